Background: an optimization exercise with open tools, aiming at small area, a short achievable clock period and few clock cycles per item. Do not read the settings as production practice.
Where RTL was checked, it was by simulation tests only, not by an equivalence proof against the original.
Runs are listed by start time; runs that overlapped did not see each other's results, and the first one shown may already differ from the original design.
Some runs may be left out. An edit can pass the tests and still lose a function that they never use.
The RTL of run 2 was laid out without a check of its function.
Power figures rest on the tool's default switching activity, not on a simulated workload.

==> design/flow/design.v <==
package ffa_pkg;
    localparam logic OP_ALLOC = 1'b0;
    localparam logic OP_FREE  = 1'b1;
    localparam logic [1:0] ST_ALLOCATED = 2'd0;
    localparam logic [1:0] ST_NO_FIT    = 2'd1;
    localparam logic [1:0] ST_FREED     = 2'd2;
    localparam logic [1:0] ST_NOT_FOUND = 2'd3;
    localparam int BYTES_W = 10;
endpackage
import ffa_pkg::*;
module first_fit_block_allocator
#(
    parameter int ARENA_BYTES  = 1024,
    parameter int ALIGN_BYTES  = 16,
    parameter int HEADER_BYTES = 16
)
(
    input  logic                clk,
    input  logic                rst_n,
    input  logic                req_valid,
    output logic                req_stall,
    input  logic                operation,
    input  logic [BYTES_W-1:0]  request_bytes,
    input  logic [BYTES_W-1:0]  free_offset,
    output logic                rsp_valid,
    input  logic                rsp_stall,
    output logic [1:0]          status,
    output logic [BYTES_W-1:0]  data_offset
);
    localparam int N = 64;
    logic       ir_valid;
    logic       ir_op;
    logic [6:0] ir_arg;      
    logic       sk_valid;
    logic       proc;
    logic [6:0] arg_in;
    always_comb
    begin
        if (operation == OP_FREE)
            arg_in = {(free_offset[3:0] == 4'd0) && (free_offset[9:4] != 6'd0), free_offset[9:4]};
        else
            arg_in = {1'b0, request_bytes[9:4]} + {6'd0, |request_bytes[3:0]};
    end
    assign req_stall = ir_valid & sk_valid;
    assign proc      = ir_valid & ~sk_valid;
    always_ff @(posedge clk or negedge rst_n)
    begin
        if (!rst_n)
            ir_valid <= 1'b0;
        else if (!req_stall)
            ir_valid <= req_valid;
    end
    always_ff @(posedge clk)
    begin
        if (!req_stall)
        begin
            ir_op  <= operation;
            ir_arg <= arg_in;
        end
    end
    logic [N-1:0] fr;
    logic [N-1:1] st_r;
    logic [N-1:0] st;
    assign st = {st_r, 1'b1};
    logic [N-1:0] d  [7];
    logic [N-1:0] e  [8];
    logic [N-1:0] ep [8];
    always_comb
    begin
        d[0] = fr;
        for (int j = 0; j < 6; j++)
            d[j+1] = d[j] & (d[j] >> (1 << j));
        e[0]  = fr;
        ep[0] = fr;
        for (int j = 0; j < 7; j++)
        begin
            e[j+1]  = ir_arg[j] ? (d[j] & (e[j] >> (1 << j)))                 : e[j];
            ep[j+1] = ir_arg[j] ? ((d[j] << ((1 << j) - 1)) & (ep[j] << (1 << j))) : ep[j];
        end
    end
    logic [N-1:0] t1, t2;    
    always_comb
    begin
        t1[0] = e[7][0];
        t2[0] = ep[7][0];
        for (int x = 1; x < N; x++)
        begin
            t1[x] = t1[x-1] | e[7][x];
            t2[x] = t2[x-1] | ep[7][x];
        end
    end
    logic [N-1:0] a_mask, a_hdr;     
    logic [N:0]   fr_x;
    assign fr_x   = {1'b0, fr};
    assign a_mask = t1 & ~{t2[N-2:0], 1'b0};
    assign a_hdr  = {t2[N-2:0], 1'b0} & ~{t2[N-3:0], 2'b0};
    logic [N-1:0] fr_a, st_a;
    assign fr_a = fr & ~a_mask & ~(a_hdr & ~fr_x[N:1]);
    assign st_a = st | (a_hdr & fr & fr_x[N:1]);
    logic       a_fit;
    logic [5:0] a_off;       
    assign a_fit = t1[N-1];
    logic [N-1:0] a_one;     
    assign a_one = t1 & ~{t1[N-2:0], 1'b0};
    always_comb
    begin
        a_off = '0;
        for (int x = 0; x < N - 1; x++)
            if (a_one[x])
                a_off = a_off | 6'(x + 1);
    end
    logic [N-1:0] f_ge, f_eq, f_in, f_t, f_blk;
    always_comb
    begin
        for (int x = 0; x < N; x++)
        begin
            f_ge[x] = ir_arg[6] && (7'(x + 1) >= {1'b0, ir_arg[5:0]});
            f_eq[x] = ir_arg[6] && (7'(x + 1) == {1'b0, ir_arg[5:0]});
        end
    end
    assign f_in = f_ge & (st ^ f_eq);
    always_comb
    begin
        f_t[0] = f_in[0];
        for (int x = 1; x < N; x++)
            f_t[x] = f_t[x-1] | f_in[x];
    end
    assign f_blk = f_ge & ~f_t;
    logic [N-1:0] fr_f, st_f;
    logic         f_found;
    assign fr_f    = fr | f_blk;
    assign st_f    = st & ~(fr_f & {fr_f[N-2:0], 1'b0});
    assign f_found = |(st & f_eq);
    always_ff @(posedge clk or negedge rst_n)
    begin
        if (!rst_n)
        begin
            fr   <= {N{1'b1}};
            st_r <= '0;
        end
        else if (proc)
        begin
            if (ir_op == OP_FREE)
            begin
                fr   <= fr_f;
                st_r <= st_f[N-1:1];
            end
            else
            begin
                fr   <= fr_a;
                st_r <= st_a[N-1:1];
            end
        end
    end
    logic [1:0] n_st;
    logic [5:0] n_off;
    always_comb
    begin
        if (ir_op == OP_FREE)
        begin
            n_st  = f_found ? ST_FREED : ST_NOT_FOUND;
            n_off = '0;
        end
        else
        begin
            n_st  = a_fit ? ST_ALLOCATED : ST_NO_FIT;
            n_off = a_off;
        end
    end
    logic       take;
    logic       rv_reg;
    logic [1:0] h_st, s_st;
    logic [5:0] h_off, s_off;
    assign take = rv_reg & ~rsp_stall;
    always_ff @(posedge clk or negedge rst_n)
    begin
        if (!rst_n)
        begin
            rv_reg   <= 1'b0;
            sk_valid <= 1'b0;
        end
        else
        begin
            if (!rv_reg || take)
                rv_reg <= sk_valid | proc;
            if (sk_valid)
                sk_valid <= ~take;
            else
                sk_valid <= proc & rv_reg & ~take;
        end
    end
    always_ff @(posedge clk)
    begin
        if (!rv_reg || take)
        begin
            h_st  <= sk_valid ? s_st  : n_st;
            h_off <= sk_valid ? s_off : n_off;
        end
        if (!sk_valid)
        begin
            s_st  <= n_st;
            s_off <= n_off;
        end
    end
    assign rsp_valid   = rv_reg;
    assign status      = h_st;
    assign data_offset = {h_off, 4'd0};
endmodule
==> design/flow/run.sh <==
#!/bin/bash
# synth_recipe.tcl (not shown) runs the flow's synth.tcl, then flattens the netlist and writes it again
# the make line also repeats each setting of config.mk as NAME=value (left out here)
make -C /OpenROAD-flow-scripts/flow DESIGN_CONFIG=/design/flow/config.mk WORK_HOME=/design/flow/orfs CLKGATE_MAP_FILE= SYNTH_SCRIPT=/design/flow/synth_recipe.tcl finish
==> design/flow/config.mk <==
export PLATFORM = sky130hd
export DESIGN_NAME = first_fit_block_allocator
export DESIGN_NICKNAME = first_fit_block_allocator
export VERILOG_FILES = /design/flow/design.v
export SDC_FILE = /design/flow/constraint.sdc
export NUM_CORES = 4
export LEC_CHECK = 0
export CAP_MARGIN = 20
export CORE_MARGIN = 2
export CORE_UTILIZATION = 40
export SLEW_MARGIN = 20
==> design/flow/constraint.sdc <==
create_clock -name core_clock -period 5.0 [get_ports {clk}]
set_input_delay 1.0000 -clock core_clock [delete_from_list [all_inputs] [get_ports {clk}]]
set_output_delay 1.0000 -clock core_clock [all_outputs]
set_load 0.01 [all_outputs]
==> summary.md, run 1 <==
| Metric | Value |
|---|---|
| Final worst slack | -204.9 ps |
| H-tree depth | 4 |
| Main synth FF type | sky130_fd_sc_hd__dfrtp_1 |
| Final core utilization | 0.5251 |
| RSZ-0062 raised after global routing | yes |
| Ratio of cells with drive above 1 in the final layout | 0.2535 |
| Status | failed layout checks |
| Max Fclk | 0.1921 GHz |
| Library cells used by synthesis | 106 |
| Count of final setup violators | 11 |
| Layout Check Failures | negative setup slack |
| Largest reg by FF count | fr |
| Via density | 7.375 |
| IR drop worst, VDD | 0.0003097 V |
| Pre-Repair DR Iteration Count | 10 |
| Signal arrival time at the worst endpoint | 5610 ps |
| Clock skew after layout | 12.64 ps |
| Leak pwr | 12.43 nW |
| Number of standard cells after synthesis | 3419 |
| Synthesized flop and latch total | 154 |
| Min-delay worst type | reg -> reg |
| Total Die Area | 59200 um^2 |
| Sequential fraction of the synthesis area | 0.1735 |
| Chip height | 243.3 um |
| Net count, final | 4032 |
| Critical Path Source Type | register |
| Antenna Nets Post-Route | 0 |
| Clock Pin Slew Worst Setup and Hold Paths | 70 ps |
| Clock buffers created by TritonCTS | 17 |
| Starting density of the core | 0.4055 |
| Clock tree from TritonCTS | done |
| Total power per unit cell area | 461.7 nW/um^2 |
| Wire length of the first global-routing pass | 242300 um |
| Die extent in x | 243.3 um |
| Cell Count Post-Placement | 4674 |
| Port Buf Inserts | 34 |
| Max-cap check violation count | 0 |
| Half-perimeter wire length of the detailed placement result | 141200 um |
| Measured slew at the worst slew-check pin | 1296 ps |
| Number of sinks on the clock net | 154 |
| Num ports | 39 |
| Number of violations reported at the end of detailed-routing iteration 0 | 6832 |
| Top Registers | fr x64, st_r x63, ir_arg x7 |
| Total design power | 13.70 mW |
| Number of global-route vias before repair | 32310 |
| Longest Clk Path Bufs | 2 |
| Critical path required time | 5410 ps |
| Count of non-filler cells in the finished layout | 4715 |
| Flip-flop count of the largest register, all copies and words added | 64 |
| Core Rows | 87 |
| CP Class | reg -> reg |
| Average cell area after synthesis | 6.701 um^2 |
| Clock insertion delay at the later pin of the skew report | 470 ps |
| Final Cycle Share | 1.041 |
| Post-synth EDFFs | 16 |
| Hold Violations, Final | 0 |
| Overflow after GRT | 0 |
| Count of hold-fix buffers inserted at cts | 0 |
| Tightest slew margin relative to the limit | 0.1269 |
| Yosys warns | 4 |
| Number of remaining DRC errors | 0 |
| Clock root buffer | sky130_fd_sc_hd__clkbuf_16 |
| DR vias | 34770 |
| GRT Util Overall | 0.5738 |
| Layout overhead on the synthesized area | 29.50% |
| Standard cell core area | 56500 um^2 |
| Max Slew Vio Count | 0 |
| Largest net degree at the start of global routing | 54 |
| Largest fanout on the critical path | 24 |
| Wire per inst | 37.20 um |
| Weighted congestion reported at the end of routability-driven placement | 1.216 |
| Netlist area before placement | 22910 um^2 |
| Sum of routed wire length over all layers | 175400 um |
| Min cycle time layout | 5205 ps |
| Share of synthesized flip-flops with an asynchronous set or reset | 0.8442 |
| Sort of element at the end of the critical path | register |
| Initial antenna violation count | 12 |
-- final cells by class --
| class | count | area, um^2 |
|---|---|---|
| fill | 5760 | 26830 |
| multi-input combinational | 2918 | 17650 |
| timing repair buffer | 788 | 6290 |
| sequential | 154 | 3974 |
| tap | 756 | 945.9 |
| clock buffer | 19 | 452.9 |
| inverter | 64 | 240.2 |
| clock inverter | 13 | 106.4 |
| antenna | 3 | 7.507 |
-- per-stage QoR --
stage | instance area, um^2 | hold slack (ps) | TNS, ps | worst slack (ps)
after floorplan | 22960 | 385.0 | 0 | 9.754
after global placement | 28850 | 407.4 | -172.0 | -99.93
after detailed placement | 28850 | 397.6 | -207.6 | -106.9
after CTS | 29420 | 424.7 | 0 | 47.34
after global routing | 29660 | 467.1 | -68.49 | -44.46
final | 29670 | 421.7 | -819.8 | -204.9
-- repair_timing --
| action | CTS | global route |
|---|---|---|
| setup endpoints to repair | 7 | 56 |
| gates resized for setup | 2 | 37 |
| setup buffers | 0 | 6 |
| pin swaps | 0 | 7 |
-- worst max-delay path: stages (launching register included) --
cell,delay [ps]
sky130_fd_sc_hd__edfxtp_1,550
sky130_fd_sc_hd__buf_12,290
sky130_fd_sc_hd__clkinv_1,170
sky130_fd_sc_hd__buf_12,210
sky130_fd_sc_hd__buf_4,220
sky130_fd_sc_hd__nand2_1,290
sky130_fd_sc_hd__buf_4,240
sky130_fd_sc_hd__o21ai_0,470
sky130_fd_sc_hd__or4_4,750
sky130_fd_sc_hd__nor3_2,200
sky130_fd_sc_hd__and4_1,260
sky130_fd_sc_hd__buf_12,140
sky130_fd_sc_hd__nand3_1,210
sky130_fd_sc_hd__buf_4,260
sky130_fd_sc_hd__nor3b_1,460
sky130_fd_sc_hd__buf_4,210
sky130_fd_sc_hd__o31ai_1,70
sky130_fd_sc_hd__nand2_1,70
-- cells by family (layout without fill, tap and decap cells) --
logic type               after synthesis  count (layout)  share of synthesized area
AO/OA/AOI/OAI                       1146            1146                     0.3498
XOR/XNOR                               4               4                   0.001529
adder cells (fa/ha/maj)               64              64                    0.03495
buffers and inverters                350             884                    0.06854
flip-flops                           154             154                     0.1735
multiplexers                           4               4                   0.001966
other                                  1               7                  0.0001637
AND/OR/NAND/NOR                     1696            1696                     0.3696
-- power by group --
group          switching (mW)  leakage (nW)  internal [mW]
Clock                   0.630         0.266          0.672
Combinational            6.51          10.3           3.39
Sequential              0.836          1.81           1.66
Total                    7.97          12.4           5.72
-- path summary, 6_finish.rpt --
check,endpoint,startpoint,cells after the start,slack [ps]
worst min-delay path,fr[63],st_r[63],1,420
worst max register to register,fr[62],ir_arg[3],17,-200
worst max-delay path,fr[62],ir_arg[3],17,-200
worst min register to register,fr[63],st_r[63],1,420
min in group asynchronous,st_r[4],rst_n,1,500
max in group asynchronous,fr[49],rst_n,2,3500
-- placed cells by master (no fill, tap or decap), types with 41 or more instances in the layout --
| cell type | instances |
|---|---|
| sky130_fd_sc_hd__o21ai_0 | 198 |
| sky130_fd_sc_hd__dfrtp_1 | 66 |
| sky130_fd_sc_hd__dfstp_2 | 64 |
| sky130_fd_sc_hd__a21boi_0 | 52 |
| sky130_fd_sc_hd__nor3_1 | 217 |
| sky130_fd_sc_hd__and4_1 | 42 |
| sky130_fd_sc_hd__nand2b_1 | 86 |
| sky130_fd_sc_hd__a21oi_1 | 236 |
| sky130_fd_sc_hd__nand2_1 | 465 |
| sky130_fd_sc_hd__ha_1 | 64 |
| sky130_fd_sc_hd__nand3_1 | 116 |
| sky130_fd_sc_hd__nor4_1 | 99 |
| sky130_fd_sc_hd__nand4_1 | 82 |
| sky130_fd_sc_hd__a21bo_2 | 44 |
| sky130_fd_sc_hd__a31oi_1 | 65 |
| sky130_fd_sc_hd__nor2_1 | 342 |
| sky130_fd_sc_hd__buf_4 | 731 |
| sky130_fd_sc_hd__o211ai_1 | 41 |
| sky130_fd_sc_hd__inv_1 | 61 |
-- Yosys cell counts, types with 38 or more instances --
library cell,n,area (um^2)
sky130_fd_sc_hd__buf_2,46,230.2
sky130_fd_sc_hd__nand4_1,82,513.0
sky130_fd_sc_hd__o211ai_1,41,307.8
sky130_fd_sc_hd__nor4_1,104,650.6
sky130_fd_sc_hd__dfrtp_1,66,1652
sky130_fd_sc_hd__a211oi_1,38,285.3
sky130_fd_sc_hd__nand3_1,117,585.6
sky130_fd_sc_hd__nor3_1,223,1116
sky130_fd_sc_hd__clkbuf_1,178,668.1
sky130_fd_sc_hd__dfstp_2,64,1682
sky130_fd_sc_hd__a31oi_1,65,406.6
sky130_fd_sc_hd__inv_1,63,236.5
sky130_fd_sc_hd__a21boi_0,55,412.9
sky130_fd_sc_hd__nand2_1,468,1757
sky130_fd_sc_hd__o21ai_0,199,996.0
sky130_fd_sc_hd__a21oi_1,240,1201
sky130_fd_sc_hd__nor2_1,346,1299
sky130_fd_sc_hd__a21bo_2,44,440.4
sky130_fd_sc_hd__a32oi_1,38,332.8
sky130_fd_sc_hd__nand2b_1,86,538.0
sky130_fd_sc_hd__and4_1,42,367.9
sky130_fd_sc_hd__and3_1,38,237.7
sky130_fd_sc_hd__ha_1,64,800.8
-- per-layer routing --
| metal | GRT usage | vias to the layer above | share of wire |
|---|---|---|---|
| met4 | 0.4368 | 16 | 0.099 |
| met2 | 0.7585 | 3523 | 0.37 |
| li1 | - | 14070 | - |
| met1 | 0.7004 | 16230 | 0.35 |
| met3 | 0.2865 | 928 | 0.18 |
| met5 | 0.005719 | - | 0.00079 |
Testbench counts, summed over its fixed seeds: cycles 4,016, items 4,000.
==> run 2, diff against run 1 <==
==> design/flow/design.v (replaced) <==
package ffa_pkg;
    localparam logic OP_ALLOC = 1'b0;
    localparam logic OP_FREE  = 1'b1;
    localparam logic [1:0] ST_ALLOCATED = 2'd0;
    localparam logic [1:0] ST_NO_FIT    = 2'd1;
    localparam logic [1:0] ST_FREED     = 2'd2;
    localparam logic [1:0] ST_NOT_FOUND = 2'd3;
    localparam int BYTES_W = 10;
endpackage
import ffa_pkg::*;
module first_fit_block_allocator
#(
    parameter int ARENA_BYTES  = 1024,
    parameter int ALIGN_BYTES  = 16,
    parameter int HEADER_BYTES = 16
)
(
    input  logic                clk,
    input  logic                rst_n,
    input  logic                req_valid,
    output logic                req_stall,
    input  logic                operation,
    input  logic [BYTES_W-1:0]  request_bytes,
    input  logic [BYTES_W-1:0]  free_offset,
    output logic                rsp_valid,
    input  logic                rsp_stall,
    output logic [1:0]          status,
    output logic [BYTES_W-1:0]  data_offset
);
    localparam int N = 64;
    function automatic [2:0] low8(input logic [7:0] v);
        logic [2:0] k;
        k = 3'd7;
        for (int i = 6; i >= 0; i--)
            if (v[i])
                k = 3'(i);
        low8 = k;
    endfunction
    function automatic [N:0] dec_eq(input logic [6:0] v);
        logic [8:0] heq;
        logic [7:0] leq;
        logic [N:0] eq;
        for (int a = 0; a < 9; a++)
            heq[a] = (v[6:3] == 4'(a));
        for (int b = 0; b < 8; b++)
            leq[b] = (v[2:0] == 3'(b));
        for (int x = 0; x <= N; x++)
            eq[x] = heq[x / 8] & leq[x % 8];
        dec_eq = eq;
    endfunction
    function automatic [N-1:0] dec_ge(input logic [5:0] v);
        logic [7:0] hlt, heq;
        logic [7:0] lle;
        logic [N-1:0] ge;
        for (int a = 0; a < 8; a++)
        begin
            hlt[a] = (v[5:3] < 3'(a));
            heq[a] = (v[5:3] == 3'(a));
        end
        for (int b = 0; b < 8; b++)
            lle[b] = (v[2:0] <= 3'(b));
        for (int x = 0; x < N; x++)
            ge[x] = hlt[x / 8] | (heq[x / 8] & lle[x % 8]);
        dec_ge = ge;
    endfunction
    logic       ir_valid;
    logic       ir_op;
    logic [6:0] ir_arg;      
    logic [5:0] ir_c1;       
    logic [5:0] ir_c2;
    logic       ir_rz;       
    logic       sk_valid;
    logic       proc;
    logic [6:0] arg_in, r_in;
    logic [5:0] c1_in, c2_in;
    assign r_in = {1'b0, request_bytes[9:4]} + {6'd0, |request_bytes[3:0]};
    always_comb
    begin
        if (operation == OP_FREE)
            arg_in = {(free_offset[3:0] == 4'd0) && (free_offset[9:4] != 6'd0),
                      free_offset[9:4] - 6'd1};
        else
            arg_in = r_in + 7'd1;
        for (int j = 0; j < 6; j++)
        begin
            c1_in[j] = (r_in >> (j + 1)) != 7'd0;
            c2_in[j] = c1_in[j] & r_in[j];
        end
    end
    assign req_stall = ir_valid & sk_valid;
    assign proc      = ir_valid & ~sk_valid;
    always_ff @(posedge clk or negedge rst_n)
    begin
        if (!rst_n)
            ir_valid <= 1'b0;
        else if (!req_stall)
            ir_valid <= req_valid;
    end
    always_ff @(posedge clk)
    begin
        if (!req_stall)
        begin
            ir_op  <= operation;
            ir_arg <= arg_in;
            ir_c1  <= c1_in;
            ir_c2  <= c2_in;
            ir_rz  <= (r_in == 7'd0);
        end
    end
    logic [N-1:0] fr;
    logic [N-1:1] st_r;
    logic [N+1:0] st;        
    assign st = {2'b11, st_r, 1'b1};
    logic         p_valid;
    logic [5:0]   p_g;
    logic [6:0]   p_h;
    logic [N:0]   p_eq_g, p_eq_h;
    assign p_eq_g = p_valid ? dec_eq({1'b0, p_g}) : '0;
    assign p_eq_h = p_valid ? dec_eq(p_h) : '0;
    logic [N-1:0] p_split, fr_t, st_t, fs_t;
    always_comb
    begin
        for (int x = 0; x < N; x++)
        begin
            p_split[x] = p_eq_h[x] & ~st[x] & ~st[x+1];
            fr_t[x]    = (fr[x] & ~p_eq_g[x] & ~p_eq_h[x+1] & ~(p_eq_h[x] & ~st[x] & st[x+1]))
                         | p_split[x];
            st_t[x]    = st[x] | p_split[x];
            fs_t[x]    = (st[x] & fr[x] & ~p_eq_g[x]) | p_split[x];
        end
    end
    logic [N-1:0] f [7];
    always_comb
    begin
        f[0] = ~st[N:1];
        for (int j = 0; j < 6; j++)
            f[j+1] = f[j] & ((f[j] >> (1 << j)) | {N{~ir_c1[j]}})
                          & ((f[j] >> (2 << j)) | {N{~ir_c2[j]}});
    end
    logic [N-1:0] a_win;
    logic [7:0]   a_grp;
    logic [2:0]   a_lo [8];
    logic [2:0]   a_hi;
    logic         a_fit;
    logic [5:0]   a_g;
    assign a_win = fs_t & (f[6] | {N{ir_rz}});
    always_comb
    begin
        for (int a = 0; a < 8; a++)
        begin
            a_grp[a] = |a_win[8*a +: 8];
            a_lo[a]  = low8(a_win[8*a +: 8]);
        end
    end
    assign a_hi  = low8(a_grp);
    assign a_fit = |a_grp;
    assign a_g   = {a_hi, a_lo[a_hi]};
    logic [6:0] a_hg [8];
    logic [6:0] a_h;
    always_comb
    begin
        for (int a = 0; a < 8; a++)
            a_hg[a] = {4'(a), a_lo[a]} + ir_arg;
    end
    assign a_h = a_hg[a_hi];
    logic [N-1:0] f_ge, f_eq, f_in, f_t, f_blk;
    assign f_ge = ir_arg[6] ? dec_ge(ir_arg[5:0]) : '0;
    assign f_eq = ir_arg[6] ? dec_eq({1'b0, ir_arg[5:0]}) : '0;
    assign f_in = f_ge & (st[N-1:0] ^ f_eq);
    always_comb
    begin
        f_t[0] = f_in[0];
        for (int x = 1; x < N; x++)
            f_t[x] = f_t[x-1] | f_in[x];
    end
    assign f_blk = f_ge & ~f_t;
    logic         do_free;
    logic [N-1:0] fr_f;
    logic         f_found;
    assign do_free = proc & (ir_op == OP_FREE);
    assign fr_f    = fr_t | ({N{do_free}} & f_blk);
    assign f_found = |(st_t & f_eq);
    always_ff @(posedge clk or negedge rst_n)
    begin
        if (!rst_n)
        begin
            fr[0]     <= 1'b1;
            fr[N-1]   <= 1'b1;
            st_r      <= '0;
            p_valid   <= 1'b0;
        end
        else
        begin
            fr[0]     <= fr_f[0];
            fr[N-1]   <= fr_f[N-1];
            st_r    <= st_t[N-1:1] & ~(fr_f[N-1:1] & fr_f[N-2:0]);
            p_valid <= proc & (ir_op == OP_ALLOC) & a_fit;
        end
    end
    always_ff @(posedge clk)
        fr[N-2:1] <= fr_f[N-2:1];
    always_ff @(posedge clk)
    begin
        p_g <= a_g;
        p_h <= a_h;
    end
    logic [1:0] n_st;
    always_comb
    begin
        if (ir_op == OP_FREE)
            n_st = f_found ? ST_FREED : ST_NOT_FOUND;
        else
            n_st = a_fit ? ST_ALLOCATED : ST_NO_FIT;
    end
    logic       take;
    logic       rv_reg;
    logic [1:0] h_st, s_st;
    logic [5:0] h_g, s_g;
    assign take = rv_reg & ~rsp_stall;
    always_ff @(posedge clk or negedge rst_n)
    begin
        if (!rst_n)
        begin
            rv_reg   <= 1'b0;
            sk_valid <= 1'b0;
        end
        else
        begin
            if (!rv_reg || take)
                rv_reg <= sk_valid | proc;
            if (sk_valid)
                sk_valid <= ~take;
            else
                sk_valid <= proc & rv_reg & ~take;
        end
    end
    always_ff @(posedge clk)
    begin
        if (!rv_reg || take)
        begin
            h_st <= sk_valid ? s_st : n_st;
            h_g  <= sk_valid ? s_g  : a_g;
        end
        if (!sk_valid)
        begin
            s_st <= n_st;
            s_g  <= a_g;
        end
    end
    assign rsp_valid   = rv_reg;
    assign status      = h_st;
    assign data_offset = (h_st == ST_ALLOCATED) ? {h_g + 6'd1, 4'd0} : '0;
endmodule
==> run 2 against run 1 <==
- still fails the layout checks on negative setup slack
- clock skew increased by 3.7 ps
- power decreased by 50%
- clock power increased by 8%
- worst hold slack improved by 41 ps
- register-to-register slack got worse by 270 ps
- critical path depth increased by 7
- area after synthesis decreased by 20%
- non-clock buffer count increased by 39
==> summary.md, run 2 <==
| Metric | Value |
|---|---|
| Main area contributors after synthesis | sky130_fd_sc_hd__dfrtp_1 9.1%, sky130_fd_sc_hd__dfxtp_1 9.0%, sky130_fd_sc_hd__a21oi_1 7.7% |
| Core Rows | 78 (-10%) |
| Total design power | 6.876 mW (-50%) |
| Critical Path Source Type | register |
| Leak pwr | 10.56 nW (-15%) |
| IR drop worst, VDD | 0.0002767 V (-11%) |
| Wire per inst | 32.27 um (-13%) |
| CP Class | reg -> reg |
| Half-perimeter wire length of the detailed placement result | 95960 um (-32%) |
| Min-delay worst type | reg -> reg |
| Net count, final | 3164 (-22%) |
| Final-layout setup total negative slack | -1811 ps (-991.1 ps) |
| Final hold slack | 463.0 ps (+41.28 ps) |
| Yosys warns | 4 (unchanged) |
| Port Buf Inserts | 34 (unchanged) |
| Clock root buffer | sky130_fd_sc_hd__clkbuf_16 |
| Standard cell core area | 45380 um^2 (-20%) |
| Largest reg by FF count | fr |
| Flip-flop count of the largest register, all copies and words added | 64 (unchanged) |
| Max Fclk | 0.1827 GHz (-4.9%) |
| Tightest slew margin relative to the limit | 0.1076 (-0.01936) |
| Measured slew at the worst slew-check pin | 1331 ps (+34.70 ps) |
| Max-cap check violation count | 0 (unchanged) |
| Library cells used by synthesis | 107 (+0.94%) |
| Netlist area before placement | 18390 um^2 (-20%) |
| DR vias | 26280 (-24%) |
| Largest net degree at the start of global routing | 38 (-30%) |
| Largest fanout on the critical path | 6 (-75%) |
| Clock Pin Slew Worst Setup and Hold Paths | 80 ps (about the same) |
| Most numerous cell in the Yosys netlist | sky130_fd_sc_hd__a21oi_1 |
| Via density | 7.024 (-4.8%) |
| Layout overhead on the synthesized area | 40.48% |
| Min cycle time layout | 5473 ps (+268.5 ps) |
| Most common cell after layout, fill and taps aside | sky130_fd_sc_hd__buf_4 |
| Critical path required time | 5410 ps (about the same) |
| Overflow after GRT | 0 (unchanged) |
| Number of sinks on the clock net | 181 (+18%) |
| Sum of routed wire length over all layers | 120800 um (-31%) |
| Chip height | 218.4 um (-10%) |
| Longest Clk Path Bufs | 2 (unchanged) |
| Area leader, netlist | sky130_fd_sc_hd__dfrtp_1 |
| Number of global-route vias before repair | 24640 (-24%) |
| Total Die Area | 47710 um^2 (-19%) |
| Antenna Nets Post-Route | 0 (unchanged) |
| Synthesized flop and latch total | 181 (+18%) |
| Number of remaining DRC errors | 0 (unchanged) |
| Weighted congestion reported at the end of routability-driven placement | 1.150 (-5.4%) |
| Status | failed layout checks |
| GRT Util Overall | 0.4926 (-0.08122) |
| Count of final setup violators | 7 (-4) |
| Clock buffers created by TritonCTS | 17 (unchanged) |
| Final Cycle Share | 1.095 (+0.05370) |
| Ratio of cells with drive above 1 in the final layout | 0.3127 (+0.05918) |
| Starting density of the core | 0.4052 (about the same) |
| Most frequent cells in the layout | 772 x sky130_fd_sc_hd__buf_4, 276 x sky130_fd_sc_hd__a21oi_1, 238 x sky130_fd_sc_hd__nor2_1 |
| Die extent in x | 218.4 um (-10%) |
| H-tree depth | 4 (unchanged) |
| Sequential fraction of the synthesis area | 0.2317 (+0.05828) |
| Layout Check Failures | negative setup slack |
| Average cell area after synthesis | 7.266 um^2 (+8.4%) |
| Count of hold-fix buffers inserted at cts | 0 (unchanged) |
| Top cells by count, synth | 284 x sky130_fd_sc_hd__a21oi_1, 239 x sky130_fd_sc_hd__nor2_1, 236 x sky130_fd_sc_hd__o21ai_0 |
| Signal arrival time at the worst endpoint | 5890 ps (+280 ps) |
| Num ports | 39 (unchanged) |
| Max Slew Vio Count | 0 (unchanged) |
| Wire length of the first global-routing pass | 169200 um (-30%) |
| Number of violations reported at the end of detailed-routing iteration 0 | 4415 (-35%) |
| Total power per unit cell area | 266.2 nW/um^2 (-42%) |
| Post-synth EDFFs | 29 (+13) |
| Clock tree from TritonCTS | done |
| Initial antenna violation count | 10 (-2) |
| Share of synthesized flip-flops with an asynchronous set or reset | 0.3812 (-0.4629) |
| Pre-Repair DR Iteration Count | 12 (+2) |
| Clock insertion delay at the later pin of the skew report | 480 ps (about the same) |
| Sort of element at the end of the critical path | register |
| Final worst slack | -473.4 ps (-268.5 ps) |
| Top Registers | fr x64, st_r x63 |
| RSZ-0062 raised after global routing | yes |
| Hold Violations, Final | 0 (unchanged) |
| Share of Yosys cell area claimed by the top area cell type | 0.09117 (+0.01449) |
| Number of standard cells after synthesis | 2531 (-26%) |
| Clock skew after layout | 16.33 ps (+3.690 ps) |
| Main synth FF type | sky130_fd_sc_hd__dfxtp_1 |
[run 2: layer usage]
metal | wire (um) | share of wire | GRT usage
met5 | 64 | 0.00053 | 0.007292
met1 | 44200 | 0.37 | 0.5891
met2 | 49190 | 0.41 | 0.7192
met4 | 10680 | 0.088 | 0.3519
met3 | 16630 | 0.14 | 0.1887
[run 2: final timing paths]
check	startpoint	to	cells after the start	slack, ps
worst max-delay path	st_r[50]	p_h[6]	24	-470
max in group asynchronous	rst_n	st_r[44]	2	3410
worst min-delay path	s_g[5]	s_g[5]	2	460
worst min register to register	s_g[5]	s_g[5]	2	460
worst max register to register	st_r[50]	p_h[6]	24	-470
min in group asynchronous	rst_n	st_r[19]	1	540
[run 2: final cells by class]
| class | instances | area, um^2 |
|---|---|---|
| fillers | 4265 | 19550 |
| multi-input cells | 2036 | 13460 |
| repair buffers | 827 | 6549 |
| flip-flops and latches | 181 | 4267 |
| well taps | 600 | 750.7 |
| clock buffers | 17 | 425.4 |
| inverters | 61 | 229.0 |
| clock inverters | 15 | 143.9 |
| diodes | 5 | 12.51 |
[run 2: logic make-up after synthesis]
group                    after synthesis  share of synthesized area
AO/OA/AOI/OAI                       1137                     0.4262
AND/OR/NAND/NOR                      826                     0.2345
buffers and inverters                317                    0.07021
flip-flops                           181                     0.2317
XOR/XNOR                              43                    0.02048
adder cells (fa/ha/maj)               16                    0.01116
multiplexers                          10                   0.005579
other                                  1                  0.0002039
[run 2: power breakdown]
part	total (mW)	internal, mW	switching [mW]
combinational	3.50	1.37	2.12
clock	1.40	0.697	0.699
sequential	1.98	1.82	0.163
total	6.88	3.89	2.99
[run 2: timing repair]
| action | CTS | global route |
|---|---|---|
| endpoints found under the setup margin | 8 | 13 |
| gates resized for setup | 73 | 48 |
| setup buffers | 16 | 16 |
| pin swaps | 28 | 17 |
[run 2: critical path, cell delays in order, from the launching register on]
cell,delay (ps)
sky130_fd_sc_hd__dfrtp_1,520
sky130_fd_sc_hd__buf_4,180
sky130_fd_sc_hd__a221o_1,310
sky130_fd_sc_hd__a21oi_1,80
sky130_fd_sc_hd__o211ai_1,490
sky130_fd_sc_hd__buf_4,230
sky130_fd_sc_hd__a2111oi_4,40
sky130_fd_sc_hd__buf_4,180
sky130_fd_sc_hd__buf_4,150
sky130_fd_sc_hd__nand4_1,100
sky130_fd_sc_hd__o311ai_2,130
sky130_fd_sc_hd__buf_4,160
sky130_fd_sc_hd__or4_1,500
sky130_fd_sc_hd__o2111a_2,320
sky130_fd_sc_hd__buf_4,140
sky130_fd_sc_hd__o211ai_1,180
sky130_fd_sc_hd__nand3_1,150
sky130_fd_sc_hd__a221oi_2,410
sky130_fd_sc_hd__a21oi_2,110
sky130_fd_sc_hd__ha_1,310
sky130_fd_sc_hd__a21oi_1,140
sky130_fd_sc_hd__o21bai_1,100
sky130_fd_sc_hd__a21o_1,180
sky130_fd_sc_hd__a21oi_2,150
sky130_fd_sc_hd__xnor2_1,120
[run 2: metrics by stage]
step	area, um^2	utilization	worst slack [ps]	instances
finish	25830	0.5693	-473.4	3742
global route	25820	0.5690	-632.2	3737
CTS	25430	0.5603	-377.2	3721
detailed placement	24400	0.5376	-721.3	3673
global placement	24400	0.5376	-641.3	3673
floorplan	18440	-	-2.871	2534
==> run 3, diff against run 2 <==
--- a/design/flow/design.v
+++ b/design/flow/design.v
@@ -69,7 +69,7 @@
     logic [5:0] ir_c1;       
     logic [5:0] ir_c2;
     logic       ir_rz;       
-    logic       sk_valid;
+    logic       sk_valid;    
     logic       proc;
     logic [6:0] arg_in, r_in;
     logic [5:0] c1_in, c2_in;
@@ -113,11 +113,13 @@
     assign st = {2'b11, st_r, 1'b1};
     logic         p_valid;
     logic [5:0]   p_g;
+    logic [6:0]   p_m;
     logic [6:0]   p_h;
+    assign p_h    = 7'(p_g) + p_m;
     logic [N:0]   p_eq_g, p_eq_h;
     assign p_eq_g = p_valid ? dec_eq({1'b0, p_g}) : '0;
     assign p_eq_h = p_valid ? dec_eq(p_h) : '0;
-    logic [N-1:0] p_split, fr_t, st_t, fs_t;
+    logic [N-1:0] p_split, fr_t, st_t, fs_s;
     always_comb
     begin
         for (int x = 0; x < N; x++)
@@ -126,24 +128,30 @@
             fr_t[x]    = (fr[x] & ~p_eq_g[x] & ~p_eq_h[x+1] & ~(p_eq_h[x] & ~st[x] & st[x+1]))
                          | p_split[x];
             st_t[x]    = st[x] | p_split[x];
-            fs_t[x]    = (st[x] & fr[x] & ~p_eq_g[x]) | p_split[x];
+            fs_s[x]    = st[x] & fr[x] & ~p_eq_g[x];
         end
     end
     logic [N-1:0] f [7];
     always_comb
     begin
         f[0] = ~st[N:1];
-        for (int j = 0; j < 6; j++)
+        for (int j = 0; j < 5; j++)
             f[j+1] = f[j] & ((f[j] >> (1 << j)) | {N{~ir_c1[j]}})
                           & ((f[j] >> (2 << j)) | {N{~ir_c2[j]}});
-    end
-    logic [N-1:0] a_win;
+        f[6] = f[5] & {N{~ir_c1[5]}};
+    end
+    logic [N-1:0] a_w, a_win;
     logic [7:0]   a_grp;
     logic [2:0]   a_lo [8];
     logic [2:0]   a_hi;
-    logic         a_fit;
+    logic         a_any, a_below, a_tail, a_fit;
     logic [5:0]   a_g;
-    assign a_win = fs_t & (f[6] | {N{ir_rz}});
+    logic [N-1:0] p_ge_g;
+    assign p_ge_g  = dec_ge(p_g);
+    assign a_w     = f[6] | {N{ir_rz}};
+    assign a_win   = fs_s & a_w;
+    assign a_below = |(a_win & ~p_ge_g);
+    assign a_tail  = |(p_split & a_w) & ~a_below;
     always_comb
     begin
         for (int a = 0; a < 8; a++)
@@ -153,16 +161,9 @@
         end
     end
     assign a_hi  = low8(a_grp);
-    assign a_fit = |a_grp;
-    assign a_g   = {a_hi, a_lo[a_hi]};
-    logic [6:0] a_hg [8];
-    logic [6:0] a_h;
-    always_comb
-    begin
-        for (int a = 0; a < 8; a++)
-            a_hg[a] = {4'(a), a_lo[a]} + ir_arg;
-    end
-    assign a_h = a_hg[a_hi];
+    assign a_any = |a_grp;
+    assign a_fit = a_any | a_tail;
+    assign a_g   = a_tail ? p_h[5:0] : {a_hi, a_lo[a_hi]};
     logic [N-1:0] f_ge, f_eq, f_in, f_t, f_blk;
     assign f_ge = ir_arg[6] ? dec_ge(ir_arg[5:0]) : '0;
     assign f_eq = ir_arg[6] ? dec_eq({1'b0, ir_arg[5:0]}) : '0;
@@ -202,7 +203,7 @@
     always_ff @(posedge clk)
     begin
         p_g <= a_g;
-        p_h <= a_h;
+        p_m <= ir_arg;
     end
     logic [1:0] n_st;
     always_comb
@@ -214,40 +215,42 @@
     end
     logic       take;
     logic       rv_reg;
-    logic [1:0] h_st, s_st;
-    logic [5:0] h_g, s_g;
-    assign take = rv_reg & ~rsp_stall;
+    logic [1:0] q_v;
+    logic       q_wp, q_rp;
+    logic [1:0] q_st [2];
+    logic [5:0] q_g  [2];
+    assign take     = rv_reg & ~rsp_stall;
+    assign sk_valid = &q_v;
     always_ff @(posedge clk or negedge rst_n)
     begin
         if (!rst_n)
         begin
-            rv_reg   <= 1'b0;
-            sk_valid <= 1'b0;
-        end
-        else
-        begin
-            if (!rv_reg || take)
-                rv_reg <= sk_valid | proc;
-            if (sk_valid)
-                sk_valid <= ~take;
-            else
-                sk_valid <= proc & rv_reg & ~take;
-        end
-    end
-    always_ff @(posedge clk)
-    begin
-        if (!rv_reg || take)
-        begin
-            h_st <= sk_valid ? s_st : n_st;
-            h_g  <= sk_valid ? s_g  : a_g;
-        end
-        if (!sk_valid)
-        begin
-            s_st <= n_st;
-            s_g  <= a_g;
-        end
+            rv_reg <= 1'b0;
+            q_v    <= 2'b00;
+            q_wp   <= 1'b0;
+            q_rp   <= 1'b0;
+        end
+        else
+        begin
+            for (int i = 0; i < 2; i++)
+                q_v[i] <= (q_v[i] & ~(take & (q_rp == 1'(i)))) | (proc & (q_wp == 1'(i)));
+            if (proc)
+                q_wp <= ~q_wp;
+            if (take)
+                q_rp <= ~q_rp;
+            rv_reg <= take ? (q_v[~q_rp] | proc) : (rv_reg | proc);
+        end
+    end
+    always_ff @(posedge clk)
+    begin
+        for (int i = 0; i < 2; i++)
+            if (q_wp == 1'(i) && !q_v[i])
+            begin
+                q_st[i] <= n_st;
+                q_g[i]  <= a_g;
+            end
     end
     assign rsp_valid   = rv_reg;
-    assign status      = h_st;
-    assign data_offset = (h_st == ST_ALLOCATED) ? {h_g + 6'd1, 4'd0} : '0;
+    assign status      = q_st[q_rp];
+    assign data_offset = (q_st[q_rp] == ST_ALLOCATED) ? {q_g[q_rp] + 6'd1, 4'd0} : '0;
 endmodule
--- a/design/flow/config.mk
+++ b/design/flow/config.mk
@@ -8,4 +8,7 @@
 export CAP_MARGIN = 20
 export CORE_MARGIN = 2
 export CORE_UTILIZATION = 40
+export GPL_ROUTABILITY_DRIVEN = 0
+export GPL_TIMING_DRIVEN = 0
+export SETUP_SLACK_MARGIN = 0.3
 export SLEW_MARGIN = 20
==> run 3 against run 2 <==
- synthesized cell count increased by 11%
- area after synthesis increased by 10%
- the flow now stops in global routing
==> summary.md, run 3 <==
| Metric | Value |
|---|---|
| Num ports | 39 (unchanged) |
| Top cells by count, synth | 277 x sky130_fd_sc_hd__nor2_1, 267 x sky130_fd_sc_hd__a21oi_1, 232 x sky130_fd_sc_hd__nand2_1 |
| Average cell area after synthesis | 7.225 um^2 (-0.56%) |
| Number of sinks on the clock net | 183 (+1.1%) |
| Core Rows | 82 (+5.1%) |
| Half-perimeter wire length of the detailed placement result | 101500 um (+5.7%) |
| Synthesized flop and latch total | 183 (+1.1%) |
| Die extent in x | 229.0 um (+4.8%) |
| Clock root buffer | sky130_fd_sc_hd__clkbuf_16 |
| GRT Util Overall | 0.5513 |
| Post-synth EDFFs | 36 (+24%) |
| Main area contributors after synthesis | sky130_fd_sc_hd__dfrtp_1 8.7%, sky130_fd_sc_hd__dfxtp_1 7.4%, sky130_fd_sc_hd__a21oi_1 6.6% |
| Tool Error | [ERROR GRT-0232] Routing congestion too high. Check the congestion heatmap in the GUI. |
| Status | aborted with a tool error |
| Chip height | 229.0 um (+4.8%) |
| Sequential fraction of the synthesis area | 0.2167 (-0.01506) |
| Area leader, netlist | sky130_fd_sc_hd__dfrtp_1 |
| Longest Clk Path Bufs | 2 (unchanged) |
| Port Buf Inserts | 33 (-2.9%) |
| Yosys warns | 5 (+1) |
| Netlist area before placement | 20250 um^2 (+10%) |
| Last stage reached | global routing |
| Largest net degree at the start of global routing | 41 |
| Library cells used by synthesis | 119 (+11%) |
| Starting density of the core | 0.4044 (-0.0008752) |
| Number of standard cells after synthesis | 2802 (+11%) |
| Clock buffers created by TritonCTS | 17 (unchanged) |
| Count of hold-fix buffers inserted at cts | 0 (unchanged) |
| Main synth FF type | sky130_fd_sc_hd__dfxtp_1 |
| Post-placement cell area | 21470 um^2 (-12%) |
| H-tree depth | 4 (unchanged) |
| Share of synthesized flip-flops with an asynchronous set or reset | 0.3934 (+0.01223) |
| Place WS | -1110 ps (-388.5 ps) |
| Share of Yosys cell area claimed by the top area cell type | 0.08652 (-0.004648) |
| Most numerous cell in the Yosys netlist | sky130_fd_sc_hd__nor2_1 |
| Overflow after GRT | 5 |
==> run 3: cell types whose count changed after synthesis, sizes merged, moves of 21 or more <==
cell,change
o211ai,+34
nand3,+26
nor2,+38
nand2,+80
buf,+21
nor3,+25
o221ai,+21
==> run 3: cell families after synthesis <==
group | synth area share
flip-flops | 0.2167
XOR/XNOR | 0.01817
buffers and inverters | 0.07163
adder cells (fa/ha/maj) | 0.009641
AND/OR/NAND/NOR | 0.2501
AO/OA/AOI/OAI | 0.4252
multiplexers | 0.008405
other | 0.0001852
==> run 3: power groups by stage <==
stage | clock network (mW) | logic (mW) | registers [mW]
after CTS | 1.31 | 6.69 | 2.24
after detailed placement | 0 | 5.84 | 2.26
after global placement | 0 | 5.82 | 2.25
after floorplan | 0 | 3.67 | 2.11
==> run 3: metal layers <==
layer / GRT usage / overflow
met5: 0.2574 / 0
met1: 0.5918 / 1
met2: 0.6325 / 4
met3: 0.4669 / 0
met4: 0.4736 / 0
==> run 3: worst min-delay path by stage <==
stage	depth (start not counted)	slack, ps	endpoint	start
after floorplan	0	340	p_m[3]	ir_arg[3]
after global placement	0	360	p_m[3]	ir_arg[3]
after detailed placement	0	360	p_m[3]	ir_arg[3]
after CTS	0	380	p_m[6]	ir_arg[6]
==> run 3: metrics by stage <==
step           std cells  hold slack (ps)
2_1_floorplan       2805            342.7
3_3_place_gp        3510            355.3
3_5_place_dp        3512            360.9
4_1_cts             3632            378.9
==> run 3: timing repair <==
| action | CTS |
|---|---|
| gates resized for setup | 300 |
| pin swaps | 62 |
| setup buffers | 87 |
| gates cloned | 2 |
| endpoints found under the setup margin | 90 |
Testbench counts for the RTL of run 3, summed over its fixed seeds: cycles 4,016, items 4,000.
==> run 4, diff against run 3 <==
--- a/design/flow/design.v
+++ b/design/flow/design.v
@@ -119,7 +119,7 @@
     logic [N:0]   p_eq_g, p_eq_h;
     assign p_eq_g = p_valid ? dec_eq({1'b0, p_g}) : '0;
     assign p_eq_h = p_valid ? dec_eq(p_h) : '0;
-    logic [N-1:0] p_split, fr_t, st_t, fs_s;
+    logic [N-1:0] p_split, fr_t, st_t, fs_t;
     always_comb
     begin
         for (int x = 0; x < N; x++)
@@ -128,7 +128,7 @@
             fr_t[x]    = (fr[x] & ~p_eq_g[x] & ~p_eq_h[x+1] & ~(p_eq_h[x] & ~st[x] & st[x+1]))
                          | p_split[x];
             st_t[x]    = st[x] | p_split[x];
-            fs_s[x]    = st[x] & fr[x] & ~p_eq_g[x];
+            fs_t[x]    = (st[x] & fr[x] & ~p_eq_g[x]) | p_split[x];
         end
     end
     logic [N-1:0] f [7];
@@ -140,18 +140,13 @@
                           & ((f[j] >> (2 << j)) | {N{~ir_c2[j]}});
         f[6] = f[5] & {N{~ir_c1[5]}};
     end
-    logic [N-1:0] a_w, a_win;
+    logic [N-1:0] a_win;
     logic [7:0]   a_grp;
     logic [2:0]   a_lo [8];
     logic [2:0]   a_hi;
-    logic         a_any, a_below, a_tail, a_fit;
+    logic         a_fit;
     logic [5:0]   a_g;
-    logic [N-1:0] p_ge_g;
-    assign p_ge_g  = dec_ge(p_g);
-    assign a_w     = f[6] | {N{ir_rz}};
-    assign a_win   = fs_s & a_w;
-    assign a_below = |(a_win & ~p_ge_g);
-    assign a_tail  = |(p_split & a_w) & ~a_below;
+    assign a_win = fs_t & (f[6] | {N{ir_rz}});
     always_comb
     begin
         for (int a = 0; a < 8; a++)
@@ -161,9 +156,8 @@
         end
     end
     assign a_hi  = low8(a_grp);
-    assign a_any = |a_grp;
-    assign a_fit = a_any | a_tail;
-    assign a_g   = a_tail ? p_h[5:0] : {a_hi, a_lo[a_hi]};
+    assign a_fit = |a_grp;
+    assign a_g   = {a_hi, a_lo[a_hi]};
     logic [N-1:0] f_ge, f_eq, f_in, f_t, f_blk;
     assign f_ge = ir_arg[6] ? dec_ge(ir_arg[5:0]) : '0;
     assign f_eq = ir_arg[6] ? dec_eq({1'b0, ir_arg[5:0]}) : '0;
--- a/design/flow/config.mk
+++ b/design/flow/config.mk
@@ -8,7 +8,6 @@
 export CAP_MARGIN = 20
 export CORE_MARGIN = 2
 export CORE_UTILIZATION = 40
-export GPL_ROUTABILITY_DRIVEN = 0
 export GPL_TIMING_DRIVEN = 0
-export SETUP_SLACK_MARGIN = 0.3
+export SETUP_SLACK_MARGIN = 0.5
 export SLEW_MARGIN = 20
==> run 4 against run 3 <==
- now clean on timing, DRC and antenna
- synthesized cell count down 11%
- area after synthesis is 9.4% lower
==> summary.md, run 4 <==
| Metric | Value |
|---|---|
| Max-cap check violation count | 0 |
| Register-to-register path setup slack | 110 ps |
| Largest net degree at the start of global routing | 51 |
| Overflow after GRT | 0 |
| Min cycle time layout | 4889 ps |
| GRT Util Overall | 0.5317 |
| Number of remaining DRC errors | 0 |
| Initial antenna violation count | 5 |
| Top Registers | fr x64, st_r x63, q_g x12 |
| Final Cycle Share | 0.9777 |
| Clock insertion delay at the later pin of the skew report | 500 ps |
| Main area contributors after synthesis | sky130_fd_sc_hd__dfrtp_1 9.6%, sky130_fd_sc_hd__dfxtp_1 8.2%, sky130_fd_sc_hd__a21oi_1 7.6% |
| Clock Pin Slew Worst Setup and Hold Paths | 80 ps |
| Average cell area after synthesis | 7.393 um^2 (+2.3%) |
| Via density | 7.945 |
| Synthesized flop and latch total | 183 (unchanged) |
| Chip height | 218.1 um (-4.8%) |
| CP Class | reg -> reg |
| IR drop worst, VDD | 0.0003173 V |
| Count of non-filler cells in the finished layout | 3259 |
| Clock root buffer | sky130_fd_sc_hd__clkbuf_16 |
| Cell depth of the worst min-delay path | 0 |
| Hold Violations, Final | 0 |
| Count of hold-fix buffers inserted at cts | 0 (unchanged) |
| Yosys warns | 5 (unchanged) |
| Largest reg by FF count | fr |
| Core Rows | 78 (-4.9%) |
| Net count, final | 2683 |
| RSZ-0062 raised after global routing | yes |
| Signal arrival time at the worst endpoint | 5230 ps |
| Die extent in x | 218.1 um (-4.8%) |
| Max Slew Vio Count | 0 |
| Count of final setup violators | 0 |
| Status | no timing/DRC/antenna violations |
| Number of violations reported at the end of detailed-routing iteration 0 | 4807 |
| Number of global-route vias before repair | 23550 |
| Main synth FF type | sky130_fd_sc_hd__dfxtp_1 |
| Library cells used by synthesis | 106 (-11%) |
| Post-synth EDFFs | 36 (unchanged) |
| Num ports | 39 (unchanged) |
| Final worst slack | 111.4 ps |
| Wire per inst | 39.66 um |
| Worst hold start | ir_arg[3] |
| Sequential fraction of the synthesis area | 0.2393 (+0.02258) |
| Wire length of the first global-routing pass | 179000 um |
| Min-delay worst type | reg -> reg |
| Hold-critical path endpoint | p_m[3] |
| Clock skew after layout | 17.02 ps |
| Weighted congestion reported at the end of routability-driven placement | 1.203 |
| Cell Count Post-Placement | 3120 (-11%) |
| Reg2reg end | q_g[1][0] |
| Pre-Repair DR Iteration Count | 10 |
| Total power per unit cell area | 494.6 nW/um^2 |
| Leak pwr | 8.143 nW |
| Most common cell after layout, fill and taps aside | sky130_fd_sc_hd__a21oi_1 |
| Number of cells on the worst reg-to-reg path | 17 |
| DR vias | 25890 |
| Port Buf Inserts | 33 (unchanged) |
| Total design power | 11.53 mW |
| Max Fclk | 0.2046 GHz |
| Top cells by count, synth | 279 x sky130_fd_sc_hd__a21oi_1, 228 x sky130_fd_sc_hd__nor2_1, 220 x sky130_fd_sc_hd__o21ai_0 |
| Netlist area before placement | 18340 um^2 (-9.4%) |
| Ratio of cells with drive above 1 in the final layout | 0.2372 |
| Clock buffers created by TritonCTS | 17 (unchanged) |
| Sum of routed wire length over all layers | 129300 um |
| Final-layout setup total negative slack | 0 ps |
| Half-perimeter wire length of the detailed placement result | 97480 um (-3.9%) |
| Place WS | -973.5 ps (+136.3 ps) |
| Number of sinks on the clock net | 183 (unchanged) |
| Sort of element at the end of the critical path | register |
| Total Die Area | 47570 um^2 |
| Critical Path Source Type | register |
| Number of standard cells after synthesis | 2480 (-11%) |
| Share of synthesized flip-flops with an asynchronous set or reset | 0.3934 (unchanged) |
| Standard cell core area | 45280 um^2 |
| Most numerous cell in the Yosys netlist | sky130_fd_sc_hd__a21oi_1 |
| Launch point of the worst reg-to-reg path | ir_c1[0] |
| Most frequent cells in the layout | 260 x sky130_fd_sc_hd__a21oi_1, 216 x sky130_fd_sc_hd__nor2_1, 204 x sky130_fd_sc_hd__o21ai_0 |
| Layout overhead on the synthesized area | 27.17% |
| Measured slew at the worst slew-check pin | 1082 ps |
| Largest fanout on the critical path | 10 |
| H-tree depth | 4 (unchanged) |
| Starting density of the core | 0.4049 (+0.0005329) |
| Critical path required time | 5340 ps |
| Antenna Nets Post-Route | 0 |
| Share of Yosys cell area claimed by the top area cell type | 0.09554 (+0.009016) |
| Tightest slew margin relative to the limit | 0.2690 |
| Clock tree from TritonCTS | done |
| Longest Clk Path Bufs | 2 (unchanged) |
| Flip-flop count of the largest register, all copies and words added | 64 |
| Area leader, netlist | sky130_fd_sc_hd__dfrtp_1 |
## run 4: cell count changes after synthesis, sizes merged, moves of 19 or more
cell    delta
nand2b    +20
nor4      -36
inv       -21
nand2     -50
o211ai    -28
nand3     -22
nor2      -49
a211oi    -20
a221oi    +19
nor3      -35
## run 4: how the worst max path moves through the flow
stage                         from          to  slack, ps  cells past startpoint
after detailed placement    p_m[0]  q_st[0][0]       -970                     15
after floorplan             p_g[0]   q_g[0][2]        660                     16
after global routing        p_m[0]   q_g[1][1]         90                     18
after global placement    st_r[60]   q_g[0][2]      -1610                     14
final                     ir_c1[0]   q_g[1][0]        110                     17
after CTS                   p_m[0]  q_st[1][0]        400                     17
## run 4: metal layers
metal / vias up / global-route usage / share of wire
met3: 907 / 0.2171 / 0.15
met1: 12150 / 0.6138 / 0.34
li1: 10120 / - / -
met4: 2 / 0.4508 / 0.12
met2: 2722 / 0.7603 / 0.40
met5: - / 0.02083 / 0.00045
## run 4: kinds of logic after synthesis
logic type / synth area share
DFF: 0.2393
other: 0.0002045
AOI/OAI and AO/OA: 0.4377
adders and majority gates: 0.01065
xor gates and xnor gates: 0.01863
and+or+nand+nor: 0.2194
buffers and inverters: 0.06653
muxes: 0.007643
## run 4: repair_timing
item	4_1_cts	5_1_grt
cloned	2	0
resized for setup	329	208
pin swaps	44	51
setup buffers	62	40
setup endpoints to repair	108	60
## run 4: report_power, final
group	switching [mW]	total, mW	internal, mW
sequential	0.238	2.19	1.95
combinational	5.62	7.95	2.33
clock	0.727	1.40	0.670
total	6.58	11.5	4.95
## run 4: critical path: stages, from the launching register on
cell,delay [ps]
sky130_fd_sc_hd__edfxtp_1,460
sky130_fd_sc_hd__buf_6,220
sky130_fd_sc_hd__buf_6,170
sky130_fd_sc_hd__a221o_2,390
sky130_fd_sc_hd__a221oi_4,120
sky130_fd_sc_hd__buf_4,190
sky130_fd_sc_hd__o221a_2,260
sky130_fd_sc_hd__a21oi_1,520
sky130_fd_sc_hd__a2111oi_4,160
sky130_fd_sc_hd__o2bb2ai_1,200
sky130_fd_sc_hd__or3b_4,520
sky130_fd_sc_hd__or2_1,250
sky130_fd_sc_hd__clkbuf_2,170
sky130_fd_sc_hd__a2111oi_0,430
sky130_fd_sc_hd__a21oi_1,80
sky130_fd_sc_hd__o21a_1,210
sky130_fd_sc_hd__o211ai_1,190
sky130_fd_sc_hd__buf_4,200
## run 4: through the flow
stage / hold WS (ps) / area, um^2 / utilization
floorplan: 342.7 / 18350 / -
global placement: 360.7 / 19430 / 0.4290
detailed placement: 367.3 / 19510 / 0.4309
CTS: 386.7 / 22110 / 0.4883
global route: 390.0 / 23310 / 0.5148
finish: 390.0 / 23320 / 0.5149
## run 4: area by class of cell
type	count	area [um^2]
plain buffers	240	1259
clock inverters	14	151.4
inverters	50	201.4
well taps	600	750.7
diodes	3	7.507
clock buffers	18	429.2
repair buffers	139	1259
flip-flops and latches	183	4393
multi-input cells	2012	14870
fillers	4365	21970
Testbench counts for the RTL of run 4, summed over its fixed seeds: cycles 4,016, items 4,000.
==> run 5, diff against run 4 <==
--- a/design/flow/config.mk
+++ b/design/flow/config.mk
@@ -9,5 +9,5 @@
 export CORE_MARGIN = 2
 export CORE_UTILIZATION = 40
 export GPL_TIMING_DRIVEN = 0
-export SETUP_SLACK_MARGIN = 0.5
+export SETUP_SLACK_MARGIN = 0.3
 export SLEW_MARGIN = 20
==> run 5 against run 4 <==
- still clean
- final area shrank 0.52%
- clock power is essentially flat
- clock skew shrank 4.0 ps
- via count is essentially flat
- first-iteration DRC count grew 6.6%
- routed wire length grew 0.68%
- non-clock buffer count shrank 4
- sequential share of layout area grew 0.099 points
- critical path depth shrank 3
- area after synthesis is the same
- clock-buffer cell count is the same
- critical path type unchanged
- largest power group unchanged
==> summary.md, run 5 <==
| Metric | Value |
|---|---|
| Standard cell core area | 45280 um^2 (unchanged) |
| Number of global-route vias before repair | 23330 (-0.91%) |
| Sequential fraction of the synthesis area | 0.2393 (unchanged) |
| Starting density of the core | 0.4049 (unchanged) |
| Max Fclk | 0.2053 GHz (+0.37%) |
| Die extent in x | 218.1 um (unchanged) |
| Status | no timing/DRC/antenna violations |
| Complex-gate fraction of the synthesized area | 0.4377 (unchanged) |
| Uppermost signal routing layer after detailed routing | met5 |
| Post-synth EDFFs | 36 (unchanged) |
| Share of synthesized area spent on multiplexers | 0.007643 (unchanged) |
| Fillcell total | 4385 (+0.46%) |
| Final worst slack | 129.4 ps (+18.01 ps) |
| Switching component of the power | 6.484 mW (-1.5%) |
| Share of Yosys cell area claimed by the top area cell type | 0.09554 (unchanged) |
| Adder-Cell Fraction of Synth Area | 0.01065 (unchanged) |
| Area leader, netlist | sky130_fd_sc_hd__dfrtp_1 |
| Yosys warns | 5 (unchanged) |
| Met3 routed WL | 20470 um (+6.6%) |
| DR vias | 25880 (-0.058%) |
| Overflow after GRT | 0 (unchanged) |
| Main synth FF type | sky130_fd_sc_hd__dfxtp_1 |
| Cell area after layout | 23200 um^2 (-0.52%) |
| Part of the power in registers | 0.194 (+0.004) |
| Critical path required time | 5270 ps (-70 ps) |
| Wire length of the first global-routing pass | 177700 um (-0.68%) |
| Clock Pin Slew Worst Setup and Hold Paths | 80 ps (about the same) |
| Post-synthesis share of cell area spent on xor and xnor gates | 0.01863 (unchanged) |
| Leak pwr | 8.046 nW (-1.2%) |
| Most common cell after layout, fill and taps aside | sky130_fd_sc_hd__a21oi_1 |
| Max Slew Vio Count | 0 (unchanged) |
| Min-delay worst type | reg -> reg |
| Signal arrival time at the worst endpoint | 5140 ps (-90 ps) |
| Initial antenna violation count | 14 (+9) |
| Number of sinks on the clock net | 183 (unchanged) |
| Netlist area before placement | 18340 um^2 (unchanged) |
| CP Class | reg -> reg |
| Clock tree from TritonCTS | done |
| Main area contributors after synthesis | sky130_fd_sc_hd__dfrtp_1 9.6%, sky130_fd_sc_hd__dfxtp_1 8.2%, sky130_fd_sc_hd__a21oi_1 7.6% |
| Clock skew after layout | 13.05 ps (-3.976 ps) |
| Area occupied by multi-input gates | 14820 um^2 (-0.29%) |
| Number of standard cells after synthesis | 2480 (unchanged) |
| Main combinational cell family by area after synthesis | compound AO/OA/AOI/OAI gates |
| Post-placement cell area | 19510 um^2 (unchanged) |
| Top Registers | fr x64, st_r x63, q_g x12 |
| Fraction of the mapped netlist area in simple logic gates | 0.2194 (unchanged) |
| Largest net degree at the start of global routing | 51 (unchanged) |
| Weighted congestion reported at the end of routability-driven placement | 1.203 (unchanged) |
| IR drop worst, VDD | 0.0003452 V (+8.8%) |
| Layout overhead on the synthesized area | 26.51% |
| Chip height | 218.1 um (unchanged) |
| Count of final setup violators | 0 (unchanged) |
| Min cycle time layout | 4871 ps (-18.01 ps) |
| Most frequent cells in the layout | 261 x sky130_fd_sc_hd__a21oi_1, 218 x sky130_fd_sc_hd__nor2_1, 202 x sky130_fd_sc_hd__o21ai_0 |
| Share of synthesized flip-flops with an asynchronous set or reset | 0.3934 (unchanged) |
| Max-cap check violation count | 0 (unchanged) |
| Sequential cell area in the final layout | 4393 um^2 (unchanged) |
| Switching Fraction | 0.5722 (+0.001598) |
| Synthesized flop and latch total | 183 (unchanged) |
| Clock group share of total power | 0.124 (+0.003) |
| Most numerous cell in the Yosys netlist | sky130_fd_sc_hd__a21oi_1 |
| H-tree depth | 4 (unchanged) |
| Tightest slew margin relative to the limit | 0.1821 (-0.08692) |
| Number of violations reported at the end of detailed-routing iteration 0 | 5125 (+6.6%) |
| Final Cycle Share | 0.9741 (-0.003602) |
| Via density | 7.945 (about the same) |
| Clock buffers created by TritonCTS | 17 (unchanged) |
| Port Buf Inserts | 33 (unchanged) |
| Ratio of cells with drive above 1 in the final layout | 0.2282 (-0.008983) |
| Total length of routed met2 wires | 51320 um (+0.17%) |
| Flip-flop count of the largest register, all copies and words added | 64 (unchanged) |
| Num ports | 39 (unchanged) |
| Wire per inst | 39.96 um (+0.75%) |
| Measured slew at the worst slew-check pin | 1227 ps (+144.5 ps) |
| Pre-Repair DR Iteration Count | 12 (+2) |
| Final-layout setup total negative slack | 0 ps (unchanged) |
| Total Die Area | 47570 um^2 (unchanged) |
| Critical Path Source Type | register |
| Largest fanout on the critical path | 10 (unchanged) |
| Post-Route M1 WL | 43080 um (-0.89%) |
| Sum of routed wire length over all layers | 130100 um (+0.68%) |
| Longest Clk Path Bufs | 2 (unchanged) |
| Clock insertion delay at the later pin of the skew report | 500 ps (about the same) |
| Antenna Nets Post-Route | 0 (unchanged) |
| Hold Violations, Final | 0 (unchanged) |
| Net count, final | 2678 (-0.19%) |
| Sort of element at the end of the critical path | register |
| Library cells used by synthesis | 106 (unchanged) |
| Average cell area after synthesis | 7.393 um^2 (unchanged) |
| RSZ-0062 raised after global routing | yes |
| Number of remaining DRC errors | 0 (unchanged) |
| Place WS | -973.5 ps (unchanged) |
| Combinational Power Share | 0.683 (-0.006) |
| Core Rows | 78 (unchanged) |
| Total design power | 11.33 mW (-1.7%) |
| Internal Pwr Total | 4.848 mW (-2.1%) |
| Largest reg by FF count | fr |
| Total power per unit cell area | 488.6 nW/um^2 (-1.2%) |
| Clock root buffer | sky130_fd_sc_hd__clkbuf_16 |
| Top cells by count, synth | 279 x sky130_fd_sc_hd__a21oi_1, 228 x sky130_fd_sc_hd__nor2_1, 220 x sky130_fd_sc_hd__o21ai_0 |
| GRT Util Overall | 0.5287 (-0.003039) |
| Half-perimeter wire length of the detailed placement result | 97480 um (unchanged) |
-- run 5: cell type report --
cell class                      count  area share
Inverter                           50    0.008523
Sequential cell                   183      0.1894
Clock inverter                     14    0.006527
Clock buffer                       18     0.01850
Buffer                            239     0.05362
Antenna cell                        6   0.0006473
Timing Repair Buffer              136     0.05140
Multi-Input combinational cell   2011      0.6390
Tap cell                          600     0.03236
-- run 5: path summary, 6_finish.rpt --
check	cells after the start	startpoint	slack, ps	end
hold / removal	0	ir_arg[3]	390	p_m[3]
min in group asynchronous	1	rst_n	460	st_r[42]
hold reg to reg	0	ir_arg[3]	390	p_m[3]
setup / recovery	14	p_m[0]	130	q_st[1][0]
max in group asynchronous	2	rst_n	3850	st_r[26]
setup reg to reg	14	p_m[0]	130	q_st[1][0]
-- run 5: power groups by stage --
| stage | registers (mW) | clock network (mW) | logic, mW |
|---|---|---|---|
| 2_1_floorplan | 2.08 | 0 | 3.35 |
| 3_3_place_gp | 2.17 | 0 | 5.61 |
| 3_5_place_dp | 2.19 | 0 | 5.63 |
| 4_1_cts | 2.16 | 1.38 | 6.51 |
| 5_1_grt | 2.21 | 1.44 | 7.74 |
| 6_report | 2.19 | 1.40 | 7.74 |
-- run 5: stage by stage --
step                utilization  hold slack, ps  cells
finish                   0.5122           388.1   3257
floorplan                     -           342.7   2483
detailed placement       0.4309           367.3   3120
CTS                      0.4778           386.7   3199
global placement         0.4290           360.7   3116
global route             0.5119           390.0   3251
-- run 5: metal layers --
layer  GRT usage  up-vias
li1            -    10120
met1      0.6044    12110
met2      0.7491     2689
met3      0.2301      950
met4      0.4590       10
met5    0.003125        -
-- run 5: cell families (layout without fill, tap and decap cells) --
group,Yosys count,after routing
AND/OR/NAND/NOR,798,799
other,1,10
AO/OA/AOI/OAI,1141,1141
XOR/XNOR,39,39
buffers and inverters,290,457
multiplexers,13,13
flip-flops,183,183
adder cells (fa/ha/maj),15,15
-- run 5: worst max-delay path, stage by stage, from the launching register on --
cell and delay, ps:
sky130_fd_sc_hd__dfxtp_4 370, sky130_fd_sc_hd__ha_4 180, sky130_fd_sc_hd__fa_2 370, sky130_fd_sc_hd__buf_4 160, sky130_fd_sc_hd__buf_12 130, sky130_fd_sc_hd__xnor2_4 260
sky130_fd_sc_hd__or3_1 170, sky130_fd_sc_hd__buf_6 180, sky130_fd_sc_hd__clkbuf_1 650, sky130_fd_sc_hd__nor2_1 80, sky130_fd_sc_hd__a21oi_1 580, sky130_fd_sc_hd__o22ai_1 380
sky130_fd_sc_hd__a22oi_1 240, sky130_fd_sc_hd__nand4_1 390, sky130_fd_sc_hd__o32ai_4 490
-- run 5: timing repair --
item | in CTS | in global routing
cloned | 1 | 0
resized for setup | 257 | 266
hold buffers | 0 | 0
setup buffers | 46 | 52
setup endpoints to repair | 90 | 57
pin swaps | 36 | 61
==> run 6, diff against run 5 <==
--- a/design/flow/design.v
+++ b/design/flow/design.v
@@ -155,9 +155,20 @@
             a_lo[a]  = low8(a_win[8*a +: 8]);
         end
     end
-    assign a_hi  = low8(a_grp);
+    logic [7:0] a_gh;
+    always_comb
+    begin
+        for (int a = 0; a < 8; a++)
+            a_gh[a] = a_grp[a] && ((a_grp & ((8'd1 << a) - 8'd1)) == 8'd0);
+        a_hi = '0;
+        a_g  = '0;
+        for (int a = 0; a < 8; a++)
+        begin
+            a_hi = a_hi | ({3{a_gh[a]}} & 3'(a));
+            a_g  = a_g  | ({6{a_gh[a]}} & {3'(a), a_lo[a]});
+        end
+    end
     assign a_fit = |a_grp;
-    assign a_g   = {a_hi, a_lo[a_hi]};
     logic [N-1:0] f_ge, f_eq, f_in, f_t, f_blk;
     assign f_ge = ir_arg[6] ? dec_ge(ir_arg[5:0]) : '0;
     assign f_eq = ir_arg[6] ? dec_eq({1'b0, ir_arg[5:0]}) : '0;
--- a/design/flow/config.mk
+++ b/design/flow/config.mk
@@ -9,5 +9,5 @@
 export CORE_MARGIN = 2
 export CORE_UTILIZATION = 40
 export GPL_TIMING_DRIVEN = 0
-export SETUP_SLACK_MARGIN = 0.3
+export SETUP_SLACK_MARGIN = 0.5
 export SLEW_MARGIN = 20
==> run 6 against run 5 <==
- still clean on timing, DRC and antenna
- final area is essentially flat
- sequential power hardly changed
- register-to-register slack improved by 130 ps
- combinational power down 25%
- utilization down 1.3 points
- clock power barely moved
- clock-buffer cell count is 1 lower
- routed wire length increased by 0.16%
- critical endpoint unchanged
- largest cell class unchanged
- largest power group unchanged
- highest routed layer unchanged
==> summary.md, run 6 <==
| Metric | Value |
|---|---|
| Worst stage delay on the critical path | 540 ps (-110 ps) |
| Largest net degree at the start of global routing | 44 (-14%) |
| H-tree depth | 4 (unchanged) |
| Min-delay worst type | reg -> reg |
| Clock root buffer | sky130_fd_sc_hd__clkbuf_16 |
| Wire length of the first global-routing pass | 179500 um (+1.0%) |
| Starting density of the core | 0.4038 (-0.001126) |
| CP Class | reg -> reg |
| Tightest slew margin relative to the limit | 0.09146 (-0.09064) |
| Switching component of the power | 5.174 mW (-20%) |
| Core Rows | 79 (+1.3%) |
| Overflow after GRT | 0 (unchanged) |
| Part of the power in registers | 0.230 (+0.036) |
| Post-synth EDFFs | 36 (unchanged) |
| Top cells by count, synth | 270 x sky130_fd_sc_hd__a21oi_1, 234 x sky130_fd_sc_hd__nor2_1, 182 x sky130_fd_sc_hd__o21ai_0 |
| Antenna Nets Post-Route | 0 (unchanged) |
| Clock buffers created by TritonCTS | 17 (unchanged) |
| Critical path required time | 5260 ps (about the same) |
| Via density | 7.934 (-0.13%) |
| Combinational Power Share | 0.619 (-0.064) |
| Standard cell core area | 46460 um^2 (+2.6%) |
| Total Die Area | 48640 um^2 (+2.3%) |
| Final hold slack | 457.3 ps (+69.23 ps) |
| Final-layout setup total negative slack | 0 ps (unchanged) |
| Cell area after layout | 23200 um^2 (about the same) |
| Max Fclk | 0.2109 GHz (+2.7%) |
| Number of remaining DRC errors | 0 (unchanged) |
| Status | no timing/DRC/antenna violations |
| Critical Path Source Type | register |
| Yosys warns | 5 (unchanged) |
| Count of non-filler cells in the finished layout | 3292 (+1.1%) |
| Weighted congestion reported at the end of routability-driven placement | 1.174 (-2.4%) |
| Wire per inst | 39.60 um (-0.91%) |
| Chip height | 220.6 um (+1.1%) |
| Sequence of cells on the critical path | ha_1 > or3b_2 > o211ai_1 > or3_1 > clkbuf_2 > buf_2 > nor3_2 > a21oi_1 > nor3_1 > o21ai_0 > o2111ai_1 > nor4_1 > nand4_1 > o32ai_2 |
| Number of standard cells after synthesis | 2517 (+1.5%) |
| Largest reg by FF count | fr |
| RSZ-0062 raised after global routing | yes |
| GRT Util Overall | 0.5250 (-0.003676) |
| Most common cell after layout, fill and taps aside | sky130_fd_sc_hd__a21oi_1 |
| Average cell area after synthesis | 7.453 um^2 (+0.80%) |
| Die extent in x | 220.6 um (+1.1%) |
| Count of final setup violators | 0 (unchanged) |
| Total power per unit cell area | 404.6 nW/um^2 (-17%) |
| Area leader, netlist | sky130_fd_sc_hd__dfrtp_1 |
| DR vias | 26120 (+0.94%) |
| Clock Pin Slew Worst Setup and Hold Paths | 90 ps (about the same) |
| Main synth FF type | sky130_fd_sc_hd__dfxtp_1 |
| Final Cycle Share | 0.9484 (-0.02574) |
| Main area contributors after synthesis | sky130_fd_sc_hd__dfrtp_1 9.3%, sky130_fd_sc_hd__dfxtp_1 8.0%, sky130_fd_sc_hd__a21oi_1 7.2% |
| Leak pwr | 8.123 nW (+0.96%) |
| Netlist area before placement | 18760 um^2 (+2.3%) |
| Min cycle time layout | 4742 ps (-128.7 ps) |
| Clock group share of total power | 0.151 (+0.027) |
| Number of sinks on the clock net | 183 (unchanged) |
| Final worst slack | 258.1 ps (+128.7 ps) |
| Hold Violations, Final | 0 (unchanged) |
| Internal Pwr Total | 4.213 mW (-13%) |
| Fillcell total | 4594 (+4.8%) |
| Max-cap check violation count | 0 (unchanged) |
| Measured slew at the worst slew-check pin | 1363 ps (+136.0 ps) |
| Cell at the slowest stage of the critical path | sky130_fd_sc_hd__dfxtp_2 |
| Sequential cell area in the final layout | 4394 um^2 (about the same) |
| Clock skew after layout | 15.33 ps (+2.283 ps) |
| Switching Fraction | 0.5512 (-0.02098) |
| Clock insertion delay at the later pin of the skew report | 480 ps (-20 ps) |
| Initial antenna violation count | 13 (-1) |
| Signal arrival time at the worst endpoint | 5000 ps (-140 ps) |
| Max Slew Vio Count | 0 (unchanged) |
| Clock tree from TritonCTS | done |
| Port Buf Inserts | 33 (unchanged) |
| Top Registers | fr x64, st_r x63, q_g x12 |
| Longest Clk Path Bufs | 2 (unchanged) |
| Most numerous cell in the Yosys netlist | sky130_fd_sc_hd__a21oi_1 |
| Most frequent cells in the layout | 254 x sky130_fd_sc_hd__a21oi_1, 228 x sky130_fd_sc_hd__nor2_1, 167 x sky130_fd_sc_hd__o21ai_0 |
| Number of global-route vias before repair | 23370 (+0.15%) |
| Layout overhead on the synthesized area | 23.69% |
| Sequential fraction of the synthesis area | 0.2339 (-0.005394) |
| Largest fanout on the critical path | 10 (unchanged) |
| Share of Yosys cell area claimed by the top area cell type | 0.09338 (-0.002154) |
| Share of synthesized flip-flops with an asynchronous set or reset | 0.3934 (unchanged) |
| Sum of routed wire length over all layers | 130400 um (+0.16%) |
| Number of violations reported at the end of detailed-routing iteration 0 | 5516 (+7.6%) |
| Library cells used by synthesis | 111 (+4.7%) |
| IR drop worst, VDD | 0.0003417 V (-1.0%) |
| Pre-Repair DR Iteration Count | 8 (-4) |
| Place WS | -917.8 ps (+55.72 ps) |
| Sort of element at the end of the critical path | register |
| Area occupied by multi-input gates | 14840 um^2 (about the same) |
| Num ports | 39 (unchanged) |
| Half-perimeter wire length of the detailed placement result | 97090 um (-0.39%) |
| Post-placement cell area | 19940 um^2 (+2.2%) |
| Synthesized flop and latch total | 183 (unchanged) |
| Cell Count Post-Placement | 3163 (+1.4%) |
| Net count, final | 2700 (+0.82%) |
| Ratio of cells with drive above 1 in the final layout | 0.2095 (-0.01871) |
| Flip-flop count of the largest register, all copies and words added | 64 (unchanged) |
-- run 6: changes by cell type after synthesis, sizes merged, moves of 10 or more --
cell    change
nand2      -15
and2       +12
o21ai      -38
a211o      +10
a21o       +15
nor3       +12
o211ai     +10
nand3      +11
o22ai      -10
-- run 6: logic make-up (layout without fill, tap and decap cells) --
| logic type | Yosys count | count (layout) | share of synthesized area |
|---|---|---|---|
| XOR/XNOR | 48 | 48 | 0.02241 |
| flip-flops | 183 | 183 | 0.2339 |
| other | 1 | 16 | 0.0001999 |
| multiplexers | 17 | 17 | 0.009672 |
| AO/OA/AOI/OAI | 1125 | 1125 | 0.4322 |
| adder cells (fa/ha/maj) | 15 | 15 | 0.01041 |
| AND/OR/NAND/NOR | 822 | 822 | 0.2221 |
| buffers and inverters | 306 | 459 | 0.06917 |
-- run 6: repair_timing --
item / CTS / global route
pin swaps: 23 / 59
hold buffers: 0 / 0
resized for setup: 200 / 255
setup endpoints to repair: 108 / 66
setup buffers: 33 / 52
-- run 6: stage by stage --
stage | power [mW] | util
after floorplan | 4.779 | -
after global placement | 6.802 | 0.4275
after detailed placement | 6.807 | 0.4291
after CTS | 8.494 | 0.4680
after global routing | 9.435 | 0.4990
final | 9.387 | 0.4994
-- run 6: path summary, 6_finish.rpt --
kind,from,end,slack [ps],depth (start not counted)
setup reg to reg,p_g[4],q_st[1][0],260,14
hold reg to reg,ir_arg[0],p_m[0],460,0
max in group asynchronous,rst_n,fr[0],3790,2
setup / recovery,p_g[4],q_st[1][0],260,14
hold / removal,ir_arg[0],p_m[0],460,0
min in group asynchronous,rst_n,st_r[62],480,1
-- run 6: power groups by stage --
stage	sequential, mW	clock (mW)	combinational, mW
6_report	2.16	1.42	5.81
5_1_grt	2.17	1.44	5.82
4_1_cts	2.13	1.40	4.97
3_5_place_dp	2.16	0	4.65
3_3_place_gp	2.15	0	4.66
2_1_floorplan	2.05	0	2.73
-- run 6: area by class of cell --
| cell class | instances | area share |
|---|---|---|
| sequential | 183 | 0.1894 |
| multi-input combinational | 2031 | 0.6394 |
| clock buffer | 17 | 0.01833 |
| timing repair buffer | 121 | 0.04718 |
| clock inverter | 15 | 0.006633 |
| inverter | 56 | 0.009545 |
| tap | 607 | 0.03273 |
| buffer | 250 | 0.05544 |
| antenna | 12 | 0.001294 |
-- run 6: layer usage --
layer | share of wire | wire (um) | track usage | up-vias
met4 | 0.11 | 14470 | 0.4307 | 8
met5 | 0.0015 | 192 | 0.02222 | -
met2 | 0.39 | 50760 | 0.7214 | 2683
met1 | 0.34 | 44390 | 0.6119 | 12310
li1 | - | - | - | 10240
met3 | 0.16 | 20550 | 0.2532 | 880
-- run 6: worst max-delay path: cells and delay by family, from the launching register on --
family	cells	cell delay (ps)
AOI/OAI and AO/OA	5	1350
buffers and inverters	2	720
DFF	1	540
and+or+nand+nor	6	1530
adders and majority gates	1	360
Testbench counts for the RTL of run 6, summed over its fixed seeds: cycles 4,016, items 4,000.
==> run 7, diff against run 6 <==
--- a/design/flow/config.mk
+++ b/design/flow/config.mk
@@ -9,5 +9,5 @@
 export CORE_MARGIN = 2
 export CORE_UTILIZATION = 40
 export GPL_TIMING_DRIVEN = 0
-export SETUP_SLACK_MARGIN = 0.5
+export SETUP_SLACK_MARGIN = 0.8
 export SLEW_MARGIN = 20
==> run 7 against run 6 <==
- largest power group unchanged
- global-route usage up 0.63 points
- critical endpoint is now q_g[0][0]
- setup slack better by 11 ps
- combinational power is 3% higher
- area after synthesis unchanged
- critical path type unchanged
- clock power hardly changed
- die area did not move
- highest routed layer unchanged
- power increased by 1.9%
- clock-buffer cell count stayed put
- clock skew fell by 1.1 ps
- register-to-register slack is essentially flat
==> summary.md, run 7 <==
| Metric | Value |
|---|---|
| Initial antenna violation count | 14 (+1) |
| Top cells by count, synth | 270 x sky130_fd_sc_hd__a21oi_1, 234 x sky130_fd_sc_hd__nor2_1, 182 x sky130_fd_sc_hd__o21ai_0 |
| IR drop worst, VDD | 0.0003387 V (-0.88%) |
| Register-to-register path setup slack | 270 ps (about the same) |
| Total Die Area | 48640 um^2 (unchanged) |
| Number of global-route vias before repair | 23910 (+2.3%) |
| H-tree depth | 4 (unchanged) |
| Number of standard cells after synthesis | 2517 (unchanged) |
| Num ports | 39 (unchanged) |
| Pre-Repair DR Iteration Count | 10 (+2) |
| Starting density of the core | 0.4038 (unchanged) |
| Sort of element at the end of the critical path | register |
| Final core utilization | 0.5139 (+0.01446) |
| Max Slew Vio Count | 0 (unchanged) |
| Clock skew after layout | 14.24 ps (-1.089 ps) |
| Main synth FF type | sky130_fd_sc_hd__dfxtp_1 |
| Main area contributors after synthesis | sky130_fd_sc_hd__dfrtp_1 9.3%, sky130_fd_sc_hd__dfxtp_1 8.0%, sky130_fd_sc_hd__a21oi_1 7.2% |
| Share of Yosys cell area claimed by the top area cell type | 0.09338 (unchanged) |
| Total power per unit cell area | 400.6 nW/um^2 (-0.98%) |
| DR vias | 26460 (+1.3%) |
| Max Fclk | 0.2114 GHz (+0.23%) |
| Chip height | 220.6 um (unchanged) |
| Critical path required time | 5140 ps (-120 ps) |
| Share of synthesized flip-flops with an asynchronous set or reset | 0.3934 (unchanged) |
| Weighted congestion reported at the end of routability-driven placement | 1.174 (unchanged) |
| Overflow after GRT | 0 (unchanged) |
| Largest reg by FF count | fr |
| Port Buf Inserts | 33 (unchanged) |
| Clock Pin Slew Worst Setup and Hold Paths | 90 ps (about the same) |
| Clock buffers created by TritonCTS | 17 (unchanged) |
| Core Rows | 79 (unchanged) |
| Min cycle time layout | 4731 ps (-11.11 ps) |
| Number of remaining DRC errors | 0 (unchanged) |
| Leak pwr | 8.451 nW (+4.0%) |
| Wire length of the first global-routing pass | 182000 um (+1.4%) |
| CP Class | reg -> reg |
| Count of final setup violators | 0 (unchanged) |
| Largest fanout on the critical path | 10 (unchanged) |
| Library cells used by synthesis | 111 (unchanged) |
| Number of violations reported at the end of detailed-routing iteration 0 | 5425 (-1.6%) |
| Destination of the critical timing path | q_g[0][0] |
| Average cell area after synthesis | 7.453 um^2 (unchanged) |
| Netlist area before placement | 18760 um^2 (unchanged) |
| Sequential fraction of the synthesis area | 0.2339 (unchanged) |
| Yosys warns | 5 (unchanged) |
| Count of hold-fix buffers inserted at cts | 0 (unchanged) |
| Clock tree from TritonCTS | done |
| Total design power | 9.564 mW (+1.9%) |
| Flip-flop count of the largest register, all copies and words added | 64 (unchanged) |
| Antenna Nets Post-Route | 0 (unchanged) |
| Area leader, netlist | sky130_fd_sc_hd__dfrtp_1 |
| Max-cap check violation count | 0 (unchanged) |
| Synthesized flop and latch total | 183 (unchanged) |
| Sum of routed wire length over all layers | 131900 um (+1.2%) |
| Most frequent cells in the layout | 248 x sky130_fd_sc_hd__a21oi_1, 228 x sky130_fd_sc_hd__nor2_1, 164 x sky130_fd_sc_hd__o21ai_0 |
| Status | no timing/DRC/antenna violations |
| Reg2reg end | q_g[0][0] |
| Half-perimeter wire length of the detailed placement result | 97090 um (unchanged) |
| Measured slew at the worst slew-check pin | 1264 ps (-98.81 ps) |
| Post-synth EDFFs | 36 (unchanged) |
| Standard cell core area | 46460 um^2 (unchanged) |
| Ratio of cells with drive above 1 in the final layout | 0.2386 (+0.02914) |
| Hold Violations, Final | 0 (unchanged) |
| Start point of the critical path | ir_rz |
| Tightest slew margin relative to the limit | 0.1573 (+0.06587) |
| Longest Clk Path Bufs | 2 (unchanged) |
| Area occupied by multi-input gates | 15140 um^2 (+2.1%) |
| Final Cycle Share | 0.9462 (-0.002221) |
| Launch point of the worst reg-to-reg path | ir_rz |
| Number of cells on the worst reg-to-reg path | 10 (-4) |
| Die extent in x | 220.6 um (unchanged) |
| Number of sinks on the clock net | 183 (unchanged) |
| Clock root buffer | sky130_fd_sc_hd__clkbuf_16 |
| Most common cell after layout, fill and taps aside | sky130_fd_sc_hd__a21oi_1 |
| Layout overhead on the synthesized area | 27.27% |
| Via density | 7.952 (+0.22%) |
| Fillcell total | 4518 (-1.7%) |
| Clock insertion delay at the later pin of the skew report | 480 ps (about the same) |
| Min-delay worst type | reg -> reg |
| Sequential cell area in the final layout | 4394 um^2 (unchanged) |
| Final worst slack | 269.2 ps (+11.11 ps) |
| Top Registers | fr x64, st_r x63, q_g x12 |
| Most numerous cell in the Yosys netlist | sky130_fd_sc_hd__a21oi_1 |
| RSZ-0062 raised after global routing | yes |
| Wire per inst | 39.65 um (+0.12%) |
| Critical Path Source Type | register |
| Signal arrival time at the worst endpoint | 4870 ps (-130 ps) |
| Net count, final | 2734 (+1.3%) |
| GRT Util Overall | 0.5314 (+0.006337) |
| Largest net degree at the start of global routing | 44 (unchanged) |
| Place WS | -917.8 ps (unchanged) |
==> run 7: cell type report <==
cell class                      count  share of cell area
Clock buffer                       17             0.01782
Timing Repair Buffer              155             0.05927
Sequential cell                   183              0.1841
Tap cell                          607             0.03181
Clock inverter                     15            0.006446
Buffer                            250             0.05561
Multi-Input combinational cell   2031              0.6343
Antenna cell                       14            0.001467
Inverter                           56            0.009171
==> run 7: layer usage <==
metal / GRT usage / vias to the layer above / part of all wire
li1: - / 10280 / -
met1: 0.6159 / 12370 / 0.34
met2: 0.7294 / 2883 / 0.39
met3: 0.2573 / 929 / 0.16
met4: 0.4473 / 6 / 0.11
met5: 0.01010 / - / 0.00097
==> run 7: logic make-up after synthesis <==
logic type               count (synthesis)  share of synthesized area
adder cells (fa/ha/maj)                 15                    0.01041
flip-flops                             183                     0.2339
AND/OR/NAND/NOR                        822                     0.2221
other                                    1                  0.0001999
XOR/XNOR                                48                    0.02241
buffers and inverters                  306                    0.06917
multiplexers                            17                   0.009672
AO/OA/AOI/OAI                         1125                     0.4322
==> run 7: repair_timing <==
item,in CTS,in global routing
cloned,3,0
pin swaps,62,34
gates resized for setup,397,135
endpoints found under the setup margin,126,73
setup buffers,87,28
==> run 7: metrics by stage <==
stage	hold WS [ps]	TNS, ps	cell area, um^2	std cells
3_5_place_dp	422.4	-14360	19940	3163
5_1_grt	465.9	0	23850	3317
4_1_cts	444.8	0	23150	3285
6_report	463.4	0	23870	3328
3_3_place_gp	403.6	-34340	19860	3160
2_1_floorplan	358.0	0	18770	2520
==> run 7: worst min path at each step <==
stage                     slack (ps)     end       from  cells after the start
final                            460  p_m[0]  ir_arg[0]                      0
after global routing             470  p_m[4]  ir_arg[4]                      0
after CTS                        440  p_m[4]  ir_arg[4]                      0
after detailed placement         420  p_m[4]  ir_arg[4]                      0
after global placement           400  p_m[4]  ir_arg[4]                      0
after floorplan                  360  p_m[4]  ir_arg[4]                      0
==> run 7: worst max-delay path, cell delays in order (launching register included) <==
cell and delay [ps]:
sky130_fd_sc_hd__edfxtp_1 360, sky130_fd_sc_hd__clkbuf_1 360, sky130_fd_sc_hd__inv_2 350, sky130_fd_sc_hd__clkbuf_1 970, sky130_fd_sc_hd__clkbuf_1 780, sky130_fd_sc_hd__o41a_1 320, sky130_fd_sc_hd__o211ai_1 100, sky130_fd_sc_hd__a21o_1 190
sky130_fd_sc_hd__a21oi_1 250, sky130_fd_sc_hd__a2bb2oi_4 370, sky130_fd_sc_hd__nand4_1 320
==> run 7: power breakdown <==
| group | total, mW | internal (mW) | switching [mW] |
|---|---|---|---|
| Combinational | 6.00 | 1.71 | 4.29 |
| Clock | 1.42 | 0.669 | 0.749 |
| Sequential | 2.15 | 1.92 | 0.227 |
| Total | 9.56 | 4.30 | 5.26 |
==> run 8, diff against run 7 <==
--- a/design/flow/design.v
+++ b/design/flow/design.v
@@ -48,21 +48,6 @@
             eq[x] = heq[x / 8] & leq[x % 8];
         dec_eq = eq;
     endfunction
-    function automatic [N-1:0] dec_ge(input logic [5:0] v);
-        logic [7:0] hlt, heq;
-        logic [7:0] lle;
-        logic [N-1:0] ge;
-        for (int a = 0; a < 8; a++)
-        begin
-            hlt[a] = (v[5:3] < 3'(a));
-            heq[a] = (v[5:3] == 3'(a));
-        end
-        for (int b = 0; b < 8; b++)
-            lle[b] = (v[2:0] <= 3'(b));
-        for (int x = 0; x < N; x++)
-            ge[x] = hlt[x / 8] | (heq[x / 8] & lle[x % 8]);
-        dec_ge = ge;
-    endfunction
     logic       ir_valid;
     logic       ir_op;
     logic [6:0] ir_arg;      
@@ -169,17 +154,14 @@
         end
     end
     assign a_fit = |a_grp;
-    logic [N-1:0] f_ge, f_eq, f_in, f_t, f_blk;
-    assign f_ge = ir_arg[6] ? dec_ge(ir_arg[5:0]) : '0;
+    logic [N-1:0] f_eq, f_blk;
     assign f_eq = ir_arg[6] ? dec_eq({1'b0, ir_arg[5:0]}) : '0;
-    assign f_in = f_ge & (st[N-1:0] ^ f_eq);
-    always_comb
-    begin
-        f_t[0] = f_in[0];
+    always_comb
+    begin
+        f_blk[0] = f_eq[0];
         for (int x = 1; x < N; x++)
-            f_t[x] = f_t[x-1] | f_in[x];
-    end
-    assign f_blk = f_ge & ~f_t;
+            f_blk[x] = (f_eq[x] & st[x]) | (f_blk[x-1] & ~st[x]);
+    end
     logic         do_free;
     logic [N-1:0] fr_f;
     logic         f_found;
--- a/design/flow/config.mk
+++ b/design/flow/config.mk
@@ -9,5 +9,5 @@
 export CORE_MARGIN = 2
 export CORE_UTILIZATION = 40
 export GPL_TIMING_DRIVEN = 0
-export SETUP_SLACK_MARGIN = 0.8
+export SETUP_SLACK_MARGIN = 0.5
 export SLEW_MARGIN = 20
==> run 8 against run 7 <==
- utilization grew 2.0 points
- synthesized cell count shrank 8.7%
- clock power shrank 3%
- register-to-register slack lost 380 ps
- now fails the layout checks on negative setup slack
- sequential share of layout area grew 1.2 points
- combinational power grew 85%
- highest routed layer unchanged
- final area shrank 5.9%
- cell count shrank 8.3%
- clock-buffer cell count grew 1
- setup slack lost 380 ps
==> summary.md, run 8 <==
| Metric | Value |
|---|---|
| Final hold slack | 509.3 ps (+45.93 ps) |
| Hold Violations, Final | 0 (unchanged) |
| Total power per unit cell area | 659.0 nW/um^2 (+64%) |
| Count of hold-fix buffers inserted at cts | 0 (unchanged) |
| Post-synth EDFFs | 36 (unchanged) |
| Max Fclk | 0.1957 GHz (-7.4%) |
| Leak pwr | 8.087 nW (-4.3%) |
| Clock insertion delay at the later pin of the skew report | 480 ps (about the same) |
| Main area contributors after synthesis | sky130_fd_sc_hd__dfrtp_1 10%, sky130_fd_sc_hd__dfxtp_1 8.8%, sky130_fd_sc_hd__a21oi_1 7.4% |
| Main synth FF type | sky130_fd_sc_hd__dfxtp_1 |
| Core Rows | 75 (-5.1%) |
| Place WS | -1575 ps (-657.1 ps) |
| Main combinational cell family by area after synthesis | compound AO/OA/AOI/OAI gates |
| Clock Pin Slew Worst Setup and Hold Paths | 90 ps (about the same) |
| Longest Clk Path Bufs | 2 (unchanged) |
| Starting density of the core | 0.4063 (+0.002495) |
| Layout overhead on the synthesized area | 31.30% |
| Cell at the slowest stage of the critical path | sky130_fd_sc_hd__or4_4 |
| Net count, final | 2533 (-7.4%) |
| Sum of routed wire length over all layers | 119700 um (-9.3%) |
| Num ports | 39 (unchanged) |
| Library cells used by synthesis | 93 (-16%) |
| Wire length of the first global-routing pass | 163400 um (-10%) |
| DR vias | 24310 (-8.1%) |
| Share of Yosys cell area claimed by the top area cell type | 0.1023 (+0.008949) |
| Signal arrival time at the worst endpoint | 5300 ps (+430 ps) |
| Layout Check Failures | negative setup slack |
| Area occupied by multi-input gates | 13770 um^2 (-9.1%) |
| Share of synthesized flip-flops with an asynchronous set or reset | 0.3934 (unchanged) |
| Critical Path Source Type | register |
| Number of standard cells after synthesis | 2298 (-8.7%) |
| Antenna Nets Post-Route | 0 (unchanged) |
| Share of synthesized area spent on multiplexers | 0.006944 (-0.002728) |
| Final Cycle Share | 1.022 (+0.07572) |
| Clock buffers created by TritonCTS | 17 (unchanged) |
| Via density | 7.963 (+0.14%) |
| Initial antenna violation count | 7 (-7) |
| Measured slew at the worst slew-check pin | 1338 ps (+74.39 ps) |
| Weighted congestion reported at the end of routability-driven placement | 1.142 (-2.8%) |
| Sequential fraction of the synthesis area | 0.2563 (+0.02241) |
| Wire per inst | 39.20 um (-1.1%) |
| Min-delay worst type | in -> async |
| Ratio of cells with drive above 1 in the final layout | 0.2337 (-0.004895) |
| Adder-Cell Fraction of Synth Area | 0.01067 (+0.0002662) |
| Standard cell core area | 42130 um^2 (-9.3%) |
| Tightest slew margin relative to the limit | 0.1077 (-0.04959) |
| Overflow after GRT | 0 (unchanged) |
| Fraction of the mapped netlist area in simple logic gates | 0.2058 (-0.01629) |
| Number of remaining DRC errors | 0 (unchanged) |
| Half-perimeter wire length of the detailed placement result | 87380 um (-10%) |
| Clock skew after layout | 17.42 ps (+3.180 ps) |
| Synthesized flop and latch total | 183 (unchanged) |
| Die extent in x | 210.9 um (-4.4%) |
| Post-synthesis share of cell area spent on xor and xnor gates | 0.01023 (-0.01218) |
| Total Die Area | 44460 um^2 (-8.6%) |
| Average cell area after synthesis | 7.449 um^2 (about the same) |
| Most common cell on crit path | sky130_fd_sc_hd__buf_6 |
| Largest reg by FF count | fr |
| Number of violations reported at the end of detailed-routing iteration 0 | 4886 (-9.9%) |
| Count of final setup violators | 2 (+2) |
| Final worst slack | -109.4 ps (-378.6 ps) |
| Largest fanout on the critical path | 10 (unchanged) |
| Clock tree from TritonCTS | done |
| Sequential cell area in the final layout | 4405 um^2 (+0.26%) |
| Largest net degree at the start of global routing | 39 (-11%) |
| Critical path required time | 5190 ps (+50 ps) |
| Chip height | 210.9 um (-4.4%) |
| Pre-Repair DR Iteration Count | 12 (+2) |
| Yosys warns | 5 (unchanged) |
| Clock root buffer | sky130_fd_sc_hd__clkbuf_16 |
| Area leader, netlist | sky130_fd_sc_hd__dfrtp_1 |
| H-tree depth | 4 (unchanged) |
| Status | failed layout checks |
| Min cycle time layout | 5109 ps (+378.6 ps) |
| Flip-flop count of the largest register, all copies and words added | 64 (unchanged) |
| Most frequent cells in the layout | 239 x sky130_fd_sc_hd__a21oi_1, 230 x sky130_fd_sc_hd__o21ai_0, 174 x sky130_fd_sc_hd__nor2_1 |
| CP Class | reg -> reg |
| Top cells by count, synth | 252 x sky130_fd_sc_hd__a21oi_1, 244 x sky130_fd_sc_hd__o21ai_0, 185 x sky130_fd_sc_hd__clkbuf_1 |
| Max-cap check violation count | 0 (unchanged) |
| Worst stage delay on the critical path | 630 ps (-340 ps) |
| Sequence of cells on the critical path | buf_6 > buf_8 > buf_6 > a221o_1 > a221oi_4 > o221ai_2 > a21oi_4 > a41oi_2 > a211oi_4 > o21bai_1 > nor3_1 > nand3_1 > nand2b_4 > a21oi_2 > or4_4 |
| Most numerous cell in the Yosys netlist | sky130_fd_sc_hd__a21oi_1 |
| Fillcell total | 3888 (-14%) |
| RSZ-0062 raised after global routing | yes |
| Top Registers | fr x64, st_r x63, q_g x12 |
| Netlist area before placement | 17120 um^2 (-8.7%) |
| Port Buf Inserts | 33 (unchanged) |
| Most common cell after layout, fill and taps aside | sky130_fd_sc_hd__a21oi_1 |
| Sort of element at the end of the critical path | register |
| IR drop worst, VDD | 0.0005519 V (+63%) |
| Max Slew Vio Count | 0 (unchanged) |
| GRT Util Overall | 0.5200 (-0.01133) |
| Number of sinks on the clock net | 183 (unchanged) |
| Complex-gate fraction of the synthesized area | 0.4421 (+0.009916) |
| Number of global-route vias before repair | 21890 (-8.4%) |
==> run 8: changes by cell type in the layout (fill, tap and decap cells not counted), moves of 11 or more <==
cell                       delta
sky130_fd_sc_hd__a21o_1      -13
sky130_fd_sc_hd__a221o_1     +32
sky130_fd_sc_hd__a21oi_2     -15
sky130_fd_sc_hd__xnor2_1     -23
sky130_fd_sc_hd__o21ai_0     +66
sky130_fd_sc_hd__buf_2       -18
sky130_fd_sc_hd__a31oi_1     +15
sky130_fd_sc_hd__nor2_1      -54
sky130_fd_sc_hd__nand2_1     -18
sky130_fd_sc_hd__clkbuf_1    +11
sky130_fd_sc_hd__and2_1      -16
sky130_fd_sc_hd__o21a_1      -38
==> run 8: report_power, final <==
group	internal (mW)	switching (mW)	total, mW
clock	0.663	0.719	1.38
sequential	1.97	0.329	2.29
combinational	3.73	7.40	11.1
==> run 8: cell families (layout without fill, tap and decap cells) <==
| group | after synthesis | in the layout |
|---|---|---|
| other | 1 | 11 |
| XOR/XNOR | 20 | 20 |
| multiplexers | 11 | 11 |
| AND/OR/NAND/NOR | 699 | 699 |
| AO/OA/AOI/OAI | 1090 | 1090 |
| flip-flops | 183 | 183 |
| adder cells (fa/ha/maj) | 14 | 14 |
| buffers and inverters | 280 | 486 |
==> run 8: final cells by class <==
type / instances / area share
tap: 539 / 0.03001
clock inverter: 14 / 0.006179
antenna: 7 / 0.0007794
multi-input combinational: 1838 / 0.6125
buffer: 228 / 0.05522
clock buffer: 18 / 0.01909
timing repair buffer: 174 / 0.07148
inverter: 52 / 0.008740
sequential: 183 / 0.1960
==> run 8: metal layers <==
layer / routed length (um) / share of wire / track usage
met2: 46020 / 0.38 / 0.7192
met5: 69 / 0.00058 / 0.001112
met3: 19100 / 0.16 / 0.2209
met4: 13720 / 0.11 / 0.4522
met1: 40770 / 0.34 / 0.6137
==> run 8: worst max-delay path: cells and delay by family (launching register included) <==
kind,cells,cell delay (ps)
DFF,1,460
AOI/OAI and AO/OA,8,2770
buffers and inverters,3,440
and+or+nand+nor,4,1120
==> run 8: through the flow <==
stage | setup TNS, ps | cell area, um^2 | utilization | power, mW | std cells
CTS | 0 | 21260 | 0.5046 | 13.03 | 2994
global route | 0 | 22460 | 0.5331 | 14.88 | 3048
global placement | -76070 | 18130 | 0.4304 | 9.991 | 2873
finish | -218.7 | 22480 | 0.5334 | 14.81 | 3053
detailed placement | -41940 | 18320 | 0.4349 | 10.01 | 2883
floorplan | 0 | 17130 | - | 6.603 | 2301
==> run 8: path summary, 6_finish.rpt <==
| kind | from | end | slack, ps | depth (start not counted) |
|---|---|---|---|---|
| worst max-delay path | ir_c2[0] | q_g[0][0] | -110 | 15 |
| worst min-delay path | rst_n | st_r[58] | 510 | 1 |
| worst max register to register | ir_c2[0] | q_g[0][0] | -110 | 15 |
| worst min register to register | ir_arg[0] | p_m[0] | 520 | 0 |
| max in group asynchronous | rst_n | fr[0] | 3740 | 2 |
| min in group core_clock | ir_arg[0] | p_m[0] | 520 | 0 |
==> run 8: timing repair <==
item | 4_1_cts | 5_1_grt
pin swaps | 68 | 43
gates resized for setup | 339 | 184
hold endpoints to repair | 0 | 0
endpoints found under the setup margin | 125 | 51
gates cloned | 1 | 2
setup buffers | 78 | 49
Testbench counts for the RTL of run 8, summed over its fixed seeds: cycles 4,016, items 4,000.
==> run 9, diff against run 8 <==
--- a/design/flow/design.v
+++ b/design/flow/design.v
@@ -53,6 +53,8 @@
     logic [6:0] ir_arg;      
     logic [5:0] ir_c1;       
     logic [5:0] ir_c2;
+    logic [1:0] ir_n1;       
+    logic [1:0] ir_n2;
     logic       ir_rz;       
     logic       sk_valid;    
     logic       proc;
@@ -89,6 +91,8 @@
             ir_arg <= arg_in;
             ir_c1  <= c1_in;
             ir_c2  <= c2_in;
+            ir_n1  <= ~c1_in[1:0];
+            ir_n2  <= ~c2_in[1:0];
             ir_rz  <= (r_in == 7'd0);
         end
     end
@@ -120,7 +124,10 @@
     always_comb
     begin
         f[0] = ~st[N:1];
-        for (int j = 0; j < 5; j++)
+        for (int j = 0; j < 2; j++)
+            f[j+1] = f[j] & ((f[j] >> (1 << j)) | {{N/2{ir_n1[j]}}, {N/2{~ir_c1[j]}}})
+                          & ((f[j] >> (2 << j)) | {{N/2{ir_n2[j]}}, {N/2{~ir_c2[j]}}});
+        for (int j = 2; j < 5; j++)
             f[j+1] = f[j] & ((f[j] >> (1 << j)) | {N{~ir_c1[j]}})
                           & ((f[j] >> (2 << j)) | {N{~ir_c2[j]}});
         f[6] = f[5] & {N{~ir_c1[5]}};
==> run 9 against run 8 <==
- now clean on timing, DRC and antenna
- highest routed layer unchanged
- cell count rose by 6.8%
- clock power is 5% higher
- final area rose by 3.6%
- via count rose by 5.4%
- sequential cell count is 4 higher
- combinational power is 24% higher
- synthesized cell count rose by 7.4%
- maximum frequency increased by 9.1%
- critical endpoint unchanged
- setup slack improved by 430 ps
==> summary.md, run 9 <==
| Metric | Value |
|---|---|
| Hold Violations, Final | 0 (unchanged) |
| CP Class | reg -> reg |
| Min-delay worst type | reg -> reg |
| Place WS | -1090 ps (+484.4 ps) |
| Largest net degree at the start of global routing | 52 (+33%) |
| Main synth FF type | sky130_fd_sc_hd__dfxtp_1 |
| Top Usage Layer GRT | met2 |
| Cell depth of the worst min-delay path | 0 |
| Number of cells on the worst reg-to-reg path | 16 (+1) |
| Initial antenna violation count | 7 (unchanged) |
| Pre-Repair DR Iteration Count | 9 (-3) |
| Final worst slack | 316.1 ps (+425.5 ps) |
| Clock Pin Slew Worst Setup and Hold Paths | 80 ps (about the same) |
| Yosys warns | 5 (unchanged) |
| Largest fanout on the critical path | 10 (unchanged) |
| Sum of routed wire length over all layers | 123400 um (+3.1%) |
| Synthesized flop and latch total | 187 (+2.2%) |
| GRT met1 Usage | 0.6233 (+0.009627) |
| Number of violations reported at the end of detailed-routing iteration 0 | 4741 (-3.0%) |
| Weighted congestion reported at the end of routability-driven placement | 1.122 (-1.7%) |
| Library cells used by synthesis | 110 (+18%) |
| Wire length of the first global-routing pass | 168300 um (+3.0%) |
| GRT Util Overall | 0.4960 (-0.02405) |
| Sort of element at the end of the critical path | register |
| Met2 track demand over resource in global routing | 0.6958 (-0.02346) |
| Met3 track utilization from global routing | 0.1787 (-0.04228) |
| Wire per inst | 37.84 um (-3.5%) |
| Average cell area after synthesis | 7.497 um^2 (+0.65%) |
| Netlist area before placement | 18500 um^2 (+8.0%) |
| Die extent in x | 219.0 um (+3.9%) |
| Most numerous cell in the Yosys netlist | sky130_fd_sc_hd__a21oi_1 |
| Final hold slack | 372.8 ps (-136.5 ps) |
| Clock insertion delay at the later pin of the skew report | 490 ps (about the same) |
| Clock tree from TritonCTS | done |
| Top Registers | fr x64, st_r x63, q_g x12 |
| Count of hold-fix buffers inserted at cts | 0 (unchanged) |
| Min cycle time layout | 4684 ps (-425.5 ps) |
| Net count, final | 2682 (+5.9%) |
| Status | no timing/DRC/antenna violations |
| Signal arrival time at the worst endpoint | 4900 ps (-400 ps) |
| Num ports | 39 (unchanged) |
| Most frequent cells in the layout | 241 x sky130_fd_sc_hd__a21oi_1, 221 x sky130_fd_sc_hd__o21ai_0, 166 x sky130_fd_sc_hd__nor2_1 |
| Critical Path Source Type | register |
| Clock buffers created by TritonCTS | 17 (unchanged) |
| Core Rows | 78 (+4.0%) |
| DR vias | 25610 (+5.4%) |
| Most common cell after layout, fill and taps aside | sky130_fd_sc_hd__a21oi_1 |
| Layout overhead on the synthesized area | 25.92% |
| RSZ-0062 raised after global routing | yes |
| Total Die Area | 47970 um^2 (+7.9%) |
| Critical path required time | 5210 ps (+20 ps) |
| Tightest slew margin relative to the limit | 0.1515 (+0.04380) |
| Main area contributors after synthesis | sky130_fd_sc_hd__dfrtp_1 9.5%, sky130_fd_sc_hd__dfxtp_1 8.1%, sky130_fd_sc_hd__a21oi_1 6.8% |
| IR drop worst, VDD | 0.0005769 V (+4.5%) |
| Final Cycle Share | 0.9368 (-0.08509) |
| Share of synthesized flip-flops with an asynchronous set or reset | 0.3850 (-0.008416) |
| Sequence of cells on the critical path | ha_1 > buf_2 > a21oi_1 > nand3_1 > a21oi_4 > buf_4 > nand2_4 > buf_6 > o41ai_4 > o21ai_2 > o22ai_2 > and4b_4 > nand4_4 > nand4b_4 > a211oi_1 > or4_4 |
| Ratio of cells with drive above 1 in the final layout | 0.2244 (-0.009348) |
| Number of remaining DRC errors | 0 (unchanged) |
| Half-perimeter wire length of the detailed placement result | 92130 um (+5.4%) |
| Post-synth EDFFs | 40 (+11%) |
| Area leader, netlist | sky130_fd_sc_hd__dfrtp_1 |
| Antenna Nets Post-Route | 0 (unchanged) |
| Standard cell core area | 45480 um^2 (+7.9%) |
| Port Buf Inserts | 33 (unchanged) |
| Max Slew Vio Count | 0 (unchanged) |
| Chip height | 219.0 um (+3.9%) |
| Number of global-route vias before repair | 22590 (+3.2%) |
| Top cells by count, synth | 250 x sky130_fd_sc_hd__a21oi_1, 236 x sky130_fd_sc_hd__o21ai_0, 200 x sky130_fd_sc_hd__clkbuf_1 |
| Number of sinks on the clock net | 187 (+2.2%) |
| Flip-flop count of the largest register, all copies and words added | 64 (unchanged) |
| Starting density of the core | 0.4067 (+0.0004141) |
| Fillcell total | 4541 (+17%) |
| Sequential fraction of the synthesis area | 0.2437 (-0.01259) |
| Leak pwr | 8.677 nW (+7.3%) |
| Clock root buffer | sky130_fd_sc_hd__clkbuf_16 |
| Max-cap check violation count | 0 (unchanged) |
| Worst stage delay on the critical path | 600 ps (-30 ps) |
| Clock skew after layout | 10.40 ps (-7.025 ps) |
| Total power per unit cell area | 757.2 nW/um^2 (+15%) |
| Longest Clk Path Bufs | 2 (unchanged) |
| Share of Yosys cell area claimed by the top area cell type | 0.09471 (-0.007622) |
| Count of final setup violators | 0 (-2) |
| Cell at the slowest stage of the critical path | sky130_fd_sc_hd__or4_4 |
| Via density | 7.852 (-1.4%) |
| Largest reg by FF count | fr |
| Number of standard cells after synthesis | 2467 (+7.4%) |
| Overflow after GRT | 0 (unchanged) |
| H-tree depth | 4 (unchanged) |
| Max Fclk | 0.2135 GHz (+9.1%) |
| Measured slew at the worst slew-check pin | 1273 ps (-65.70 ps) |
[run 9: changes by cell type in the layout (fill, tap and decap cells not counted), sizes merged, moves of 11 or more]
cell    change
nor2b      +48
o31ai      +31
a221oi     -25
o211ai     -23
a31oi      +21
o21a       +20
o31a       +20
buf        -18
a21o       +17
a221o      -16
inv        +12
o41ai      +11
[run 9: path summary, 6_finish.rpt]
kind / slack, ps / to / startpoint
min reg2reg: 370 / p_m[2] / ir_arg[2]
min in group asynchronous: 460 / st_r[46] / rst_n
max reg2reg: 320 / q_g[0][0] / p_g[2]
max: 320 / q_g[0][0] / p_g[2]
min: 370 / p_m[2] / ir_arg[2]
max in group asynchronous: 3900 / fr[63] / rst_n
[run 9: per-stage QoR]
step                      TNS (ps)  power [mW]  area, um^2  instances    util
after floorplan                  0       8.647       18510       2470       -
after detailed placement    -16310       12.87       19690       3106  0.4328
after CTS                        0       15.27       21640       3180  0.4759
final                            0       17.63       23290       3262  0.5121
after global placement      -24060       12.91       19590       3103  0.4307
after global routing             0       17.75       23280       3257  0.5118
[run 9: what timing repair did]
action / in CTS / in global routing
endpoints found under the hold margin: 0 / 0
gates cloned: 0 / 3
setup buffers: 42 / 72
resized for setup: 215 / 303
endpoints found under the setup margin: 84 / 55
pin swaps: 38 / 71
[run 9: worst max-delay path, delay by kind of cell, from the launching register on]
family | cells | cell delay, ps
DFF | 1 | 440
buffers and inverters | 3 | 580
AOI/OAI and AO/OA | 6 | 1540
adders and majority gates | 1 | 290
and+or+nand+nor | 6 | 1520
[run 9: cell type report]
type,instances,area (um^2),area share
multi-input cells,1985,14700,0.6310
flip-flops and latches,187,4509,0.1936
clock inverters,14,150.1,0.006447
clock buffers,18,439.2,0.01886
inverters,65,247.7,0.01064
well taps,600,750.7,0.03223
diodes,6,15.01,0.0006447
plain buffers,234,1166,0.05007
repair buffers,153,1315,0.05646
[run 9: per-layer routing]
metal | wire (um) | part of all wire
met5 | 27 | 0.00022
met4 | 11680 | 0.095
met2 | 48810 | 0.40
met1 | 44260 | 0.36
met3 | 18650 | 0.15
[run 9: cell families after synthesis]
group,Yosys count,synth area share
other cells,1,0.0002028
simple gates,767,0.2201
flops,187,0.2437
buf+inv,299,0.06521
mux,13,0.007441
xor+xnor,23,0.01089
fa+ha+maj,14,0.009877
compound gates,1163,0.4426
[run 9: where the power goes]
group | switching, mW | internal [mW] | leakage, nW
logic | 9.08 | 4.69 | 6.38
registers | 0.331 | 2.09 | 2.00
clock network | 0.725 | 0.721 | 0.292
Testbench counts for the RTL of run 9, summed over its fixed seeds: cycles 4,016, items 4,000.
==> run 10, diff against run 9 <==
--- a/design/flow/design.v
+++ b/design/flow/design.v
@@ -36,12 +36,12 @@
                 k = 3'(i);
         low8 = k;
     endfunction
-    function automatic [N:0] dec_eq(input logic [6:0] v);
+    function automatic [N:0] dec_eq(input logic en, input logic [6:0] v);
         logic [8:0] heq;
         logic [7:0] leq;
         logic [N:0] eq;
         for (int a = 0; a < 9; a++)
-            heq[a] = (v[6:3] == 4'(a));
+            heq[a] = en && (v[6:3] == 4'(a));
         for (int b = 0; b < 8; b++)
             leq[b] = (v[2:0] == 3'(b));
         for (int x = 0; x <= N; x++)
@@ -53,8 +53,6 @@
     logic [6:0] ir_arg;      
     logic [5:0] ir_c1;       
     logic [5:0] ir_c2;
-    logic [1:0] ir_n1;       
-    logic [1:0] ir_n2;
     logic       ir_rz;       
     logic       sk_valid;    
     logic       proc;
@@ -91,8 +89,6 @@
             ir_arg <= arg_in;
             ir_c1  <= c1_in;
             ir_c2  <= c2_in;
-            ir_n1  <= ~c1_in[1:0];
-            ir_n2  <= ~c2_in[1:0];
             ir_rz  <= (r_in == 7'd0);
         end
     end
@@ -106,8 +102,8 @@
     logic [6:0]   p_h;
     assign p_h    = 7'(p_g) + p_m;
     logic [N:0]   p_eq_g, p_eq_h;
-    assign p_eq_g = p_valid ? dec_eq({1'b0, p_g}) : '0;
-    assign p_eq_h = p_valid ? dec_eq(p_h) : '0;
+    assign p_eq_g = dec_eq(p_valid, {1'b0, p_g});
+    assign p_eq_h = dec_eq(p_valid, p_h);
     logic [N-1:0] p_split, fr_t, st_t, fs_t;
     always_comb
     begin
@@ -124,10 +120,7 @@
     always_comb
     begin
         f[0] = ~st[N:1];
-        for (int j = 0; j < 2; j++)
-            f[j+1] = f[j] & ((f[j] >> (1 << j)) | {{N/2{ir_n1[j]}}, {N/2{~ir_c1[j]}}})
-                          & ((f[j] >> (2 << j)) | {{N/2{ir_n2[j]}}, {N/2{~ir_c2[j]}}});
-        for (int j = 2; j < 5; j++)
+        for (int j = 0; j < 5; j++)
             f[j+1] = f[j] & ((f[j] >> (1 << j)) | {N{~ir_c1[j]}})
                           & ((f[j] >> (2 << j)) | {N{~ir_c2[j]}});
         f[6] = f[5] & {N{~ir_c1[5]}};
@@ -161,19 +154,19 @@
         end
     end
     assign a_fit = |a_grp;
+    logic         do_free;
     logic [N-1:0] f_eq, f_blk;
-    assign f_eq = ir_arg[6] ? dec_eq({1'b0, ir_arg[5:0]}) : '0;
+    assign do_free = proc & (ir_op == OP_FREE);
+    assign f_eq = dec_eq(do_free & ir_arg[6], {1'b0, ir_arg[5:0]});
     always_comb
     begin
         f_blk[0] = f_eq[0];
         for (int x = 1; x < N; x++)
             f_blk[x] = (f_eq[x] & st[x]) | (f_blk[x-1] & ~st[x]);
     end
-    logic         do_free;
     logic [N-1:0] fr_f;
     logic         f_found;
-    assign do_free = proc & (ir_op == OP_FREE);
-    assign fr_f    = fr_t | ({N{do_free}} & f_blk);
+    assign fr_f    = fr_t | f_blk;
     assign f_found = |(st_t & f_eq);
     always_ff @(posedge clk or negedge rst_n)
     begin
==> run 10 against run 9 <==
- power decreased by 24%
- largest cell class unchanged
- global-route usage increased by 3.3 points
- non-clock buffer count decreased by 19
- sequential cell count decreased by 4
- highest routed layer unchanged
==> summary.md, run 10 <==
| Metric | Value |
|---|---|
| Clock insertion delay at the later pin of the skew report | 480 ps (about the same) |
| Port Buf Inserts | 33 (unchanged) |
| Sum of routed wire length over all layers | 126300 um (+2.3%) |
| Largest fanout on the critical path | 10 (unchanged) |
| Most common cell on crit path | sky130_fd_sc_hd__nand4_1 |
| Cell at the slowest stage of the critical path | sky130_fd_sc_hd__o21ai_0 |
| Tightest slew margin relative to the limit | 0.1524 (+0.0008810) |
| Via density | 8.024 (+2.2%) |
| Clock Pin Slew Worst Setup and Hold Paths | 90 ps (about the same) |
| Count of non-filler cells in the finished layout | 3071 (-5.9%) |
| DR vias | 24640 (-3.8%) |
| Critical Path Source Type | register |
| Starting density of the core | 0.4035 (-0.003145) |
| Top cells by count, synth | 206 x sky130_fd_sc_hd__a21oi_1, 186 x sky130_fd_sc_hd__o21ai_0, 169 x sky130_fd_sc_hd__clkbuf_1 |
| Number of violations reported at the end of detailed-routing iteration 0 | 4568 (-3.6%) |
| Core Rows | 77 (-1.3%) |
| CP Class | reg -> reg |
| Total Die Area | 46120 um^2 (-3.9%) |
| Status | no timing/DRC/antenna violations |
| Initial antenna violation count | 12 (+5) |
| Number of sinks on the clock net | 183 (-2.1%) |
| Sequential fraction of the synthesis area | 0.2469 (+0.003227) |
| Yosys warns | 5 (unchanged) |
| Layout overhead on the synthesized area | 27.35% |
| Antenna Nets Post-Route | 0 (unchanged) |
| GRT Util Overall | 0.5289 (+0.03294) |
| Sort of element at the end of the critical path | register |
| Net count, final | 2498 (-6.9%) |
| Clock tree from TritonCTS | done |
| Final worst slack | 149.3 ps (-166.8 ps) |
| Weighted congestion reported at the end of routability-driven placement | 1.200 (+6.9%) |
| Sequence of cells on the critical path | clkbuf_1 > nand3b_1 > o21ai_0 > a32o_1 > a211o_1 > o22ai_1 > a21oi_1 > nand4_1 > buf_4 > o211a_1 > o311ai_4 > nand4_1 > buf_12 |
| Max-cap check violation count | 0 (unchanged) |
| Count of hold-fix buffers inserted at cts | 0 (unchanged) |
| Average cell area after synthesis | 7.725 um^2 (+3.0%) |
| Critical path required time | 5240 ps (+30 ps) |
| Largest net degree at the start of global routing | 41 (-21%) |
| Most common cell after layout, fill and taps aside | sky130_fd_sc_hd__a21oi_1 |
| Min-delay worst type | in -> async |
| Area leader, netlist | sky130_fd_sc_hd__dfrtp_1 |
| Longest Clk Path Bufs | 2 (unchanged) |
| Worst stage delay on the critical path | 980 ps (+380 ps) |
| Total power per unit cell area | 595.3 nW/um^2 (-21%) |
| Num ports | 39 (unchanged) |
| Most numerous cell in the Yosys netlist | sky130_fd_sc_hd__a21oi_1 |
| Number of remaining DRC errors | 0 (unchanged) |
| Library cells used by synthesis | 112 (+1.8%) |
| Die extent in x | 214.8 um (-2.0%) |
| Wire length of the first global-routing pass | 174500 um (+3.7%) |
| RSZ-0062 raised after global routing | yes |
| Max Slew Vio Count | 0 (unchanged) |
| Clock skew after layout | 19.28 ps (+8.884 ps) |
| H-tree depth | 4 (unchanged) |
| Chip height | 214.8 um (-2.0%) |
| Flip-flop count of the largest register, all copies and words added | 64 (unchanged) |
| Clock buffers created by TritonCTS | 17 (unchanged) |
| Leak pwr | 8.102 nW (-6.6%) |
| Top Registers | fr x64, st_r x63, q_g x12 |
| Signal arrival time at the worst endpoint | 5090 ps (+190 ps) |
| Max Fclk | 0.2062 GHz (-3.4%) |
| Post-synth EDFFs | 36 (-10%) |
| Ratio of cells with drive above 1 in the final layout | 0.2326 (+0.008208) |
| Hold Violations, Final | 0 (unchanged) |
| Wire per inst | 41.12 um (+8.7%) |
| Fillcell total | 4211 (-7.3%) |
| Main area contributors after synthesis | sky130_fd_sc_hd__dfrtp_1 9.9%, sky130_fd_sc_hd__dfxtp_1 8.5%, sky130_fd_sc_hd__edfxtp_1 6.1% |
| Place WS | -983.8 ps (+106.6 ps) |
| Number of standard cells after synthesis | 2300 (-6.8%) |
| Cell Count Post-Placement | 2932 (-5.6%) |
| Netlist area before placement | 17770 um^2 (-3.9%) |
| Overflow after GRT | 0 (unchanged) |
| Count of final setup violators | 0 (unchanged) |
| Min cycle time layout | 4851 ps (+166.8 ps) |
| Largest reg by FF count | fr |
| Pre-Repair DR Iteration Count | 8 (-1) |
| Share of synthesized flip-flops with an asynchronous set or reset | 0.3934 (+0.008416) |
| Share of Yosys cell area claimed by the top area cell type | 0.09859 (+0.003882) |
| IR drop worst, VDD | 0.0004257 V (-26%) |
| Standard cell core area | 44030 um^2 (-3.2%) |
| Main synth FF type | sky130_fd_sc_hd__dfxtp_1 |
| Half-perimeter wire length of the detailed placement result | 92380 um (+0.27%) |
| Most frequent cells in the layout | 195 x sky130_fd_sc_hd__a21oi_1, 180 x sky130_fd_sc_hd__o21ai_0, 161 x sky130_fd_sc_hd__nor2_1 |
| Measured slew at the worst slew-check pin | 1271 ps (-1.322 ps) |
| Clock root buffer | sky130_fd_sc_hd__clkbuf_16 |
| Final Cycle Share | 0.9701 (+0.03336) |
| Synthesized flop and latch total | 183 (-2.1%) |
| Number of global-route vias before repair | 22970 (+1.7%) |
| Total design power | 13.47 mW (-24%) |
[run 10: cell types whose count changed after synthesis, moves of 29 or more]
cell / change
sky130_fd_sc_hd__o21ai_0: -50
sky130_fd_sc_hd__a21oi_1: -44
sky130_fd_sc_hd__nor2b_1: -41
sky130_fd_sc_hd__o31ai_1: -35
sky130_fd_sc_hd__clkbuf_1: -31
sky130_fd_sc_hd__o211ai_1: +29
[run 10: critical path: cells and delay by family, from the launching register on]
kind            cells  cell delay (ps)
simple gates        3             1330
flops               1              440
compound gates      7             2110
buf+inv             3              700
[run 10: kinds of logic (layout without fill, tap and decap cells)]
kind of cell	count (synthesis)	in the layout	share of synthesized area
buffers and inverters	280	448	0.06676
and+or+nand+nor	716	717	0.2131
AOI/OAI and AO/OA	1074	1074	0.4457
muxes	12	12	0.007183
adders and majority gates	14	14	0.01028
DFF	183	183	0.2469
other	1	11	0.0002111
xor gates and xnor gates	20	20	0.009859
[run 10: cell type report]
type / instances / area, um^2 / area share
Sequential cell: 183 / 4392 / 0.1941
Antenna cell: 7 / 17.52 / 0.0007742
Multi-Input combinational cell: 1841 / 14290 / 0.6316
Buffer: 232 / 1171 / 0.05176
Clock buffer: 17 / 425.4 / 0.01880
Clock inverter: 15 / 225.2 / 0.009954
Tap cell: 592 / 740.7 / 0.03274
Inverter: 48 / 183.9 / 0.008129
Timing Repair Buffer: 136 / 1181 / 0.05220
[run 10: worst paths after layout]
kind	startpoint	endpoint	slack, ps	cells after the start
min in group core_clock	ir_arg[1]	p_m[1]	530	0
worst min-delay path	rst_n	st_r[37]	520	1
max in group asynchronous	rst_n	fr[0]	3730	2
worst max-delay path	p_g[1]	q_g[0][0]	150	13
worst min register to register	ir_arg[1]	p_m[1]	530	0
worst max register to register	p_g[1]	q_g[0][0]	150	13
[run 10: metrics by stage]
step	cell area, um^2	TNS (ps)	utilization	hold WS [ps]
floorplan	17780	0	-	395.3
global placement	18850	-43990	0.4281	471.3
detailed placement	18940	-17820	0.4303	505.3
CTS	21450	0	0.4873	516.9
global route	22610	0	0.5135	520.7
finish	22630	0	0.5139	519.9
[run 10: where the power goes]
| part | switching [mW] | internal (mW) |
|---|---|---|
| registers | 0.281 | 2.00 |
| clock network | 0.763 | 0.737 |
| logic | 6.89 | 2.80 |
[run 10: timing repair]
action / 4_1_cts / 5_1_grt
pin swaps: 57 / 54
cloned: 1 / 1
setup endpoints to repair: 86 / 69
gates resized for setup: 265 / 167
setup buffers: 52 / 46
[run 10: routing by layer]
metal,share of wire,vias up,GRT usage
li1,-,9614,-
met1,0.32,11590,0.5835
met2,0.39,2547,0.7368
met3,0.16,882,0.2488
met4,0.13,12,0.5111
met5,0.0018,-,0.02083
Testbench counts for the RTL of run 10, summed over its fixed seeds: cycles 4,016, items 4,000.
==> run 11, diff against run 10 <==
--- a/design/flow/config.mk
+++ b/design/flow/config.mk
@@ -9,5 +9,5 @@
 export CORE_MARGIN = 2
 export CORE_UTILIZATION = 40
 export GPL_TIMING_DRIVEN = 0
-export SETUP_SLACK_MARGIN = 0.5
+export SETUP_SLACK_MARGIN = 0.65
 export SLEW_MARGIN = 20
==> run 11 against run 10 <==
- first-iteration DRC count rose by 5.1%
- worst hold slack improved by 3.3 ps
- clock-buffer cell count did not move
- combinational power rose by 1%
- critical endpoint unchanged
- register-to-register slack improved by 60 ps
==> summary.md, run 11 <==
| Metric | Value |
|---|---|
| Final Cycle Share | 0.9579 (-0.01224) |
| Number of cells on the worst reg-to-reg path | 17 (+4) |
| Port Buf Inserts | 33 (unchanged) |
| Main synth FF type | sky130_fd_sc_hd__dfxtp_1 |
| Share of synthesized flip-flops with an asynchronous set or reset | 0.3934 (unchanged) |
| Post-synth EDFFs | 36 (unchanged) |
| Register-to-register path setup slack | 210 ps (+60 ps) |
| IR drop worst, VDD | 0.0004353 V (+2.2%) |
| Total power per unit cell area | 594.2 nW/um^2 (-0.18%) |
| RSZ-0062 raised after global routing | yes |
| Most common cell on crit path | sky130_fd_sc_hd__buf_4 |
| Total Die Area | 46120 um^2 (unchanged) |
| Largest reg by FF count | fr |
| Sum of routed wire length over all layers | 126700 um (+0.29%) |
| Min cycle time layout | 4789 ps (-61.21 ps) |
| Antenna Nets Post-Route | 0 (unchanged) |
| Start point of the critical path | ir_c1[0] |
| Netlist area before placement | 17770 um^2 (unchanged) |
| Yosys warns | 5 (unchanged) |
| GRT Util Overall | 0.5299 (+0.0009717) |
| Most numerous cell in the Yosys netlist | sky130_fd_sc_hd__a21oi_1 |
| Library cells used by synthesis | 112 (unchanged) |
| Clock skew after layout | 21.55 ps (+2.267 ps) |
| Leak pwr | 8.253 nW (+1.9%) |
| Flip-flop count of the largest register, all copies and words added | 64 (unchanged) |
| Number of violations reported at the end of detailed-routing iteration 0 | 4801 (+5.1%) |
| Chip height | 214.8 um (unchanged) |
| Number of sinks on the clock net | 183 (unchanged) |
| Status | no timing/DRC/antenna violations |
| Layout overhead on the synthesized area | 28.62% |
| Critical Path Source Type | register |
| Starting density of the core | 0.4035 (unchanged) |
| CP Class | reg -> reg |
| Most frequent cells in the layout | 192 x sky130_fd_sc_hd__a21oi_1, 177 x sky130_fd_sc_hd__o21ai_0, 162 x sky130_fd_sc_hd__nor2_1 |
| Number of standard cells after synthesis | 2300 (unchanged) |
| Measured slew at the worst slew-check pin | 1426 ps (+154.8 ps) |
| Die extent in x | 214.8 um (unchanged) |
| Core Rows | 77 (unchanged) |
| Post-placement cell area | 18940 um^2 (unchanged) |
| Sort of element at the end of the critical path | register |
| DR vias | 24850 (+0.85%) |
| Ratio of cells with drive above 1 in the final layout | 0.2353 (+0.002736) |
| Area leader, netlist | sky130_fd_sc_hd__dfrtp_1 |
| Final hold slack | 523.2 ps (+3.329 ps) |
| Hold Violations, Final | 0 (unchanged) |
| Sequence of cells on the critical path | buf_4 > buf_2 > a221o_1 > a221o_1 > a211o_4 > a211oi_4 > buf_4 > o211ai_1 > a211o_1 > nor4bb_2 > buf_4 > nand4_1 > buf_6 > nor4bb_4 > o311ai_2 > nand4_1 > buf_12 |
| Sequential fraction of the synthesis area | 0.2469 (unchanged) |
| Launch point of the worst reg-to-reg path | ir_c1[0] |
| Clock tree from TritonCTS | done |
| Half-perimeter wire length of the detailed placement result | 92380 um (unchanged) |
| Wire length of the first global-routing pass | 174700 um (about the same) |
| Average cell area after synthesis | 7.725 um^2 (unchanged) |
| Max-cap check violation count | 0 (unchanged) |
| Top cells by count, synth | 206 x sky130_fd_sc_hd__a21oi_1, 186 x sky130_fd_sc_hd__o21ai_0, 169 x sky130_fd_sc_hd__clkbuf_1 |
| Clock insertion delay at the later pin of the skew report | 480 ps (about the same) |
| Synthesized flop and latch total | 183 (unchanged) |
| Clock buffers created by TritonCTS | 17 (unchanged) |
| Clock root buffer | sky130_fd_sc_hd__clkbuf_16 |
| Largest fanout on the critical path | 6 (-4) |
| H-tree depth | 4 (unchanged) |
| Num ports | 39 (unchanged) |
| Share of Yosys cell area claimed by the top area cell type | 0.09859 (unchanged) |
| Critical path required time | 5240 ps (about the same) |
| Worst stage delay on the critical path | 470 ps (-510 ps) |
| Clock Pin Slew Worst Setup and Hold Paths | 80 ps (about the same) |
| Weighted congestion reported at the end of routability-driven placement | 1.200 (unchanged) |
| Main area contributors after synthesis | sky130_fd_sc_hd__dfrtp_1 9.9%, sky130_fd_sc_hd__dfxtp_1 8.5%, sky130_fd_sc_hd__edfxtp_1 6.1% |
| Number of global-route vias before repair | 23100 (+0.55%) |
| Final-layout setup total negative slack | 0 ps (unchanged) |
| Wire per inst | 40.99 um (-0.33%) |
| Min-delay worst type | in -> async |
| Longest Clk Path Bufs | 2 (unchanged) |
| Standard cell core area | 44030 um^2 (unchanged) |
| Pre-Repair DR Iteration Count | 10 (+2) |
| Final core utilization | 0.5190 (+0.005115) |
| Overflow after GRT | 0 (unchanged) |
| Max Fclk | 0.2088 GHz (+1.3%) |
| Cell area after layout | 22850 um^2 (+1.0%) |
| Reg2reg end | q_g[0][0] |
| Via density | 8.043 (+0.23%) |
| Initial antenna violation count | 8 (-4) |
| Top Registers | fr x64, st_r x63, q_g x12 |
| Signal arrival time at the worst endpoint | 5030 ps (-60 ps) |
| Net count, final | 2516 (+0.72%) |
| Number of remaining DRC errors | 0 (unchanged) |
| Cell at the slowest stage of the critical path | sky130_fd_sc_hd__edfxtp_1 |
| Max Slew Vio Count | 0 (unchanged) |
| Tightest slew margin relative to the limit | 0.04919 (-0.1032) |
| Most common cell after layout, fill and taps aside | sky130_fd_sc_hd__a21oi_1 |
| Largest net degree at the start of global routing | 41 (unchanged) |
| Count of final setup violators | 0 (unchanged) |
-- run 11: per-layer routing --
layer,share of wire,track usage
met5,0.00060,0.009375
met4,0.13,0.5241
met3,0.16,0.2593
met2,0.39,0.7351
met1,0.33,0.5772
-- run 11: metrics by stage --
stage | cells | power [mW] | worst slack, ps
after floorplan | 2303 | 6.285 | 945.0
after global placement | 2928 | 9.570 | -1402
after detailed placement | 2932 | 9.552 | -983.8
after CTS | 3029 | 12.09 | 443.4
after global routing | 3082 | 13.59 | 186.8
final | 3090 | 13.58 | 210.5
-- run 11: how the worst max path moves through the flow --
stage	endpoint	slack [ps]	depth (start not counted)
finish	q_g[0][0]	210	17
global route	q_g[0][0]	190	14
CTS	q_g[0][3]	440	16
detailed placement	q_g[1][4]	-980	14
global placement	q_g[0][0]	-1400	12
floorplan	q_g[0][3]	940	13
-- run 11: critical path: cells and delay by family, from the launching register on --
kind	cells	cell delay, ps
AOI/OAI and AO/OA	7	2390
buffers and inverters	6	1050
and+or+nand+nor	4	620
DFF	1	470
-- run 11: layout make-up --
cell class / count / area (um^2)
Inverter: 48 / 183.9
Clock buffer: 17 / 425.4
Sequential cell: 183 / 4392
Buffer: 232 / 1192
Fill cell: 4191 / 21180
Timing Repair Buffer: 154 / 1404
Clock inverter: 15 / 225.2
Multi-Input combinational cell: 1841 / 14270
Tap cell: 592 / 740.7
Antenna cell: 8 / 20.02
-- run 11: cells by family (layout without fill, tap and decap cells) --
logic type,count (synthesis),after routing,share of synthesized area
buf+inv,280,466,0.06676
mux,12,12,0.007183
xor+xnor,20,20,0.009859
flops,183,183,0.2469
simple gates,716,717,0.2131
compound gates,1074,1074,0.4457
fa+ha+maj,14,14,0.01028
other cells,1,12,0.0002111
-- run 11: report_power, final --
part	internal (mW)	total [mW]	switching, mW
sequential	2.00	2.28	0.282
clock	0.736	1.50	0.761
combinational	2.86	9.80	6.95
-- run 11: repair_timing --
action | 4_1_cts | 5_1_grt
hold buffers | 0 | 0
setup endpoints to repair | 109 | 83
gates resized for setup | 291 | 156
cloned | 2 | 3
pin swaps | 61 | 56
setup buffers | 63 | 49
==> run 12, diff against run 11 <==
--- a/design/flow/design.v
+++ b/design/flow/design.v
@@ -99,11 +99,24 @@
     logic         p_valid;
     logic [5:0]   p_g;
     logic [6:0]   p_m;
-    logic [6:0]   p_h;
-    assign p_h    = 7'(p_g) + p_m;
     logic [N:0]   p_eq_g, p_eq_h;
     assign p_eq_g = dec_eq(p_valid, {1'b0, p_g});
-    assign p_eq_h = dec_eq(p_valid, p_h);
+    logic [3:0]   p_lsum;
+    logic [4:0]   p_hsum;
+    logic [9:0]   p_hoh;
+    logic [7:0]   p_loh;
+    assign p_lsum = {1'b0, p_g[2:0]} + {1'b0, p_m[2:0]};
+    assign p_hsum = {2'b0, p_g[5:3]} + {1'b0, p_m[6:3]};
+    always_comb
+    begin
+        for (int a = 0; a < 10; a++)
+            p_hoh[a] = p_valid && (p_lsum[3] ? ((a > 0) && (p_hsum == 5'(a - 1)))
+                                             : (p_hsum == 5'(a)));
+        for (int b = 0; b < 8; b++)
+            p_loh[b] = (p_lsum[2:0] == 3'(b));
+        for (int x = 0; x <= N; x++)
+            p_eq_h[x] = p_hoh[x / 8] & p_loh[x % 8];
+    end
     logic [N-1:0] p_split, fr_t, st_t, fs_t;
     always_comb
     begin
--- a/design/flow/config.mk
+++ b/design/flow/config.mk
@@ -9,5 +9,5 @@
 export CORE_MARGIN = 2
 export CORE_UTILIZATION = 40
 export GPL_TIMING_DRIVEN = 0
-export SETUP_SLACK_MARGIN = 0.65
+export SETUP_SLACK_MARGIN = 0.5
 export SLEW_MARGIN = 20
==> run 12 against run 11 <==
- still clean
- clock skew down 0.59 ps
- sequential share of layout area is 0.063 points lower
- synthesized cell count up 4.7%
- register-to-register slack gained 90 ps
- clock-buffer cell count unchanged
- clock power about the same
- via count up 0.13%
- first-iteration DRC count up 5.8%
- power decreased by 4.0%
- cell count grew 3.1%
- combinational power down 5.1%
- critical path type unchanged
==> summary.md, run 12 <==
| Metric | Value |
|---|---|
| Synthesized flop and latch total | 183 (unchanged) |
| RSZ-0062 raised after global routing | yes |
| Adder-Cell Fraction of Synth Area | 0.01114 (+0.0008562) |
| Number of sinks on the clock net | 183 (unchanged) |
| Half-perimeter wire length of the detailed placement result | 90110 um (-2.5%) |
| Final worst slack | 297.0 ps (+86.46 ps) |
| Layout overhead on the synthesized area | 25.98% |
| Clock insertion delay at the later pin of the skew report | 530 ps (+50 ps) |
| Final core utilization | 0.5074 (-0.01163) |
| Port Buf Inserts | 32 (-3.0%) |
| Wire per inst | 38.23 um (-6.7%) |
| Share of Yosys cell area claimed by the top area cell type | 0.09625 (-0.002339) |
| Place WS | -1124 ps (-140.1 ps) |
| Clock root buffer | sky130_fd_sc_hd__clkbuf_16 |
| Hold Violations, Final | 0 (unchanged) |
| Cell Count Post-Placement | 3048 (+4.0%) |
| Top Registers | fr x64, st_r x63, q_g x12 |
| Cell area after layout | 22930 um^2 (+0.33%) |
| Count of hold-fix buffers inserted at cts | 0 (unchanged) |
| Sum of routed wire length over all layers | 121800 um (-3.8%) |
| Clock tree from TritonCTS | done |
| Max-cap check violation count | 0 (unchanged) |
| Largest net degree at the start of global routing | 44 (+7.3%) |
| Weighted congestion reported at the end of routability-driven placement | 1.149 (-4.2%) |
| Via density | 7.808 (-2.9%) |
| IR drop worst, VDD | 0.0004434 V (+1.9%) |
| Chip height | 217.3 um (+1.2%) |
| Final-layout setup total negative slack | 0 ps (unchanged) |
| Pre-Repair DR Iteration Count | 9 (-1) |
| Clock skew after layout | 20.96 ps (-0.5918 ps) |
| Complex-gate fraction of the synthesized area | 0.4488 (+0.003110) |
| Status | no timing/DRC/antenna violations |
| Total Die Area | 47220 um^2 (+2.4%) |
| Total design power | 13.04 mW (-4.0%) |
| Max Slew Vio Count | 0 (unchanged) |
| Area leader, netlist | sky130_fd_sc_hd__dfrtp_1 |
| Netlist area before placement | 18200 um^2 (+2.4%) |
| Count of final setup violators | 0 (unchanged) |
| Total power per unit cell area | 568.7 nW/um^2 (-4.3%) |
| Core Rows | 78 (+1.3%) |
| Wire length of the first global-routing pass | 167300 um (-4.3%) |
| Main area contributors after synthesis | sky130_fd_sc_hd__dfrtp_1 9.6%, sky130_fd_sc_hd__dfxtp_1 8.3%, sky130_fd_sc_hd__a21oi_1 7.3% |
| Average cell area after synthesis | 7.554 um^2 (-2.2%) |
| Main synth FF type | sky130_fd_sc_hd__dfxtp_1 |
| H-tree depth | 4 (unchanged) |
| Num ports | 39 (unchanged) |
| Number of remaining DRC errors | 0 (unchanged) |
| Most numerous cell in the Yosys netlist | sky130_fd_sc_hd__a21oi_1 |
| Share of synthesized flip-flops with an asynchronous set or reset | 0.3934 (unchanged) |
| Min cycle time layout | 4703 ps (-86.46 ps) |
| Overflow after GRT | 0 (unchanged) |
| Most common cell after layout, fill and taps aside | sky130_fd_sc_hd__a21oi_1 |
| GRT Util Overall | 0.5020 (-0.02786) |
| Antenna Nets Post-Route | 0 (unchanged) |
| Final Cycle Share | 0.9406 (-0.01729) |
| Fraction of the mapped netlist area in simple logic gates | 0.2107 (-0.002442) |
| Largest fanout on the critical path | 6 (unchanged) |
| Number of violations reported at the end of detailed-routing iteration 0 | 5079 (+5.8%) |
| Post-placement cell area | 19370 um^2 (+2.3%) |
| Number of standard cells after synthesis | 2409 (+4.7%) |
| Number of global-route vias before repair | 22120 (-4.2%) |
| Initial antenna violation count | 10 (+2) |
| Standard cell core area | 45190 um^2 (+2.6%) |
| Min-delay worst type | in -> async |
| Critical path required time | 5230 ps (about the same) |
| Clock buffers created by TritonCTS | 17 (unchanged) |
| Signal arrival time at the worst endpoint | 4930 ps (-100 ps) |
| Tightest slew margin relative to the limit | 0.1141 (+0.06487) |
| Leak pwr | 8.391 nW (+1.7%) |
| Final hold slack | 415.4 ps (-107.8 ps) |
| Count of non-filler cells in the finished layout | 3187 (+3.1%) |
| Largest reg by FF count | fr |
| Share of synthesized area spent on multiplexers | 0.005431 (-0.001752) |
| Ratio of cells with drive above 1 in the final layout | 0.2222 (-0.01312) |
| Most frequent cells in the layout | 250 x sky130_fd_sc_hd__a21oi_1, 200 x sky130_fd_sc_hd__o21ai_0, 184 x sky130_fd_sc_hd__nor2_1 |
| Net count, final | 2610 (+3.7%) |
| Sequential fraction of the synthesis area | 0.2410 (-0.005856) |
| Longest Clk Path Bufs | 2 (unchanged) |
| Sort of element at the end of the critical path | register |
| Post-synthesis share of cell area spent on xor and xnor gates | 0.01203 (+0.002172) |
| CP Class | reg -> reg |
| Yosys warns | 5 (unchanged) |
| Main combinational cell family by area after synthesis | compound AO/OA/AOI/OAI gates |
| DR vias | 24880 (+0.13%) |
| Starting density of the core | 0.4028 (-0.0007828) |
| Post-synth EDFFs | 36 (unchanged) |
| Top cells by count, synth | 265 x sky130_fd_sc_hd__a21oi_1, 211 x sky130_fd_sc_hd__o21ai_0, 194 x sky130_fd_sc_hd__nor2_1 |
| Measured slew at the worst slew-check pin | 1329 ps (-97.31 ps) |
| Library cells used by synthesis | 115 (+2.7%) |
| Flip-flop count of the largest register, all copies and words added | 64 (unchanged) |
| Die extent in x | 217.3 um (+1.2%) |
| Critical Path Source Type | register |
| Max Fclk | 0.2126 GHz (+1.8%) |
| Clock Pin Slew Worst Setup and Hold Paths | 80 ps (about the same) |
==> run 12: changes by cell type after synthesis, sizes merged, moves of 13 or more <==
cell	previous run	this run
a21oi	206	265
a221oi	80	93
inv	46	64
nand2	150	179
nand4	31	14
nor2	168	197
o21ai	190	223
==> run 12: where the power goes <==
part	leakage (nW)	internal [mW]	switching, mW
clock	0.302	0.684	0.805
sequential	1.96	1.98	0.271
combinational	6.13	2.80	6.49
==> run 12: timing repair <==
item	4_1_cts	5_1_grt
endpoints found under the setup margin	84	42
pin swaps	50	51
setup buffers	52	44
resized for setup	251	165
cloned	1	4
==> run 12: worst paths after layout <==
path                       cells past startpoint  slack, ps      from         to
max                                           16        300  ir_c1[0]  q_g[0][0]
min                                            1        420     rst_n   st_r[62]
max reg2reg                                   16        300  ir_c1[0]  q_g[0][0]
min reg2reg                                    1        540      q_wp       q_wp
max in group asynchronous                      2       3870     rst_n      fr[0]
min in group core_clock                        1        540      q_wp       q_wp
==> run 12: kinds of logic (layout without fill, tap and decap cells) <==
| family | count (synthesis) | in the layout |
|---|---|---|
| compound gates | 1128 | 1128 |
| xor+xnor | 25 | 25 |
| fa+ha+maj | 15 | 15 |
| buf+inv | 298 | 468 |
| flops | 183 | 183 |
| mux | 9 | 9 |
| other cells | 1 | 8 |
| simple gates | 750 | 751 |
==> run 12: routing by layer <==
layer	share of wire	up-vias	routed length (um)	track usage
met5	0.00048	-	59	0
met4	0.088	8	10660	0.3304
met3	0.16	659	20090	0.2323
met2	0.38	2487	46740	0.6849
met1	0.36	11840	44270	0.6276
li1	-	9886	-	-
==> run 12: area by class of cell <==
class                   instances  area (um^2)
inverters                      67        254.0
well taps                     600        750.7
fillers                      4415        22260
diodes                          4        10.01
plain buffers                 231         1215
multi-input cells            1932        14440
clock buffers                  17        425.4
repair buffers                138         1245
clock inverters                15        197.7
flip-flops and latches        183         4392
==> run 12: critical path, cell delays in order, from the launching register on <==
cell and delay [ps]:
sky130_fd_sc_hd__edfxtp_1 380, sky130_fd_sc_hd__buf_6 170, sky130_fd_sc_hd__buf_8 150, sky130_fd_sc_hd__buf_8 120, sky130_fd_sc_hd__a221o_2 430, sky130_fd_sc_hd__a222oi_1 950, sky130_fd_sc_hd__o211ai_1 310, sky130_fd_sc_hd__a221oi_2 260
sky130_fd_sc_hd__buf_4 200, sky130_fd_sc_hd__o2bb2ai_4 80, sky130_fd_sc_hd__o32ai_4 350, sky130_fd_sc_hd__nor4_4 90, sky130_fd_sc_hd__nand3_2 180, sky130_fd_sc_hd__nor2_4 90, sky130_fd_sc_hd__nand3_4 130, sky130_fd_sc_hd__a311o_1 280
sky130_fd_sc_hd__o2111ai_4 210
Testbench counts for the RTL of run 12, summed over its fixed seeds: cycles 4,016, items 4,000.
==> run 13, diff against run 12 <==
==> design/flow/design.v: back to that of run 9 <==
--- a/design/flow/config.mk
+++ b/design/flow/config.mk
@@ -9,5 +9,5 @@
 export CORE_MARGIN = 2
 export CORE_UTILIZATION = 40
 export GPL_TIMING_DRIVEN = 0
-export SETUP_SLACK_MARGIN = 0.5
+export SETUP_SLACK_MARGIN = 0.65
 export SLEW_MARGIN = 20
==> run 13 against run 12 <==
- global-route usage increased by 0.39 points
- clock-buffer cell count grew 1
- highest routed layer unchanged
- clock skew is 7.3 ps lower
- sequential share of layout area is 0.57 points lower
- sequential cell count is 4 higher
- largest cell class unchanged
- synthesized cell count is 2.4% higher
- maximum frequency is 1.8% higher
- via count increased by 3.5%
- still clean
- cell count increased by 3.6%
==> summary.md, run 13 <==
| Metric | Value |
|---|---|
| Hold Violations, Final | 0 (unchanged) |
| Main synth FF type | sky130_fd_sc_hd__dfxtp_1 |
| Netlist area before placement | 18500 um^2 (+1.6%) |
| Synthesized flop and latch total | 187 (+2.2%) |
| Layout overhead on the synthesized area | 31.34% |
| Launch point of the worst reg-to-reg path | p_m[0] |
| Average cell area after synthesis | 7.497 um^2 (-0.76%) |
| Cell area after layout | 24290 um^2 (+6.0%) |
| Clock insertion delay at the later pin of the skew report | 490 ps (-40 ps) |
| Flip-flop count of the largest register, all copies and words added | 64 (unchanged) |
| Weighted congestion reported at the end of routability-driven placement | 1.122 (-2.3%) |
| Cell depth of the worst min-delay path | 0 |
| Core Rows | 78 (unchanged) |
| Clock tree from TritonCTS | done |
| Most numerous cell in the Yosys netlist | sky130_fd_sc_hd__a21oi_1 |
| Area leader, netlist | sky130_fd_sc_hd__dfrtp_1 |
| Fillcell total | 4394 (-0.48%) |
| Post-synth EDFFs | 40 (+11%) |
| Post-placement cell area | 19690 um^2 (+1.6%) |
| GRT Util Overall | 0.5060 (+0.003914) |
| DR vias | 25760 (+3.5%) |
| Worst hold start | ir_arg[2] |
| Number of remaining DRC errors | 0 (unchanged) |
| Min cycle time layout | 4621 ps (-82.12 ps) |
| Pre-Repair DR Iteration Count | 8 (-1) |
| Hold-critical path endpoint | p_m[2] |
| Main area contributors after synthesis | sky130_fd_sc_hd__dfrtp_1 9.5%, sky130_fd_sc_hd__dfxtp_1 8.1%, sky130_fd_sc_hd__a21oi_1 6.8% |
| Reg2reg end | q_st[0][0] |
| Net count, final | 2722 (+4.3%) |
| Wire length of the first global-routing pass | 171800 um (+2.7%) |
| Number of global-route vias before repair | 23330 (+5.5%) |
| Critical Path Source Type | register |
| Number of violations reported at the end of detailed-routing iteration 0 | 4781 (-5.9%) |
| Most frequent cells in the layout | 233 x sky130_fd_sc_hd__a21oi_1, 213 x sky130_fd_sc_hd__o21ai_0, 165 x sky130_fd_sc_hd__nor2_1 |
| Via density | 7.802 (about the same) |
| Library cells used by synthesis | 110 (-4.3%) |
| IR drop worst, VDD | 0.0006239 V (+41%) |
| Longest Clk Path Bufs | 2 (unchanged) |
| Number of sinks on the clock net | 187 (+2.2%) |
| Number of cells on the worst reg-to-reg path | 14 (-2) |
| Largest fanout on the critical path | 10 (+4) |
| Standard cell core area | 45480 um^2 (+0.65%) |
| Number of standard cells after synthesis | 2467 (+2.4%) |
| Max-cap check violation count | 0 (unchanged) |
| Top Registers | fr x64, st_r x63, q_g x12 |
| Max Fclk | 0.2164 GHz (+1.8%) |
| H-tree depth | 4 (unchanged) |
| Sequential fraction of the synthesis area | 0.2437 (+0.002630) |
| Overflow after GRT | 0 (unchanged) |
| Final core utilization | 0.5341 (+0.02675) |
| Register-to-register path setup slack | 380 ps (+80 ps) |
| Half-perimeter wire length of the detailed placement result | 92130 um (+2.2%) |
| Final Cycle Share | 0.9242 (-0.01642) |
| Largest reg by FF count | fr |
| Sort of element at the end of the critical path | register |
| Yosys warns | 5 (unchanged) |
| Total Die Area | 47970 um^2 (+1.6%) |
| Port Buf Inserts | 33 (+3.1%) |
| Max Slew Vio Count | 0 (unchanged) |
| Clock Pin Slew Worst Setup and Hold Paths | 80 ps (about the same) |
| Share of synthesized flip-flops with an asynchronous set or reset | 0.3850 (-0.008416) |
| Most common cell after layout, fill and taps aside | sky130_fd_sc_hd__a21oi_1 |
| Clock skew after layout | 13.69 ps (-7.268 ps) |
| Ratio of cells with drive above 1 in the final layout | 0.2693 (+0.04707) |
| Min-delay worst type | reg -> reg |
| Signal arrival time at the worst endpoint | 4940 ps (about the same) |
| CP Class | reg -> reg |
| Clock buffers created by TritonCTS | 17 (unchanged) |
| Clock root buffer | sky130_fd_sc_hd__clkbuf_16 |
| Sum of routed wire length over all layers | 124500 um (+2.2%) |
| Top cells by count, synth | 250 x sky130_fd_sc_hd__a21oi_1, 236 x sky130_fd_sc_hd__o21ai_0, 200 x sky130_fd_sc_hd__clkbuf_1 |
| RSZ-0062 raised after global routing | yes |
| Share of Yosys cell area claimed by the top area cell type | 0.09471 (-0.001543) |
| Starting density of the core | 0.4067 (+0.003927) |
| Leak pwr | 9.148 nW (+9.0%) |
| Chip height | 219.0 um (+0.80%) |
| Total power per unit cell area | 763.2 nW/um^2 (+34%) |
| Critical path required time | 5320 ps (+90 ps) |
| Status | no timing/DRC/antenna violations |
| Tightest slew margin relative to the limit | 0.1498 (+0.03571) |
| Die extent in x | 219.0 um (+0.80%) |
| Wire per inst | 37.72 um (-1.3%) |
| Count of final setup violators | 0 (unchanged) |
| Largest net degree at the start of global routing | 52 (+18%) |
| Antenna Nets Post-Route | 0 (unchanged) |
| Num ports | 39 (unchanged) |
| Initial antenna violation count | 7 (-3) |
| Total design power | 18.54 mW (+42%) |
| Measured slew at the worst slew-check pin | 1275 ps (-53.56 ps) |
run 13: cells by family after synthesis:
| group | share of synthesized area |
|---|---|
| compound gates | 0.4426 |
| simple gates | 0.2201 |
| buf+inv | 0.06521 |
| flops | 0.2437 |
| xor+xnor | 0.01089 |
| fa+ha+maj | 0.009877 |
| mux | 0.007441 |
| other cells | 0.0002028 |
run 13: cell type report:
cell class | count | area (um^2) | share of cell area
antenna | 6 | 15.01 | 0.0006181
buffer | 234 | 1328 | 0.05465
clock buffer | 18 | 439.2 | 0.01808
clock inverter | 14 | 150.1 | 0.006181
inverter | 65 | 255.2 | 0.01051
multi-input combinational | 1985 | 15180 | 0.6248
sequential | 187 | 4516 | 0.1859
tap | 600 | 750.7 | 0.03090
timing repair buffer | 193 | 1662 | 0.06840
run 13: where the power goes:
group | internal [mW] | total [mW] | leakage [nW] | switching, mW
combinational | 5.21 | 14.7 | 6.85 | 9.46
sequential | 2.09 | 2.42 | 2.00 | 0.336
clock | 0.721 | 1.45 | 0.292 | 0.726
total | 8.02 | 18.5 | 9.15 | 10.5
run 13: timing repair:
action,in CTS,in global routing
endpoints found under the hold margin,0,0
setup buffers,88,67
pin swaps,98,57
setup endpoints to repair,107,58
hold buffers,0,0
gates cloned,2,1
gates resized for setup,400,297
run 13: routing by layer:
metal	global-route usage	wire length (um)	up-vias
met4	0.3937	12580	6
met2	0.7044	48570	2543
met5	0.007292	66	-
met3	0.1848	18820	746
li1	-	-	10220
met1	0.6277	44500	12240
run 13: per-stage QoR:
step / hold WS [ps] / setup slack, ps / setup TNS [ps] / instances
final: 372.8 / 379.1 / 0 / 3302
after global routing: 404.8 / 461.2 / 0 / 3297
after CTS: 376.0 / 590.6 / 0 / 3228
after detailed placement: 356.3 / -1090 / -16310 / 3106
after global placement: 356.5 / -1127 / -24060 / 3103
after floorplan: 346.2 / 863.6 / 0 / 2470
run 13: how the worst max path moves through the flow:
stage / start / slack, ps / to / cells after the start
after global placement: p_g[0] / -1130 / q_g[1][0] / 15
after CTS: ir_n1[1] / 590 / q_g[0][0] / 15
final: p_m[0] / 380 / q_st[0][0] / 14
after global routing: ir_n2[0] / 460 / q_g[0][0] / 14
after floorplan: p_g[0] / 860 / q_g[0][0] / 16
after detailed placement: p_g[0] / -1090 / q_g[0][0] / 15
run 13: critical path: stages (launching register included):
cell and delay, ps:
sky130_fd_sc_hd__dfxtp_2 330, sky130_fd_sc_hd__ha_2 190, sky130_fd_sc_hd__fa_2 380, sky130_fd_sc_hd__buf_12 160
sky130_fd_sc_hd__xnor2_4 280, sky130_fd_sc_hd__or3_1 180, sky130_fd_sc_hd__buf_4 260, sky130_fd_sc_hd__clkdlybuf4s15_1 780
sky130_fd_sc_hd__nor3_1 110, sky130_fd_sc_hd__nor2_1 160, sky130_fd_sc_hd__o22ai_1 110, sky130_fd_sc_hd__nor3_1 460
sky130_fd_sc_hd__o22ai_1 300, sky130_fd_sc_hd__nor4_1 470, sky130_fd_sc_hd__a32o_1 270
Testbench counts for the RTL of run 13, summed over its fixed seeds: cycles 4,016, items 4,000.
==> run 14, diff against run 13 <==
--- a/design/flow/design.v
+++ b/design/flow/design.v
@@ -36,12 +36,12 @@
                 k = 3'(i);
         low8 = k;
     endfunction
-    function automatic [N:0] dec_eq(input logic [6:0] v);
+    function automatic [N:0] dec_eq(input logic en, input logic [6:0] v);
         logic [8:0] heq;
         logic [7:0] leq;
         logic [N:0] eq;
         for (int a = 0; a < 9; a++)
-            heq[a] = (v[6:3] == 4'(a));
+            heq[a] = en && (v[6:3] == 4'(a));
         for (int b = 0; b < 8; b++)
             leq[b] = (v[2:0] == 3'(b));
         for (int x = 0; x <= N; x++)
@@ -53,8 +53,6 @@
     logic [6:0] ir_arg;      
     logic [5:0] ir_c1;       
     logic [5:0] ir_c2;
-    logic [1:0] ir_n1;       
-    logic [1:0] ir_n2;
     logic       ir_rz;       
     logic       sk_valid;    
     logic       proc;
@@ -91,23 +89,37 @@
             ir_arg <= arg_in;
             ir_c1  <= c1_in;
             ir_c2  <= c2_in;
-            ir_n1  <= ~c1_in[1:0];
-            ir_n2  <= ~c2_in[1:0];
             ir_rz  <= (r_in == 7'd0);
         end
     end
     logic [N-1:0] fr;
+    logic [1:0]   fr_e;      
+    logic [N-2:1] fr_m;      
+    assign fr = {fr_e[1], fr_m, fr_e[0]};
     logic [N-1:1] st_r;
     logic [N+1:0] st;        
     assign st = {2'b11, st_r, 1'b1};
     logic         p_valid;
     logic [5:0]   p_g;
     logic [6:0]   p_m;
-    logic [6:0]   p_h;
-    assign p_h    = 7'(p_g) + p_m;
     logic [N:0]   p_eq_g, p_eq_h;
-    assign p_eq_g = p_valid ? dec_eq({1'b0, p_g}) : '0;
-    assign p_eq_h = p_valid ? dec_eq(p_h) : '0;
+    assign p_eq_g = dec_eq(p_valid, {1'b0, p_g});
+    logic [3:0]   p_lsum;
+    logic [4:0]   p_hsum;
+    logic [9:0]   p_hoh;
+    logic [7:0]   p_loh;
+    assign p_lsum = {1'b0, p_g[2:0]} + {1'b0, p_m[2:0]};
+    assign p_hsum = {2'b0, p_g[5:3]} + {1'b0, p_m[6:3]};
+    always_comb
+    begin
+        for (int a = 0; a < 10; a++)
+            p_hoh[a] = p_valid && (p_lsum[3] ? ((a > 0) && (p_hsum == 5'(a - 1)))
+                                             : (p_hsum == 5'(a)));
+        for (int b = 0; b < 8; b++)
+            p_loh[b] = (p_lsum[2:0] == 3'(b));
+        for (int x = 0; x <= N; x++)
+            p_eq_h[x] = p_hoh[x / 8] & p_loh[x % 8];
+    end
     logic [N-1:0] p_split, fr_t, st_t, fs_t;
     always_comb
     begin
@@ -124,10 +136,7 @@
     always_comb
     begin
         f[0] = ~st[N:1];
-        for (int j = 0; j < 2; j++)
-            f[j+1] = f[j] & ((f[j] >> (1 << j)) | {{N/2{ir_n1[j]}}, {N/2{~ir_c1[j]}}})
-                          & ((f[j] >> (2 << j)) | {{N/2{ir_n2[j]}}, {N/2{~ir_c2[j]}}});
-        for (int j = 2; j < 5; j++)
+        for (int j = 0; j < 5; j++)
             f[j+1] = f[j] & ((f[j] >> (1 << j)) | {N{~ir_c1[j]}})
                           & ((f[j] >> (2 << j)) | {N{~ir_c2[j]}});
         f[6] = f[5] & {N{~ir_c1[5]}};
@@ -161,39 +170,40 @@
         end
     end
     assign a_fit = |a_grp;
+    logic         do_free;
     logic [N-1:0] f_eq, f_blk;
-    assign f_eq = ir_arg[6] ? dec_eq({1'b0, ir_arg[5:0]}) : '0;
-    always_comb
-    begin
+    assign do_free = proc & (ir_op == OP_FREE);
+    logic [N:0]   f_eq_x;
+    assign f_eq_x = dec_eq(do_free & ir_arg[6], {1'b0, ir_arg[5:0]});
+    assign f_eq   = f_eq_x[N-1:0];
+    always_comb
+    begin
+        f_blk = '0;
         f_blk[0] = f_eq[0];
         for (int x = 1; x < N; x++)
             f_blk[x] = (f_eq[x] & st[x]) | (f_blk[x-1] & ~st[x]);
     end
-    logic         do_free;
     logic [N-1:0] fr_f;
     logic         f_found;
-    assign do_free = proc & (ir_op == OP_FREE);
-    assign fr_f    = fr_t | ({N{do_free}} & f_blk);
+    assign fr_f    = fr_t | f_blk;
     assign f_found = |(st_t & f_eq);
     always_ff @(posedge clk or negedge rst_n)
     begin
         if (!rst_n)
         begin
-            fr[0]     <= 1'b1;
-            fr[N-1]   <= 1'b1;
+            fr_e      <= 2'b11;
             st_r      <= '0;
             p_valid   <= 1'b0;
         end
         else
         begin
-            fr[0]     <= fr_f[0];
-            fr[N-1]   <= fr_f[N-1];
+            fr_e      <= {fr_f[N-1], fr_f[0]};
             st_r    <= st_t[N-1:1] & ~(fr_f[N-1:1] & fr_f[N-2:0]);
             p_valid <= proc & (ir_op == OP_ALLOC) & a_fit;
         end
     end
     always_ff @(posedge clk)
-        fr[N-2:1] <= fr_f[N-2:1];
+        fr_m <= fr_f[N-2:1];
     always_ff @(posedge clk)
     begin
         p_g <= a_g;
==> run 14 against run 13 <==
- still clean on timing, DRC and antenna
- clock-buffer cell count rose by 1
- synthesized cell count decreased by 5.5%
- register-to-register slack hardly changed
- combinational power is 32% lower
- power down 27%
- clock power shrank 7%
- setup slack better by 8.0 ps
- clock skew decreased by 1.0 ps
- cell count fell by 5.9%
- global-route usage down 2.6 points
- sequential share of layout area up 1.0 points
- critical path type unchanged
- critical endpoint is now q_g[0][0]
- highest routed layer unchanged
==> summary.md, run 14 <==
| Metric | Value |
|---|---|
| Most numerous cell in the Yosys netlist | sky130_fd_sc_hd__a21oi_1 |
| Sort of element at the end of the critical path | register |
| Die extent in x | 215.7 um (-1.5%) |
| Measured slew at the worst slew-check pin | 1179 ps (-96.14 ps) |
| Max-cap check violation count | 0 (unchanged) |
| Leak pwr | 8.047 nW (-12%) |
| Share of synthesized flip-flops with an asynchronous set or reset | 0.3934 (+0.008416) |
| Overflow after GRT | 0 (unchanged) |
| Library cells used by synthesis | 115 (+4.5%) |
| Num ports | 39 (unchanged) |
| Met3 track utilization from global routing | 0.1701 (-0.01463) |
| Clock group share of total power | 0.099 (+0.021) |
| Top cells by count, synth | 252 x sky130_fd_sc_hd__a21oi_1, 184 x sky130_fd_sc_hd__o21ai_0, 174 x sky130_fd_sc_hd__nor2_1 |
| Chip height | 215.7 um (-1.5%) |
| Starting density of the core | 0.4055 (-0.001140) |
| Port Buf Inserts | 32 (-3.0%) |
| Standard cell core area | 44220 um^2 (-2.8%) |
| Layout overhead on the synthesized area | 24.89% |
| Start point of the critical path | ir_c2[2] |
| Count of final setup violators | 0 (unchanged) |
| Final-layout setup total negative slack | 0 ps (unchanged) |
| Flip-flop count of the largest register, all copies and words added | 63 (-1.6%) |
| Most frequent cells in the layout | 243 x sky130_fd_sc_hd__a21oi_1, 170 x sky130_fd_sc_hd__nor2_1, 170 x sky130_fd_sc_hd__o21ai_0 |
| RSZ-0062 raised after global routing | yes |
| Switching Fraction | 0.5680 (about the same) |
| Half-perimeter wire length of the detailed placement result | 87260 um (-5.3%) |
| Launch point of the worst reg-to-reg path | ir_c2[2] |
| Total Die Area | 46540 um^2 (-3.0%) |
| Largest fanout on the critical path | 10 (unchanged) |
| Count of hold-fix buffers inserted at cts | 0 (unchanged) |
| Critical path required time | 5230 ps (-90 ps) |
| Number of global-route vias before repair | 22070 (-5.4%) |
| Most common cell after layout, fill and taps aside | sky130_fd_sc_hd__a21oi_1 |
| Part of the power in registers | 0.167 (+0.036) |
| Met2 track demand over resource in global routing | 0.6883 (-0.01611) |
| Top Registers | st_r x63, fr_m x62, q_g x12 |
| GRT met1 Usage | 0.5715 (-0.05617) |
| IR drop worst, VDD | 0.0003986 V (-36%) |
| Number of sinks on the clock net | 183 (-2.1%) |
| GRT Util Overall | 0.4800 (-0.02595) |
| Clock tree from TritonCTS | done |
| Number of remaining DRC errors | 0 (unchanged) |
| Clock insertion delay at the later pin of the skew report | 490 ps (about the same) |
| Internal Pwr Total | 5.869 mW (-27%) |
| Worst hold start | ir_arg[0] |
| Largest net degree at the start of global routing | 45 (-13%) |
| Adder-Cell Fraction of Synth Area | 0.01130 (+0.001426) |
| Hold Violations, Final | 0 (unchanged) |
| Pre-Repair DR Iteration Count | 7 (-1) |
| Largest reg by FF count | st_r |
| Min cycle time layout | 4613 ps (-8.047 ps) |
| Post-synth EDFFs | 36 (-10%) |
| Post-synthesis share of cell area spent on xor and xnor gates | 0.01074 (-0.0001472) |
| Netlist area before placement | 17930 um^2 (-3.0%) |
| Top Usage Layer GRT | met2 |
| Status | no timing/DRC/antenna violations |
| Reg2reg end | q_g[0][0] |
| Hold-critical path endpoint | p_m[0] |
| CP Class | reg -> reg |
| Synthesized flop and latch total | 183 (-2.1%) |
| Total design power | 13.58 mW (-27%) |
| Sequential cell area in the final layout | 4395 um^2 (-2.7%) |
| Switching component of the power | 7.716 mW (-27%) |
| Cell depth of the worst min-delay path | 0 (unchanged) |
| Antenna Nets Post-Route | 0 (unchanged) |
| Final hold slack | 387.9 ps (+15.10 ps) |
| Clock Pin Slew Worst Setup and Hold Paths | 70 ps (about the same) |
| Number of violations reported at the end of detailed-routing iteration 0 | 4143 (-13%) |
| Min-delay worst type | reg -> reg |
| Final worst slack | 387.2 ps (+8.047 ps) |
| Number of standard cells after synthesis | 2331 (-5.5%) |
| Register-to-register path setup slack | 390 ps (about the same) |
| Initial antenna violation count | 11 (+4) |
| Final Cycle Share | 0.9226 (-0.001609) |
| Area occupied by multi-input gates | 13960 um^2 (-8.0%) |
| Max Slew Vio Count | 0 (unchanged) |
| Clock skew after layout | 12.66 ps (-1.028 ps) |
| Core Rows | 77 (-1.3%) |
| Area leader, netlist | sky130_fd_sc_hd__dfrtp_1 |
| H-tree depth | 4 (unchanged) |
| Sequential fraction of the synthesis area | 0.2446 (+0.0009356) |
| Longest Clk Path Bufs | 2 (unchanged) |
| Ratio of cells with drive above 1 in the final layout | 0.2273 (-0.04202) |
| Yosys warns | 5 (unchanged) |
| Main combinational cell family by area after synthesis | compound AO/OA/AOI/OAI gates |
| Clock buffers created by TritonCTS | 17 (unchanged) |
| Weighted congestion reported at the end of routability-driven placement | 1.148 (+2.2%) |
| Total power per unit cell area | 606.5 nW/um^2 (-21%) |
| Average cell area after synthesis | 7.693 um^2 (+2.6%) |
| Sum of routed wire length over all layers | 115100 um (-7.6%) |
| Combinational Power Share | 0.734 (-0.057) |
| Main synth FF type | sky130_fd_sc_hd__dfxtp_1 |
| Cell Count Post-Placement | 2965 (-4.5%) |
| Main area contributors after synthesis | sky130_fd_sc_hd__dfrtp_1 9.8%, sky130_fd_sc_hd__dfxtp_1 8.4%, sky130_fd_sc_hd__a21oi_1 7.0% |
| Max Fclk | 0.2168 GHz (+0.17%) |
| Fillcell total | 4348 (-1.0%) |
| Via density | 7.612 (-2.4%) |
| Share of synthesized area spent on multiplexers | 0.01123 (+0.003791) |
| Clock root buffer | sky130_fd_sc_hd__clkbuf_16 |
| Signal arrival time at the worst endpoint | 4840 ps (-100 ps) |
| Critical Path Source Type | register |
| Count of non-filler cells in the finished layout | 3106 (-5.9%) |
| Complex-gate fraction of the synthesized area | 0.4528 (+0.01024) |
| Number of cells on the worst reg-to-reg path | 16 (+2) |
| Net count, final | 2535 (-6.9%) |
| DR vias | 23640 (-8.2%) |
| Share of Yosys cell area claimed by the top area cell type | 0.09768 (+0.002967) |
| Fraction of the mapped netlist area in simple logic gates | 0.1995 (-0.02066) |
| Tightest slew margin relative to the limit | 0.2139 (+0.06409) |
| Place WS | -1449 ps (-358.6 ps) |
| Wire length of the first global-routing pass | 160600 um (-6.5%) |
| Wire per inst | 37.07 um (-1.7%) |
-- run 14: changes by cell type in the layout (fill, tap and decap cells not counted), moves of 20 or more --
| cell | previous run | this run |
|---|---|---|
| sky130_fd_sc_hd__buf_4 | 153 | 107 |
| sky130_fd_sc_hd__nor2b_1 | 49 | 13 |
| sky130_fd_sc_hd__a221o_1 | 81 | 51 |
| sky130_fd_sc_hd__a211oi_1 | 11 | 31 |
| sky130_fd_sc_hd__a221oi_2 | 15 | 39 |
| sky130_fd_sc_hd__clkbuf_2 | 67 | 36 |
| sky130_fd_sc_hd__o21ai_0 | 213 | 170 |
-- run 14: timing repair --
action | 4_1_cts | 5_1_grt
gates cloned | 0 | 3
resized for setup | 273 | 118
pin swaps | 54 | 45
setup buffers | 81 | 19
setup endpoints to repair | 115 | 60
-- run 14: worst max-delay path by stage --
stage | endpoint | slack, ps | depth (start not counted)
6_report | q_g[0][0] | 390 | 16
3_3_place_gp | q_g[0][1] | -1460 | 13
2_1_floorplan | q_g[0][1] | 1060 | 14
3_5_place_dp | q_g[1][1] | -1450 | 13
5_1_grt | q_g[1][2] | 420 | 15
4_1_cts | st_r[51] | 620 | 13
-- run 14: power groups by stage --
stage	registers (mW)	clock network [mW]	logic (mW)
floorplan	2.17	0	4.78
global route	2.30	1.40	10.1
finish	2.27	1.35	9.97
CTS	2.24	1.34	9.13
detailed placement	2.30	0	7.80
global placement	2.29	0	7.80
-- run 14: final cells by class --
class / instances / area share
clock inverters: 13 / 0.005028
plain buffers: 227 / 0.05447
clock buffers: 19 / 0.01933
inverters: 57 / 0.009553
multi-input cells: 1867 / 0.6233
diodes: 6 / 0.0006704
flip-flops and latches: 183 / 0.1962
well taps: 592 / 0.03307
repair buffers: 142 / 0.05838
-- run 14: metrics by stage --
stage | utilization | instance area, um^2
finish | 0.5065 | 22400
global route | 0.5063 | 22390
global placement | 0.4298 | 19010
detailed placement | 0.4319 | 19100
CTS | 0.4921 | 21760
floorplan | - | 17940
-- run 14: metal layers --
layer  wire, um  vias to the layer above
met3      15230                      657
met5         47                        -
met4      12160                        8
li1           -                     9572
met1      41630                    11300
met2      46060                     2109
-- run 14: worst max-delay path, cell delays in order (launching register included) --
cell and delay [ps]:
sky130_fd_sc_hd__edfxtp_1 420, sky130_fd_sc_hd__buf_12 170, sky130_fd_sc_hd__inv_2 110, sky130_fd_sc_hd__buf_2 390, sky130_fd_sc_hd__buf_4 380, sky130_fd_sc_hd__buf_2 430, sky130_fd_sc_hd__o221ai_1 280, sky130_fd_sc_hd__a221oi_2 460
sky130_fd_sc_hd__o221ai_1 260, sky130_fd_sc_hd__a21oi_1 290, sky130_fd_sc_hd__or2_1 170, sky130_fd_sc_hd__nand4b_4 180, sky130_fd_sc_hd__nor4_4 60, sky130_fd_sc_hd__buf_4 170, sky130_fd_sc_hd__o211ai_1 250, sky130_fd_sc_hd__nand3_2 130
sky130_fd_sc_hd__buf_6 170
-- run 14: logic make-up after synthesis --
group / Yosys count
other: 1
AOI/OAI and AO/OA: 1113
xor gates and xnor gates: 22
DFF: 183
and+or+nand+nor: 694
adders and majority gates: 15
buffers and inverters: 284
muxes: 19
Testbench counts for the RTL of run 14, summed over its fixed seeds: cycles 4,016, items 4,000.
==> run 15, diff against run 14 <==
--- a/design/flow/config.mk
+++ b/design/flow/config.mk
@@ -9,5 +9,5 @@
 export CORE_MARGIN = 2
 export CORE_UTILIZATION = 40
 export GPL_TIMING_DRIVEN = 0
-export SETUP_SLACK_MARGIN = 0.65
+export SETUP_SLACK_MARGIN = 0.5
 export SLEW_MARGIN = 20
==> run 15 against run 14 <==
- utilization fell by 0.093 points
- worst hold slack got worse by 3.8 ps
- clock-buffer cell count did not move
- sequential share of layout area barely moved
- still clean on timing, DRC and antenna
- final area fell by 0.18%
- clock power barely moved
- die area did not move
==> summary.md, run 15 <==
| Metric | Value |
|---|---|
| RSZ-0062 raised after global routing | yes |
| Start point of the critical path | ir_c1[1] |
| Max Slew Vio Count | 0 (unchanged) |
| Clock insertion delay at the later pin of the skew report | 480 ps (about the same) |
| Max Fclk | 0.2082 GHz (-4.0%) |
| Share of synthesized area spent on multiplexers | 0.01123 (unchanged) |
| Via density | 7.651 (+0.51%) |
| Number of violations reported at the end of detailed-routing iteration 0 | 4280 (+3.3%) |
| Most frequent cells in the layout | 243 x sky130_fd_sc_hd__a21oi_1, 172 x sky130_fd_sc_hd__o21ai_0, 170 x sky130_fd_sc_hd__nor2_1 |
| Die extent in x | 215.7 um (unchanged) |
| Post-placement cell area | 19100 um^2 (unchanged) |
| Top Registers | st_r x63, fr_m x62, q_g x12 |
| Layout overhead on the synthesized area | 24.66% |
| Total design power | 13.65 mW (+0.50%) |
| Leak pwr | 7.998 nW (-0.61%) |
| Main synth FF type | sky130_fd_sc_hd__dfxtp_1 |
| Largest fanout on the critical path | 10 (unchanged) |
| Main combinational cell family by area after synthesis | compound AO/OA/AOI/OAI gates |
| Reg2reg end | q_g[1][0] |
| Standard cell core area | 44220 um^2 (unchanged) |
| Post-synthesis share of cell area spent on xor and xnor gates | 0.01074 (unchanged) |
| IR drop worst, VDD | 0.0004006 V (+0.51%) |
| Clock skew after layout | 10.76 ps (-1.897 ps) |
| Post-synth EDFFs | 36 (unchanged) |
| Final hold slack | 384.1 ps (-3.760 ps) |
| Port Buf Inserts | 32 (unchanged) |
| Netlist area before placement | 17930 um^2 (unchanged) |
| Average cell area after synthesis | 7.693 um^2 (unchanged) |
| Destination of the critical timing path | q_g[1][0] |
| Complex-gate fraction of the synthesized area | 0.4528 (unchanged) |
| Total power per unit cell area | 610.7 nW/um^2 (+0.69%) |
| Flip-flop count of the largest register, all copies and words added | 63 (unchanged) |
| Tightest slew margin relative to the limit | 0.1887 (-0.02520) |
| Top cells by count, synth | 252 x sky130_fd_sc_hd__a21oi_1, 184 x sky130_fd_sc_hd__o21ai_0, 174 x sky130_fd_sc_hd__nor2_1 |
| Area occupied by multi-input gates | 14020 um^2 (+0.46%) |
| Min-delay worst type | reg -> reg |
| Chip height | 215.7 um (unchanged) |
| Count of non-filler cells in the finished layout | 3100 (-0.19%) |
| Share of Yosys cell area claimed by the top area cell type | 0.09768 (unchanged) |
| Ratio of cells with drive above 1 in the final layout | 0.2208 (-0.006473) |
| Weighted congestion reported at the end of routability-driven placement | 1.148 (unchanged) |
| Area leader, netlist | sky130_fd_sc_hd__dfrtp_1 |
| Hold Violations, Final | 0 (unchanged) |
| Final core utilization | 0.5056 (-0.0009340) |
| Wire length of the first global-routing pass | 159000 um (-1.0%) |
| Clock buffers created by TritonCTS | 17 (unchanged) |
| Number of cells on the worst reg-to-reg path | 17 (+1) |
| Starting density of the core | 0.4055 (unchanged) |
| GRT Util Overall | 0.4760 (-0.004046) |
| Half-perimeter wire length of the detailed placement result | 87260 um (unchanged) |
| Longest Clk Path Bufs | 2 (unchanged) |
| Sort of element at the end of the critical path | register |
| Cell area after layout | 22360 um^2 (-0.18%) |
| Fillcell total | 4301 (-1.1%) |
| Initial antenna violation count | 12 (+1) |
| Count of final setup violators | 0 (unchanged) |
| Sum of routed wire length over all layers | 115000 um (about the same) |
| Fraction of the mapped netlist area in simple logic gates | 0.1995 (unchanged) |
| Yosys warns | 5 (unchanged) |
| Number of remaining DRC errors | 0 (unchanged) |
| Overflow after GRT | 0 (unchanged) |
| Largest reg by FF count | st_r |
| Max-cap check violation count | 0 (unchanged) |
| Sequential fraction of the synthesis area | 0.2446 (unchanged) |
| Adder-Cell Fraction of Synth Area | 0.01130 (unchanged) |
| Number of global-route vias before repair | 21630 (-2.0%) |
| Library cells used by synthesis | 115 (unchanged) |
| H-tree depth | 4 (unchanged) |
| Sequential cell area in the final layout | 4395 um^2 (unchanged) |
| Clock tree from TritonCTS | done |
| Net count, final | 2527 (-0.32%) |
| Most numerous cell in the Yosys netlist | sky130_fd_sc_hd__a21oi_1 |
| Main area contributors after synthesis | sky130_fd_sc_hd__dfrtp_1 9.8%, sky130_fd_sc_hd__dfxtp_1 8.4%, sky130_fd_sc_hd__a21oi_1 7.0% |
| Share of synthesized flip-flops with an asynchronous set or reset | 0.3934 (unchanged) |
| Synthesized flop and latch total | 183 (unchanged) |
| Final Cycle Share | 0.9606 (+0.03803) |
| Pre-Repair DR Iteration Count | 6 (-1) |
| Min cycle time layout | 4803 ps (+190.2 ps) |
| Measured slew at the worst slew-check pin | 1217 ps (+37.81 ps) |
| Critical path required time | 5220 ps (about the same) |
| Total Die Area | 46540 um^2 (unchanged) |
| Register-to-register path setup slack | 200 ps (-190 ps) |
| Antenna Nets Post-Route | 0 (unchanged) |
| Number of sinks on the clock net | 183 (unchanged) |
| Num ports | 39 (unchanged) |
| CP Class | reg -> reg |
| Wire per inst | 37.10 um (+0.10%) |
| Largest net degree at the start of global routing | 45 (unchanged) |
| Number of standard cells after synthesis | 2331 (unchanged) |
| Status | no timing/DRC/antenna violations |
| Core Rows | 77 (unchanged) |
| Critical Path Source Type | register |
| Clock Pin Slew Worst Setup and Hold Paths | 70 ps (about the same) |
| Launch point of the worst reg-to-reg path | ir_c1[1] |
| Most common cell after layout, fill and taps aside | sky130_fd_sc_hd__a21oi_1 |
| Clock root buffer | sky130_fd_sc_hd__clkbuf_16 |
| Signal arrival time at the worst endpoint | 5020 ps (+180 ps) |
| Cell Count Post-Placement | 2965 (unchanged) |
| DR vias | 23720 (+0.31%) |
## run 15: cell counts after synthesis
No cell type changed its count.
## run 15: what timing repair did
item | in CTS | in global routing
hold buffers | 0 | 0
gates cloned | 0 | 3
resized for setup | 181 | 210
pin swaps | 30 | 52
setup buffers | 42 | 50
endpoints found under the setup margin | 80 | 44
## run 15: how the worst min path moves through the flow
stage / startpoint / endpoint / cells past startpoint
global route: ir_arg[0] / p_m[0] / 0
CTS: ir_arg[2] / p_m[2] / 0
detailed placement: ir_arg[2] / p_m[2] / 0
global placement: ir_arg[2] / p_m[2] / 0
floorplan: ir_arg[0] / p_m[0] / 0
finish: ir_arg[0] / p_m[0] / 0
## run 15: logic make-up after synthesis
logic type / Yosys count
XOR/XNOR: 22
multiplexers: 19
AO/OA/AOI/OAI: 1113
flip-flops: 183
buffers and inverters: 284
other: 1
adder cells (fa/ha/maj): 15
AND/OR/NAND/NOR: 694
## run 15: worst max-delay path: stages, from the launching register on
cell and delay [ps]:
sky130_fd_sc_hd__edfxtp_1 370, sky130_fd_sc_hd__buf_4 220, sky130_fd_sc_hd__buf_4 230, sky130_fd_sc_hd__buf_4 230, sky130_fd_sc_hd__and2_2 260, sky130_fd_sc_hd__a222oi_1 290
sky130_fd_sc_hd__o211ai_1 140, sky130_fd_sc_hd__buf_4 200, sky130_fd_sc_hd__nor3_2 520, sky130_fd_sc_hd__a21oi_1 210, sky130_fd_sc_hd__a211o_1 290, sky130_fd_sc_hd__nand2_1 150
sky130_fd_sc_hd__a2111oi_4 70, sky130_fd_sc_hd__buf_4 170, sky130_fd_sc_hd__a21boi_1 150, sky130_fd_sc_hd__o211ai_1 640, sky130_fd_sc_hd__nand3_2 140, sky130_fd_sc_hd__buf_4 210
## run 15: layout make-up
class,count,area share
Antenna cell,8,0.0008955
Tap cell,592,0.03313
Clock buffer,19,0.01936
Timing Repair Buffer,134,0.05457
Clock inverter,13,0.005037
Inverter,57,0.009570
Buffer,227,0.05356
Multi-Input combinational cell,1867,0.6273
Sequential cell,183,0.1966
## run 15: power breakdown
| group | internal, mW | total, mW | switching [mW] | leakage [nW] |
|---|---|---|---|---|
| sequential | 2.01 | 2.27 | 0.267 | 1.96 |
| combinational | 3.23 | 10.0 | 6.80 | 5.79 |
| clock | 0.650 | 1.35 | 0.698 | 0.251 |
| total | 5.89 | 13.7 | 7.77 | 8.00 |
## run 15: metal layers
metal / routed length, um / track usage
met3: 15530 / 0.1569
met4: 11700 / 0.3998
met2: 46360 / 0.6800
met1: 41400 / 0.5768
met5: 29 / 0.001042
## run 15: per-stage QoR
stage	TNS [ps]	setup slack, ps
after floorplan	0	1055
after global placement	-38620	-1461
after detailed placement	-20700	-1449
after CTS	0	440.7
after global routing	0	223.0
final	0	197.0
==> run 16, diff against run 15 <==
--- a/design/flow/config.mk
+++ b/design/flow/config.mk
@@ -9,5 +9,5 @@
 export CORE_MARGIN = 2
 export CORE_UTILIZATION = 40
 export GPL_TIMING_DRIVEN = 0
-export SETUP_SLACK_MARGIN = 0.5
+export SETUP_SLACK_MARGIN = 0.8
 export SLEW_MARGIN = 20
==> run 16 against run 15 <==
- still clean on timing, DRC and antenna
- synthesized cell count unchanged
- critical path depth fell by 3
- sequential share of layout area down 0.36 points
- cell count grew 0.61%
- final area is 1.9% higher
- die area did not move
- area after synthesis unchanged
- sequential cell count unchanged
- setup slack improved by 260 ps
- critical path type unchanged
- largest power group unchanged
- highest routed layer unchanged
==> summary.md, run 16 <==
| Metric | Value |
|---|---|
| Status | no timing/DRC/antenna violations |
| Critical Path Source Type | register |
| Most numerous cell in the Yosys netlist | sky130_fd_sc_hd__a21oi_1 |
| Ratio of cells with drive above 1 in the final layout | 0.2463 (+0.02554) |
| Main combinational cell family by area after synthesis | compound AO/OA/AOI/OAI gates |
| Adder-Cell Fraction of Synth Area | 0.01130 (unchanged) |
| Most frequent cells in the layout | 239 x sky130_fd_sc_hd__a21oi_1, 170 x sky130_fd_sc_hd__o21ai_0, 168 x sky130_fd_sc_hd__nor2_1 |
| Flip-flop count of the largest register, all copies and words added | 63 (unchanged) |
| DR vias | 23880 (+0.66%) |
| Initial antenna violation count | 6 (-6) |
| Synthesized flop and latch total | 183 (unchanged) |
| Signal arrival time at the worst endpoint | 4780 ps (-240 ps) |
| Library cells used by synthesis | 115 (unchanged) |
| Final worst slack | 455.0 ps (+258.0 ps) |
| Final Cycle Share | 0.9090 (-0.05159) |
| Count of non-filler cells in the finished layout | 3119 (+0.61%) |
| Number of remaining DRC errors | 0 (unchanged) |
| H-tree depth | 4 (unchanged) |
| Total design power | 13.96 mW (+2.3%) |
| Hold Violations, Final | 0 (unchanged) |
| Share of synthesized area spent on multiplexers | 0.01123 (unchanged) |
| Critical path required time | 5240 ps (+20 ps) |
| Main area contributors after synthesis | sky130_fd_sc_hd__dfrtp_1 9.8%, sky130_fd_sc_hd__dfxtp_1 8.4%, sky130_fd_sc_hd__a21oi_1 7.0% |
| Max Fclk | 0.2200 GHz (+5.7%) |
| Netlist area before placement | 17930 um^2 (unchanged) |
| Most common cell after layout, fill and taps aside | sky130_fd_sc_hd__a21oi_1 |
| Share of Yosys cell area claimed by the top area cell type | 0.09768 (unchanged) |
| Standard cell core area | 44220 um^2 (unchanged) |
| Number of standard cells after synthesis | 2331 (unchanged) |
| Complex-gate fraction of the synthesized area | 0.4528 (unchanged) |
| Max-cap check violation count | 0 (unchanged) |
| Area leader, netlist | sky130_fd_sc_hd__dfrtp_1 |
| Largest net degree at the start of global routing | 45 (unchanged) |
| Via density | 7.655 (about the same) |
| Largest reg by FF count | st_r |
| Half-perimeter wire length of the detailed placement result | 87260 um (unchanged) |
| Main synth FF type | sky130_fd_sc_hd__dfxtp_1 |
| Wire length of the first global-routing pass | 161700 um (+1.7%) |
| Average cell area after synthesis | 7.693 um^2 (unchanged) |
| Count of final setup violators | 0 (unchanged) |
| Layout overhead on the synthesized area | 27.01% |
| Net count, final | 2552 (+0.99%) |
| GRT Util Overall | 0.4834 (+0.007412) |
| Max Slew Vio Count | 0 (unchanged) |
| Weighted congestion reported at the end of routability-driven placement | 1.148 (unchanged) |
| Wire per inst | 37.21 um (+0.28%) |
| RSZ-0062 raised after global routing | yes |
| Num ports | 39 (unchanged) |
| Cell Count Post-Placement | 2965 (unchanged) |
| Port Buf Inserts | 32 (unchanged) |
| Clock root buffer | sky130_fd_sc_hd__clkbuf_16 |
| Clock Pin Slew Worst Setup and Hold Paths | 80 ps (about the same) |
| Sort of element at the end of the critical path | register |
| Total power per unit cell area | 613.0 nW/um^2 (+0.38%) |
| Number of violations reported at the end of detailed-routing iteration 0 | 4211 (-1.6%) |
| Clock tree from TritonCTS | done |
| Min-delay worst type | reg -> reg |
| Place WS | -1449 ps (unchanged) |
| Overflow after GRT | 0 (unchanged) |
| Antenna Nets Post-Route | 0 (unchanged) |
| Share of synthesized flip-flops with an asynchronous set or reset | 0.3934 (unchanged) |
| Largest fanout on the critical path | 10 (unchanged) |
| Clock buffers created by TritonCTS | 17 (unchanged) |
| Fillcell total | 4273 (-0.65%) |
| Total Die Area | 46540 um^2 (unchanged) |
| Fraction of the mapped netlist area in simple logic gates | 0.1995 (unchanged) |
| Core Rows | 77 (unchanged) |
| Starting density of the core | 0.4055 (unchanged) |
| Min cycle time layout | 4545 ps (-258.0 ps) |
| Leak pwr | 8.236 nW (+3.0%) |
| Clock skew after layout | 11.23 ps (+0.4647 ps) |
| Measured slew at the worst slew-check pin | 1180 ps (-37.34 ps) |
| Post-synthesis share of cell area spent on xor and xnor gates | 0.01074 (unchanged) |
| IR drop worst, VDD | 0.0003988 V (-0.45%) |
| Number of global-route vias before repair | 22090 (+2.1%) |
| CP Class | reg -> reg |
| Sum of routed wire length over all layers | 116000 um (+0.89%) |
| Pre-Repair DR Iteration Count | 10 (+4) |
| Top Registers | st_r x63, fr_m x62, q_g x12 |
| Tightest slew margin relative to the limit | 0.2136 (+0.02490) |
| Post-synth EDFFs | 36 (unchanged) |
| Sequential fraction of the synthesis area | 0.2446 (unchanged) |
| Number of sinks on the clock net | 183 (unchanged) |
| Yosys warns | 5 (unchanged) |
| Clock insertion delay at the later pin of the skew report | 480 ps (about the same) |
| Longest Clk Path Bufs | 2 (unchanged) |
| Chip height | 215.7 um (unchanged) |
| Top cells by count, synth | 252 x sky130_fd_sc_hd__a21oi_1, 184 x sky130_fd_sc_hd__o21ai_0, 174 x sky130_fd_sc_hd__nor2_1 |
| Die extent in x | 215.7 um (unchanged) |
run 16: logic make-up (layout without fill, tap and decap cells):
logic type | Yosys count | after routing
adders and majority gates | 15 | 15
buffers and inverters | 284 | 475
other | 1 | 6
and+or+nand+nor | 694 | 694
AOI/OAI and AO/OA | 1113 | 1113
DFF | 183 | 183
muxes | 19 | 19
xor gates and xnor gates | 22 | 22
run 16: worst paths after layout:
check / from / end / slack, ps / cells past startpoint
max: ir_c2[0] / q_g[1][1] / 450 / 14
min: ir_arg[0] / p_m[0] / 390 / 0
max reg2reg: ir_c2[0] / q_g[1][1] / 450 / 14
min reg2reg: ir_arg[0] / p_m[0] / 390 / 0
max in group asynchronous: rst_n / fr_e[0] / 3790 / 2
min in group asynchronous: rst_n / st_r[58] / 490 / 1
run 16: cell type report:
type                       count  area [um^2]  area share
tap                          592        740.7     0.03252
antenna                        2        5.005   0.0002197
clock buffer                  19        432.9     0.01901
timing repair buffer         159         1505     0.06608
clock inverter                13        112.6    0.004944
multi-input combinational   1867        14120      0.6198
inverter                      57        214.0    0.009394
sequential                   183         4397      0.1930
buffer                       227         1254     0.05504
run 16: per-stage QoR:
stage	utilization	hold slack [ps]	setup TNS, ps	area (um^2)
floorplan	-	342.7	0	17940
global placement	0.4298	369.7	-38620	19010
detailed placement	0.4319	367.7	-20700	19100
CTS	0.5000	382.5	0	22110
global route	0.5150	405.0	0	22770
finish	0.5151	386.5	0	22780
run 16: critical path: stages (launching register included):
cell and delay (ps):
sky130_fd_sc_hd__edfxtp_1 380, sky130_fd_sc_hd__buf_6 160, sky130_fd_sc_hd__buf_6 140, sky130_fd_sc_hd__a221o_1 400, sky130_fd_sc_hd__a221o_1 450, sky130_fd_sc_hd__a221o_2 500, sky130_fd_sc_hd__a211oi_4 460, sky130_fd_sc_hd__o21bai_1 200
sky130_fd_sc_hd__a31oi_2 170, sky130_fd_sc_hd__o31a_1 420, sky130_fd_sc_hd__nand4_4 190, sky130_fd_sc_hd__nor2_4 80, sky130_fd_sc_hd__a311oi_2 380, sky130_fd_sc_hd__o2111ai_2 170, sky130_fd_sc_hd__buf_6 180
run 16: power breakdown:
| group | leakage (nW) | internal, mW | switching [mW] |
|---|---|---|---|
| clock | 0.251 | 0.649 | 0.697 |
| sequential | 1.96 | 2.01 | 0.261 |
| combinational | 6.02 | 3.45 | 6.90 |
| total | 8.24 | 6.11 | 7.85 |
run 16: repair_timing:
| item | CTS | global route |
|---|---|---|
| pin swaps | 76 | 46 |
| gates resized for setup | 326 | 123 |
| endpoints found under the setup margin | 131 | 48 |
| hold buffers | 0 | 0 |
| setup buffers | 98 | 19 |
| gates cloned | 0 | 3 |
run 16: metal layers:
| metal | global-route usage | vias to the layer above | share of wire | wire length (um) |
|---|---|---|---|---|
| li1 | - | 9607 | - | - |
| met1 | 0.5805 | 11460 | 0.35 | 41150 |
| met3 | 0.1655 | 615 | 0.14 | 16230 |
| met2 | 0.7000 | 2191 | 0.40 | 46960 |
| met5 | 0 | - | 0.00035 | 41 |
| met4 | 0.3897 | 6 | 0.10 | 11660 |
==> run 17, diff against run 16 <==
--- a/design/flow/config.mk
+++ b/design/flow/config.mk
@@ -9,5 +9,5 @@
 export CORE_MARGIN = 2
 export CORE_UTILIZATION = 40
 export GPL_TIMING_DRIVEN = 0
-export SETUP_SLACK_MARGIN = 0.8
+export SETUP_SLACK_MARGIN = 1.0
 export SLEW_MARGIN = 20
==> run 17 against run 16 <==
- still clean
- register-to-register slack better by 70 ps
- die area did not move
- power increased by 5.2%
- clock power is essentially flat
- sequential share of layout area is 0.90 points lower
- critical path type unchanged
- largest cell class unchanged
- largest power group unchanged
- highest routed layer unchanged
==> summary.md, run 17 <==
| Metric | Value |
|---|---|
| Number of violations reported at the end of detailed-routing iteration 0 | 4431 (+5.2%) |
| Tightest slew margin relative to the limit | 0.1985 (-0.01507) |
| Initial antenna violation count | 9 (+3) |
| Met3 routed WL | 15690 um (-3.3%) |
| Combinational Power Share | 0.753 (+0.012) |
| Yosys warns | 5 (unchanged) |
| Post-placement cell area | 19100 um^2 (unchanged) |
| H-tree depth | 4 (unchanged) |
| Number of remaining DRC errors | 0 (unchanged) |
| Largest fanout on the critical path | 6 (-4) |
| Status | no timing/DRC/antenna violations |
| Chip height | 215.7 um (unchanged) |
| Flip-flop count of the largest register, all copies and words added | 63 (unchanged) |
| Layout overhead on the synthesized area | 33.24% |
| Share of Yosys cell area claimed by the top area cell type | 0.09768 (unchanged) |
| Largest reg by FF count | st_r |
| Area leader, netlist | sky130_fd_sc_hd__dfrtp_1 |
| Sequence of cells on the critical path | buf_8 > buf_8 > clkbuf_16 > a221o_2 > a221oi_2 > o221ai_2 > a221oi_2 > o21ai_0 > o22ai_1 > o21ai_0 > and4b_1 > a311oi_2 > o2111ai_2 > buf_6 |
| Netlist area before placement | 17930 um^2 (unchanged) |
| Cell depth of the worst min-delay path | 0 (unchanged) |
| Max Slew Vio Count | 0 (unchanged) |
| Die extent in x | 215.7 um (unchanged) |
| Signal arrival time at the worst endpoint | 4710 ps (-70 ps) |
| Synthesized flop and latch total | 183 (unchanged) |
| Via density | 7.601 (-0.70%) |
| Clock skew after layout | 10.95 ps (-0.2763 ps) |
| Max Fclk | 0.2236 GHz (+1.6%) |
| Number of sinks on the clock net | 183 (unchanged) |
| Num ports | 39 (unchanged) |
| Sort of element at the end of the critical path | register |
| Cell area after layout | 23900 um^2 (+4.9%) |
| Count of final setup violators | 0 (unchanged) |
| DR vias | 24130 (+1.1%) |
| RSZ-0062 raised after global routing | yes |
| Most frequent cells in the layout | 234 x sky130_fd_sc_hd__a21oi_1, 167 x sky130_fd_sc_hd__nor2_1, 163 x sky130_fd_sc_hd__o21ai_0 |
| Main area contributors after synthesis | sky130_fd_sc_hd__dfrtp_1 9.8%, sky130_fd_sc_hd__dfxtp_1 8.4%, sky130_fd_sc_hd__a21oi_1 7.0% |
| Longest Clk Path Bufs | 2 (unchanged) |
| Sequential fraction of the synthesis area | 0.2446 (unchanged) |
| Starting density of the core | 0.4055 (unchanged) |
| Final-layout setup total negative slack | 0 ps (unchanged) |
| Min cycle time layout | 4471 ps (-73.57 ps) |
| Total length of routed met2 wires | 47200 um (+0.50%) |
| Internal Pwr Total | 6.556 mW (+7.3%) |
| Wire per inst | 36.80 um (-1.1%) |
| Clock root buffer | sky130_fd_sc_hd__clkbuf_16 |
| Count of hold-fix buffers inserted at cts | 0 (unchanged) |
| Part of the power in registers | 0.155 (-0.007) |
| Critical path required time | 5240 ps (about the same) |
| Leak pwr | 8.694 nW (+5.6%) |
| Port Buf Inserts | 32 (unchanged) |
| Cell at the slowest stage of the critical path | sky130_fd_sc_hd__a221oi_2 |
| Worst stage delay on the critical path | 530 ps (+30 ps) |
| Max-cap check violation count | 0 (unchanged) |
| Top Registers | st_r x63, fr_m x62, q_g x12 |
| Total Die Area | 46540 um^2 (unchanged) |
| Standard cell core area | 44220 um^2 (unchanged) |
| Overflow after GRT | 0 (unchanged) |
| Measured slew at the worst slew-check pin | 1202 ps (+22.61 ps) |
| Weighted congestion reported at the end of routability-driven placement | 1.148 (unchanged) |
| GRT Util Overall | 0.4857 (+0.002310) |
| Switching Fraction | 0.5537 (-0.008785) |
| Ratio of cells with drive above 1 in the final layout | 0.2859 (+0.03954) |
| Average cell area after synthesis | 7.693 um^2 (unchanged) |
| Number of global-route vias before repair | 22180 (+0.44%) |
| Total power per unit cell area | 614.8 nW/um^2 (+0.29%) |
| Clock group share of total power | 0.092 (-0.004) |
| Post-Route M1 WL | 41990 um (+2.0%) |
| Clock tree from TritonCTS | done |
| Largest net degree at the start of global routing | 45 (unchanged) |
| Share of synthesized flip-flops with an asynchronous set or reset | 0.3934 (unchanged) |
| Switching component of the power | 8.134 mW (+3.6%) |
| Antenna Nets Post-Route | 0 (unchanged) |
| Net count, final | 2605 (+2.1%) |
| Uppermost signal routing layer after detailed routing | met5 |
| Pre-Repair DR Iteration Count | 9 (-1) |
| Main synth FF type | sky130_fd_sc_hd__dfxtp_1 |
| Sum of routed wire length over all layers | 116800 um (+0.65%) |
| Final Cycle Share | 0.8943 (-0.01471) |
| Hold Violations, Final | 0 (unchanged) |
| Post-synth EDFFs | 36 (unchanged) |
| Top cells by count, synth | 252 x sky130_fd_sc_hd__a21oi_1, 184 x sky130_fd_sc_hd__o21ai_0, 174 x sky130_fd_sc_hd__nor2_1 |
| Number of standard cells after synthesis | 2331 (unchanged) |
| CP Class | reg -> reg |
| Library cells used by synthesis | 115 (unchanged) |
| Most numerous cell in the Yosys netlist | sky130_fd_sc_hd__a21oi_1 |
| Clock Pin Slew Worst Setup and Hold Paths | 70 ps (about the same) |
| Most common cell after layout, fill and taps aside | sky130_fd_sc_hd__a21oi_1 |
| Clock insertion delay at the later pin of the skew report | 490 ps (about the same) |
| Half-perimeter wire length of the detailed placement result | 87260 um (unchanged) |
| Min-delay worst type | reg -> reg |
| Wire length of the first global-routing pass | 162300 um (+0.41%) |
| Core Rows | 77 (unchanged) |
| IR drop worst, VDD | 0.0004309 V (+8.0%) |
| Number of cells on the worst reg-to-reg path | 14 (unchanged) |
| Clock buffers created by TritonCTS | 17 (unchanged) |
| Critical Path Source Type | register |
-- run 17: cell types whose count changed in the layout (fill, tap and decap cells not counted), sizes merged --
cell	delta
clkbuf	+2
clkinvlp	+1
buf	+51
clkinv	-1
diode	+2
-- run 17: critical path: cells and delay by family, from the launching register on --
kind / cells / cell delay, ps
and+or+nand+nor: 1 / 240
AOI/OAI and AO/OA: 9 / 2910
DFF: 1 / 400
buffers and inverters: 4 / 670
-- run 17: worst paths after layout --
path	startpoint	endpoint	slack, ps
worst min-delay path	ir_arg[0]	p_m[0]	390
min in group asynchronous	rst_n	st_r[61]	490
worst min register to register	ir_arg[0]	p_m[0]	390
max in group asynchronous	rst_n	fr_e[0]	3790
worst max register to register	ir_c2[0]	q_g[1][1]	530
worst max-delay path	ir_c2[0]	q_g[1][1]	530
-- run 17: repair_timing --
action	in CTS	in global routing
setup buffers	108	59
endpoints found under the setup margin	140	96
gates resized for setup	336	250
endpoints found under the hold margin	0	0
pin swaps	83	59
cloned	0	6
-- run 17: final cells by class --
| cell class | count | area, um^2 |
|---|---|---|
| Tap cell | 592 | 740.7 |
| Inverter | 57 | 217.7 |
| Clock inverter | 13 | 112.6 |
| Timing Repair Buffer | 212 | 2013 |
| Clock buffer | 19 | 432.9 |
| Multi-Input combinational cell | 1867 | 14630 |
| Sequential cell | 183 | 4397 |
| Antenna cell | 4 | 10.01 |
| Buffer | 227 | 1338 |
| Fill cell | 4177 | 20330 |
-- run 17: per-layer routing --
metal | vias to the layer above | global-route usage
li1 | 9742 | -
met1 | 11580 | 0.5777
met2 | 2136 | 0.6922
met3 | 662 | 0.1803
met4 | 4 | 0.4067
met5 | - | 0.003125
-- run 17: cell families (layout without fill, tap and decap cells) --
family                     Yosys count  after routing  share of synthesized area
and+or+nand+nor                    694            694                     0.1995
muxes                               19             19                    0.01123
other                                1              8                  0.0002091
AOI/OAI and AO/OA                 1113           1113                     0.4528
xor gates and xnor gates            22             22                    0.01074
adders and majority gates           15             15                    0.01130
DFF                                183            183                     0.2446
buffers and inverters              284            528                    0.06963
-- run 17: power groups by stage --
stage                     clock network (mW)  logic (mW)  registers (mW)
after floorplan                            0        4.78            2.17
after global placement                     0        7.80            2.29
after detailed placement                   0        7.80            2.30
after CTS                               1.34        9.43            2.25
after global routing                    1.39        11.3            2.31
final                                   1.35        11.1            2.28
-- run 17: stage by stage --
stage / power, mW / worst slack (ps) / instances / hold slack, ps / utilization
floorplan: 6.948 / 1055 / 2334 / 342.7 / -
global placement: 10.09 / -1461 / 2958 / 369.7 / 0.4298
detailed placement: 10.10 / -1449 / 2965 / 367.7 / 0.4319
CTS: 13.02 / 715.0 / 3105 / 382.5 / 0.5029
global route: 14.98 / 420.9 / 3170 / 405.0 / 0.5401
finish: 14.69 / 528.5 / 3174 / 386.0 / 0.5404
==> run 18, diff against run 17 <==
--- a/design/flow/config.mk
+++ b/design/flow/config.mk
@@ -9,5 +9,5 @@
 export CORE_MARGIN = 2
 export CORE_UTILIZATION = 40
 export GPL_TIMING_DRIVEN = 0
-export SETUP_SLACK_MARGIN = 1.0
+export SETUP_SLACK_MARGIN = 1.3
 export SLEW_MARGIN = 20
==> run 18 against run 17 <==
- sequential power about the same
- clock skew up 6.9 ps
- die area unchanged
- critical endpoint is now q_g[1][3]
- largest cell class unchanged
==> summary.md, run 18 <==
| Metric | Value |
|---|---|
| Starting density of the core | 0.4055 (unchanged) |
| Final hold slack | 376.3 ps (-9.756 ps) |
| Overflow after GRT | 0 (unchanged) |
| Final core utilization | 0.5232 (-0.01718) |
| H-tree depth | 4 (unchanged) |
| Count of hold-fix buffers inserted at cts | 0 (unchanged) |
| Place WS | -1940 ps (-491.3 ps) |
| Count of final setup violators | 0 (unchanged) |
| Count of non-filler cells in the finished layout | 3111 (-2.0%) |
| Critical Path Source Type | register |
| Clock Pin Slew Worst Setup and Hold Paths | 80 ps (about the same) |
| Signal arrival time at the worst endpoint | 4980 ps (+270 ps) |
| Port Buf Inserts | 32 (unchanged) |
| Worst hold start | ir_arg[2] |
| Number of remaining DRC errors | 0 (unchanged) |
| Fillcell total | 4256 (+1.9%) |
| Cell at the slowest stage of the critical path | sky130_fd_sc_hd__o221ai_4 |
| Sort of element at the end of the critical path | register |
| Wire length of the first global-routing pass | 159100 um (-2.0%) |
| Largest reg by FF count | st_r |
| Library cells used by synthesis | 115 (unchanged) |
| CP Class | reg -> reg |
| Via density | 7.608 (about the same) |
| Hold-critical path endpoint | p_m[2] |
| Die extent in x | 215.7 um (unchanged) |
| Cell Count Post-Placement | 2965 (unchanged) |
| Synthesized flop and latch total | 183 (unchanged) |
| Register-to-register path setup slack | 350 ps (-180 ps) |
| Status | no timing/DRC/antenna violations |
| Cell depth of the worst min-delay path | 0 (unchanged) |
| Reg2reg end | q_g[1][3] |
| Weighted congestion reported at the end of routability-driven placement | 1.146 (-0.17%) |
| Number of violations reported at the end of detailed-routing iteration 0 | 3989 (-10%) |
| Final worst slack | 351.5 ps (-177.1 ps) |
| Chip height | 215.7 um (unchanged) |
| Critical path required time | 5330 ps (+90 ps) |
| Main area contributors after synthesis | sky130_fd_sc_hd__dfrtp_1 9.8%, sky130_fd_sc_hd__dfxtp_1 8.4%, sky130_fd_sc_hd__a21oi_1 7.0% |
| GRT Util Overall | 0.4775 (-0.008231) |
| Measured slew at the worst slew-check pin | 1280 ps (+78.22 ps) |
| Number of global-route vias before repair | 21640 (-2.5%) |
| Longest Clk Path Bufs | 2 (unchanged) |
| Hold Violations, Final | 0 (unchanged) |
| Netlist area before placement | 17930 um^2 (unchanged) |
| Sum of routed wire length over all layers | 115300 um (-1.3%) |
| Clock insertion delay at the later pin of the skew report | 490 ps (about the same) |
| Total design power | 14.17 mW (-3.6%) |
| Standard cell core area | 44220 um^2 (unchanged) |
| Total power per unit cell area | 612.3 nW/um^2 (-0.41%) |
| Tightest slew margin relative to the limit | 0.1463 (-0.05214) |
| Ratio of cells with drive above 1 in the final layout | 0.2630 (-0.02287) |
| Most numerous cell in the Yosys netlist | sky130_fd_sc_hd__a21oi_1 |
| Yosys warns | 5 (unchanged) |
| Leak pwr | 8.393 nW (-3.5%) |
| Most common cell after layout, fill and taps aside | sky130_fd_sc_hd__a21oi_1 |
| Final Cycle Share | 0.9297 (+0.03541) |
| Most frequent cells in the layout | 236 x sky130_fd_sc_hd__a21oi_1, 168 x sky130_fd_sc_hd__nor2_1, 161 x sky130_fd_sc_hd__o21ai_0 |
| Half-perimeter wire length of the detailed placement result | 86560 um (-0.80%) |
| Average cell area after synthesis | 7.693 um^2 (unchanged) |
| DR vias | 23670 (-1.9%) |
| Net count, final | 2544 (-2.3%) |
| Clock tree from TritonCTS | done |
| Total Die Area | 46540 um^2 (unchanged) |
| Wire per inst | 37.06 um (+0.71%) |
| Number of standard cells after synthesis | 2331 (unchanged) |
| Min cycle time layout | 4649 ps (+177.1 ps) |
| Largest fanout on the critical path | 10 (+4) |
| Clock skew after layout | 17.84 ps (+6.888 ps) |
| Max Fclk | 0.2151 GHz (-3.8%) |
| Share of synthesized flip-flops with an asynchronous set or reset | 0.3934 (unchanged) |
| Max Slew Vio Count | 0 (unchanged) |
| Sequential fraction of the synthesis area | 0.2446 (unchanged) |
| Layout overhead on the synthesized area | 29.01% |
| Top cells by count, synth | 252 x sky130_fd_sc_hd__a21oi_1, 184 x sky130_fd_sc_hd__o21ai_0, 174 x sky130_fd_sc_hd__nor2_1 |
| Max-cap check violation count | 0 (unchanged) |
| Post-synth EDFFs | 36 (unchanged) |
| Core Rows | 77 (unchanged) |
| Worst stage delay on the critical path | 590 ps (+60 ps) |
| Top Registers | st_r x63, fr_m x62, q_g x12 |
| Min-delay worst type | reg -> reg |
| Initial antenna violation count | 3 (-6) |
| Antenna Nets Post-Route | 0 (unchanged) |
| Number of cells on the worst reg-to-reg path | 16 (+2) |
| Largest net degree at the start of global routing | 42 (-6.7%) |
| Num ports | 39 (unchanged) |
| IR drop worst, VDD | 0.0004258 V (-1.2%) |
| Flip-flop count of the largest register, all copies and words added | 63 (unchanged) |
| Clock buffers created by TritonCTS | 17 (unchanged) |
| Area leader, netlist | sky130_fd_sc_hd__dfrtp_1 |
| Number of sinks on the clock net | 183 (unchanged) |
| Share of Yosys cell area claimed by the top area cell type | 0.09768 (unchanged) |
| Pre-Repair DR Iteration Count | 9 (unchanged) |
| Sequence of cells on the critical path | buf_4 > inv_2 > buf_2 > buf_2 > o221ai_4 > a211oi_4 > buf_2 > o221ai_1 > o22ai_2 > a2111oi_2 > nand3b_1 > nor4_4 > buf_4 > nand3_4 > o211ai_1 > buf_4 |
| Main synth FF type | sky130_fd_sc_hd__dfxtp_1 |
| Clock root buffer | sky130_fd_sc_hd__clkbuf_16 |
| Launch point of the worst reg-to-reg path | ir_c2[2] |
| RSZ-0062 raised after global routing | yes |
run 18: critical path: cells and delay by family (launching register included):
kind	cells	cell delay, ps
AO/OA/AOI/OAI	6	1850
buffers and inverters	7	1510
flip-flops	1	330
AND/OR/NAND/NOR	3	790
run 18: cell type report:
class	count	area [um^2]	share of cell area
sequential	183	4394	0.1899
multi-input combinational	1867	14550	0.6289
clock buffer	18	429.2	0.01855
clock inverter	14	146.4	0.006327
timing repair buffer	151	1379	0.05960
tap	592	740.7	0.03202
buffer	227	1277	0.05522
inverter	57	214.0	0.009248
antenna	2	5.005	0.0002163
run 18: cells by family (layout without fill, tap and decap cells):
group           count (synthesis)  in the layout  share of synthesized area
mux                            19             19                    0.01123
xor+xnor                       22             22                    0.01074
flops                         183            183                     0.2446
fa+ha+maj                      15             15                    0.01130
simple gates                  694            694                     0.1995
compound gates               1113           1113                     0.4528
buf+inv                       284            467                    0.06963
other cells                     1              6                  0.0002091
run 18: power breakdown:
group	internal, mW	switching [mW]	total [mW]
Clock	0.702	0.700	1.40
Sequential	2.01	0.266	2.27
Combinational	3.48	7.02	10.5
run 18: what timing repair did:
action | 4_1_cts | 5_1_grt
pin swaps | 61 | 42
gates resized for setup | 378 | 138
endpoints found under the setup margin | 147 | 76
setup buffers | 83 | 26
gates cloned | 0 | 3
run 18: worst max-delay path by stage:
stage,from,endpoint,slack [ps]
6_report,ir_c2[2],q_g[1][3],350
5_1_grt,ir_c2[2],q_g[1][5],310
4_1_cts,ir_c2[0],q_g[1][0],580
3_5_place_dp,p_g[0],q_g[0][1],-1940
3_3_place_gp,p_g[0],q_g[0][1],-1810
2_1_floorplan,p_g[3],q_g[0][1],1200
run 18: through the flow:
step	area, um^2	TNS, ps
6_report	23140	0
5_1_grt	23130	0
4_1_cts	22380	0
3_5_place_dp	19210	-27590
3_3_place_gp	19090	-51320
2_1_floorplan	18030	0
run 18: routing by layer:
metal	up-vias	routed length (um)	global-route usage
li1	9619	-	-
met1	11350	40640	0.5679
met2	2053	46250	0.6851
met3	648	16330	0.1786
met4	0	12080	0.3883
met5	-	0	0
==> run 19, diff against run 18 <==
--- a/design/flow/design.v
+++ b/design/flow/design.v
@@ -53,6 +53,8 @@
     logic [6:0] ir_arg;      
     logic [5:0] ir_c1;       
     logic [5:0] ir_c2;
+    logic [1:0] ir_n1;       
+    logic [1:0] ir_n2;
     logic       ir_rz;       
     logic       sk_valid;    
     logic       proc;
@@ -89,6 +91,8 @@
             ir_arg <= arg_in;
             ir_c1  <= c1_in;
             ir_c2  <= c2_in;
+            ir_n1  <= ~c1_in[1:0];
+            ir_n2  <= ~c2_in[1:0];
             ir_rz  <= (r_in == 7'd0);
         end
     end
@@ -136,7 +140,10 @@
     always_comb
     begin
         f[0] = ~st[N:1];
-        for (int j = 0; j < 5; j++)
+        for (int j = 0; j < 2; j++)
+            f[j+1] = f[j] & ((f[j] >> (1 << j)) | {{N/2{ir_n1[j]}}, {N/2{~ir_c1[j]}}})
+                          & ((f[j] >> (2 << j)) | {{N/2{ir_n2[j]}}, {N/2{~ir_c2[j]}}});
+        for (int j = 2; j < 5; j++)
             f[j+1] = f[j] & ((f[j] >> (1 << j)) | {N{~ir_c1[j]}})
                           & ((f[j] >> (2 << j)) | {N{~ir_c2[j]}});
         f[6] = f[5] & {N{~ir_c1[5]}};
--- a/design/flow/config.mk
+++ b/design/flow/config.mk
@@ -9,5 +9,5 @@
 export CORE_MARGIN = 2
 export CORE_UTILIZATION = 40
 export GPL_TIMING_DRIVEN = 0
-export SETUP_SLACK_MARGIN = 1.3
+export SETUP_SLACK_MARGIN = 0.65
 export SLEW_MARGIN = 20
==> run 19 against run 18 <==
- routed wire length is 6.0% higher
- global-route usage rose by 2.0 points
- via count increased by 5.0%
==> summary.md, run 19 <==
| Metric | Value |
|---|---|
| Status | no timing/DRC/antenna violations |
| IR drop worst, VDD | 0.0003511 V (-18%) |
| Post-placement cell area | 19900 um^2 (+3.6%) |
| Most common cell after layout, fill and taps aside | sky130_fd_sc_hd__a21oi_1 |
| Starting density of the core | 0.4033 (-0.002204) |
| RSZ-0062 raised after global routing | yes |
| Met3 routed WL | 17050 um (+4.4%) |
| Number of sinks on the clock net | 187 (+2.2%) |
| Share of synthesized flip-flops with an asynchronous set or reset | 0.3850 (-0.008416) |
| Number of violations reported at the end of detailed-routing iteration 0 | 3689 (-7.5%) |
| Standard cell core area | 46360 um^2 (+4.8%) |
| Leak pwr | 8.664 nW (+3.2%) |
| Clock buffers created by TritonCTS | 17 (unchanged) |
| Total length of routed met2 wires | 49620 um (+7.3%) |
| Flip-flop count of the largest register, all copies and words added | 63 (unchanged) |
| Num ports | 39 (unchanged) |
| Hold Violations, Final | 0 (unchanged) |
| Max Fclk | 0.2177 GHz (+1.2%) |
| Main area contributors after synthesis | sky130_fd_sc_hd__dfrtp_1 9.4%, sky130_fd_sc_hd__dfxtp_1 8.0%, sky130_fd_sc_hd__edfxtp_1 6.4% |
| Number of standard cells after synthesis | 2487 (+6.7%) |
| Clock skew after layout | 17.41 ps (-0.4281 ps) |
| Overflow after GRT | 0 (unchanged) |
| Initial antenna violation count | 7 (+4) |
| Synthesized flop and latch total | 187 (+2.2%) |
| Yosys warns | 5 (unchanged) |
| Max-cap check violation count | 0 (unchanged) |
| Top Registers | st_r x63, fr_m x62, q_g x12 |
| Half-perimeter wire length of the detailed placement result | 93020 um (+7.5%) |
| Largest net degree at the start of global routing | 40 (-4.8%) |
| Count of final setup violators | 0 (unchanged) |
| Critical path required time | 5340 ps (about the same) |
| Netlist area before placement | 18700 um^2 (+4.3%) |
| Critical Path Source Type | register |
| CP Class | reg -> reg |
| Tightest slew margin relative to the limit | 0.1647 (+0.01833) |
| Net count, final | 2676 (+5.2%) |
| Post-synth EDFFs | 40 (+11%) |
| Count of hold-fix buffers inserted at cts | 0 (unchanged) |
| Number of global-route vias before repair | 22980 (+6.2%) |
| Pre-Repair DR Iteration Count | 9 (unchanged) |
| Top cells by count, synth | 217 x sky130_fd_sc_hd__a21oi_1, 203 x sky130_fd_sc_hd__o21ai_0, 190 x sky130_fd_sc_hd__nor2_1 |
| DR vias | 24840 (+5.0%) |
| Total Die Area | 48490 um^2 (+4.2%) |
| Signal arrival time at the worst endpoint | 4930 ps (-50 ps) |
| Clock root buffer | sky130_fd_sc_hd__clkbuf_16 |
| Average cell area after synthesis | 7.518 um^2 (-2.3%) |
| Sum of routed wire length over all layers | 122200 um (+6.0%) |
| Area leader, netlist | sky130_fd_sc_hd__dfrtp_1 |
| Die extent in x | 220.2 um (+2.1%) |
| Number of remaining DRC errors | 0 (unchanged) |
| Chip height | 220.2 um (+2.1%) |
| Layout overhead on the synthesized area | 22.85% |
| Cell area after layout | 22970 um^2 (-0.71%) |
| Min-delay worst type | in -> async |
| Uppermost signal routing layer after detailed routing | met5 |
| Min cycle time layout | 4593 ps (-55.31 ps) |
| Max Slew Vio Count | 0 (unchanged) |
| Share of Yosys cell area claimed by the top area cell type | 0.09368 (-0.003994) |
| Total power per unit cell area | 496.9 nW/um^2 (-19%) |
| GRT Util Overall | 0.4975 (+0.02000) |
| Final Cycle Share | 0.9186 (-0.01106) |
| Measured slew at the worst slew-check pin | 1253 ps (-27.50 ps) |
| Sequential fraction of the synthesis area | 0.2410 (-0.003577) |
| Ratio of cells with drive above 1 in the final layout | 0.2122 (-0.05086) |
| Clock tree from TritonCTS | done |
| Library cells used by synthesis | 120 (+4.3%) |
| Port Buf Inserts | 32 (unchanged) |
| Largest fanout on the critical path | 10 (unchanged) |
| Longest Clk Path Bufs | 2 (unchanged) |
| H-tree depth | 4 (unchanged) |
| Clock Pin Slew Worst Setup and Hold Paths | 80 ps (about the same) |
| Register-to-register path setup slack | 410 ps (+60 ps) |
| Sort of element at the end of the critical path | register |
| Main synth FF type | sky130_fd_sc_hd__dfxtp_1 |
| Core Rows | 79 (+2.6%) |
| Via density | 7.616 (about the same) |
| Largest reg by FF count | st_r |
| Final core utilization | 0.4955 (-0.02768) |
| Wire per inst | 37.47 um (+1.1%) |
| Post-Route M1 WL | 43460 um (+6.9%) |
| Most numerous cell in the Yosys netlist | sky130_fd_sc_hd__a21oi_1 |
| Clock insertion delay at the later pin of the skew report | 480 ps (about the same) |
| Most frequent cells in the layout | 199 x sky130_fd_sc_hd__a21oi_1, 194 x sky130_fd_sc_hd__o21ai_0, 184 x sky130_fd_sc_hd__nor2_1 |
| Weighted congestion reported at the end of routability-driven placement | 1.177 (+2.8%) |
| Wire length of the first global-routing pass | 170100 um (+6.9%) |
| Final-layout setup total negative slack | 0 ps (unchanged) |
| Antenna Nets Post-Route | 0 (unchanged) |
[run 19: changes by cell type after synthesis, moves of 19 or more]
cell and change:
sky130_fd_sc_hd__nor2b_1 +54, sky130_fd_sc_hd__o21ai_0 +19, sky130_fd_sc_hd__o211ai_1 -21, sky130_fd_sc_hd__o31ai_1 +50
sky130_fd_sc_hd__a221oi_2 -25, sky130_fd_sc_hd__a21oi_1 -35, sky130_fd_sc_hd__a31oi_1 +25, sky130_fd_sc_hd__a221o_1 +19
[run 19: metrics by stage]
stage	total power, mW	hold WS [ps]	worst slack [ps]	cells
2_1_floorplan	5.891	355.8	929.2	2490
3_3_place_gp	8.519	515.5	-1455	3129
3_5_place_dp	8.557	517.3	-1372	3136
4_1_cts	10.63	523.7	618.7	3229
5_1_grt	11.58	530.0	419.2	3257
6_report	11.41	506.5	406.8	3262
[run 19: path summary, 6_finish.rpt]
| check | startpoint | endpoint | cells after the start |
|---|---|---|---|
| worst min-delay path | rst_n | st_r[11] | 1 |
| max in group asynchronous | rst_n | st_r[62] | 2 |
| worst min register to register | q_wp | q_wp | 1 |
| min in group core_clock | q_wp | q_wp | 1 |
| worst max-delay path | p_valid | q_g[0][0] | 14 |
| worst max register to register | p_valid | q_g[0][0] | 14 |
[run 19: layout make-up]
cell class | count | area, um^2
Antenna cell | 6 | 15.01
Buffer | 216 | 1120
Clock buffer | 17 | 425.4
Clock inverter | 15 | 128.9
Fill cell | 4581 | 23390
Inverter | 71 | 274.0
Multi-Input combinational cell | 2016 | 14620
Sequential cell | 187 | 4512
Tap cell | 607 | 759.5
Timing Repair Buffer | 127 | 1121
[run 19: per-layer routing]
metal,GRT usage,vias up
met1,0.5847,11890
li1,-,10090
met4,0.4063,2
met2,0.7179,2190
met5,0,-
met3,0.1909,671
[run 19: worst max-delay path, cell delays in order, from the launching register on]
cell,delay [ps]
sky130_fd_sc_hd__dfrtp_1,440
sky130_fd_sc_hd__buf_2,270
sky130_fd_sc_hd__nor2b_1,330
sky130_fd_sc_hd__nand2_1,430
sky130_fd_sc_hd__o21ai_0,450
sky130_fd_sc_hd__o32ai_2,250
sky130_fd_sc_hd__o21a_1,190
sky130_fd_sc_hd__a221oi_2,290
sky130_fd_sc_hd__nor3b_4,470
sky130_fd_sc_hd__buf_4,210
sky130_fd_sc_hd__nand3_4,140
sky130_fd_sc_hd__nor3b_2,290
sky130_fd_sc_hd__or3b_1,400
sky130_fd_sc_hd__nand4_1,120
sky130_fd_sc_hd__buf_6,150
[run 19: power by group]
| part | total [mW] | switching (mW) | internal (mW) |
|---|---|---|---|
| logic | 7.78 | 5.44 | 2.34 |
| clock network | 1.36 | 0.701 | 0.656 |
| registers | 2.28 | 0.270 | 2.01 |
| total | 11.4 | 6.41 | 5.00 |
[run 19: kinds of logic after synthesis]
group | count (synthesis) | synth area share
AOI/OAI and AO/OA | 1120 | 0.4236
and+or+nand+nor | 842 | 0.2396
buffers and inverters | 287 | 0.06678
DFF | 187 | 0.2410
xor gates and xnor gates | 20 | 0.009368
adders and majority gates | 15 | 0.01084
muxes | 15 | 0.008566
other | 1 | 0.0002006
[run 19: what timing repair did]
item | CTS | global route
pin swaps | 47 | 25
setup buffers | 61 | 27
setup endpoints to repair | 77 | 53
resized for setup | 282 | 123
Testbench counts for the RTL of run 19, summed over its fixed seeds: cycles 4,016, items 4,000.
==> run 20, diff against run 19 <==
--- a/design/flow/config.mk
+++ b/design/flow/config.mk
@@ -9,5 +9,5 @@
 export CORE_MARGIN = 2
 export CORE_UTILIZATION = 40
 export GPL_TIMING_DRIVEN = 0
-export SETUP_SLACK_MARGIN = 0.65
+export SETUP_SLACK_MARGIN = 0.8
 export SLEW_MARGIN = 20
==> run 20 against run 19 <==
- still clean
- combinational power rose by 2%
- worst hold slack worse by 2.0 ps
- clock skew decreased by 1.8 ps
- register-to-register slack barely moved
- sequential share of layout area down 0.42 points
- routed wire length grew 1.2%
- sequential cell count unchanged
- critical path type unchanged
- highest routed layer is now met4
==> summary.md, run 20 <==
| Metric | Value |
|---|---|
| Netlist area before placement | 18700 um^2 (unchanged) |
| Weighted congestion reported at the end of routability-driven placement | 1.177 (unchanged) |
| Internal Pwr Total | 5.122 mW (+2.3%) |
| Met3 routed WL | 17450 um (+2.3%) |
| Largest reg by FF count | st_r |
| Hold-critical path endpoint | p_m[3] |
| IR drop worst, VDD | 0.0003691 V (+5.1%) |
| Combinational Power Share | 0.686 (+0.005) |
| Sort of element at the end of the critical path | register |
| Most common cell after layout, fill and taps aside | sky130_fd_sc_hd__a21oi_1 |
| Largest fanout on the critical path | 10 (unchanged) |
| Fillcell total | 4538 (-0.94%) |
| Switching Fraction | 0.5586 (-0.002983) |
| Clock tree from TritonCTS | done |
| Uppermost signal routing layer after detailed routing | met4 |
| Worst hold start | ir_arg[3] |
| Final-layout setup total negative slack | 0 ps (unchanged) |
| Count of final setup violators | 0 (unchanged) |
| Tightest slew margin relative to the limit | 0.08150 (-0.08317) |
| Status | no timing/DRC/antenna violations |
| Core Rows | 79 (unchanged) |
| Longest Clk Path Bufs | 2 (unchanged) |
| Library cells used by synthesis | 120 (unchanged) |
| Num ports | 39 (unchanged) |
| Critical path required time | 5230 ps (-110 ps) |
| Pre-Repair DR Iteration Count | 7 (-2) |
| Most numerous cell in the Yosys netlist | sky130_fd_sc_hd__a21oi_1 |
| Overflow after GRT | 0 (unchanged) |
| Switching component of the power | 6.482 mW (+1.1%) |
| Max Fclk | 0.2174 GHz (-0.13%) |
| Total power per unit cell area | 494.0 nW/um^2 (-0.60%) |
| Main synth FF type | sky130_fd_sc_hd__dfxtp_1 |
| Clock group share of total power | 0.117 (-0.002) |
| Clock insertion delay at the later pin of the skew report | 480 ps (about the same) |
| Count of hold-fix buffers inserted at cts | 0 (unchanged) |
| Max Slew Vio Count | 0 (unchanged) |
| Cell Count Post-Placement | 3136 (unchanged) |
| Clock buffers created by TritonCTS | 17 (unchanged) |
| Number of standard cells after synthesis | 2487 (unchanged) |
| Measured slew at the worst slew-check pin | 1378 ps (+124.8 ps) |
| Final hold slack | 504.4 ps (-2.037 ps) |
| Hold Violations, Final | 0 (unchanged) |
| Chip height | 220.2 um (unchanged) |
| Most frequent cells in the layout | 200 x sky130_fd_sc_hd__a21oi_1, 190 x sky130_fd_sc_hd__o21ai_0, 184 x sky130_fd_sc_hd__nor2_1 |
| Min cycle time layout | 4599 ps (+6.193 ps) |
| Number of remaining DRC errors | 0 (unchanged) |
| Number of violations reported at the end of detailed-routing iteration 0 | 3884 (+5.3%) |
| Ratio of cells with drive above 1 in the final layout | 0.2327 (+0.02054) |
| Number of cells on the worst reg-to-reg path | 15 (+1) |
| Cell depth of the worst min-delay path | 0 |
| Sequential fraction of the synthesis area | 0.2410 (unchanged) |
| Antenna Nets Post-Route | 0 (unchanged) |
| Yosys warns | 5 (unchanged) |
| Min-delay worst type | reg -> reg |
| Die extent in x | 220.2 um (unchanged) |
| Share of Yosys cell area claimed by the top area cell type | 0.09368 (unchanged) |
| GRT Util Overall | 0.4995 (+0.002014) |
| Initial antenna violation count | 5 (-2) |
| DR vias | 25010 (+0.68%) |
| Synthesized flop and latch total | 187 (unchanged) |
| Number of global-route vias before repair | 23250 (+1.2%) |
| Clock skew after layout | 15.60 ps (-1.813 ps) |
| Launch point of the worst reg-to-reg path | ir_c1[5] |
| Largest net degree at the start of global routing | 40 (unchanged) |
| Top cells by count, synth | 217 x sky130_fd_sc_hd__a21oi_1, 203 x sky130_fd_sc_hd__o21ai_0, 190 x sky130_fd_sc_hd__nor2_1 |
| Half-perimeter wire length of the detailed placement result | 93020 um (unchanged) |
| Port Buf Inserts | 32 (unchanged) |
| Clock root buffer | sky130_fd_sc_hd__clkbuf_16 |
| Post-Route M1 WL | 43630 um (+0.40%) |
| Wire length of the first global-routing pass | 170900 um (+0.48%) |
| Final Cycle Share | 0.9199 (+0.001239) |
| Total Die Area | 48490 um^2 (unchanged) |
| Signal arrival time at the worst endpoint | 4830 ps (-100 ps) |
| Layout overhead on the synthesized area | 25.64% |
| Total length of routed met2 wires | 50170 um (+1.1%) |
| Post-synth EDFFs | 40 (unchanged) |
| Standard cell core area | 46360 um^2 (unchanged) |
| Leak pwr | 8.852 nW (+2.2%) |
| Critical Path Source Type | register |
| Area leader, netlist | sky130_fd_sc_hd__dfrtp_1 |
| Register-to-register path setup slack | 400 ps (about the same) |
| Cell area after layout | 23490 um^2 (+2.3%) |
| Number of sinks on the clock net | 187 (unchanged) |
| Post-placement cell area | 19900 um^2 (unchanged) |
| Net count, final | 2700 (+0.90%) |
| Flip-flop count of the largest register, all copies and words added | 63 (unchanged) |
| Count of non-filler cells in the finished layout | 3287 (+0.77%) |
| Starting density of the core | 0.4033 (unchanged) |
| RSZ-0062 raised after global routing | yes |
| Via density | 7.609 (about the same) |
| Clock Pin Slew Worst Setup and Hold Paths | 80 ps (about the same) |
| Sum of routed wire length over all layers | 123700 um (+1.2%) |
| Main area contributors after synthesis | sky130_fd_sc_hd__dfrtp_1 9.4%, sky130_fd_sc_hd__dfxtp_1 8.0%, sky130_fd_sc_hd__edfxtp_1 6.4% |
| CP Class | reg -> reg |
| Reg2reg end | q_g[0][0] |
| Top Registers | st_r x63, fr_m x62, q_g x12 |
| Wire per inst | 37.62 um (+0.39%) |
| Total design power | 11.60 mW (+1.7%) |
| Max-cap check violation count | 0 (unchanged) |
| Share of synthesized flip-flops with an asynchronous set or reset | 0.3850 (unchanged) |
| Average cell area after synthesis | 7.518 um^2 (unchanged) |
| H-tree depth | 4 (unchanged) |
| Part of the power in registers | 0.197 (-0.003) |
==> run 20: cell counts after synthesis <==
No cell type changed its count.
==> run 20: layer usage <==
layer	GRT usage	up-vias
met5	0.001010	-
met4	0.4020	0
met3	0.1898	708
met2	0.7242	2205
met1	0.5875	11960
li1	-	10140
==> run 20: layout make-up <==
cell class | instances | area, um^2 | area share
Antenna cell | 7 | 17.52 | 0.0007457
Multi-Input combinational cell | 2016 | 14870 | 0.6330
Clock buffer | 17 | 425.4 | 0.01811
Tap cell | 607 | 759.5 | 0.03233
Timing Repair Buffer | 151 | 1326 | 0.05646
Inverter | 71 | 274.0 | 0.01166
Buffer | 216 | 1176 | 0.05007
Sequential cell | 187 | 4514 | 0.1922
Clock inverter | 15 | 128.9 | 0.005486
==> run 20: cell families (layout without fill, tap and decap cells) <==
kind of cell,count (synthesis),count (layout),share of synthesized area
adder cells (fa/ha/maj),15,15,0.01084
buffers and inverters,287,470,0.06678
XOR/XNOR,20,20,0.009368
flip-flops,187,187,0.2410
other,1,11,0.0002006
AND/OR/NAND/NOR,842,842,0.2396
AO/OA/AOI/OAI,1120,1120,0.4236
multiplexers,15,15,0.008566
==> run 20: critical path, stage by stage, from the launching register on <==
cell	delay, ps
sky130_fd_sc_hd__edfxtp_1	340
sky130_fd_sc_hd__clkbuf_2	450
sky130_fd_sc_hd__inv_1	400
sky130_fd_sc_hd__nand2_1	330
sky130_fd_sc_hd__buf_2	370
sky130_fd_sc_hd__nor2_4	150
sky130_fd_sc_hd__a31oi_1	630
sky130_fd_sc_hd__a21oi_1	130
sky130_fd_sc_hd__nor2_1	240
sky130_fd_sc_hd__nand4_1	200
sky130_fd_sc_hd__nand2_1	130
sky130_fd_sc_hd__a21oi_1	90
sky130_fd_sc_hd__mux2_2	350
sky130_fd_sc_hd__a22oi_2	150
sky130_fd_sc_hd__nand4_1	160
sky130_fd_sc_hd__buf_6	200
==> run 20: worst max-delay path by stage <==
stage	startpoint	cells past startpoint	to
6_report	ir_c1[5]	15	q_g[0][0]
5_1_grt	p_g[3]	16	q_g[1][0]
4_1_cts	p_g[3]	16	q_g[1][2]
3_5_place_dp	p_g[3]	15	q_g[0][1]
3_3_place_gp	p_g[3]	15	q_g[0][1]
2_1_floorplan	p_g[3]	14	q_g[0][0]
==> run 20: power by group through the flow <==
| stage | Clock [mW] | Sequential [mW] | Combinational (mW) |
|---|---|---|---|
| 2_1_floorplan | 0 | 2.17 | 3.72 |
| 3_3_place_gp | 0 | 2.30 | 6.22 |
| 3_5_place_dp | 0 | 2.31 | 6.24 |
| 4_1_cts | 1.36 | 2.26 | 7.15 |
| 5_1_grt | 1.41 | 2.30 | 8.04 |
| 6_report | 1.36 | 2.28 | 7.96 |
==> run 20: metrics by stage <==
stage,util,setup WS (ps)
after floorplan,-,929.2
after global placement,0.4269,-1455
after detailed placement,0.4294,-1372
after CTS,0.4906,660.8
after global routing,0.5064,456.5
final,0.5067,400.6
==> run 20: timing repair <==
action / in CTS / in global routing
resized for setup: 338 / 133
endpoints found under the setup margin: 99 / 53
setup buffers: 87 / 25
pin swaps: 60 / 33

-- what the ideal ports hide --
How much do the figures lean on ideal ports? The routed layouts below were timed once more, with nothing changed but the port constraints.
Step 1, drivers: a clkbuf_16 drives clk and a buf_2 each remaining input, both assumed.
Step 2 moves the port delays by t, midway between the first and last clock arrival at a register: inputs arrive t later, outputs are due t later. That takes back most of the time a late clock gives input paths.
Three values: ideal ports, drivers, drivers and shift; two values: the first two.
| run | shift t [ns] | setup WS [ns] | worst register clock-pin slew, ns |
|---|---|---|---|
| run 1 | 0.514 | -0.205 / -0.205 / -0.205 | 0.08 / 0.08 |
| run 2 | 0.532 | -0.473 / -0.473 / -0.473 | 0.08 / 0.08 |
| run 4 | 0.546 | 0.111 / 0.111 / 0.111 | 0.08 / 0.08 |
| run 5 | 0.556 | 0.129 / 0.129 / 0.129 | 0.08 / 0.08 |
| run 6 | 0.532 | 0.258 / 0.258 / 0.258 | 0.09 / 0.09 |
| run 7 | 0.531 | 0.269 / 0.269 / 0.269 | 0.09 / 0.09 |
| run 8 | 0.528 | -0.109 / -0.109 / -0.109 | 0.09 / 0.09 |
| run 9 | 0.532 | 0.316 / 0.316 / 0.316 | 0.08 / 0.08 |
| run 10 | 0.528 | 0.149 / 0.149 / 0.149 | 0.09 / 0.09 |
| run 11 | 0.528 | 0.211 / 0.211 / 0.211 | 0.09 / 0.09 |
| run 12 | 0.583 | 0.297 / 0.297 / 0.297 | 0.09 / 0.09 |
| run 13 | 0.528 | 0.379 / 0.379 / 0.379 | 0.08 / 0.08 |
| run 14 | 0.536 | 0.387 / 0.387 / 0.387 | 0.08 / 0.08 |
| run 15 | 0.536 | 0.197 / 0.197 / 0.197 | 0.08 / 0.08 |
| run 16 | 0.536 | 0.455 / 0.455 / 0.455 | 0.08 / 0.08 |
| run 17 | 0.544 | 0.529 / 0.529 / 0.529 | 0.08 / 0.08 |
| run 18 | 0.534 | 0.351 / 0.351 / 0.351 | 0.09 / 0.09 |
| run 19 | 0.532 | 0.407 / 0.407 / 0.407 | 0.08 / 0.08 |
| run 20 | 0.532 | 0.401 / 0.401 / 0.401 | 0.08 / 0.08 |
